Source: an optimization exercise on an open RTL-to-GDS flow (aim: small area, a short achievable clock period and few clock cycles). Production flows keep margins and buffers that such runs may drop.
In this exercise RTL edits were held to simulation tests only and were not proved equivalent to the original.
Order is by start time. A run may have started before the one above it ended, and the first run may already hold edits.
The series may have gaps, and a smaller design here may also do less where the tests do not look.
Power is estimated from default activity; no workload was simulated.

--- design/flow/design.v ---
package ddo_pkg;
    localparam int CORDIC_STEPS = 24;
    localparam int CORDIC_N     = (CORDIC_STEPS > 32) ? 32 : CORDIC_STEPS;
    localparam int CORDIC_W     = 36;
    localparam int CORDIC_CNT_W = 5;
    localparam int MUL_A_W   = 48;
    localparam int MUL_B_W   = 34;
    localparam int MUL_P_W   = MUL_A_W + MUL_B_W;
    localparam int MUL_CNT_W = $clog2(MUL_B_W);
    localparam int DIV_N_W   = 68;
    localparam int DIV_D_W   = 32;
    localparam int DIV_Q_W   = 47;
    localparam int DIV_CNT_W = $clog2(DIV_N_W);
    localparam logic signed [33:0] PI_Q28      = 34'sd843314857;
    localparam logic signed [33:0] TWO_PI_Q28  = 34'sd1686629713;
    localparam logic signed [33:0] HALF_PI_Q28 = 34'sd421657428;
    localparam logic signed [CORDIC_W-1:0] CORDIC_GAIN_Q30 = 36'sd652032874;
    localparam logic [DIV_Q_W:0] RADIUS_CAP = 48'h4000_0000_0000;
    typedef enum logic [2:0] {
        REG_LEFT_SCALE    = 3'd0,
        REG_RIGHT_SCALE   = 3'd1,
        REG_INVERSE_TRACK = 3'd2,
        REG_TURN_DEADBAND = 3'd3,
        REG_GYRO_DEADBAND = 3'd4
    } t_reg_idx;
    typedef enum logic [3:0] {
        ST_IDLE, ST_MUL_L, ST_MUL_R, ST_MUL_T, ST_WRAP, ST_COS0, ST_DIV_Q,
        ST_DIV_H, ST_COS1, ST_MUL_X, ST_MUL_Y, ST_DONE
    } t_state;
endpackage
import ddo_pkg::*;
module ddo_mul (
    input  logic                         i_clk,
    input  logic                         i_rst_n,
    input  logic                         i_start,
    input  logic [ddo_pkg::MUL_A_W-1:0]  i_a,
    input  logic [ddo_pkg::MUL_B_W-1:0]  i_b,
    output logic                         o_done,
    output logic [ddo_pkg::MUL_P_W-1:0]  o_prod
);
    logic [MUL_A_W-1:0]   r_a;
    logic [MUL_B_W-1:0]   r_b;
    logic [MUL_P_W-1:0]   r_acc;
    logic [MUL_CNT_W-1:0] r_cnt;
    logic                 r_busy;
    logic                 r_done;
    always_ff @(posedge i_clk) begin
        if (!i_rst_n) begin
            r_busy <= 1'b0;
            r_done <= 1'b0;
            r_cnt  <= '0;
        end else begin
            r_done <= 1'b0;
            if (i_start) begin
                r_busy <= 1'b1;
                r_cnt  <= '0;
            end else if (r_busy) begin
                r_cnt <= r_cnt + 1'b1;
                if (r_cnt == MUL_CNT_W'(MUL_B_W - 1)) begin
                    r_busy <= 1'b0;
                    r_done <= 1'b1;
                end
            end
        end
    end
    always_ff @(posedge i_clk) begin
        if (i_start) begin
            r_a   <= i_a;
            r_b   <= i_b;
            r_acc <= '0;
        end else if (r_busy) begin
            r_acc <= {r_acc[MUL_P_W-2:0], 1'b0}
                   + (r_b[MUL_B_W-1] ? MUL_P_W'(r_a) : '0);
            r_b   <= {r_b[MUL_B_W-2:0], 1'b0};
        end
    end
    assign o_done = r_done;
    assign o_prod = r_acc;
endmodule
import ddo_pkg::*;
module ddo_div (
    input  logic                         i_clk,
    input  logic                         i_rst_n,
    input  logic                         i_start,
    input  logic [ddo_pkg::DIV_N_W-1:0]  i_num,
    input  logic [ddo_pkg::DIV_D_W-1:0]  i_den,
    output logic                         o_done,
    output logic [ddo_pkg::DIV_Q_W-1:0]  o_quot
);
    logic [DIV_N_W-1:0]   r_num;
    logic [DIV_D_W-1:0]   r_den;
    logic [DIV_D_W-1:0]   r_rem;
    logic [DIV_Q_W:0]     r_q;
    logic                 r_ovf;
    logic [DIV_CNT_W-1:0] r_cnt;
    logic                 r_busy;
    logic                 r_done;
    logic [DIV_D_W:0]     w_rem_sh;
    logic                 w_ge;
    assign w_rem_sh = {r_rem, r_num[DIV_N_W-1]};
    assign w_ge     = w_rem_sh >= {1'b0, r_den};
    always_ff @(posedge i_clk) begin
        if (!i_rst_n) begin
            r_busy <= 1'b0;
            r_done <= 1'b0;
            r_cnt  <= '0;
        end else begin
            r_done <= 1'b0;
            if (i_start) begin
                r_busy <= 1'b1;
                r_cnt  <= '0;
            end else if (r_busy) begin
                r_cnt <= r_cnt + 1'b1;
                if (r_cnt == DIV_CNT_W'(DIV_N_W - 1)) begin
                    r_busy <= 1'b0;
                    r_done <= 1'b1;
                end
            end
        end
    end
    always_ff @(posedge i_clk) begin
        if (i_start) begin
            r_num <= i_num;
            r_den <= i_den;
            r_rem <= '0;
            r_q   <= '0;
            r_ovf <= 1'b0;
        end else if (r_busy) begin
            r_num <= {r_num[DIV_N_W-2:0], 1'b0};
            r_rem <= DIV_D_W'(w_ge ? w_rem_sh - {1'b0, r_den} : w_rem_sh);
            r_q   <= {r_q[DIV_Q_W-1:0], w_ge};
            r_ovf <= r_ovf | r_q[DIV_Q_W];
        end
    end
    assign o_done = r_done;
    assign o_quot = (r_ovf || (r_q > RADIUS_CAP)) ? RADIUS_CAP[DIV_Q_W-1:0]
                                                  : r_q[DIV_Q_W-1:0];
endmodule
import ddo_pkg::*;
module ddo_cordic (
    input  logic                                i_clk,
    input  logic                                i_rst_n,
    input  logic                                i_start,
    input  logic signed [31:0]                  i_angle,
    output logic                                o_done,
    output logic signed [ddo_pkg::CORDIC_W-1:0] o_cos,
    output logic signed [ddo_pkg::CORDIC_W-1:0] o_sin
);
    logic signed [CORDIC_W-1:0] r_x, r_y, r_z;
    logic                       r_neg;
    logic [CORDIC_CNT_W-1:0]    r_cnt;
    logic                       r_busy;
    logic                       r_done;
    logic signed [33:0]         w_ang;
    logic signed [33:0]         w_fold;
    logic                       w_neg;
    logic signed [CORDIC_W-1:0] w_tx, w_ty, w_at;
    always_comb begin
        w_ang  = 34'(i_angle);
        w_fold = w_ang;
        w_neg  = 1'b0;
        if (w_ang > HALF_PI_Q28) begin
            w_fold = w_ang - PI_Q28;
            w_neg  = 1'b1;
        end else if (w_ang < -HALF_PI_Q28) begin
            w_fold = w_ang + PI_Q28;
            w_neg  = 1'b1;
        end
    end
    function automatic logic signed [CORDIC_W-1:0] atan_q30(input logic [4:0] i);
        case (i)
            5'd0:  atan_q30 = 36'sd843314856;
            5'd1:  atan_q30 = 36'sd497837829;
            5'd2:  atan_q30 = 36'sd263043836;
            5'd3:  atan_q30 = 36'sd133525158;
            5'd4:  atan_q30 = 36'sd67021686;
            5'd5:  atan_q30 = 36'sd33543515;
            5'd6:  atan_q30 = 36'sd16775850;
            5'd7:  atan_q30 = 36'sd8388437;
            5'd8:  atan_q30 = 36'sd4194282;
            5'd9:  atan_q30 = 36'sd2097149;
            5'd10: atan_q30 = 36'sd1048575;
            5'd11: atan_q30 = 36'sd524287;
            5'd12: atan_q30 = 36'sd262143;
            5'd13: atan_q30 = 36'sd131071;
            5'd14: atan_q30 = 36'sd65535;
            5'd15: atan_q30 = 36'sd32767;
            5'd16: atan_q30 = 36'sd16383;
            5'd17: atan_q30 = 36'sd8191;
            5'd18: atan_q30 = 36'sd4095;
            5'd19: atan_q30 = 36'sd2047;
            5'd20: atan_q30 = 36'sd1023;
            5'd21: atan_q30 = 36'sd511;
            5'd22: atan_q30 = 36'sd255;
            5'd23: atan_q30 = 36'sd127;
            5'd24: atan_q30 = 36'sd63;
            5'd25: atan_q30 = 36'sd31;
            5'd26: atan_q30 = 36'sd15;
            5'd27: atan_q30 = 36'sd8;
            5'd28: atan_q30 = 36'sd4;
            5'd29: atan_q30 = 36'sd2;
            5'd30: atan_q30 = 36'sd1;
            default: atan_q30 = 36'sd0;
        endcase
    endfunction
    assign w_tx = r_y >>> r_cnt;
    assign w_ty = r_x >>> r_cnt;
    assign w_at = atan_q30(r_cnt);
    always_ff @(posedge i_clk) begin
        if (!i_rst_n) begin
            r_busy <= 1'b0;
            r_done <= 1'b0;
            r_cnt  <= '0;
        end else begin
            r_done <= 1'b0;
            if (i_start) begin
                r_busy <= 1'b1;
                r_cnt  <= '0;
            end else if (r_busy) begin
                r_cnt <= r_cnt + 1'b1;
                if (r_cnt == CORDIC_CNT_W'(CORDIC_N - 1)) begin
                    r_busy <= 1'b0;
                    r_done <= 1'b1;
                end
            end
        end
    end
    always_ff @(posedge i_clk) begin
        if (i_start) begin
            r_x   <= CORDIC_GAIN_Q30;
            r_y   <= '0;
            r_z   <= CORDIC_W'(w_fold) <<< 2;
            r_neg <= w_neg;
        end else if (r_busy) begin
            if (r_z >= 0) begin
                r_x <= r_x - w_tx;
                r_y <= r_y + w_ty;
                r_z <= r_z - w_at;
            end else begin
                r_x <= r_x + w_tx;
                r_y <= r_y - w_ty;
                r_z <= r_z + w_at;
            end
        end
    end
    assign o_done = r_done;
    assign o_cos  = r_neg ? -r_x : r_x;
    assign o_sin  = r_neg ? -r_y : r_y;
endmodule
import ddo_pkg::*;
module diff_drive_odometry (
    input  logic         i_clk,
    input  logic         i_rst_n,
    input  logic         s_axis_tvalid,
    output logic         s_axis_tready,
    input  logic [63:0]  s_axis_tdata,
    output logic         m_axis_tvalid,
    input  logic         m_axis_tready,
    output logic [127:0] m_axis_tdata,
    input  logic         i_cfg_valid,
    output logic         o_cfg_ready,
    input  logic [2:0]   i_cfg_index,
    input  logic [27:0]  i_cfg_data
);
    logic [23:0] r_left_scale, r_right_scale, r_inv_track;
    logic [19:0] r_turn_db;
    logic [27:0] r_gyro_db;
    logic signed [31:0] r_heading, r_x, r_y, r_gyro;
    ddo_pkg::t_state r_state;
    ddo_pkg::t_state n_state;
    logic   r_run, n_run;
    logic   r_out_valid;
    logic [127:0] r_out_data;
    logic [15:0]        r_lc, r_rc;
    logic signed [41:0] r_wayl, r_wayr;
    logic signed [31:0] r_ddir;
    logic signed [33:0] r_nw;
    logic signed [CORDIC_W-1:0] r_c0, r_s0;
    logic signed [DIV_Q_W:0]    r_q;
    logic [39:0]        r_half;
    logic               r_turn;
    logic signed [53:0] r_dx, r_dy;
    logic                 w_mul_start, w_mul_done;
    logic [MUL_A_W-1:0]   w_mul_a;
    logic [MUL_B_W-1:0]   w_mul_b;
    logic [MUL_P_W-1:0]   w_prod;
    logic                 w_div_start, w_div_done;
    logic [DIV_N_W-1:0]   w_div_num;
    logic [DIV_D_W-1:0]   w_div_den;
    logic [DIV_Q_W-1:0]   w_quot;
    logic                 w_cor_start, w_cor_done;
    logic signed [31:0]   w_cor_ang;
    logic signed [CORDIC_W-1:0] w_c1, w_s1;
    logic [15:0]        w_lc_mag, w_rc_mag;
    logic signed [41:0] w_pw, w_way_new;
    logic signed [42:0] w_diff;
    logic [42:0]        w_dm;
    logic [69:0]        w_t;
    logic               w_t_gt_max, w_t_gt_min;
    logic signed [31:0] w_ddir_new;
    logic [31:0]        w_ddm;
    logic               w_turn;
    logic [41:0]        w_wayl_mag, w_wayr_mag;
    logic signed [48:0] w_r;
    logic [48:0]        w_r_mag;
    logic signed [36:0] w_cd, w_sd;
    logic [36:0]        w_cd_mag, w_sd_mag;
    logic [CORDIC_W-1:0] w_s0_mag, w_c0_mag;
    logic               w_mul_neg;
    logic signed [53:0] w_dp, w_dv;
    logic [31:0]        w_g_mag;
    logic signed [32:0] w_g_sum;
    logic signed [54:0] w_x_sum, w_y_sum;
    logic               w_in_beat, w_out_load;
    function automatic logic signed [31:0] sat32(input logic signed [54:0] v);
        if ((&v[54:31]) || !(|v[54:31])) sat32 = v[31:0];
        else sat32 = v[54] ? 32'sh8000_0000 : 32'sh7FFF_FFFF;
    endfunction
    assign s_axis_tready = (r_state == ST_IDLE);
    assign w_in_beat     = s_axis_tvalid && s_axis_tready;
    assign o_cfg_ready   = 1'b1;
    assign m_axis_tvalid = r_out_valid;
    assign m_axis_tdata  = r_out_data;
    assign w_lc_mag = r_lc[15] ? 16'd0 - r_lc : r_lc;
    assign w_rc_mag = r_rc[15] ? 16'd0 - r_rc : r_rc;
    assign w_pw     = $signed({1'b0, w_prod[40:0]});
    assign w_way_new = ((r_state == ST_MUL_L) ? r_lc[15] : r_rc[15]) ? -w_pw : w_pw;
    assign w_diff = 43'(r_wayr) - 43'(r_wayl);
    assign w_dm   = w_diff[42] ? 43'd0 - w_diff : w_diff;
    assign w_t    = w_prod[81:12];
    assign w_t_gt_max = |w_t[69:31];
    assign w_t_gt_min = (|w_t[69:32]) || (w_t[31] && (|w_t[30:0]));
    always_comb begin
        if (!w_diff[42]) w_ddir_new = w_t_gt_max ? 32'sh7FFF_FFFF : w_t[31:0];
        else             w_ddir_new = w_t_gt_min ? 32'sh8000_0000 : 32'd0 - w_t[31:0];
    end
    assign w_ddm  = r_ddir[31] ? 32'd0 - r_ddir : r_ddir;
    assign w_turn = (r_ddir != 32'sd0) && (w_ddm >= 32'(r_turn_db));
    assign w_wayl_mag = r_wayl[41] ? 42'd0 - r_wayl : r_wayl;
    assign w_wayr_mag = r_wayr[41] ? 42'd0 - r_wayr : r_wayr;
    assign w_r        = 49'(r_q) + $signed({9'd0, r_half});
    assign w_r_mag    = w_r[48] ? 49'd0 - w_r : w_r;
    assign w_cd       = 37'(r_c0) - 37'(w_c1);
    assign w_sd       = 37'(w_s1) - 37'(r_s0);
    assign w_cd_mag   = w_cd[36] ? 37'd0 - w_cd : w_cd;
    assign w_sd_mag   = w_sd[36] ? 37'd0 - w_sd : w_sd;
    assign w_s0_mag   = r_s0[CORDIC_W-1] ? CORDIC_W'(0) - r_s0 : r_s0;
    assign w_c0_mag   = r_c0[CORDIC_W-1] ? CORDIC_W'(0) - r_c0 : r_c0;
    always_comb begin
        w_mul_a   = '0;
        w_mul_b   = '0;
        w_mul_neg = 1'b0;
        case (r_state)
            ST_MUL_L: begin
                w_mul_a = MUL_A_W'(w_lc_mag);
                w_mul_b = MUL_B_W'(r_left_scale);
            end
            ST_MUL_R: begin
                w_mul_a = MUL_A_W'(w_rc_mag);
                w_mul_b = MUL_B_W'(r_right_scale);
            end
            ST_MUL_T: begin
                w_mul_a = MUL_A_W'(w_dm);
                w_mul_b = MUL_B_W'(r_inv_track);
            end
            ST_MUL_X: begin
                if (r_turn) begin
                    w_mul_a   = MUL_A_W'(w_r_mag);
                    w_mul_b   = MUL_B_W'(w_cd_mag);
                    w_mul_neg = w_r[48] ^ w_cd[36];
                end else begin
                    w_mul_a   = MUL_A_W'(w_wayr_mag);
                    w_mul_b   = MUL_B_W'(w_s0_mag);
                    w_mul_neg = r_wayr[41] ^ r_s0[CORDIC_W-1];
                end
            end
            ST_MUL_Y: begin
                if (r_turn) begin
                    w_mul_a   = MUL_A_W'(w_r_mag);
                    w_mul_b   = MUL_B_W'(w_sd_mag);
                    w_mul_neg = w_r[48] ^ w_sd[36];
                end else begin
                    w_mul_a   = MUL_A_W'(w_wayr_mag);
                    w_mul_b   = MUL_B_W'(w_c0_mag);
                    w_mul_neg = r_wayr[41] ^ r_c0[CORDIC_W-1];
                end
            end
            default: ;
        endcase
    end
    assign w_dp = $signed({2'b0, w_prod[81:30]});
    assign w_dv = w_mul_neg ? -w_dp : w_dp;
    assign w_div_num = (r_state == ST_DIV_H) ? DIV_N_W'(1) << 39
                                             : {w_wayl_mag[39:0], 28'd0};
    assign w_div_den = (r_state == ST_DIV_H) ? DIV_D_W'(r_inv_track) : w_ddm;
    assign w_cor_ang = (r_state == ST_COS0) ? r_heading : r_nw[31:0];
    assign w_g_mag = s_axis_tdata[63] ? 32'd0 - s_axis_tdata[63:32] : s_axis_tdata[63:32];
    assign w_g_sum = 33'(r_gyro) + 33'($signed(s_axis_tdata[63:32]));
    assign w_x_sum = 55'(r_x) + 55'(r_dx);
    assign w_y_sum = 55'(r_y) + 55'(r_dy);
    assign w_out_load = (r_state == ST_DONE) && (!r_out_valid || m_axis_tready);
    always_comb begin
        n_state     = r_state;
        n_run       = r_run;
        w_mul_start = 1'b0;
        w_div_start = 1'b0;
        w_cor_start = 1'b0;
        unique case (r_state)
            ST_IDLE: begin
                if (s_axis_tvalid) n_state = ST_MUL_L;
            end
            ST_MUL_L, ST_MUL_R, ST_MUL_T, ST_MUL_X, ST_MUL_Y: begin
                w_mul_start = !r_run;
                n_run       = 1'b1;
                if (w_mul_done) begin
                    n_run = 1'b0;
                    unique case (r_state)
                        ST_MUL_L: n_state = ST_MUL_R;
                        ST_MUL_R: n_state = ST_MUL_T;
                        ST_MUL_T: n_state = ST_WRAP;
                        ST_MUL_X: n_state = ST_MUL_Y;
                        default:  n_state = ST_DONE;
                    endcase
                end
            end
            ST_WRAP: begin
                if (!(r_nw >= PI_Q28) && !(r_nw < -PI_Q28)) n_state = ST_COS0;
            end
            ST_COS0, ST_COS1: begin
                w_cor_start = !r_run;
                n_run       = 1'b1;
                if (w_cor_done) begin
                    n_run = 1'b0;
                    if (r_state == ST_COS1) n_state = ST_MUL_X;
                    else                    n_state = w_turn ? ST_DIV_Q : ST_MUL_X;
                end
            end
            ST_DIV_Q, ST_DIV_H: begin
                w_div_start = !r_run;
                n_run       = 1'b1;
                if (w_div_done) begin
                    n_run = 1'b0;
                    if (r_state == ST_DIV_Q && r_inv_track != 24'd0) n_state = ST_DIV_H;
                    else                                             n_state = ST_COS1;
                end
            end
            ST_DONE: begin
                if (w_out_load) n_state = ST_IDLE;
            end
            default: n_state = ST_IDLE;
        endcase
    end
    always_ff @(posedge i_clk) begin
        if (!i_rst_n) begin
            r_state       <= ST_IDLE;
            r_run         <= 1'b0;
            r_out_valid   <= 1'b0;
            r_left_scale  <= 24'd65536;
            r_right_scale <= 24'd65536;
            r_inv_track   <= 24'd209715;
            r_turn_db     <= 20'd26844;
            r_gyro_db     <= 28'd5368709;
            r_heading     <= '0;
            r_x           <= '0;
            r_y           <= '0;
            r_gyro        <= '0;
        end else begin
            r_state <= n_state;
            r_run   <= n_run;
            if (i_cfg_valid) begin
                unique case (i_cfg_index)
                    REG_LEFT_SCALE:    r_left_scale  <= i_cfg_data[23:0];
                    REG_RIGHT_SCALE:   r_right_scale <= i_cfg_data[23:0];
                    REG_INVERSE_TRACK: r_inv_track   <= i_cfg_data[23:0];
                    REG_TURN_DEADBAND: r_turn_db     <= i_cfg_data[19:0];
                    REG_GYRO_DEADBAND: r_gyro_db     <= i_cfg_data;
                    default: ;
                endcase
            end
            if (w_in_beat && (w_g_mag > 32'(r_gyro_db))) begin
                if (w_g_sum[32] != w_g_sum[31])
                    r_gyro <= w_g_sum[32] ? 32'sh8000_0000 : 32'sh7FFF_FFFF;
                else
                    r_gyro <= w_g_sum[31:0];
            end
            if (w_out_load) begin
                r_heading   <= r_nw[31:0];
                r_x         <= sat32(w_x_sum);
                r_y         <= sat32(w_y_sum);
                r_out_valid <= 1'b1;
            end else if (m_axis_tready) begin
                r_out_valid <= 1'b0;
            end
        end
    end
    always_ff @(posedge i_clk) begin
        if (w_in_beat) begin
            r_lc <= s_axis_tdata[15:0];
            r_rc <= s_axis_tdata[31:16];
        end
        if (w_mul_done) begin
            case (r_state)
                ST_MUL_L: r_wayl <= w_way_new;
                ST_MUL_R: r_wayr <= w_way_new;
                ST_MUL_T: begin
                    r_ddir <= w_ddir_new;
                    r_nw   <= 34'(r_heading) + 34'(w_ddir_new);
                end
                ST_MUL_X: r_dx <= w_dv;
                ST_MUL_Y: r_dy <= w_dv;
                default: ;
            endcase
        end
        if (r_state == ST_WRAP) begin
            if (r_nw >= PI_Q28)       r_nw <= r_nw - TWO_PI_Q28;
            else if (r_nw < -PI_Q28)  r_nw <= r_nw + TWO_PI_Q28;
        end
        if (w_cor_done && r_state == ST_COS0) begin
            r_c0   <= w_c1;
            r_s0   <= w_s1;
            r_turn <= w_turn;
        end
        if (w_div_done) begin
            if (r_state == ST_DIV_Q) begin
                r_q    <= (r_wayl[41] ^ r_ddir[31]) ? -$signed({1'b0, w_quot})
                                                    : $signed({1'b0, w_quot});
                r_half <= '0;
            end else begin
                r_half <= w_quot[39:0];
            end
        end
        if (w_out_load)
            r_out_data <= {r_gyro, sat32(w_y_sum), sat32(w_x_sum), r_nw[31:0]};
    end
    ddo_mul u_mul (
        .i_clk   (i_clk),
        .i_rst_n (i_rst_n),
        .i_start (w_mul_start),
        .i_a     (w_mul_a),
        .i_b     (w_mul_b),
        .o_done  (w_mul_done),
        .o_prod  (w_prod)
    );
    ddo_div u_div (
        .i_clk   (i_clk),
        .i_rst_n (i_rst_n),
        .i_start (w_div_start),
        .i_num   (w_div_num),
        .i_den   (w_div_den),
        .o_done  (w_div_done),
        .o_quot  (w_quot)
    );
    ddo_cordic u_cordic (
        .i_clk   (i_clk),
        .i_rst_n (i_rst_n),
        .i_start (w_cor_start),
        .i_angle (w_cor_ang),
        .o_done  (w_cor_done),
        .o_cos   (w_c1),
        .o_sin   (w_s1)
    );
endmodule
--- design/flow/run.sh ---
#!/bin/bash
# synth_recipe.tcl (not shown) runs the flow's synth.tcl, then flattens the netlist and writes it again
# the make line also repeats each setting of config.mk as NAME=value (left out here)
make -C /OpenROAD-flow-scripts/flow DESIGN_CONFIG=/design/flow/config.mk WORK_HOME=/design/flow/orfs CLKGATE_MAP_FILE= SYNTH_SCRIPT=/design/flow/synth_recipe.tcl finish
--- design/flow/config.mk ---
export PLATFORM = sky130hd
export DESIGN_NAME = diff_drive_odometry
export DESIGN_NICKNAME = diff_drive_odometry
export VERILOG_FILES = /design/flow/design.v
export SDC_FILE = /design/flow/constraint.sdc
export NUM_CORES = 4
export LEC_CHECK = 0
export CAP_MARGIN = 20
export CORE_MARGIN = 2
export CORE_UTILIZATION = 40
export SLEW_MARGIN = 20
--- design/flow/constraint.sdc ---
create_clock -name core_clock -period 11.0 [get_ports {i_clk}]
set_input_delay 2.2000 -clock core_clock [delete_from_list [all_inputs] [get_ports {i_clk}]]
set_output_delay 2.2000 -clock core_clock [all_outputs]
set_load 0.01 [all_outputs]
==> results of run 1 <==
registers in the layout, indices dropped and copies added, names as in the netlist, 34 cells and up:
name / cells
u_mul.r_a: 48
u_mul.r_acc: 82
u_cordic.r_z: 36
r_s0: 36
r_c0: 36
r_nw: 34
u_mul.r_b: 34
r_wayr: 42
u_cordic.r_x: 36
u_div.r_num: 40
r_q: 48
r_dx: 54
u_cordic.r_y: 36
r_half: 40
u_div.r_q: 48
r_out_data: 128
r_dy: 54
r_wayl: 42
layout make-up:
type                       count  area [um2]  share of cell area
clock buffer                 199        4250              0.0385
tap                         3330        4170              0.0378
sequential                  1313       33700               0.305
timing repair buffer         359        3280              0.0298
clock inverter                91         990             0.00897
multi-input combinational   9211       62200               0.564
antenna                        4        10.0           0.0000907
inverter                     467        1760              0.0160
kinds of logic (layout without fill, tap and decap cells):
| kind of cell | Yosys count | after routing | share of synthesized area |
|---|---|---|---|
| simple gates | 3663 | 3663 | 0.175 |
| compound gates | 3464 | 3464 | 0.224 |
| flops | 1313 | 1313 | 0.337 |
| xor+xnor | 1148 | 1148 | 0.101 |
| buf+inv | 1129 | 1116 | 0.0431 |
| fa+ha+maj | 604 | 604 | 0.0764 |
| mux | 331 | 331 | 0.0439 |
| other cells | 1 | 5 | 0.0000375 |
critical path: cells and delay by family (launching register included):
family | cells | cell delay, ps
buffers and inverters | 3 | 510
AND/OR/NAND/NOR | 4 | 750
adder cells (fa/ha/maj) | 3 | 840
flip-flops | 1 | 390
AO/OA/AOI/OAI | 25 | 6660
power by group:
part	internal (mW)	switching [mW]	leakage, nW
logic	4.37	6.82	27.9
registers	6.09	1.01	11.5
clock network	3.03	2.31	2.53
total	13.5	10.1	41.9
metrics by stage:
| stage | power [mW] | worst slack, ps | hold slack, ps | instances | util |
|---|---|---|---|---|---|
| floorplan | 15.0 | 3150 | 406 | 11700 | - |
| global route | 25.1 | 921 | 479 | 15000 | 0.444 |
| global placement | 17.9 | 1630 | 441 | 14700 | 0.423 |
| CTS | 23.5 | 1630 | 467 | 15000 | 0.444 |
| finish | 23.6 | 1700 | 468 | 15000 | 0.444 |
| detailed placement | 18.1 | 1710 | 449 | 14700 | 0.423 |
cells in the mapped netlist, types with 23 or more instances:
cell type | number | share of area
a211o_1 | 30 | 0.0026
a211oi_1 | 102 | 0.0077
a21boi_0 | 148 | 0.011
a21o_1 | 270 | 0.020
a21oi_1 | 787 | 0.039
a221o_1 | 29 | 0.0029
a22o_1 | 58 | 0.0051
a311oi_1 | 25 | 0.0022
a31oi_1 | 137 | 0.0086
and2_1 | 106 | 0.0066
and3_1 | 136 | 0.0085
buf_1 | 64 | 0.0024
clkbuf_1 | 576 | 0.022
dfxtp_1 | 579 | 0.12
edfxtp_1 | 734 | 0.22
ha_1 | 582 | 0.073
inv_1 | 455 | 0.017
mux2_2 | 59 | 0.0066
mux2i_1 | 192 | 0.019
mux4_2 | 80 | 0.018
nand2_1 | 1180 | 0.044
nand2b_1 | 143 | 0.0090
nand3_1 | 234 | 0.012
nand4_1 | 97 | 0.0061
nor2_1 | 939 | 0.035
nor2b_1 | 99 | 0.0062
nor3_1 | 209 | 0.010
nor4_1 | 82 | 0.0051
o2111ai_1 | 23 | 0.0020
o211ai_1 | 88 | 0.0066
o21a_1 | 93 | 0.0070
o21ai_0 | 927 | 0.046
o21bai_1 | 72 | 0.0054
o221ai_1 | 38 | 0.0033
o22ai_1 | 94 | 0.0059
o311ai_0 | 37 | 0.0032
o31a_1 | 31 | 0.0027
o31ai_1 | 170 | 0.013
o41ai_1 | 71 | 0.0062
or2_2 | 76 | 0.0048
or3_1 | 138 | 0.0086
or4_1 | 93 | 0.0070
xnor2_1 | 751 | 0.066
xor2_1 | 391 | 0.034
metal layers:
metal / up-vias / share of wire / global-route usage
met3: 447 / 0.076 / 0.0382
met4: 2 / 0.030 / 0.0734
li1: 42400 / - / -
met5: - / 0.000040 / 0
met2: 3263 / 0.44 / 0.380
met1: 43300 / 0.46 / 0.355
worst paths after layout:
check                                   to  slack [ps]  cells after the start                           from
min          r_left_scale[10]$_SDFFE_PN0P_         470                      2  r_left_scale[10]$_SDFFE_PN0P_
min reg2reg  r_left_scale[10]$_SDFFE_PN0P_         470                      2  r_left_scale[10]$_SDFFE_PN0P_
max reg2reg               r_nw[33]$_DFF_P_        1700                     35            r_wayr[0]$_DFFE_PP_
max                       r_nw[33]$_DFF_P_        1700                     35            r_wayr[0]$_DFFE_PP_
==> results.cfg, run 1 <==
[critical_path]
cp_max_fo = 15
arrival_ps = 9980
crit_top_cell = o21ai_0
cp.required_ps = 11680
worstSetupEndpointType = flip-flop
cp-start-kind = flip-flop
cp_slowest_stage_delay_ps = 690
crit_type = reg2reg
slowest_stage = a2111oi_0

[worst_hold_path]
hold_path.class = reg2reg

[clock_network]
clk_path_buf_depth = 3
root_buffer = clkbuf_16
cts_tree = built
path_clk_slew_ps = 60
cts-hold-fix-buffers = 0
h-tree-depth = 4
clk_latency_ps = 840
cts_setup_buffers = 0
cts.sink_count = 1313
cts_resized = 0
cts_buffers = 155

[timing]
worst_pin_slew_ps = 1140
period_minus_slack_ps = 9300
fin_tns_setup_ps = 0
slew_headroom = 0.232
clock_skew_ps = 48.2
setup-violations-final = 0
finalCritPeriodShare = 0.846
rsz0062_at_grt = no
slew_violations = 0
max_freq_mhz = 107
finalHoldViolations = 0

[yosys]
yosysSeqAreaShare = 0.337
syn_area_per_cell_um2 = 8.58
syn-cell-area_um2 = 99900
synth-main-ff-cell = edfxtp_1
ys_ff_latch = 1313
synth_edf_count = 734
ys_warn_count = 4
synthArstFlopShare = 0
ys_types = 110
postSynthCellCount = 11700

[finish]
fin_area_um2 = 110000
layout_common_cells = nand2_1 (1180), nor2_1 (934), o21ai_0 (926), a21oi_1 (785), xnor2_1 (749)
layout_commonest_cell = nand2_1
final.fill_count = 24100
drive_gt1_frac = 0.0612
area_delta_synth_final_pct = 10.4
nets = 12200

[drt]
routed_wl_um = 328000
firstDrtPassIters = 8
vias = 89400
antenna_left = 0
drc_errors = 0
viasPerCell = 5.97
drtIter0Drc = 8818
wire_per_inst_um = 21.9

[floorplan]
coreArea_um2 = 248000
die_w_um = 504
dieArea_um2 = 254000
ioPinCount = 231
fp.dieH_um = 504
initial_utilization = 0.402
num_rows = 183

[global_route]
grt_pass1_vias = 83100
gr-total-overflow = 0
track_usage = 0.247
grt_antenna_before_repair = 8
grt_start_max_net_pins = 105
grt_first_pass_wirelength_um = 500000

[power]
power_density_nw_per_um2 = 214
p_leak_nw = 41.9
peakVddDrop_uv = 178

[place]
dpl.hpwl_um = 248000
numPortBuffers = 229
gp_congestion = 0.964
place_area_um2 = 105000

[status]
status = timing/DRC/antenna clean

[job]
cap_violations = 0
Testbench counts, summed over its fixed seeds: cycles 675,061.
==> run 2, diff against run 1 <==
==> design/flow/design.v (replaced) <==
package ddo_pkg;
    localparam logic signed [33:0] PI_Q28      = 34'sd843314857;
    localparam logic signed [33:0] TWO_PI_Q28  = 34'sd1686629713;
    localparam logic signed [33:0] HALF_PI_Q28 = 34'sd421657428;
    localparam logic signed [31:0] CORDIC_GAIN_Q30 = 32'sd652032874;
    localparam logic signed [31:0] COS_ZERO_Q30 = 32'sd1073741826;
    localparam logic signed [31:0] SIN_ZERO_Q30 = -32'sd76;
    localparam logic [39:0] HALF_TRACK_DEFAULT = 40'd2621442;
    localparam logic [47:0] RADIUS_CAP = 48'h4000_0000_0000;
endpackage
module ddo_mul (
    input  logic signed [47:0] i_a,
    input  logic signed [47:0] i_acc,
    input  logic [7:0]         i_b,
    input  logic               i_bsig,
    output logic signed [47:0] o_acc,
    output logic [7:0]         o_low
);
    logic [56:0] w_a, w_p0, w_p1, w_p2, w_p3, w_p4, w_p5, w_p6, w_p7, w_sum;
    logic        w_neg;
    assign w_a   = 57'(i_a);
    assign w_neg = i_bsig & i_b[7];
    assign w_p0  = i_b[0] ? w_a        : 57'd0;
    assign w_p1  = i_b[1] ? w_a << 1   : 57'd0;
    assign w_p2  = i_b[2] ? w_a << 2   : 57'd0;
    assign w_p3  = i_b[3] ? w_a << 3   : 57'd0;
    assign w_p4  = i_b[4] ? w_a << 4   : 57'd0;
    assign w_p5  = i_b[5] ? w_a << 5   : 57'd0;
    assign w_p6  = i_b[6] ? w_a << 6   : 57'd0;
    assign w_p7  = i_b[7] ? (w_neg ? ~(w_a << 7) : w_a << 7) : 57'd0;
    assign w_sum = 57'(i_acc) + w_p0 + w_p1 + w_p2 + w_p3 + w_p4 + w_p5 + w_p6 + w_p7
                 + 57'(w_neg);
    assign o_acc = w_sum[55:8];
    assign o_low = w_sum[7:0];
endmodule
module ddo_div (
    input  logic [31:0] i_rem,
    input  logic [1:0]  i_nb,
    input  logic [31:0] i_den,
    output logic [31:0] o_rem,
    output logic [1:0]  o_q
);
    logic [32:0] w_r1, w_r2, w_r1s;
    logic [33:0] w_d1, w_d2;
    assign w_r1  = {i_rem, i_nb[1]};
    assign w_d1  = {1'b0, w_r1} - {2'b0, i_den};
    assign w_r1s = w_d1[33] ? w_r1 : w_d1[32:0];
    assign w_r2  = {w_r1s[31:0], i_nb[0]};
    assign w_d2  = {1'b0, w_r2} - {2'b0, i_den};
    assign o_rem = w_d2[33] ? w_r2[31:0] : w_d2[31:0];
    assign o_q   = {~w_d1[33], ~w_d2[33]};
endmodule
module ddo_cordic (
    input  logic signed [31:0] i_x,
    input  logic signed [31:0] i_y,
    input  logic signed [31:0] i_z,
    input  logic [4:0]         i_i,
    output logic signed [31:0] o_x,
    output logic signed [31:0] o_y,
    output logic signed [31:0] o_z
);
    logic signed [31:0] w_tx, w_ty, w_at;
    always_comb begin
        case (i_i)
            5'd0:  w_at = 32'sd843314856;
            5'd1:  w_at = 32'sd497837829;
            5'd2:  w_at = 32'sd263043836;
            5'd3:  w_at = 32'sd133525158;
            5'd4:  w_at = 32'sd67021686;
            5'd5:  w_at = 32'sd33543515;
            5'd6:  w_at = 32'sd16775850;
            5'd7:  w_at = 32'sd8388437;
            5'd8:  w_at = 32'sd4194282;
            5'd9:  w_at = 32'sd2097149;
            5'd10: w_at = 32'sd1048575;
            5'd11: w_at = 32'sd524287;
            5'd12: w_at = 32'sd262143;
            5'd13: w_at = 32'sd131071;
            5'd14: w_at = 32'sd65535;
            5'd15: w_at = 32'sd32767;
            5'd16: w_at = 32'sd16383;
            5'd17: w_at = 32'sd8191;
            5'd18: w_at = 32'sd4095;
            5'd19: w_at = 32'sd2047;
            5'd20: w_at = 32'sd1023;
            5'd21: w_at = 32'sd511;
            5'd22: w_at = 32'sd255;
            5'd23: w_at = 32'sd127;
            default: w_at = 32'sd0;
        endcase
    end
    assign w_tx = i_y >>> i_i;
    assign w_ty = i_x >>> i_i;
    assign o_x  = i_z[31] ? i_x + w_tx : i_x - w_tx;
    assign o_y  = i_z[31] ? i_y - w_ty : i_y + w_ty;
    assign o_z  = i_z[31] ? i_z + w_at : i_z - w_at;
endmodule
import ddo_pkg::*;
module diff_drive_odometry (
    input  logic         i_clk,
    input  logic         i_rst_n,
    input  logic         s_axis_tvalid,
    output logic         s_axis_tready,
    input  logic [63:0]  s_axis_tdata,
    output logic         m_axis_tvalid,
    input  logic         m_axis_tready,
    output logic [127:0] m_axis_tdata,
    input  logic         i_cfg_valid,
    output logic         o_cfg_ready,
    input  logic [2:0]   i_cfg_index,
    input  logic [27:0]  i_cfg_data
);
    localparam logic [3:0] F_IDLE = 4'd0, F_ML = 4'd1, F_LW = 4'd2, F_MR = 4'd3, F_RW = 4'd4,
                           F_MT   = 4'd5, F_TW = 4'd6, F_NH = 4'd7, F_WRAP = 4'd8,
                           F_DONE = 4'd9;
    localparam logic [3:0] B_IDLE = 4'd0, B_HDIV = 4'd1, B_HDONE = 4'd2, B_CD = 4'd3,
                           B_RDW  = 4'd4, B_RD   = 4'd5, B_MX    = 4'd6, B_XU = 4'd7,
                           B_MY   = 4'd8, B_YU   = 4'd9, B_MR2   = 4'd10, B_SW = 4'd11,
                           B_CINIT = 4'd12, B_FIN = 4'd13;
    logic [23:0] r_left_scale, r_right_scale, r_inv_track;
    logic [19:0] r_turn_db;
    logic [27:0] r_gyro_db;
    logic signed [31:0] r_heading, r_x, r_y, r_gyro;
    logic               r_out_valid;
    logic [3:0] r_fst, r_bst;
    logic [1:0] r_fcnt;
    logic [4:0] r_bcnt;
    logic signed [47:0] r_ma;
    logic [39:0]        r_mb;
    logic signed [47:0] r_acc;
    logic               r_blast;
    logic [39:0]        r_fl;        
    logic               r_flneg;
    logic [31:0]        r_fdmag;     
    logic               r_fdneg, r_fturn;
    logic signed [33:0] r_fnh;       
    logic [31:0] r_rem;
    logic [47:0] r_nq;
    logic        r_ovf;
    logic [31:0] r_dmag;
    logic        r_lneg, r_dneg, r_turn;
    logic signed [31:0] r_cx, r_cy, r_cz, r_c0, r_s0;
    logic        r_cneg, r_n0;
    logic [39:0] r_half;
    logic        r_half_ok;
    logic        r_sgx, r_sgy;
    logic signed [47:0] w_mul_acc;
    logic [7:0]  w_mul_low;
    logic [31:0] w_div_rem;
    logic [1:0]  w_div_q;
    logic signed [31:0] w_cor_x, w_cor_y, w_cor_z;
    logic        w_f_step, w_b_step, w_f_mul, w_b_mul;
    assign w_f_step = (r_fst == F_ML) || (r_fst == F_MR) || (r_fst == F_MT);
    assign w_b_step = (r_bst == B_MX) || (r_bst == B_MY) || (r_bst == B_MR2);
    assign w_f_mul  = w_f_step || (r_fst == F_LW) || (r_fst == F_RW) || (r_fst == F_TW);
    assign w_b_mul  = (r_bst == B_RDW) || (r_bst == B_RD) || (r_bst == B_MX) || (r_bst == B_XU) ||
                      (r_bst == B_MY) || (r_bst == B_YU) || (r_bst == B_MR2) || (r_bst == B_SW);
    ddo_mul u_mul (.i_a(r_ma), .i_acc(r_acc), .i_b(r_mb[7:0]), .i_bsig(r_blast),
                   .o_acc(w_mul_acc), .o_low(w_mul_low));
    ddo_div u_div (.i_rem(r_rem), .i_nb(r_nq[47:46]), .i_den(r_dmag), .o_rem(w_div_rem), .o_q(w_div_q));
    ddo_cordic u_cor (.i_x(r_cx), .i_y(r_cy), .i_z(r_cz), .i_i(r_bcnt),
                      .o_x(w_cor_x), .o_y(w_cor_y), .o_z(w_cor_z));
    logic [15:0] w_lc, w_rc, w_lc_mag;
    assign w_lc     = s_axis_tdata[15:0];
    assign w_rc     = s_axis_tdata[31:16];
    assign w_lc_mag = w_lc[15] ? 16'd0 - w_lc : w_lc;
    logic signed [40:0] w_wr;
    logic signed [41:0] w_diff;
    assign w_wr   = $signed({r_acc[24:0], r_mb[39:24]});
    assign w_diff = r_flneg ? 42'(w_wr) + 42'(r_fl) : 42'(w_wr) - 42'(r_fl);
    logic [59:0] w_gx;
    logic        w_pneg, w_pfrac, w_big;
    logic [32:0] w_m33;
    logic [31:0] w_dmag_new;
    logic        w_dsat;
    assign w_pneg  = r_acc[47];
    assign w_pfrac = |r_mb[27:16];
    assign w_gx    = w_pneg ? ~{r_acc, r_mb[39:28]} : {r_acc, r_mb[39:28]};
    assign w_big   = |w_gx[59:32];
    assign w_m33   = {1'b0, w_gx[31:0]} + 33'(w_pneg & ~w_pfrac);
    always_comb begin
        if (w_pneg) begin
            w_dsat     = w_big || w_m33[32] || (w_m33[31] && (|w_m33[30:0]));
            w_dmag_new = w_dsat ? 32'h8000_0000 : w_m33[31:0];
        end else begin
            w_dsat     = w_big || w_m33[32] || w_m33[31];
            w_dmag_new = w_dsat ? 32'h7FFF_FFFF : w_m33[31:0];
        end
    end
    logic        w_ge_pi, w_lt_mpi, w_gt_hpi, w_lt_mhpi, w_in_range;
    logic signed [33:0] w_ang_a, w_ang_b, w_ang_sum;
    logic        w_ang_cin, w_fneg;
    assign w_ge_pi    = r_fnh >= PI_Q28;
    assign w_lt_mpi   = r_fnh < -PI_Q28;
    assign w_gt_hpi   = r_fnh > HALF_PI_Q28;
    assign w_lt_mhpi  = r_fnh < -HALF_PI_Q28;
    assign w_in_range = !w_ge_pi && !w_lt_mpi;
    always_comb begin
        w_ang_cin = 1'b0;
        w_fneg    = 1'b0;
        w_ang_a   = r_fnh;
        if (r_fst == F_NH) begin
            w_ang_a   = 34'(r_heading);
            w_ang_b   = r_fdneg ? ~$signed({2'b0, r_fdmag}) : $signed({2'b0, r_fdmag});
            w_ang_cin = r_fdneg;
        end else if (w_ge_pi)   w_ang_b = -TWO_PI_Q28;
        else if (w_lt_mpi)      w_ang_b = TWO_PI_Q28;
        else if (w_gt_hpi) begin
            w_ang_b = -PI_Q28;
            w_fneg  = 1'b1;
        end else if (w_lt_mhpi) begin
            w_ang_b = PI_Q28;
            w_fneg  = 1'b1;
        end else                w_ang_b = '0;
    end
    assign w_ang_sum = w_ang_a + w_ang_b + 34'(w_ang_cin);
    logic [47:0] w_qc;
    logic        w_qneg;
    logic signed [47:0] w_r;
    logic signed [32:0] w_cdp, w_sdp;
    logic        w_same;
    assign w_qc   = (r_ovf || (r_nq > RADIUS_CAP)) ? RADIUS_CAP : r_nq;
    assign w_qneg = r_lneg ^ r_dneg;
    assign w_r    = $signed({8'd0, r_half}) + $signed(w_qneg ? ~w_qc : w_qc) + 48'(w_qneg);
    assign w_same = (r_n0 == r_cneg);
    assign w_cdp  = w_same ? 33'(r_c0) - 33'(r_cx) : 33'(r_c0) + 33'(r_cx);
    assign w_sdp  = w_same ? 33'(r_s0) - 33'(r_cy) : 33'(r_s0) + 33'(r_cy);
    logic signed [57:0] w_f;
    logic        w_ffrac, w_fbig, w_sg, w_cin;
    logic signed [31:0] w_pos;
    logic signed [35:0] w_psum;
    logic signed [31:0] w_pos_new;
    assign w_f     = $signed({r_acc, r_mb[39:30]});
    assign w_ffrac = r_acc[47] && (|r_mb[29:0]);
    assign w_fbig  = !((&w_f[57:33]) || !(|w_f[57:33]));
    assign w_sg    = (r_bst == B_XU) ? r_sgx : r_sgy;
    assign w_pos   = (r_bst == B_XU) ? r_x : r_y;
    assign w_cin   = w_sg ? !w_ffrac : w_ffrac;
    assign w_psum  = 36'(w_pos) + (w_sg ? ~w_f[35:0] : w_f[35:0]) + 36'(w_cin);
    always_comb begin
        if (w_fbig)
            w_pos_new = (w_sg ^ w_f[57]) ? 32'sh8000_0000 : 32'sh7FFF_FFFF;
        else if ((&w_psum[35:31]) || !(|w_psum[35:31]))
            w_pos_new = w_psum[31:0];
        else
            w_pos_new = w_psum[35] ? 32'sh8000_0000 : 32'sh7FFF_FFFF;
    end
    logic signed [31:0] w_g;
    logic [31:0] w_gx32;
    logic        w_g_pass;
    logic signed [32:0] w_g_sum;
    assign w_g      = s_axis_tdata[63:32];
    assign w_gx32   = w_g[31] ? ~w_g : w_g;
    assign w_g_pass = w_g[31] ? (w_gx32 >= 32'(r_gyro_db)) : (w_gx32 > 32'(r_gyro_db));
    assign w_g_sum  = 33'(r_gyro) + 33'(w_g);
    logic w_bstart, w_take;
    assign w_bstart      = (r_bst == B_IDLE) && r_half_ok && (r_fst == F_DONE) && !r_out_valid;
    assign w_take        = (w_bstart && r_fturn) || (r_bst == B_FIN);
    assign s_axis_tready = w_take;
    assign o_cfg_ready   = 1'b1;
    assign m_axis_tvalid = r_out_valid;
    assign m_axis_tdata  = {r_gyro, r_y, r_x, r_heading};
    always_ff @(posedge i_clk) begin
        if (!i_rst_n) begin
            r_fst         <= F_IDLE;
            r_bst         <= B_IDLE;
            r_out_valid   <= 1'b0;
            r_left_scale  <= 24'd65536;
            r_right_scale <= 24'd65536;
            r_inv_track   <= 24'd209715;
            r_turn_db     <= 20'd26844;
            r_gyro_db     <= 28'd5368709;
            r_heading     <= '0;
            r_x           <= '0;
            r_y           <= '0;
            r_gyro        <= '0;
            r_cx          <= COS_ZERO_Q30;
            r_cy          <= SIN_ZERO_Q30;
            r_cneg        <= 1'b0;
            r_half        <= HALF_TRACK_DEFAULT;
            r_half_ok     <= 1'b1;
        end else begin
            if (w_take) begin
                r_heading <= r_fnh[31:0];
                if (w_g_pass) begin
                    if (w_g_sum[32] != w_g_sum[31])
                        r_gyro <= w_g_sum[32] ? 32'sh8000_0000 : 32'sh7FFF_FFFF;
                    else
                        r_gyro <= w_g_sum[31:0];
                end
            end
            if (((r_bst == B_YU) && r_turn) || (r_bst == B_FIN))
                r_out_valid <= 1'b1;
            else if (m_axis_tready)
                r_out_valid <= 1'b0;
            case (r_fst)
                F_IDLE: if (s_axis_tvalid && !w_b_mul) r_fst <= F_ML;
                F_ML:   if (r_fcnt == 2'd1) r_fst <= F_LW;
                F_LW:   r_fst <= F_MR;
                F_MR:   if (r_fcnt == 2'd1) r_fst <= F_RW;
                F_RW:   r_fst <= F_MT;
                F_MT:   if (r_fcnt == 2'd2) r_fst <= F_TW;
                F_TW:   r_fst <= F_NH;
                F_NH:   r_fst <= F_WRAP;
                F_WRAP: if (w_in_range) r_fst <= F_DONE;
                F_DONE: if (w_take) r_fst <= F_IDLE;
                default: r_fst <= F_IDLE;
            endcase
            case (r_bst)
                B_IDLE: begin
                    if (!r_half_ok) begin
                        if (r_inv_track == 24'd0) begin
                            r_half    <= '0;
                            r_half_ok <= 1'b1;
                        end else begin
                            r_bst <= B_HDIV;
                        end
                    end else if (w_bstart) begin
                        if (r_fturn) begin
                            r_cx   <= CORDIC_GAIN_Q30;
                            r_cy   <= '0;
                            r_cneg <= w_fneg;
                            r_bst  <= B_CD;
                        end else begin
                            r_bst  <= B_MR2;
                        end
                    end
                end
                B_HDIV:  if (r_bcnt == 5'd23) r_bst <= B_HDONE;
                B_HDONE: begin
                    r_half    <= r_nq[39:0];
                    r_half_ok <= 1'b1;
                    r_bst     <= B_IDLE;
                end
                B_CINIT: begin
                    r_cx   <= CORDIC_GAIN_Q30;
                    r_cy   <= '0;
                    r_cneg <= w_fneg;
                    r_bst  <= B_CD;
                end
                B_CD: begin
                    r_cx <= w_cor_x;
                    r_cy <= w_cor_y;
                    if (r_bcnt == 5'd23) r_bst <= !r_turn ? B_FIN : (w_f_mul ? B_RDW : B_RD);
                end
                B_RDW: if (!w_f_mul) r_bst <= B_RD;
                B_RD:  r_bst <= B_MX;
                B_MX:  if (r_bcnt == 5'd4) r_bst <= B_XU;
                B_XU: begin
                    r_x   <= w_pos_new;
                    r_bst <= B_MY;
                end
                B_MY:  if (r_bcnt == 5'd4) r_bst <= B_YU;
                B_YU: begin
                    r_y   <= w_pos_new;
                    r_bst <= r_turn ? B_IDLE : B_CINIT;
                end
                B_MR2: if (r_bcnt == 5'd1) r_bst <= B_SW;
                B_SW:  r_bst <= B_MX;
                B_FIN: r_bst <= B_IDLE;
                default: r_bst <= B_IDLE;
            endcase
            if (i_cfg_valid) begin
                case (i_cfg_index)
                    3'd0: r_left_scale  <= i_cfg_data[23:0];
                    3'd1: r_right_scale <= i_cfg_data[23:0];
                    3'd2: begin
                        r_inv_track <= i_cfg_data[23:0];
                        r_half_ok   <= 1'b0;
                        r_fst       <= F_IDLE;
                        r_bst       <= B_IDLE;
                    end
                    3'd3: r_turn_db     <= i_cfg_data[19:0];
                    3'd4: r_gyro_db     <= i_cfg_data;
                    default: ;
                endcase
            end
        end
    end
    always_ff @(posedge i_clk) begin
        r_fcnt <= w_f_step ? r_fcnt + 2'd1 : 2'd0;
        case (r_bst)
            B_HDIV, B_CD, B_MX, B_MY, B_MR2: r_bcnt <= r_bcnt + 5'd1;
            default: r_bcnt <= '0;
        endcase
        r_blast <= ((r_fst == F_MR) && (r_fcnt == 2'd0)) ||
                   ((r_bst == B_MR2) && (r_bcnt == 5'd0)) ||
                   ((r_bst == B_MX || r_bst == B_MY) && (r_bcnt == 5'd3));
        if (w_f_step || w_b_step) begin
            r_acc <= w_mul_acc;
            r_mb  <= {w_mul_low, r_mb[39:8]};
        end else if (r_fst == F_IDLE && !w_b_mul) begin
            r_ma  <= 48'(r_left_scale);
            r_mb  <= 40'(w_lc_mag);
            r_acc <= '0;
        end else if (r_fst == F_LW) begin
            r_ma  <= 48'(r_right_scale);
            r_mb  <= 40'($signed(w_rc));
            r_acc <= '0;
        end else if (r_fst == F_RW) begin
            r_ma  <= 48'(w_diff);
            r_mb  <= 40'(r_inv_track);
            r_acc <= '0;
        end else if (r_bst == B_IDLE) begin
            r_ma  <= 48'(r_right_scale);
            r_mb  <= 40'($signed(w_rc));
            r_acc <= '0;
        end else if (r_bst == B_RD) begin
            r_ma  <= w_r;
            r_mb  <= 40'(w_cdp);
            r_acc <= '0;
        end else if (r_bst == B_XU) begin
            r_mb  <= 40'($signed(r_nq[32:0]));
            r_acc <= '0;
        end else if (r_bst == B_SW) begin
            r_ma  <= 48'(w_wr);
            r_mb  <= 40'(r_cy);
            r_acc <= '0;
        end
        case (r_fst)
            F_LW: begin
                r_fl    <= {r_acc[23:0], r_mb[39:24]};
                r_flneg <= w_lc[15];
            end
            F_TW: begin
                r_fdmag <= w_dmag_new;
                r_fdneg <= w_pneg && (w_dmag_new != 32'd0);
            end
            F_NH: begin
                r_fnh   <= w_ang_sum;
                r_fturn <= (r_fdmag != 32'd0) && (r_fdmag >= 32'(r_turn_db));
            end
            F_WRAP: if (!w_in_range) r_fnh <= w_ang_sum;
            default: ;
        endcase
        case (r_bst)
            B_IDLE: begin
                if (!r_half_ok) begin
                    r_rem  <= '0;
                    r_nq   <= 48'd1 << 39;
                    r_dmag <= 32'(r_inv_track);
                end else begin
                    r_rem  <= 32'(r_fl[39:20]);
                    r_nq   <= {r_fl[19:0], 28'd0};
                    r_dmag <= r_fdmag;
                    r_ovf  <= 32'(r_fl[39:20]) >= r_fdmag;
                    r_lneg <= r_flneg;
                    r_dneg <= r_fdneg;
                    r_turn <= r_fturn;
                    r_cz   <= w_ang_sum[31:0] <<< 2;
                    r_c0   <= r_cx;
                    r_s0   <= r_cy;
                    r_n0   <= r_cneg;
                end
            end
            B_HDIV, B_CD: begin
                r_rem <= w_div_rem;
                r_nq  <= {r_nq[45:0], w_div_q};
                if (r_bst == B_CD) r_cz <= w_cor_z;
            end
            B_CINIT: r_cz <= w_ang_sum[31:0] <<< 2;
            B_RD: begin
                r_sgx <= r_n0;
                r_nq  <= 48'(w_sdp);
                r_sgy <= !r_n0;
            end
            B_SW: begin
                r_sgx <= r_cneg;
                r_nq  <= 48'(r_cx);
                r_sgy <= r_cneg;
            end
            default: ;
        endcase
    end
endmodule
==> results.cfg, run 2 <==
[timing]
slew_violations = 0
finalCritPeriodShare = 0.770
worst_pin_slew_ps = 1190
setup_slack_ps = 2530
setup-violations-final = 0
fin_tns_setup_ps = 0
rsz0062_at_grt = no
period_minus_slack_ps = 8470
finalHoldViolations = 0
slew_headroom = 0.202
max_freq_mhz = 118
clock_skew_ps = 43.1
holdWs_ps = 444

[drt]
drtIter0Drc = 7983
routed_wl_um = 310000
drc_errors = 0
wire_per_inst_um = 24.8
antenna_left = 0
vias = 74500
firstDrtPassIters = 6
viasPerCell = 5.95

[critical_path]
worstRegToRegCells = 26
worstSetupEndpointType = flip-flop
critical-path-top-delay-family = compound AO/OA/AOI/OAI gates
crit_type = reg2reg
critPathBufInv = 3
crit_top_cell = o21ai_0
slowest_stage = buf_4
arrival_ps = 9000
cp_max_fo = 45
cp-startpoint = r_nq[47]$_DFFE_PP_
timing.rr.end = r_rem[0]$_DFFE_PP_
cp_slowest_stage_delay_ps = 540
r2r_slack_ps = 2530
r2r_start = r_nq[47]$_DFFE_PP_
cp-start-kind = flip-flop
cp.required_ps = 11530

[clock_network]
clk_path_buf_depth = 3
cts_setup_buffers = 0
cts_tree = built
cts_buffers = 105
cts.sink_count = 861
clk_latency_ps = 810
cts_resized = 0
h-tree-depth = 3
path_clk_slew_ps = 60
cts-hold-fix-buffers = 0
root_buffer = clkbuf_16

[worst_hold_path]
min_from = r_fcnt[0]$_SDFF_PN0_
holdPathEnd = r_fcnt[0]$_SDFF_PN0_
min_path_cells = 1
hold_path.class = reg2reg

[yosys]
synthArstFlopShare = 0
synth-simple-area-share = 0.171
synth.largest_area_cell = edfxtp_1
yosys-top-cells-area = edfxtp_1 (17%), dfxtp_1 (9.7%), fa_1 (8.9%), ha_1 (8.5%), nand2_1 (6.1%)
ys_ff_latch = 861
synthAdderAreaFrac = 0.178
synth_comb_area_leader = compound AO/OA/AOI/OAI gates
ys_types = 101
syn-cell-area_um2 = 82500
synthMuxAreaShare = 0.0441
synth_edf_count = 460
synth_commonest_cells = nand2_1 (1336), a21oi_1 (905), inv_1 (661)
synth_xor_xnor_area_share = 0.0893
yosysSeqAreaShare = 0.265
synth_compound_area_frac = 0.195
postSynthCellCount = 9817
yosysTopAreaCellShare = 0.167
ys_warn_count = 2
syn_area_per_cell_um2 = 8.40
synth-main-ff-cell = edfxtp_1
yosysMostFrequentCell = nand2_1

[finish]
final.fill_count = 20100
layout_commonest_cell = nand2_1
drive_gt1_frac = 0.0619
layout_common_cells = nand2_1 (1334), a21oi_1 (902), inv_1 (659), nor2_1 (630), ha_1 (559)
largestRegisters = r_acc x48, r_ma x48, r_nq x48
fin_area_um2 = 90900
nets = 10800
area_delta_synth_final_pct = 10.2

[global_route]
grt_first_pass_wirelength_um = 460000
gr-total-overflow = 0
grt_start_max_net_pins = 88
grt_antenna_before_repair = 21
track_usage = 0.287
grt_pass1_vias = 72000

[power]
swShare = 0.433
p_int_mw = 9.06
p_leak_nw = 37.5
netSwitchingPower_mw = 6.92
power_density_nw_per_um2 = 176
clockPowerShare = 0.232
peakVddDrop_uv = 245
comb_power_share = 0.518
pwr-share-seq = 0.250

[floorplan]
dieArea_um2 = 210000
fp.dieH_um = 458
coreArea_um2 = 205000
ioPinCount = 231
die_w_um = 458
num_rows = 166
initial_utilization = 0.403

[job]
cap_violations = 0

[place]
numPortBuffers = 229
place_area_um2 = 87200
pre_cts_ws_ps = 2510
dpl.hpwl_um = 233000
gp_congestion = 1.02

[status]
status = timing/DRC/antenna clean
run 2: final cells by class:
| cell class | instances | area, um2 | area share |
|---|---|---|---|
| antenna | 13 | 32.5 | 0.000358 |
| timing repair buffer | 378 | 3420 | 0.0376 |
| sequential | 861 | 21900 | 0.240 |
| clock inverter | 51 | 573 | 0.00630 |
| inverter | 675 | 2540 | 0.0280 |
| tap | 2688 | 3360 | 0.0370 |
| multi-input combinational | 7706 | 56100 | 0.617 |
| clock buffer | 148 | 3050 | 0.0335 |
run 2: power by group through the flow:
| stage | Clock, mW | Combinational, mW | Sequential [mW] |
|---|---|---|---|
| after global routing | 3.88 | 9.26 | 3.99 |
| after floorplan | 0 | 6.30 | 3.83 |
| after CTS | 3.76 | 8.24 | 3.97 |
| final | 3.71 | 8.28 | 3.99 |
| after detailed placement | 0 | 8.17 | 4.04 |
| after global placement | 0 | 8.10 | 4.04 |
run 2: layer usage:
| layer | up-vias | global-route usage | wire length, um |
|---|---|---|---|
| met5 | - | 0 | 76 |
| met4 | 10 | 0.162 | 20300 |
| met3 | 754 | 0.0400 | 22500 |
| met2 | 3190 | 0.453 | 139000 |
| met1 | 36300 | 0.377 | 129000 |
| li1 | 34300 | - | - |
run 2: worst max-delay path by stage:
stage                     endpoint  slack (ps)  depth (start not counted)
2_1_floorplan  r_y[1]$_SDFFE_PN0P_        4350                         27
3_3_place_gp    r_rem[0]$_DFFE_PP_        2650                         26
3_5_place_dp    r_rem[0]$_DFFE_PP_        2510                         26
4_1_cts         r_rem[0]$_DFFE_PP_        2500                         26
5_1_grt         r_rem[0]$_DFFE_PP_        2270                         26
6_report        r_rem[0]$_DFFE_PP_        2530                         26
run 2: cells by family after synthesis:
logic type                 count (synthesis)
AOI/OAI and AO/OA                       2586
xor gates and xnor gates                 840
adders and majority gates                957
buffers and inverters                   1250
DFF                                      861
muxes                                    243
other                                      1
and+or+nand+nor                         3079
run 2: through the flow:
stage          total power [mW]   util  instances
2_1_floorplan              10.1      -       9817
3_3_place_gp               12.1  0.426      12300
3_5_place_dp               12.2  0.426      12300
4_1_cts                    16.0  0.444      12500
5_1_grt                    17.1  0.444      12500
6_report                   16.0  0.444      12500
Testbench counts for the RTL of run 2, summed over its fixed seeds: cycles 70,348.
==> run 3, diff against run 2 <==
--- a/design/flow/design.v
+++ b/design/flow/design.v
@@ -115,6 +115,6 @@
                            F_DONE = 4'd9;
-    localparam logic [3:0] B_IDLE = 4'd0, B_HDIV = 4'd1, B_HDONE = 4'd2, B_CD = 4'd3,
-                           B_RDW  = 4'd4, B_RD   = 4'd5, B_MX    = 4'd6, B_XU = 4'd7,
-                           B_MY   = 4'd8, B_YU   = 4'd9, B_MR2   = 4'd10, B_SW = 4'd11,
-                           B_CINIT = 4'd12, B_FIN = 4'd13;
+    localparam logic [2:0] C_IDLE = 3'd0, C_HDIV = 3'd1, C_HDONE = 3'd2, C_CD = 3'd3,
+                           C_WAIT = 3'd4, C_SCD  = 3'd5, C_FIN   = 3'd6;
+    localparam logic [2:0] M_IDLE = 3'd0, M_MX = 3'd1, M_XU = 3'd2, M_MY = 3'd3,
+                           M_YU   = 3'd4, M_MR2 = 3'd5, M_SW = 3'd6, M_CINIT = 3'd7;
     logic [23:0] r_left_scale, r_right_scale, r_inv_track;
@@ -122,7 +122,10 @@
     logic [27:0] r_gyro_db;
-    logic signed [31:0] r_heading, r_x, r_y, r_gyro;
+    logic signed [31:0] r_heading, r_gyro;
+    logic signed [31:0] r_out_h, r_x, r_y, r_out_g;
     logic               r_out_valid;
-    logic [3:0] r_fst, r_bst;
+    logic [3:0] r_fst;
+    logic [2:0] r_cst, r_mst;
     logic [1:0] r_fcnt;
-    logic [4:0] r_bcnt;
+    logic [4:0] r_ccnt;
+    logic [2:0] r_mcnt;
     logic signed [47:0] r_ma;
@@ -140,3 +143,3 @@
     logic [31:0] r_dmag;
-    logic        r_lneg, r_dneg, r_turn;
+    logic        r_lneg, r_dneg;
     logic signed [31:0] r_cx, r_cy, r_cz, r_c0, r_s0;
@@ -145,3 +148,4 @@
     logic        r_half_ok;
-    logic        r_sgx, r_sgy;
+    logic        r_sgx, r_sgy, r_mstr;
+    logic signed [32:0] r_ymul;
     logic signed [47:0] w_mul_acc;
@@ -151,8 +155,7 @@
     logic signed [31:0] w_cor_x, w_cor_y, w_cor_z;
-    logic        w_f_step, w_b_step, w_f_mul, w_b_mul;
+    logic        w_f_step, w_m_step, w_f_mul, w_m_busy;
     assign w_f_step = (r_fst == F_ML) || (r_fst == F_MR) || (r_fst == F_MT);
-    assign w_b_step = (r_bst == B_MX) || (r_bst == B_MY) || (r_bst == B_MR2);
+    assign w_m_step = (r_mst == M_MX) || (r_mst == M_MY) || (r_mst == M_MR2);
     assign w_f_mul  = w_f_step || (r_fst == F_LW) || (r_fst == F_RW) || (r_fst == F_TW);
-    assign w_b_mul  = (r_bst == B_RDW) || (r_bst == B_RD) || (r_bst == B_MX) || (r_bst == B_XU) ||
-                      (r_bst == B_MY) || (r_bst == B_YU) || (r_bst == B_MR2) || (r_bst == B_SW);
+    assign w_m_busy = (r_mst != M_IDLE) || (r_cst == C_WAIT);
     ddo_mul u_mul (.i_a(r_ma), .i_acc(r_acc), .i_b(r_mb[7:0]), .i_bsig(r_blast),
@@ -160,3 +163,3 @@
     ddo_div u_div (.i_rem(r_rem), .i_nb(r_nq[47:46]), .i_den(r_dmag), .o_rem(w_div_rem), .o_q(w_div_q));
-    ddo_cordic u_cor (.i_x(r_cx), .i_y(r_cy), .i_z(r_cz), .i_i(r_bcnt),
+    ddo_cordic u_cor (.i_x(r_cx), .i_y(r_cy), .i_z(r_cz), .i_i(r_ccnt),
                       .o_x(w_cor_x), .o_y(w_cor_y), .o_z(w_cor_z));
@@ -235,4 +238,4 @@
     assign w_fbig  = !((&w_f[57:33]) || !(|w_f[57:33]));
-    assign w_sg    = (r_bst == B_XU) ? r_sgx : r_sgy;
-    assign w_pos   = (r_bst == B_XU) ? r_x : r_y;
+    assign w_sg    = (r_mst == M_XU) ? r_sgx : r_sgy;
+    assign w_pos   = (r_mst == M_XU) ? r_x : r_y;
     assign w_cin   = w_sg ? !w_ffrac : w_ffrac;
@@ -251,2 +254,3 @@
     logic signed [32:0] w_g_sum;
+    logic signed [31:0] w_gyro_new;
     assign w_g      = s_axis_tdata[63:32];
@@ -255,5 +259,13 @@
     assign w_g_sum  = 33'(r_gyro) + 33'(w_g);
-    logic w_bstart, w_take;
-    assign w_bstart      = (r_bst == B_IDLE) && r_half_ok && (r_fst == F_DONE) && !r_out_valid;
-    assign w_take        = (w_bstart && r_fturn) || (r_bst == B_FIN);
+    always_comb begin
+        if (!w_g_pass)                     w_gyro_new = r_gyro;
+        else if (w_g_sum[32] != w_g_sum[31]) w_gyro_new = w_g_sum[32] ? 32'sh8000_0000 : 32'sh7FFF_FFFF;
+        else                               w_gyro_new = w_g_sum[31:0];
+    end
+    logic w_rd, w_cstart, w_sstart, w_take;
+    assign w_rd     = (r_cst == C_WAIT) && (r_mst == M_IDLE) && !w_f_mul && !r_out_valid;
+    assign w_cstart = ((r_cst == C_IDLE) || w_rd) && r_half_ok && (r_fst == F_DONE) && r_fturn;
+    assign w_sstart = (r_cst == C_IDLE) && (r_mst == M_IDLE) && r_half_ok && (r_fst == F_DONE) &&
+                      !r_fturn && !r_out_valid;
+    assign w_take   = w_cstart || (r_cst == C_FIN);
     assign s_axis_tready = w_take;
@@ -261,3 +273,3 @@
     assign m_axis_tvalid = r_out_valid;
-    assign m_axis_tdata  = {r_gyro, r_y, r_x, r_heading};
+    assign m_axis_tdata  = {r_out_g, r_y, r_x, r_out_h};
     always_ff @(posedge i_clk) begin
@@ -265,3 +277,4 @@
             r_fst         <= F_IDLE;
-            r_bst         <= B_IDLE;
+            r_cst         <= C_IDLE;
+            r_mst         <= M_IDLE;
             r_out_valid   <= 1'b0;
@@ -273,5 +286,5 @@
             r_heading     <= '0;
+            r_gyro        <= '0;
             r_x           <= '0;
             r_y           <= '0;
-            r_gyro        <= '0;
             r_cx          <= COS_ZERO_Q30;
@@ -284,10 +297,5 @@
                 r_heading <= r_fnh[31:0];
-                if (w_g_pass) begin
-                    if (w_g_sum[32] != w_g_sum[31])
-                        r_gyro <= w_g_sum[32] ? 32'sh8000_0000 : 32'sh7FFF_FFFF;
-                    else
-                        r_gyro <= w_g_sum[31:0];
-                end
+                r_gyro    <= w_gyro_new;
             end
-            if (((r_bst == B_YU) && r_turn) || (r_bst == B_FIN))
+            if (((r_mst == M_YU) && !r_mstr) || (r_cst == C_FIN))
                 r_out_valid <= 1'b1;
@@ -296,3 +304,3 @@
             case (r_fst)
-                F_IDLE: if (s_axis_tvalid && !w_b_mul) r_fst <= F_ML;
+                F_IDLE: if (s_axis_tvalid && !w_m_busy) r_fst <= F_ML;
                 F_ML:   if (r_fcnt == 2'd1) r_fst <= F_LW;
@@ -308,29 +316,53 @@
             endcase
-            case (r_bst)
-                B_IDLE: begin
-                    if (!r_half_ok) begin
-                        if (r_inv_track == 24'd0) begin
-                            r_half    <= '0;
-                            r_half_ok <= 1'b1;
-                        end else begin
-                            r_bst <= B_HDIV;
-                        end
-                    end else if (w_bstart) begin
-                        if (r_fturn) begin
-                            r_cx   <= CORDIC_GAIN_Q30;
-                            r_cy   <= '0;
-                            r_cneg <= w_fneg;
-                            r_bst  <= B_CD;
-                        end else begin
-                            r_bst  <= B_MR2;
+            if (w_cstart) begin
+                r_cx   <= CORDIC_GAIN_Q30;
+                r_cy   <= '0;
+                r_cneg <= w_fneg;
+                r_cst  <= C_CD;
+            end else begin
+                case (r_cst)
+                    C_IDLE: begin
+                        if (!r_half_ok) begin
+                            if (r_inv_track == 24'd0) begin
+                                r_half    <= '0;
+                                r_half_ok <= 1'b1;
+                            end else begin
+                                r_cst <= C_HDIV;
+                            end
                         end
                     end
+                    C_HDIV:  if (r_ccnt == 5'd23) r_cst <= C_HDONE;
+                    C_HDONE: begin
+                        r_half    <= r_nq[39:0];
+                        r_half_ok <= 1'b1;
+                        r_cst     <= C_IDLE;
+                    end
+                    C_CD, C_SCD: begin
+                        r_cx <= w_cor_x;
+                        r_cy <= w_cor_y;
+                        if (r_ccnt == 5'd23) r_cst <= (r_cst == C_CD) ? C_WAIT : C_FIN;
+                    end
+                    C_WAIT: if (w_rd) r_cst <= C_IDLE;
+                    C_FIN:  r_cst <= C_IDLE;
+                    default: r_cst <= C_IDLE;
+                endcase
+            end
+            case (r_mst)
+                M_IDLE: begin
+                    if (w_rd)          r_mst <= M_MX;
+                    else if (w_sstart) r_mst <= M_MR2;
                 end
-                B_HDIV:  if (r_bcnt == 5'd23) r_bst <= B_HDONE;
-                B_HDONE: begin
-                    r_half    <= r_nq[39:0];
-                    r_half_ok <= 1'b1;
-                    r_bst     <= B_IDLE;
+                M_MX:  if (r_mcnt == 3'd4) r_mst <= M_XU;
+                M_XU: begin
+                    r_x   <= w_pos_new;
+                    r_mst <= M_MY;
+                end
+                M_MY:  if (r_mcnt == 3'd4) r_mst <= M_YU;
+                M_YU: begin
+                    r_y   <= w_pos_new;
+                    r_mst <= r_mstr ? M_CINIT : M_IDLE;
                 end
-                B_CINIT: begin
+                M_MR2: if (r_mcnt == 3'd1) r_mst <= M_SW;
+                M_SW:  r_mst <= M_MX;
+                M_CINIT: begin
                     r_cx   <= CORDIC_GAIN_Q30;
@@ -338,25 +370,6 @@
                     r_cneg <= w_fneg;
-                    r_bst  <= B_CD;
+                    r_cst  <= C_SCD;
+                    r_mst  <= M_IDLE;
                 end
-                B_CD: begin
-                    r_cx <= w_cor_x;
-                    r_cy <= w_cor_y;
-                    if (r_bcnt == 5'd23) r_bst <= !r_turn ? B_FIN : (w_f_mul ? B_RDW : B_RD);
-                end
-                B_RDW: if (!w_f_mul) r_bst <= B_RD;
-                B_RD:  r_bst <= B_MX;
-                B_MX:  if (r_bcnt == 5'd4) r_bst <= B_XU;
-                B_XU: begin
-                    r_x   <= w_pos_new;
-                    r_bst <= B_MY;
-                end
-                B_MY:  if (r_bcnt == 5'd4) r_bst <= B_YU;
-                B_YU: begin
-                    r_y   <= w_pos_new;
-                    r_bst <= r_turn ? B_IDLE : B_CINIT;
-                end
-                B_MR2: if (r_bcnt == 5'd1) r_bst <= B_SW;
-                B_SW:  r_bst <= B_MX;
-                B_FIN: r_bst <= B_IDLE;
-                default: r_bst <= B_IDLE;
+                default: r_mst <= M_IDLE;
             endcase
@@ -370,3 +383,4 @@
                         r_fst       <= F_IDLE;
-                        r_bst       <= B_IDLE;
+                        r_cst       <= C_IDLE;
+                        r_mst       <= M_IDLE;
                     end
@@ -381,13 +395,20 @@
         r_fcnt <= w_f_step ? r_fcnt + 2'd1 : 2'd0;
-        case (r_bst)
-            B_HDIV, B_CD, B_MX, B_MY, B_MR2: r_bcnt <= r_bcnt + 5'd1;
-            default: r_bcnt <= '0;
-        endcase
+        r_mcnt <= w_m_step ? r_mcnt + 3'd1 : 3'd0;
+        if (w_cstart) r_ccnt <= '0;
+        else if (r_cst == C_HDIV || r_cst == C_CD || r_cst == C_SCD) r_ccnt <= r_ccnt + 5'd1;
+        else r_ccnt <= '0;
         r_blast <= ((r_fst == F_MR) && (r_fcnt == 2'd0)) ||
-                   ((r_bst == B_MR2) && (r_bcnt == 5'd0)) ||
-                   ((r_bst == B_MX || r_bst == B_MY) && (r_bcnt == 5'd3));
-        if (w_f_step || w_b_step) begin
+                   ((r_mst == M_MR2) && (r_mcnt == 3'd0)) ||
+                   ((r_mst == M_MX || r_mst == M_MY) && (r_mcnt == 3'd3));
+        if (w_rd) begin
+            r_out_h <= r_heading;
+            r_out_g <= r_gyro;
+        end else if (r_cst == C_FIN) begin
+            r_out_h <= r_fnh[31:0];
+            r_out_g <= w_gyro_new;
+        end
+        if (w_f_step || w_m_step) begin
             r_acc <= w_mul_acc;
             r_mb  <= {w_mul_low, r_mb[39:8]};
-        end else if (r_fst == F_IDLE && !w_b_mul) begin
+        end else if (r_fst == F_IDLE && !w_m_busy) begin
             r_ma  <= 48'(r_left_scale);
@@ -403,7 +424,3 @@
             r_acc <= '0;
-        end else if (r_bst == B_IDLE) begin
-            r_ma  <= 48'(r_right_scale);
-            r_mb  <= 40'($signed(w_rc));
-            r_acc <= '0;
-        end else if (r_bst == B_RD) begin
+        end else if (w_rd) begin
             r_ma  <= w_r;
@@ -411,6 +428,10 @@
             r_acc <= '0;
-        end else if (r_bst == B_XU) begin
-            r_mb  <= 40'($signed(r_nq[32:0]));
+        end else if (w_sstart) begin
+            r_ma  <= 48'(r_right_scale);
+            r_mb  <= 40'($signed(w_rc));
+            r_acc <= '0;
+        end else if (r_mst == M_XU) begin
+            r_mb  <= 40'(r_ymul);
             r_acc <= '0;
-        end else if (r_bst == B_SW) begin
+        end else if (r_mst == M_SW) begin
             r_ma  <= 48'(w_wr);
@@ -419,7 +440,9 @@
         end
+        if (r_fst == F_LW) begin
+            r_fl    <= {r_acc[23:0], r_mb[39:24]};
+            r_flneg <= w_lc[15];
+        end
+        if (w_rd)                 r_ymul <= w_sdp;
+        else if (r_mst == M_SW)   r_ymul <= 33'(r_cx);
         case (r_fst)
-            F_LW: begin
-                r_fl    <= {r_acc[23:0], r_mb[39:24]};
-                r_flneg <= w_lc[15];
-            end
             F_TW: begin
@@ -435,40 +458,33 @@
         endcase
-        case (r_bst)
-            B_IDLE: begin
-                if (!r_half_ok) begin
-                    r_rem  <= '0;
-                    r_nq   <= 48'd1 << 39;
-                    r_dmag <= 32'(r_inv_track);
-                end else begin
-                    r_rem  <= 32'(r_fl[39:20]);
-                    r_nq   <= {r_fl[19:0], 28'd0};
-                    r_dmag <= r_fdmag;
-                    r_ovf  <= 32'(r_fl[39:20]) >= r_fdmag;
-                    r_lneg <= r_flneg;
-                    r_dneg <= r_fdneg;
-                    r_turn <= r_fturn;
-                    r_cz   <= w_ang_sum[31:0] <<< 2;
-                    r_c0   <= r_cx;
-                    r_s0   <= r_cy;
-                    r_n0   <= r_cneg;
-                end
-            end
-            B_HDIV, B_CD: begin
-                r_rem <= w_div_rem;
-                r_nq  <= {r_nq[45:0], w_div_q};
-                if (r_bst == B_CD) r_cz <= w_cor_z;
-            end
-            B_CINIT: r_cz <= w_ang_sum[31:0] <<< 2;
-            B_RD: begin
-                r_sgx <= r_n0;
-                r_nq  <= 48'(w_sdp);
-                r_sgy <= !r_n0;
-            end
-            B_SW: begin
-                r_sgx <= r_cneg;
-                r_nq  <= 48'(r_cx);
-                r_sgy <= r_cneg;
-            end
-            default: ;
-        endcase
+        if (w_rd) begin
+            r_sgx  <= r_n0;
+            r_sgy  <= !r_n0;
+            r_mstr <= 1'b0;
+        end else if (w_sstart) begin
+            r_mstr <= 1'b1;
+        end else if (r_mst == M_SW) begin
+            r_sgx  <= r_cneg;
+            r_sgy  <= r_cneg;
+        end
+        if (w_cstart) begin
+            r_rem  <= 32'(r_fl[39:20]);
+            r_nq   <= {r_fl[19:0], 28'd0};
+            r_dmag <= r_fdmag;
+            r_ovf  <= 32'(r_fl[39:20]) >= r_fdmag;
+            r_lneg <= r_flneg;
+            r_dneg <= r_fdneg;
+            r_cz   <= w_ang_sum[31:0] <<< 2;
+            r_c0   <= r_cx;
+            r_s0   <= r_cy;
+            r_n0   <= r_cneg;
+        end else if (r_cst == C_IDLE && !r_half_ok) begin
+            r_rem  <= '0;
+            r_nq   <= 48'd1 << 39;
+            r_dmag <= 32'(r_inv_track);
+        end else if (r_cst == C_HDIV || r_cst == C_CD || r_cst == C_SCD) begin
+            r_rem <= w_div_rem;
+            r_nq  <= {r_nq[45:0], w_div_q};
+            if (r_cst != C_HDIV) r_cz <= w_cor_z;
+        end
+        if (r_mst == M_CINIT) r_cz <= w_ang_sum[31:0] <<< 2;
     end
==> results.cfg, run 3 <==
[status]
status = timing/DRC/antenna clean

[timing]
setup-violations-final = 0
finalHoldViolations = 0
fin_tns_setup_ps = 0
setup_slack_ps = 3390
clock_skew_ps = 55.1
finalCritPeriodShare = 0.691
worst_pin_slew_ps = 1070
period_minus_slack_ps = 7610
max_freq_mhz = 131
rsz0062_at_grt = no
slew_headroom = 0.286
slew_violations = 0

[clock_network]
cts_resized = 0
clk_path_buf_depth = 3
path_clk_slew_ps = 70
cts_setup_buffers = 0
cts_buffers = 118
root_buffer = clkbuf_16
cts_tree = built
cts-hold-fix-buffers = 0
clk_latency_ps = 830
h-tree-depth = 3
cts.sink_count = 963

[global_route]
track_usage = 0.272
grt_pass1_vias = 73500
grt_start_max_net_pins = 145
gr-total-overflow = 0
grt_antenna_before_repair = 39
grt_first_pass_wirelength_um = 457000

[finish]
largestRegisters = r_acc x48, r_ma x48, r_nq x48
area_delta_synth_final_pct = 10.6
layout_commonest_cell = nand2_1
fin_cells = 13000
nets = 11100
fin_area_um2 = 95200
drive_gt1_frac = 0.0573
final.fill_count = 20800
layout_common_cells = nand2_1 (1523), a21oi_1 (852), inv_1 (683), nor2_1 (632), ha_1 (557)

[place]
numPortBuffers = 229
place_area_um2 = 90900
dp.cells = 12700
gp_congestion = 0.992
pre_cts_ws_ps = 3470
dpl.hpwl_um = 230000

[worst_hold_path]
hold_path.class = reg2reg

[yosys]
yosysTopAreaCellShare = 0.179
ys_types = 108
synth-main-ff-cell = edfxtp_1
syn_area_per_cell_um2 = 8.50
yosysSeqAreaShare = 0.284
ys_ff_latch = 963
postSynthCellCount = 10100
syn-cell-area_um2 = 86100
ys_warn_count = 2
synthArstFlopShare = 0
yosysMostFrequentCell = nand2_1
synth.largest_area_cell = edfxtp_1
synth_edf_count = 514
yosys-top-cells-area = edfxtp_1 (18%), dfxtp_1 (10%), fa_1 (8.5%), ha_1 (8.1%), nand2_1 (6.7%)
synth_commonest_cells = nand2_1 (1527), a21oi_1 (857), inv_1 (686)

[floorplan]
initial_utilization = 0.402
ioPinCount = 231
die_w_um = 468
dieArea_um2 = 219000
coreArea_um2 = 214000
num_rows = 170
fp.dieH_um = 468

[critical_path]
crit_type = reg2reg
cp_max_fo = 49
slowest_stage = nand2_1
crit_top_cell = o21ai_0
cp-start-kind = flip-flop
cp_slowest_stage_delay_ps = 630
arrival_ps = 8130
worstSetupEndpointType = flip-flop
cp.required_ps = 11530

[drt]
antenna_left = 0
firstDrtPassIters = 6
vias = 76400
drc_errors = 0
drtIter0Drc = 7418
viasPerCell = 5.87
wire_per_inst_um = 23.5
routed_wl_um = 306000

[power]
power_mw = 27.1
power_density_nw_per_um2 = 285
peakVddDrop_uv = 513
p_leak_nw = 38.8

[job]
cap_violations = 0
-- run 3: cell types whose count changed after synthesis, moves of 35 or more --
cell,before,now
edfxtp_1,460,514
dfxtp_1,401,449
nand2_1,1336,1527
a21oi_1,905,857
a211oi_1,56,119
a22oi_1,147,58
nor3_1,159,124
nand3_1,204,169
-- run 3: metrics by stage --
| step | hold WS (ps) | util |
|---|---|---|
| 6_report | 450 | 0.445 |
| 5_1_grt | 468 | 0.445 |
| 4_1_cts | 448 | 0.444 |
| 3_5_place_dp | 439 | 0.424 |
| 3_3_place_gp | 431 | 0.424 |
| 2_1_floorplan | 409 | - |
-- run 3: worst paths after layout --
check                                     startpoint  slack [ps]                    to  depth (start not counted)
worst max-delay path             r_dmag[1]$_DFFE_PP_        3390    r_rem[3]$_DFFE_PP_                         25
worst min-delay path            r_fcnt[0]$_SDFF_PN0_         450  r_fcnt[0]$_SDFF_PN0_                          1
worst max register to register   r_dmag[1]$_DFFE_PP_        3390    r_rem[3]$_DFFE_PP_                         25
worst min register to register  r_fcnt[0]$_SDFF_PN0_         450  r_fcnt[0]$_SDFF_PN0_                          1
-- run 3: cells by family (layout without fill, tap and decap cells) --
kind of cell	Yosys count	count (layout)	synth area share
simple gates	3264	3264	0.173
compound gates	2644	2644	0.195
buf+inv	1280	1285	0.0573
flops	963	963	0.284
fa+ha+maj	929	929	0.167
xor+xnor	853	853	0.0868
mux	196	196	0.0371
other cells	1	32	0.0000436
-- run 3: cell type report --
class	count	area (um2)	share of cell area
Multi-Input combinational cell	7887	57000	0.598
Sequential cell	963	24400	0.257
Tap cell	2838	3550	0.0373
Timing Repair Buffer	365	3330	0.0350
Clock buffer	147	3210	0.0337
Inverter	695	2620	0.0275
Clock inverter	78	1060	0.0111
Antenna cell	31	77.6	0.000815
-- run 3: per-layer routing --
layer	wire length, um	share of wire	vias up	track usage
li1	-	-	35400	-
met5	14	0.000046	-	0
met2	140000	0.46	3082	0.435
met4	17800	0.058	4	0.141
met1	124000	0.41	37200	0.351
met3	23600	0.077	703	0.0476
-- run 3: worst max-delay path: cells and delay by family, from the launching register on --
kind | cells | cell delay (ps)
AND/OR/NAND/NOR | 4 | 1180
buffers and inverters | 3 | 870
AO/OA/AOI/OAI | 15 | 3790
multiplexers | 1 | 420
adder cells (fa/ha/maj) | 2 | 650
flip-flops | 1 | 380
-- run 3: where the power goes --
part	internal (mW)	switching, mW
clock network	2.51	1.78
registers	4.34	0.437
logic	7.20	10.8
Testbench counts for the RTL of run 3, summed over its fixed seeds: cycles 46,301.
==> run 4, diff against run 3 <==
--- a/design/flow/design.v
+++ b/design/flow/design.v
@@ -93,5 +93,11 @@
     assign w_ty = i_x >>> i_i;
-    assign o_x  = i_z[31] ? i_x + w_tx : i_x - w_tx;
-    assign o_y  = i_z[31] ? i_y - w_ty : i_y + w_ty;
-    assign o_z  = i_z[31] ? i_z + w_at : i_z - w_at;
+    logic        w_neg;
+    logic [32:0] w_sx, w_sy, w_sz;
+    assign w_neg = i_z[31];
+    assign w_sx  = {i_x, 1'b1} + {(w_neg ? w_tx : ~w_tx), ~w_neg};
+    assign w_sy  = {i_y, 1'b1} + {(w_neg ? ~w_ty : w_ty), w_neg};
+    assign w_sz  = {i_z, 1'b1} + {(w_neg ? w_at : ~w_at), ~w_neg};
+    assign o_x   = w_sx[32:1];
+    assign o_y   = w_sy[32:1];
+    assign o_z   = w_sz[32:1];
 endmodule
@@ -113,4 +119,3 @@
     localparam logic [3:0] F_IDLE = 4'd0, F_ML = 4'd1, F_LW = 4'd2, F_MR = 4'd3, F_RW = 4'd4,
-                           F_MT   = 4'd5, F_TW = 4'd6, F_NH = 4'd7, F_WRAP = 4'd8,
-                           F_DONE = 4'd9;
+                           F_MT   = 4'd5, F_TW = 4'd6, F_WRAP = 4'd8, F_DONE = 4'd9;
     localparam logic [2:0] C_IDLE = 3'd0, C_HDIV = 3'd1, C_HDONE = 3'd2, C_CD = 3'd3,
@@ -159,3 +164,3 @@
     assign w_f_mul  = w_f_step || (r_fst == F_LW) || (r_fst == F_RW) || (r_fst == F_TW);
-    assign w_m_busy = (r_mst != M_IDLE) || (r_cst == C_WAIT);
+    assign w_m_busy = ((r_mst != M_IDLE) && (r_mst != M_YU)) || (r_cst == C_WAIT);
     ddo_mul u_mul (.i_a(r_ma), .i_acc(r_acc), .i_b(r_mb[7:0]), .i_bsig(r_blast),
@@ -172,3 +177,5 @@
     assign w_wr   = $signed({r_acc[24:0], r_mb[39:24]});
-    assign w_diff = r_flneg ? 42'(w_wr) + 42'(r_fl) : 42'(w_wr) - 42'(r_fl);
+    logic [42:0] w_diff_s;
+    assign w_diff_s = {42'(w_wr), 1'b1} + {(r_flneg ? 42'(r_fl) : ~(42'(r_fl))), !r_flneg};
+    assign w_diff   = $signed(w_diff_s[42:1]);
     logic [59:0] w_gx;
@@ -192,5 +199,12 @@
     end
+    logic [34:0] w_nh_s;
+    logic signed [33:0] w_nh_new;
+    assign w_nh_s   = {34'(r_heading), 1'b1} + {r_acc[21:0], r_mb[39:28], (w_pneg & w_pfrac)};
+    assign w_nh_new = w_dsat ? (w_pneg ? 34'(r_heading) - 34'sh8000_0000
+                                       : 34'(r_heading) + 34'sh7FFF_FFFF)
+                             : $signed(w_nh_s[34:1]);
     logic        w_ge_pi, w_lt_mpi, w_gt_hpi, w_lt_mhpi, w_in_range;
     logic signed [33:0] w_ang_a, w_ang_b, w_ang_sum;
-    logic        w_ang_cin, w_fneg;
+    logic        w_ang_cin, w_fneg, w_z0neg;
+    localparam logic signed [33:0] ATAN0_Q28 = 34'sd210828714;    
     assign w_ge_pi    = r_fnh >= PI_Q28;
@@ -203,18 +217,21 @@
         w_fneg    = 1'b0;
+        w_z0neg   = 1'b0;
         w_ang_a   = r_fnh;
-        if (r_fst == F_NH) begin
-            w_ang_a   = 34'(r_heading);
-            w_ang_b   = r_fdneg ? ~$signed({2'b0, r_fdmag}) : $signed({2'b0, r_fdmag});
-            w_ang_cin = r_fdneg;
-        end else if (w_ge_pi)   w_ang_b = -TWO_PI_Q28;
+        if (w_ge_pi)            w_ang_b = -TWO_PI_Q28;
         else if (w_lt_mpi)      w_ang_b = TWO_PI_Q28;
         else if (w_gt_hpi) begin
-            w_ang_b = -PI_Q28;
+            w_ang_b = -PI_Q28 + ATAN0_Q28;
             w_fneg  = 1'b1;
+            w_z0neg = 1'b1;
         end else if (w_lt_mhpi) begin
-            w_ang_b = PI_Q28;
+            w_ang_b = PI_Q28 - ATAN0_Q28;
             w_fneg  = 1'b1;
-        end else                w_ang_b = '0;
+        end else if (r_fnh[33]) begin
+            w_ang_b = ATAN0_Q28;
+            w_z0neg = 1'b1;
+        end else                w_ang_b = -ATAN0_Q28;
     end
-    assign w_ang_sum = w_ang_a + w_ang_b + 34'(w_ang_cin);
+    logic [34:0] w_ang_s;
+    assign w_ang_s   = {w_ang_a, 1'b1} + {w_ang_b, w_ang_cin};
+    assign w_ang_sum = $signed(w_ang_s[34:1]);
     logic [47:0] w_qc;
@@ -224,8 +241,13 @@
     logic        w_same;
-    assign w_qc   = (r_ovf || (r_nq > RADIUS_CAP)) ? RADIUS_CAP : r_nq;
+    assign w_qc   = r_ovf ? RADIUS_CAP : r_nq;
     assign w_qneg = r_lneg ^ r_dneg;
-    assign w_r    = $signed({8'd0, r_half}) + $signed(w_qneg ? ~w_qc : w_qc) + 48'(w_qneg);
+    logic [48:0] w_r_s;
+    assign w_r_s  = {8'd0, r_half, 1'b1} + {(w_qneg ? ~w_qc : w_qc), w_qneg};
+    assign w_r    = $signed(w_r_s[48:1]);
     assign w_same = (r_n0 == r_cneg);
-    assign w_cdp  = w_same ? 33'(r_c0) - 33'(r_cx) : 33'(r_c0) + 33'(r_cx);
-    assign w_sdp  = w_same ? 33'(r_s0) - 33'(r_cy) : 33'(r_s0) + 33'(r_cy);
+    logic [33:0] w_cdp_s, w_sdp_s;
+    assign w_cdp_s = {33'(r_c0), 1'b1} + {(w_same ? ~(33'(r_cx)) : 33'(r_cx)), w_same};
+    assign w_sdp_s = {33'(r_s0), 1'b1} + {(w_same ? ~(33'(r_cy)) : 33'(r_cy)), w_same};
+    assign w_cdp   = $signed(w_cdp_s[33:1]);
+    assign w_sdp   = $signed(w_sdp_s[33:1]);
     logic signed [57:0] w_f;
@@ -241,3 +263,5 @@
     assign w_cin   = w_sg ? !w_ffrac : w_ffrac;
-    assign w_psum  = 36'(w_pos) + (w_sg ? ~w_f[35:0] : w_f[35:0]) + 36'(w_cin);
+    logic [36:0] w_psum_s;
+    assign w_psum_s = {36'(w_pos), 1'b1} + {(w_sg ? ~w_f[35:0] : w_f[35:0]), w_cin};
+    assign w_psum   = $signed(w_psum_s[36:1]);
     always_comb begin
@@ -310,4 +334,3 @@
                 F_MT:   if (r_fcnt == 2'd2) r_fst <= F_TW;
-                F_TW:   r_fst <= F_NH;
-                F_NH:   r_fst <= F_WRAP;
+                F_TW:   r_fst <= F_WRAP;
                 F_WRAP: if (w_in_range) r_fst <= F_DONE;
@@ -318,3 +341,3 @@
                 r_cx   <= CORDIC_GAIN_Q30;
-                r_cy   <= '0;
+                r_cy   <= w_z0neg ? -CORDIC_GAIN_Q30 : CORDIC_GAIN_Q30;
                 r_cneg <= w_fneg;
@@ -333,3 +356,3 @@
                     end
-                    C_HDIV:  if (r_ccnt == 5'd23) r_cst <= C_HDONE;
+                    C_HDIV:  if (r_ccnt == 5'd22) r_cst <= C_HDONE;
                     C_HDONE: begin
@@ -368,3 +391,3 @@
                     r_cx   <= CORDIC_GAIN_Q30;
-                    r_cy   <= '0;
+                    r_cy   <= w_z0neg ? -CORDIC_GAIN_Q30 : CORDIC_GAIN_Q30;
                     r_cneg <= w_fneg;
@@ -396,3 +419,3 @@
         r_mcnt <= w_m_step ? r_mcnt + 3'd1 : 3'd0;
-        if (w_cstart) r_ccnt <= '0;
+        if (w_cstart || r_mst == M_CINIT) r_ccnt <= 5'd1;
         else if (r_cst == C_HDIV || r_cst == C_CD || r_cst == C_SCD) r_ccnt <= r_ccnt + 5'd1;
@@ -450,8 +473,8 @@
                 r_fdneg <= w_pneg && (w_dmag_new != 32'd0);
+                r_fnh   <= w_nh_new;
             end
-            F_NH: begin
-                r_fnh   <= w_ang_sum;
+            F_WRAP: begin
                 r_fturn <= (r_fdmag != 32'd0) && (r_fdmag >= 32'(r_turn_db));
+                if (!w_in_range) r_fnh <= w_ang_sum;
             end
-            F_WRAP: if (!w_in_range) r_fnh <= w_ang_sum;
             default: ;
@@ -469,6 +492,6 @@
         if (w_cstart) begin
-            r_rem  <= 32'(r_fl[39:20]);
-            r_nq   <= {r_fl[19:0], 28'd0};
+            r_rem  <= 32'(r_fl[39:18]);
+            r_nq   <= {r_fl[17:0], 30'd0};
             r_dmag <= r_fdmag;
-            r_ovf  <= 32'(r_fl[39:20]) >= r_fdmag;
+            r_ovf  <= 32'(r_fl[39:18]) >= r_fdmag;
             r_lneg <= r_flneg;
@@ -481,3 +504,3 @@
             r_rem  <= '0;
-            r_nq   <= 48'd1 << 39;
+            r_nq   <= 48'd1 << 41;
             r_dmag <= 32'(r_inv_track);
--- a/design/flow/config.mk
+++ b/design/flow/config.mk
@@ -10,2 +10,3 @@
 export CORE_UTILIZATION = 40
+export SETUP_SLACK_MARGIN = 5
 export SLEW_MARGIN = 20
==> results.cfg, run 4 <==
[worst_hold_path]
min_path_cells = 0
min_from = r_fdneg$_DFFE_PP_
holdPathEnd = r_dneg$_DFFE_PP_
hold_path.class = reg2reg

[timing]
slew_headroom = 0.110
finalCritPeriodShare = 0.539
worst_pin_slew_ps = 1320
fin_tns_setup_ps = 0
max_freq_mhz = 169
rsz0062_at_grt = yes
finalHoldViolations = 0
setup-violations-final = 0
clock_skew_ps = 54.0
period_minus_slack_ps = 5930
slew_violations = 0

[finish]
layout_commonest_cell = nand2_1
largestRegisters = r_acc x48, r_ma x48, r_nq x48
fin_cells = 13300
nets = 11400
layout_common_cells = nand2_1 (1501), a21oi_1 (763), inv_1 (703), o21ai_0 (635), nor2_1 (606)
final.fill_count = 20800
area_delta_synth_final_pct = 14.0
fin_area_um2 = 98300
fin_util = 0.458
drive_gt1_frac = 0.0802

[floorplan]
die_w_um = 468
dieArea_um2 = 219000
num_rows = 170
fp.dieH_um = 468
coreArea_um2 = 214000
ioPinCount = 231
initial_utilization = 0.402

[yosys]
ys_types = 98
yosysSeqAreaShare = 0.276
syn-cell-area_um2 = 86300
yosys-top-cells-area = edfxtp_1 (18%), dfxtp_1 (9.7%), ha_1 (8.6%), fa_1 (8.3%), nand2_1 (6.6%)
ys_ff_latch = 933
yosysMostFrequentCell = nand2_1
synth-main-ff-cell = edfxtp_1
synth_commonest_cells = nand2_1 (1513), a21oi_1 (788), inv_1 (717)
synthArstFlopShare = 0
yosysTopAreaCellShare = 0.179
synth_edf_count = 514
ys_warn_count = 2
synth.largest_area_cell = edfxtp_1
postSynthCellCount = 10300
syn_area_per_cell_um2 = 8.34

[clock_network]
cts_tree = built
cts_buffers = 118
clk_latency_ps = 820
path_clk_slew_ps = 60
cts.sink_count = 933
root_buffer = clkbuf_16
cts-hold-fix-buffers = 0
h-tree-depth = 3
clk_path_buf_depth = 3

[global_route]
grt_first_pass_wirelength_um = 474000
track_usage = 0.281
grt_pass1_vias = 75100
grt_start_max_net_pins = 111
gr-total-overflow = 0
grt_antenna_before_repair = 18

[drt]
routed_wl_um = 325000
viasPerCell = 5.96
firstDrtPassIters = 6
antenna_left = 0
wire_per_inst_um = 24.4
vias = 79500
drtIter0Drc = 8054
drc_errors = 0

[place]
dpl.hpwl_um = 237000
numPortBuffers = 229
place_area_um2 = 91200
dp.cells = 13000
gp_congestion = 0.966

[critical_path]
cp_max_fo = 12
cp-start-kind = flip-flop
r2r_slack_ps = 5070
worstSetupEndpointType = flip-flop
r2r_start = r_mb[2]$_DFFE_PP_
timing.rr.end = r_acc[42]$_SDFFCE_PN0P_
cp.required_ps = 11520
crit_type = reg2reg
worstRegToRegCells = 24
arrival_ps = 6450

[power]
comb_power_share = 0.732
clockPowerShare = 0.126
netSwitchingPower_mw = 16.2
peakVddDrop_uv = 754
power_density_nw_per_um2 = 340
p_int_mw = 17.2
swShare = 0.485
power_mw = 33.4
pwr-share-seq = 0.141
p_leak_nw = 40.6

[status]
status = timing/DRC/antenna clean

[job]
cap_violations = 0
## run 4: changes by cell type in the layout (fill, tap and decap cells not counted), moves of 47 or more
cell,previous run,this run
buf_4,134,208
o21ai_0,527,635
a21oi_1,852,763
xor2_1,332,258
mux4_2,81,34
xnor2_1,518,598
a21o_1,267,321
## run 4: worst max path at each step
stage,slack [ps],depth (start not counted),startpoint,to
2_1_floorplan,5010,23,r_ccnt[0]$_SDFF_PP1_,r_cx[30]$_SDFFE_PN1P_
3_3_place_gp,3680,21,r_blast$_DFF_P_,r_acc[44]$_SDFFCE_PN0P_
3_5_place_dp,3770,26,r_rem[6]$_DFFE_PP_,r_rem[7]$_DFFE_PP_
4_1_cts,4940,25,r_mb[3]$_DFFE_PP_,r_acc[44]$_SDFFCE_PN0P_
5_1_grt,4890,25,r_mb[3]$_DFFE_PP_,r_acc[42]$_SDFFCE_PN0P_
6_report,5070,24,r_mb[2]$_DFFE_PP_,r_acc[42]$_SDFFCE_PN0P_
## run 4: cell type report
cell class / instances / area [um2] / share of cell area
Clock buffer: 150 / 3300 / 0.0336
Antenna cell: 17 / 42.5 / 0.000433
Timing Repair Buffer: 495 / 5090 / 0.0517
Sequential cell: 933 / 23800 / 0.243
Timing Repair inverter: 2 / 17.5 / 0.000178
Multi-Input combinational cell: 8108 / 58800 / 0.598
Tap cell: 2838 / 3550 / 0.0361
Clock inverter: 75 / 910 / 0.00925
Inverter: 725 / 2760 / 0.0281
## run 4: through the flow
| stage | setup WS [ps] | hold WS [ps] |
|---|---|---|
| 3_3_place_gp | 3680 | 417 |
| 6_report | 5070 | 436 |
| 5_1_grt | 4890 | 438 |
| 4_1_cts | 4940 | 434 |
| 2_1_floorplan | 5010 | 400 |
| 3_5_place_dp | 3770 | 420 |
## run 4: per-layer routing
layer | routed length [um] | share of wire | vias to the layer above | global-route usage
li1 | - | - | 36600 | -
met1 | 133000 | 0.41 | 38700 | 0.370
met2 | 148000 | 0.45 | 3530 | 0.451
met3 | 25100 | 0.077 | 762 | 0.0401
met4 | 18700 | 0.058 | 2 | 0.144
met5 | 8 | 0.000025 | - | 0
## run 4: power by group through the flow
stage	clock network (mW)	logic, mW	registers [mW]
2_1_floorplan	0	15.6	4.55
3_3_place_gp	0	20.6	4.77
3_5_place_dp	0	20.8	4.78
4_1_cts	4.28	22.2	4.71
5_1_grt	4.40	27.0	4.75
6_report	4.22	24.5	4.73
## run 4: cell families after synthesis
| group | Yosys count | share of synthesized area |
|---|---|---|
| AOI/OAI and AO/OA | 2873 | 0.213 |
| buffers and inverters | 1303 | 0.0571 |
| xor gates and xnor gates | 862 | 0.0875 |
| muxes | 154 | 0.0233 |
| other | 1 | 0.0000435 |
| adders and majority gates | 957 | 0.170 |
| DFF | 933 | 0.276 |
| and+or+nand+nor | 3257 | 0.173 |
## run 4: critical path: stages, from the launching register on
cell and delay (ps):
edfxtp_1 350, buf_4 190, buf_16 180, nand2_1 90, fa_1 550, inv_1 60, fa_1 490, inv_1 50
fa_1 500, fa_1 560, inv_2 50, ha_4 230, a21o_1 180, a21o_1 170, a21o_1 160, a21o_1 180
a21o_1 160, a21o_1 190, a2111oi_4 450, buf_4 200, o31ai_4 90, a211oi_2 220, o21bai_1 100, xnor2_1 170
nor2_1 50
## run 4: repair_timing
item,CTS,global route
setup endpoints to repair,235,216
pin swaps,21,87
resized for setup,141,178
setup buffers,32,71
gates cloned,16,15
Testbench counts for the RTL of run 4, summed over its fixed seeds: cycles 43,643.
==> run 5, diff against run 4 <==
--- a/design/flow/design.v
+++ b/design/flow/design.v
@@ -201,6 +201,12 @@
     logic signed [33:0] w_nh_new;
-    assign w_nh_s   = {34'(r_heading), 1'b1} + {r_acc[21:0], r_mb[39:28], (w_pneg & w_pfrac)};
-    assign w_nh_new = w_dsat ? (w_pneg ? 34'(r_heading) - 34'sh8000_0000
-                                       : 34'(r_heading) + 34'sh7FFF_FFFF)
-                             : $signed(w_nh_s[34:1]);
+    logic        w_sat_pos, w_sat_neg, w_nsat;
+    logic [33:0] w_nh_b;
+    assign w_sat_pos = !w_pneg && (|r_acc[47:19]);
+    assign w_sat_neg = w_pneg && !(&r_acc[47:19]) &&
+                       !(w_pfrac && (&r_acc[47:20]) && !r_acc[19] && (&r_acc[18:0]) && (&r_mb[39:28]));
+    assign w_nsat    = w_sat_pos || w_sat_neg;
+    assign w_nh_b    = w_sat_pos ? 34'sh7FFF_FFFF : w_sat_neg ? -34'sh8000_0000
+                                                  : {r_acc[21:0], r_mb[39:28]};
+    assign w_nh_s    = {34'(r_heading), 1'b1} + {w_nh_b, (w_pneg & w_pfrac & !w_nsat)};
+    assign w_nh_new  = $signed(w_nh_s[34:1]);
     logic        w_ge_pi, w_lt_mpi, w_gt_hpi, w_lt_mhpi, w_in_range;
--- a/design/flow/config.mk
+++ b/design/flow/config.mk
@@ -9,3 +9,3 @@
 export CORE_MARGIN = 2
-export CORE_UTILIZATION = 40
+export CORE_UTILIZATION = 60
 export SETUP_SLACK_MARGIN = 5
==> results.cfg, run 5 <==
[clock_network]
cts_buffers = 108
clk_path_buf_depth = 3
cts.sink_count = 933
cts_tree = built
clk_latency_ps = 780
root_buffer = clkbuf_16
h-tree-depth = 3
path_clk_slew_ps = 70

[timing]
fin_tns_setup_ps = 0
slew_violations = 0
holdWs_ps = 434
finalHoldViolations = 0
finalCritPeriodShare = 0.591
worst_pin_slew_ps = 1140
slew_headroom = 0.238
setup-violations-final = 0
rsz0062_at_grt = yes
period_minus_slack_ps = 6500
clock_skew_ps = 54.3
max_freq_mhz = 154

[yosys]
yosys-top-cells-area = edfxtp_1 (18%), dfxtp_1 (10%), ha_1 (8.8%), fa_1 (8.5%), nand2_1 (6.4%)
ys_types = 111
syn_area_per_cell_um2 = 8.44
synth_comb_area_leader = compound AO/OA/AOI/OAI gates
yosysMostFrequentCell = nand2_1
synth_xor_xnor_area_share = 0.0858
synthMuxAreaShare = 0.0328
postSynthCellCount = 9980
synth.largest_area_cell = edfxtp_1
synth-main-ff-cell = edfxtp_1
synth-simple-area-share = 0.166
synth_commonest_cells = nand2_1 (1446), a21oi_1 (753), inv_1 (705)
synthAdderAreaFrac = 0.174
ys_warn_count = 2
synthArstFlopShare = 0
yosysTopAreaCellShare = 0.183
synth_compound_area_frac = 0.201
syn-cell-area_um2 = 84300
ys_ff_latch = 933
synth_edf_count = 514
yosysSeqAreaShare = 0.283

[finish]
layout_common_cells = nand2_1 (1430), a21oi_1 (722), inv_1 (679), nor2_1 (619), xnor2_1 (573)
area_delta_synth_final_pct = 14.2
largestRegisters = r_acc x48, r_ma x48, r_nq x48
layout_commonest_cell = nand2_1
drive_gt1_frac = 0.101
nets = 11200
final.fill_count = 11300

[place]
dpl.hpwl_um = 220000
numPortBuffers = 229
gp_congestion = 1.01

[power]
comb_power_share = 0.739
p_leak_nw = 40.0
netSwitchingPower_mw = 16.4
power_density_nw_per_um2 = 353
p_int_mw = 17.5
clockPowerShare = 0.120
pwr-share-seq = 0.141
peakVddDrop_uv = 608
swShare = 0.483

[global_route]
grt_first_pass_wirelength_um = 450000
grt_pass1_vias = 73400
grt_start_max_net_pins = 82
grt_antenna_before_repair = 18
track_usage = 0.413
gr-total-overflow = 0

[floorplan]
coreArea_um2 = 140000
fp.dieH_um = 379
ioPinCount = 231
die_w_um = 379
num_rows = 137
initial_utilization = 0.604
dieArea_um2 = 143000

[critical_path]
crit_top_cell = o21ai_2
cp-startpoint = r_dmag[1]$_DFFE_PP_
worstSetupEndpointType = flip-flop
cp.required_ps = 11510
cp-start-kind = flip-flop
r2r_start = r_dmag[1]$_DFFE_PP_
arrival_ps = 7010
crit_type = reg2reg
worstRegToRegCells = 31
slowest_stage = a2111o_1
timing.rr.end = r_rem[0]$_DFFE_PP_
cp_slowest_stage_delay_ps = 440
r2r_slack_ps = 4500
setup.worst_path.end = r_rem[0]$_DFFE_PP_
cp_max_fo = 7

[drt]
vias = 78700
routed_wl_um = 311000
wire_per_inst_um = 25.6
viasPerCell = 6.49
drtIter0Drc = 9087
firstDrtPassIters = 6
antenna_left = 0
drc_errors = 0

[job]
cap_violations = 0

[status]
status = timing/DRC/antenna clean

[worst_hold_path]
hold_path.class = reg2reg
## run 5: metrics by stage
| stage | total power [mW] | setup slack, ps | area [um2] | cells | util |
|---|---|---|---|---|---|
| 4_1_cts | 30.9 | 4680 | 94200 | 12000 | 0.675 |
| 2_1_floorplan | 19.6 | 4990 | 84400 | 9980 | - |
| 3_5_place_dp | 24.6 | 3470 | 88200 | 11700 | 0.632 |
| 3_3_place_gp | 24.4 | 3550 | 88200 | 11700 | 0.632 |
| 5_1_grt | 36.2 | 4290 | 96200 | 12100 | 0.690 |
| 6_report | 34.0 | 4500 | 96300 | 12100 | 0.690 |
## run 5: repair_timing
| action | 4_1_cts | 5_1_grt |
|---|---|---|
| setup endpoints to repair | 221 | 230 |
| cloned | 18 | 18 |
| resized for setup | 212 | 236 |
| endpoints found under the hold margin | 0 | 0 |
| setup buffers | 87 | 101 |
| pin swaps | 81 | 159 |
| hold buffers | 0 | 0 |
## run 5: power groups by stage
| stage | clock network [mW] | logic (mW) | registers, mW |
|---|---|---|---|
| global placement | 0 | 19.5 | 4.91 |
| detailed placement | 0 | 19.7 | 4.92 |
| finish | 4.07 | 25.1 | 4.79 |
| global route | 4.21 | 27.2 | 4.79 |
| floorplan | 0 | 15.0 | 4.54 |
| CTS | 4.08 | 22.1 | 4.75 |
## run 5: final cells by class
class	instances	area, um2	area share
tap	1876	2350	0.0244
sequential	933	23800	0.248
antenna	11	27.5	0.000286
clock inverter	82	1040	0.0108
multi-input combinational	7796	57400	0.596
timing repair buffer	598	6000	0.0623
clock buffer	124	2950	0.0306
inverter	711	2680	0.0279
## run 5: layer usage
layer  global-route usage  vias to the layer above  part of all wire
li1                     -                    35200                 -
met1                0.535                    38000              0.38
met2                0.643                     4372              0.44
met3               0.0824                     1041              0.11
met4                0.237                        4             0.071
met5                    0                        -           0.00010
## run 5: cells by family after synthesis
kind of cell | after synthesis
compound gates | 2669
xor+xnor | 825
fa+ha+maj | 956
buf+inv | 1259
flops | 933
mux | 231
other cells | 1
simple gates | 3106
## run 5: critical path, delay by kind of cell, from the launching register on
| kind | cells | cell delay [ps] |
|---|---|---|
| flip-flops | 1 | 420 |
| AO/OA/AOI/OAI | 19 | 3690 |
| adder cells (fa/ha/maj) | 2 | 480 |
| AND/OR/NAND/NOR | 4 | 620 |
| multiplexers | 2 | 440 |
| buffers and inverters | 4 | 600 |
## run 5: how the worst min path moves through the flow
stage,startpoint,end,depth (start not counted)
after global placement,r_fdneg$_DFFE_PP_,r_dneg$_DFFE_PP_,0
after CTS,r_fdneg$_DFFE_PP_,r_dneg$_DFFE_PP_,0
final,r_fdneg$_DFFE_PP_,r_dneg$_DFFE_PP_,0
after floorplan,r_fdneg$_DFFE_PP_,r_dneg$_DFFE_PP_,0
after detailed placement,r_fdneg$_DFFE_PP_,r_dneg$_DFFE_PP_,0
after global routing,r_fdneg$_DFFE_PP_,r_dneg$_DFFE_PP_,0
Testbench counts for the RTL of run 5, summed over its fixed seeds: cycles 43,643.
==> run 6, diff against run 5 <==
--- a/design/flow/design.v
+++ b/design/flow/design.v
@@ -118,3 +118,3 @@
 );
-    localparam logic [3:0] F_IDLE = 4'd0, F_ML = 4'd1, F_LW = 4'd2, F_MR = 4'd3, F_RW = 4'd4,
+    localparam logic [3:0] F_IDLE = 4'd0, F_ML = 4'd1, F_MR = 4'd3, F_RW = 4'd4,
                            F_MT   = 4'd5, F_TW = 4'd6, F_WRAP = 4'd8, F_DONE = 4'd9;
@@ -163,3 +163,3 @@
     assign w_m_step = (r_mst == M_MX) || (r_mst == M_MY) || (r_mst == M_MR2);
-    assign w_f_mul  = w_f_step || (r_fst == F_LW) || (r_fst == F_RW) || (r_fst == F_TW);
+    assign w_f_mul  = w_f_step || (r_fst == F_RW) || (r_fst == F_TW);
     assign w_m_busy = ((r_mst != M_IDLE) && (r_mst != M_YU)) || (r_cst == C_WAIT);
@@ -167,3 +167,8 @@
                    .o_acc(w_mul_acc), .o_low(w_mul_low));
-    ddo_div u_div (.i_rem(r_rem), .i_nb(r_nq[47:46]), .i_den(r_dmag), .o_rem(w_div_rem), .o_q(w_div_q));
+    ddo_div u_div (.i_rem(r_rem), .i_nb(r_nq[47:46]), .i_den(r_dmag),
+                   .o_rem(w_div_rem), .o_q(w_div_q));
+    logic [31:0] w_div0_rem;
+    logic [1:0]  w_div0_q;
+    ddo_div u_div0 (.i_rem(32'(r_fl[39:18])), .i_nb(r_fl[17:16]), .i_den(r_fdmag),
+                    .o_rem(w_div0_rem), .o_q(w_div0_q));
     ddo_cordic u_cor (.i_x(r_cx), .i_y(r_cy), .i_z(r_cz), .i_i(r_ccnt),
@@ -212,5 +217,3 @@
     logic        w_ge_pi, w_lt_mpi, w_gt_hpi, w_lt_mhpi, w_in_range;
-    logic signed [33:0] w_ang_a, w_ang_b, w_ang_sum;
-    logic        w_ang_cin, w_fneg, w_z0neg;
-    localparam logic signed [33:0] ATAN0_Q28 = 34'sd210828714;    
+    logic signed [33:0] w_ang_sum;
     assign w_ge_pi    = r_fnh >= PI_Q28;
@@ -220,24 +223,44 @@
     assign w_in_range = !w_ge_pi && !w_lt_mpi;
+    assign w_ang_sum  = r_fnh + (w_ge_pi ? -TWO_PI_Q28 : TWO_PI_Q28);
+    localparam logic signed [33:0] ATAN0_Q28 = 34'sd210828714;    
+    localparam logic signed [31:0] ATAN0_Q30 = 32'sd843314856;
+    localparam logic signed [31:0] ATAN1_Q30 = 32'sd497837829;
+    localparam logic signed [31:0] GAIN_H    = 32'sd326016437;     
+    localparam logic signed [31:0] GAIN_3H   = 32'sd978049311;     
+    logic        w_fneg, w_s0, w_s1;
+    logic        r_ffneg, r_fs0, r_fs1;    
+    logic [31:0] w_kz, w_cz0;
+    logic signed [31:0] w_cx0, w_cy0;
     always_comb begin
-        w_ang_cin = 1'b0;
-        w_fneg    = 1'b0;
-        w_z0neg   = 1'b0;
-        w_ang_a   = r_fnh;
-        if (w_ge_pi)            w_ang_b = -TWO_PI_Q28;
-        else if (w_lt_mpi)      w_ang_b = TWO_PI_Q28;
-        else if (w_gt_hpi) begin
-            w_ang_b = -PI_Q28 + ATAN0_Q28;
-            w_fneg  = 1'b1;
-            w_z0neg = 1'b1;
+        if (w_gt_hpi) begin
+            w_fneg = 1'b1;
+            w_s0   = 1'b0;
+            w_s1   = r_fnh >= PI_Q28 - ATAN0_Q28;
         end else if (w_lt_mhpi) begin
-            w_ang_b = PI_Q28 - ATAN0_Q28;
-            w_fneg  = 1'b1;
-        end else if (r_fnh[33]) begin
-            w_ang_b = ATAN0_Q28;
-            w_z0neg = 1'b1;
-        end else                w_ang_b = -ATAN0_Q28;
+            w_fneg = 1'b1;
+            w_s0   = 1'b1;
+            w_s1   = r_fnh >= ATAN0_Q28 - PI_Q28;
+        end else begin
+            w_fneg = 1'b0;
+            w_s0   = !r_fnh[33];
+            w_s1   = r_fnh[33] ? (r_fnh >= -ATAN0_Q28) : (r_fnh >= ATAN0_Q28);
+        end
+    end
+    logic [31:0] w_kz2;
+    always_comb begin
+        case ({r_ffneg, r_fs0})
+            2'b10:   w_kz = 32'(-(PI_Q28 <<< 2));
+            2'b11:   w_kz = 32'(PI_Q28 <<< 2);
+            default: w_kz = '0;
+        endcase
+        case ({r_fs0, r_fs1})
+            2'b11:   w_kz2 = w_kz - ATAN0_Q30 - ATAN1_Q30;
+            2'b10:   w_kz2 = w_kz - ATAN0_Q30 + ATAN1_Q30;
+            2'b01:   w_kz2 = w_kz + ATAN0_Q30 - ATAN1_Q30;
+            default: w_kz2 = w_kz + ATAN0_Q30 + ATAN1_Q30;
+        endcase
     end
-    logic [34:0] w_ang_s;
-    assign w_ang_s   = {w_ang_a, 1'b1} + {w_ang_b, w_ang_cin};
-    assign w_ang_sum = $signed(w_ang_s[34:1]);
+    assign w_cz0 = {r_fnh[29:0], 2'b00} + w_kz2;
+    assign w_cx0 = (r_fs0 == r_fs1) ? GAIN_H : GAIN_3H;
+    assign w_cy0 = r_fs0 ? (r_fs1 ? GAIN_3H : GAIN_H) : (r_fs1 ? -GAIN_H : -GAIN_3H);
     logic [47:0] w_qc;
@@ -335,4 +358,3 @@
                 F_IDLE: if (s_axis_tvalid && !w_m_busy) r_fst <= F_ML;
-                F_ML:   if (r_fcnt == 2'd1) r_fst <= F_LW;
-                F_LW:   r_fst <= F_MR;
+                F_ML:   if (r_fcnt == 2'd1) r_fst <= F_MR;
                 F_MR:   if (r_fcnt == 2'd1) r_fst <= F_RW;
@@ -346,5 +368,5 @@
             if (w_cstart) begin
-                r_cx   <= CORDIC_GAIN_Q30;
-                r_cy   <= w_z0neg ? -CORDIC_GAIN_Q30 : CORDIC_GAIN_Q30;
-                r_cneg <= w_fneg;
+                r_cx   <= w_cx0;
+                r_cy   <= w_cy0;
+                r_cneg <= r_ffneg;
                 r_cst  <= C_CD;
@@ -396,5 +418,5 @@
                 M_CINIT: begin
-                    r_cx   <= CORDIC_GAIN_Q30;
-                    r_cy   <= w_z0neg ? -CORDIC_GAIN_Q30 : CORDIC_GAIN_Q30;
-                    r_cneg <= w_fneg;
+                    r_cx   <= w_cx0;
+                    r_cy   <= w_cy0;
+                    r_cneg <= r_ffneg;
                     r_cst  <= C_SCD;
@@ -423,5 +445,5 @@
     always_ff @(posedge i_clk) begin
-        r_fcnt <= w_f_step ? r_fcnt + 2'd1 : 2'd0;
+        r_fcnt <= (w_f_step && !(r_fst == F_ML && r_fcnt == 2'd1)) ? r_fcnt + 2'd1 : 2'd0;
         r_mcnt <= w_m_step ? r_mcnt + 3'd1 : 3'd0;
-        if (w_cstart || r_mst == M_CINIT) r_ccnt <= 5'd1;
+        if (w_cstart || r_mst == M_CINIT) r_ccnt <= 5'd2;
         else if (r_cst == C_HDIV || r_cst == C_CD || r_cst == C_SCD) r_ccnt <= r_ccnt + 5'd1;
@@ -438,3 +460,7 @@
         end
-        if (w_f_step || w_m_step) begin
+        if (r_fst == F_ML && r_fcnt == 2'd1) begin
+            r_ma  <= 48'(r_right_scale);
+            r_mb  <= 40'($signed(w_rc));
+            r_acc <= '0;
+        end else if (w_f_step || w_m_step) begin
             r_acc <= w_mul_acc;
@@ -445,6 +471,2 @@
             r_acc <= '0;
-        end else if (r_fst == F_LW) begin
-            r_ma  <= 48'(r_right_scale);
-            r_mb  <= 40'($signed(w_rc));
-            r_acc <= '0;
         end else if (r_fst == F_RW) begin
@@ -469,4 +491,4 @@
         end
-        if (r_fst == F_LW) begin
-            r_fl    <= {r_acc[23:0], r_mb[39:24]};
+        if (r_fst == F_ML && r_fcnt == 2'd1) begin
+            r_fl    <= {w_mul_acc[23:0], w_mul_low, r_mb[39:32]};
             r_flneg <= w_lc[15];
@@ -483,2 +505,5 @@
                 r_fturn <= (r_fdmag != 32'd0) && (r_fdmag >= 32'(r_turn_db));
+                r_ffneg <= w_fneg;
+                r_fs0   <= w_s0;
+                r_fs1   <= w_s1;
                 if (!w_in_range) r_fnh <= w_ang_sum;
@@ -498,4 +523,4 @@
         if (w_cstart) begin
-            r_rem  <= 32'(r_fl[39:18]);
-            r_nq   <= {r_fl[17:0], 30'd0};
+            r_rem  <= w_div0_rem;
+            r_nq   <= {r_fl[15:0], 30'd0, w_div0_q};
             r_dmag <= r_fdmag;
@@ -504,3 +529,3 @@
             r_dneg <= r_fdneg;
-            r_cz   <= w_ang_sum[31:0] <<< 2;
+            r_cz   <= w_cz0;
             r_c0   <= r_cx;
@@ -517,3 +542,3 @@
         end
-        if (r_mst == M_CINIT) r_cz <= w_ang_sum[31:0] <<< 2;
+        if (r_mst == M_CINIT) r_cz <= w_cz0;
     end
==> results.cfg, run 6 <==
[yosys]
synth-main-ff-cell = dfxtp_1
yosysMostFrequentCell = nand2_1
synth-simple-area-share = 0.168
synthArstFlopShare = 0
ys_warn_count = 2
synthAdderAreaFrac = 0.178
syn_area_per_cell_um2 = 8.24
synthMuxAreaShare = 0.0269
yosys-top-cells-area = edfxtp_1 (15%), dfxtp_1 (11%), ha_1 (9.7%), fa_1 (8.1%), nand2_1 (6.3%)
yosysTopAreaCellShare = 0.153
ys_types = 94
syn-cell-area_um2 = 89500
synth_xor_xnor_area_share = 0.0898
synth.largest_area_cell = edfxtp_1
ys_ff_latch = 936
postSynthCellCount = 10900
yosysSeqAreaShare = 0.260
synth_commonest_cells = nand2_1 (1512), a21oi_1 (970), o21ai_0 (780)
synth_compound_area_frac = 0.222
synth_edf_count = 457
synth_comb_area_leader = compound AO/OA/AOI/OAI gates

[critical_path]
slowest_stage = edfxtp_1
crit_type = reg2reg
arrival_ps = 6610
cp-start-kind = flip-flop
cp.required_ps = 11510
cp_max_fo = 6
worstSetupEndpointType = flip-flop
cp_slowest_stage_delay_ps = 530

[clock_network]
clk_path_buf_depth = 3
cts-hold-fix-buffers = 0
root_buffer = clkbuf_16
cts_tree = built
h-tree-depth = 3
path_clk_slew_ps = 70
cts.sink_count = 936
cts_buffers = 107
clk_latency_ps = 780

[floorplan]
dieArea_um2 = 152000
initial_utilization = 0.605
num_rows = 141
fp.dieH_um = 390
ioPinCount = 231
die_w_um = 390
coreArea_um2 = 148000

[finish]
layout_commonest_cell = nand2_1
drive_gt1_frac = 0.0876
nets = 12100
fin_cells = 13000
area_delta_synth_final_pct = 13.0
largestRegisters = r_acc x48, r_ma x48, r_nq x48
layout_common_cells = nand2_1 (1500), a21oi_1 (927), o21ai_0 (746), ha_1 (655), inv_1 (644)

[global_route]
grt_start_max_net_pins = 122
grt_pass1_vias = 79900
gr-total-overflow = 0
grt_antenna_before_repair = 16
grt_first_pass_wirelength_um = 486000
track_usage = 0.415

[drt]
route.met2.wl_um = 145000
wire_per_inst_um = 25.9
drc_errors = 0
drtIter0Drc = 10200
antenna_left = 0
viasPerCell = 6.62
vias = 85700
firstDrtPassIters = 14
wl_met1_um = 128000
wl_met3_um = 40000
routed.top_layer = met5
routed_wl_um = 336000

[timing]
slew_headroom = 0.209
setup_slack_ps = 4900
worst_pin_slew_ps = 1190
finalCritPeriodShare = 0.554
period_minus_slack_ps = 6100
rsz0062_at_grt = yes
setup-violations-final = 0
fin_tns_setup_ps = 0
max_freq_mhz = 164
clock_skew_ps = 46.3
finalHoldViolations = 0
holdWs_ps = 455
slew_violations = 0

[power]
p_leak_nw = 42.2
power_mw = 25.1
power_density_nw_per_um2 = 248
peakVddDrop_uv = 641

[place]
numPortBuffers = 229
dpl.hpwl_um = 242000
dp.cells = 12500
pre_cts_ws_ps = 3360
gp_congestion = 1.08

[worst_hold_path]
hold_path.class = reg2reg

[job]
cap_violations = 0

[status]
status = timing/DRC/antenna clean
==> run 6: changes by cell type in the layout (fill, tap and decap cells not counted), sizes merged, moves of 30 or more <==
cell / delta
nand2: +60
a21o: +81
nor2: -50
o21ai: +155
edfxtp: -57
inv: -55
nand4: +46
buf: -46
a21oi: +215
ha: +103
xor2: +34
dfxtp: +60
mux2: -30
xnor2: +55
==> run 6: final timing paths <==
kind / to / slack, ps / cells after the start / start
max: r_rem[30]$_DFFE_PP_ / 4900 / 27 / r_nq[47]$_DFFE_PP_
min reg2reg: r_turn_db[16]$_SDFFE_PN0P_ / 460 / 2 / r_turn_db[16]$_SDFFE_PN0P_
min: r_turn_db[16]$_SDFFE_PN0P_ / 460 / 2 / r_turn_db[16]$_SDFFE_PN0P_
max reg2reg: r_rem[30]$_DFFE_PP_ / 4900 / 27 / r_nq[47]$_DFFE_PP_
==> run 6: critical path: cells and delay by family, from the launching register on <==
family,cells,cell delay (ps)
compound gates,14,3220
buf+inv,5,860
simple gates,6,820
flops,1,530
fa+ha+maj,2,390
==> run 6: logic make-up after synthesis <==
group                      after synthesis
AOI/OAI and AO/OA                     3189
muxes                                  196
buffers and inverters                 1291
adders and majority gates             1058
and+or+nand+nor                       3279
other                                    2
DFF                                    936
xor gates and xnor gates               915
==> run 6: what timing repair did <==
action                                  4_1_cts  5_1_grt
gates cloned                                 11       19
endpoints found under the setup margin      192      161
setup buffers                                35      127
resized for setup                           160      291
pin swaps                                    25      145
==> run 6: routing by layer <==
metal	track usage	vias to the layer above
li1	-	38400
met4	0.225	8
met3	0.0983	1169
met2	0.637	4998
met5	0	-
met1	0.540	41100
==> run 6: report_power, final <==
| group | internal, mW | switching, mW | leakage [nW] |
|---|---|---|---|
| combinational | 5.86 | 10.5 | 32.3 |
| sequential | 4.39 | 0.368 | 8.09 |
| clock | 2.27 | 1.70 | 1.86 |
==> run 6: area by class of cell <==
cell class,count,area [um2]
fillers,12200,46900
diodes,3,7.51
inverters,672,2560
flip-flops and latches,936,23400
well taps,1930,2410
repair buffers,559,5660
clock buffers,138,3020
multi-input cells,8648,63200
clock inverters,66,866
==> run 6: per-stage QoR <==
stage	cell area, um2	util
after floorplan	89600	-
after global placement	93200	0.630
after detailed placement	93200	0.630
after CTS	98400	0.664
after global routing	101000	0.683
final	101000	0.683
Testbench counts for the RTL of run 6, summed over its fixed seeds: cycles 41,842.
==> run 7, diff against run 6 <==
==> design/flow/design.v: back to that of run 5 <==
--- a/design/flow/config.mk
+++ b/design/flow/config.mk
@@ -9,3 +9,3 @@
 export CORE_MARGIN = 2
-export CORE_UTILIZATION = 60
+export CORE_UTILIZATION = 40
 export SETUP_SLACK_MARGIN = 5
==> results.cfg, run 7 <==
[clock_network]
cts_tree = built
cts.sink_count = 933
path_clk_slew_ps = 60
clk_latency_ps = 800
cts_buffers = 114
h-tree-depth = 3
cts-hold-fix-buffers = 0
root_buffer = clkbuf_16
clk_path_buf_depth = 3

[finish]
nets = 11200
drive_gt1_frac = 0.102
final.fill_count = 20200
layout_common_cells = nand2_1 (1437), a21oi_1 (722), inv_1 (682), nor2_1 (621), xnor2_1 (572)
largestRegisters = r_acc x48, r_ma x48, r_nq x48
fin_area_um2 = 97500
layout_commonest_cell = nand2_1
area_delta_synth_final_pct = 15.7
fin_util = 0.465

[critical_path]
worstSetupEndpointType = flip-flop
slowest_stage = a2111o_1
arrival_ps = 6950
cp_slowest_stage_delay_ps = 490
cp.required_ps = 11550
crit_type = reg2reg
cp_max_fo = 18
cp-start-kind = flip-flop

[yosys]
synth.largest_area_cell = edfxtp_1
syn-cell-area_um2 = 84300
yosysSeqAreaShare = 0.283
synthArstFlopShare = 0
ys_warn_count = 2
synth-main-ff-cell = edfxtp_1
postSynthCellCount = 9980
synthMuxAreaShare = 0.0328
yosys-top-cells-area = edfxtp_1 (18%), dfxtp_1 (10%), ha_1 (8.8%), fa_1 (8.5%), nand2_1 (6.4%)
yosysTopAreaCellShare = 0.183
synth_xor_xnor_area_share = 0.0858
ys_types = 111
synth-simple-area-share = 0.166
synth_comb_area_leader = compound AO/OA/AOI/OAI gates
syn_area_per_cell_um2 = 8.44
ys_ff_latch = 933
synth_commonest_cells = nand2_1 (1446), a21oi_1 (753), inv_1 (705)
synthAdderAreaFrac = 0.174
synth_edf_count = 514
synth_compound_area_frac = 0.201
yosysMostFrequentCell = nand2_1

[power]
comb_power_share = 0.742
power_density_nw_per_um2 = 349
pwr-share-seq = 0.139
peakVddDrop_uv = 620
swShare = 0.477
p_int_mw = 17.8
clockPowerShare = 0.119
p_leak_nw = 40.0
netSwitchingPower_mw = 16.2

[floorplan]
coreArea_um2 = 210000
dieArea_um2 = 214000
ioPinCount = 231
die_w_um = 463
initial_utilization = 0.402
fp.dieH_um = 463
num_rows = 168

[drt]
firstDrtPassIters = 7
drtIter0Drc = 7529
antenna_left = 0
vias = 76300
wire_per_inst_um = 24.2
viasPerCell = 5.83
routed_wl_um = 317000
drc_errors = 0

[place]
dpl.hpwl_um = 228000
gp_congestion = 0.960
numPortBuffers = 229
place_area_um2 = 89200

[global_route]
gr-total-overflow = 0
grt_start_max_net_pins = 107
grt_antenna_before_repair = 27
track_usage = 0.281
grt_pass1_vias = 73500
grt_first_pass_wirelength_um = 463000

[timing]
clock_skew_ps = 71.8
finalHoldViolations = 0
fin_tns_setup_ps = 0
finalCritPeriodShare = 0.582
max_freq_mhz = 156
slew_headroom = 0.216
setup-violations-final = 0
rsz0062_at_grt = yes
period_minus_slack_ps = 6400
slew_violations = 0
worst_pin_slew_ps = 1170

[job]
cap_violations = 0

[worst_hold_path]
hold_path.class = reg2reg

[status]
status = timing/DRC/antenna clean
## run 7: changes by cell type in the layout (fill, tap and decap cells not counted), sizes merged, moves of 50 or more
cell    delta
nor2      +50
xnor2     -55
inv       +52
nand2     -60
buf       +57
a21oi    -214
ha       -103
dfxtp     -60
a21o      -81
o21ai    -155
edfxtp    +57
## run 7: metrics by stage
| step | worst slack, ps | hold WS [ps] | std cells | power (mW) |
|---|---|---|---|---|
| finish | 4600 | 455 | 13100 | 34.1 |
| detailed placement | 3450 | 447 | 12600 | 24.3 |
| floorplan | 4990 | 400 | 9980 | 19.6 |
| global placement | 3440 | 432 | 12600 | 24.1 |
| CTS | 4700 | 456 | 13000 | 31.2 |
| global route | 4350 | 470 | 13100 | 36.7 |
## run 7: layer usage
metal / global-route usage / up-vias / share of wire
met5: 0 / - / 0.00021
li1: - / 35300 / -
met2: 0.455 / 3140 / 0.46
met4: 0.152 / 8 / 0.059
met3: 0.0410 / 703 / 0.077
met1: 0.360 / 37200 / 0.40
## run 7: logic make-up (layout without fill, tap and decap cells)
| kind of cell | after synthesis | after routing |
|---|---|---|
| compound gates | 2669 | 2671 |
| fa+ha+maj | 956 | 956 |
| simple gates | 3106 | 3111 |
| mux | 231 | 231 |
| xor+xnor | 825 | 825 |
| flops | 933 | 933 |
| other cells | 1 | 14 |
| buf+inv | 1259 | 1535 |
## run 7: layout make-up
| cell class | instances | area [um2] | share of cell area |
|---|---|---|---|
| multi-input cells | 7795 | 57400 | 0.589 |
| well taps | 2805 | 3510 | 0.0360 |
| clock inverters | 62 | 676 | 0.00693 |
| diodes | 13 | 32.5 | 0.000334 |
| clock buffers | 156 | 3330 | 0.0342 |
| flip-flops and latches | 933 | 23800 | 0.244 |
| inverters | 711 | 2680 | 0.0275 |
| repair buffers | 606 | 6050 | 0.0620 |
## run 7: what timing repair did
item | 4_1_cts | 5_1_grt
resized for setup | 222 | 200
setup buffers | 124 | 103
pin swaps | 105 | 189
endpoints found under the setup margin | 222 | 211
gates cloned | 17 | 11
## run 7: critical path: cells and delay by family (launching register included)
| kind | cells | cell delay (ps) |
|---|---|---|
| flops | 1 | 460 |
| simple gates | 5 | 620 |
| mux | 1 | 330 |
| buf+inv | 5 | 750 |
| compound gates | 19 | 3410 |
| fa+ha+maj | 2 | 540 |
## run 7: path summary, 6_finish.rpt
path	end	from	slack, ps	cells past startpoint
hold reg to reg	r_gyro_db[6]$_SDFFE_PN0P_	r_gyro_db[6]$_SDFFE_PN0P_	460	2
setup / recovery	r_rem[1]$_DFFE_PP_	r_nq[47]$_DFFE_PP_	4600	32
setup reg to reg	r_rem[1]$_DFFE_PP_	r_nq[47]$_DFFE_PP_	4600	32
hold / removal	r_gyro_db[6]$_SDFFE_PN0P_	r_gyro_db[6]$_SDFFE_PN0P_	460	2
## run 7: power groups by stage
stage	Combinational (mW)	Sequential [mW]	Clock (mW)
6_report	25.3	4.75	4.05
3_5_place_dp	19.4	4.88	0
4_1_cts	22.4	4.73	4.12
5_1_grt	27.7	4.75	4.25
2_1_floorplan	15.0	4.54	0
3_3_place_gp	19.2	4.87	0
Testbench counts for the RTL of run 7, summed over its fixed seeds: cycles 43,643.
==> run 8, diff against run 7 <==
==> design/flow/design.v: back to that of run 6 <==
==> results.cfg, run 8 <==
[floorplan]
fp.dieH_um = 477
die_w_um = 477
dieArea_um2 = 228000
initial_utilization = 0.403
num_rows = 173
ioPinCount = 231
coreArea_um2 = 222000

[critical_path]
slowest_stage = a2111oi_4
critPathBufInv = 5
crit_type = reg2reg
arrival_ps = 6520
critical-path-top-delay-family = compound AO/OA/AOI/OAI gates
cp-start-kind = flip-flop
cp_slowest_stage_delay_ps = 520
worstSetupEndpointType = flip-flop
cp.required_ps = 11520
cp_max_fo = 7

[yosys]
synth-main-ff-cell = dfxtp_1
ys_types = 94
yosysSeqAreaShare = 0.260
synthArstFlopShare = 0
synth.largest_area_cell = edfxtp_1
syn_area_per_cell_um2 = 8.24
yosysTopAreaCellShare = 0.153
synth_commonest_cells = nand2_1 (1512), a21oi_1 (970), o21ai_0 (780)
yosys-top-cells-area = edfxtp_1 (15%), dfxtp_1 (11%), ha_1 (9.7%), fa_1 (8.1%), nand2_1 (6.3%)
synth_edf_count = 457
syn-cell-area_um2 = 89500
ys_ff_latch = 936
yosysMostFrequentCell = nand2_1
ys_warn_count = 2
postSynthCellCount = 10900

[power]
pwr-share-seq = 0.197
swShare = 0.479
power_density_nw_per_um2 = 236
p_leak_nw = 42.4
netSwitchingPower_mw = 11.6
clockPowerShare = 0.176
peakVddDrop_uv = 511
p_int_mw = 12.6
comb_power_share = 0.628

[clock_network]
cts_buffers = 117
root_buffer = clkbuf_16
cts-hold-fix-buffers = 0
cts.sink_count = 936
path_clk_slew_ps = 60
clk_latency_ps = 800
h-tree-depth = 3
clk_path_buf_depth = 3
cts_tree = built

[finish]
nets = 12100
drive_gt1_frac = 0.0874
regArea_um2 = 23400
multi_input_comb_area_um2 = 63100
area_delta_synth_final_pct = 14.6
largestRegisters = r_acc x48, r_ma x48, r_nq x48
layout_common_cells = nand2_1 (1506), a21oi_1 (925), o21ai_0 (742), inv_1 (650), ha_1 (644)
fin_area_um2 = 103000
layout_commonest_cell = nand2_1
final.fill_count = 21600

[drt]
vias = 82800
drtIter0Drc = 7180
wl_met1_um = 141000
viasPerCell = 5.91
routed.top_layer = met5
routed_wl_um = 341000
drc_errors = 0
route.met2.wl_um = 155000
wire_per_inst_um = 24.3
firstDrtPassIters = 6
wl_met3_um = 24900
antenna_left = 0

[timing]
finalCritPeriodShare = 0.545
finalHoldViolations = 0
setup-violations-final = 0
max_freq_mhz = 167
fin_tns_setup_ps = 0
period_minus_slack_ps = 6000
worst_pin_slew_ps = 1220
slew_violations = 0
setup_slack_ps = 5000
clock_skew_ps = 41.9
rsz0062_at_grt = yes
slew_headroom = 0.189

[place]
place_area_um2 = 94600
gp_congestion = 0.991
numPortBuffers = 229
pre_cts_ws_ps = 3520
dpl.hpwl_um = 250000

[job]
cap_violations = 0

[global_route]
grt_start_max_net_pins = 89
grt_antenna_before_repair = 16
grt_pass1_vias = 79300
gr-total-overflow = 0
grt_first_pass_wirelength_um = 501000
track_usage = 0.285

[status]
status = timing/DRC/antenna clean

[worst_hold_path]
hold_path.class = reg2reg
-- run 8: area by class of cell --
cell class / instances / share of cell area
diodes: 8 / 0.000195
repair inverters: 2 / 0.000171
flip-flops and latches: 936 / 0.228
well taps: 2975 / 0.0363
repair buffers: 554 / 0.0545
multi-input cells: 8642 / 0.615
clock buffers: 155 / 0.0334
clock inverters: 69 / 0.00770
inverters: 672 / 0.0249
-- run 8: layer usage --
metal,global-route usage,vias to the layer above
li1,-,38500
met1,0.368,40400
met2,0.463,3210
met3,0.0431,692
met4,0.140,6
met5,0,-
-- run 8: worst register-to-register path, delay by kind of cell, from the launching register on --
family,cells,cell delay (ps)
flops,1,410
fa+ha+maj,3,790
buf+inv,5,600
mux,1,330
xor+xnor,1,150
compound gates,18,3470
-- run 8: final timing paths --
kind,from,end,slack (ps),cells after the start
max,r_fl[17]$_DFFE_PP_,r_rem[30]$_DFFE_PP_,5000,28
min reg2reg,r_left_scale[19]$_SDFFE_PN0P_,r_left_scale[19]$_SDFFE_PN0P_,450,2
max reg2reg,r_fl[17]$_DFFE_PP_,r_rem[30]$_DFFE_PP_,5000,28
min,r_left_scale[19]$_SDFFE_PN0P_,r_left_scale[19]$_SDFFE_PN0P_,450,2
-- run 8: stage by stage --
step                power [mW]  hold slack, ps   util  std cells
finish                    24.2             453  0.461      14000
global route              25.5             471  0.461      14000
CTS                       23.0             453  0.453      13900
detailed placement        17.9             445  0.426      13600
global placement          17.8             442  0.425      13600
floorplan                 13.6             400      -      10900
-- run 8: logic make-up after synthesis --
group | count (synthesis) | synth area share
AND/OR/NAND/NOR | 3279 | 0.168
AO/OA/AOI/OAI | 3189 | 0.222
buffers and inverters | 1291 | 0.0544
adder cells (fa/ha/maj) | 1058 | 0.178
flip-flops | 936 | 0.260
XOR/XNOR | 915 | 0.0898
multiplexers | 196 | 0.0269
other | 2 | 0.0000839
-- run 8: what timing repair did --
action | 4_1_cts | 5_1_grt
pin swaps | 57 | 99
cloned | 17 | 6
hold endpoints to repair | 0 | 0
setup buffers | 62 | 89
gates resized for setup | 202 | 212
endpoints found under the setup margin | 216 | 225
-- run 8: power groups by stage --
stage	Clock [mW]	Combinational, mW	Sequential [mW]
finish	4.25	15.2	4.76
global route	4.44	16.3	4.77
CTS	4.31	14.0	4.74
detailed placement	0	13.1	4.82
global placement	0	13.0	4.82
floorplan	0	8.98	4.57
Testbench counts for the RTL of run 8, summed over its fixed seeds: cycles 41,842.
==> run 9, diff against run 8 <==
--- a/design/flow/design.v
+++ b/design/flow/design.v
@@ -223,3 +223,2 @@
     assign w_in_range = !w_ge_pi && !w_lt_mpi;
-    assign w_ang_sum  = r_fnh + (w_ge_pi ? -TWO_PI_Q28 : TWO_PI_Q28);
     localparam logic signed [33:0] ATAN0_Q28 = 34'sd210828714;    
@@ -262,3 +261,8 @@
     end
-    assign w_cz0 = {r_fnh[29:0], 2'b00} + w_kz2;
+    logic [35:0] w_h4_b, w_h4_sum;
+    assign w_h4_b    = (r_fst == F_WRAP) ? (w_ge_pi ? 36'(-(TWO_PI_Q28 <<< 2)) : 36'(TWO_PI_Q28 <<< 2))
+                                         : 36'(w_kz2);
+    assign w_h4_sum  = {r_fnh, 2'b00} + w_h4_b;
+    assign w_ang_sum = $signed(w_h4_sum[35:2]);
+    assign w_cz0     = w_h4_sum[31:0];
     assign w_cx0 = (r_fs0 == r_fs1) ? GAIN_H : GAIN_3H;
==> results.cfg, run 9 <==
[timing]
period_minus_slack_ps = 6060
clock_skew_ps = 44.2
slew_violations = 0
finalHoldViolations = 0
holdWs_ps = 443
finalCritPeriodShare = 0.551
setup-violations-final = 0
max_freq_mhz = 165
rsz0062_at_grt = yes
slew_headroom = 0.199
fin_tns_setup_ps = 0
worst_pin_slew_ps = 1190

[yosys]
yosysSeqAreaShare = 0.262
synth_commonest_cells = nand2_1 (1481), o21ai_0 (836), a21oi_1 (773)
ys_warn_count = 2
synthArstFlopShare = 0
syn_area_per_cell_um2 = 8.34
yosysTopAreaCellShare = 0.154
synth.largest_area_cell = edfxtp_1
synth-main-ff-cell = dfxtp_1
yosysMostFrequentCell = nand2_1
syn-cell-area_um2 = 89100
synth_edf_count = 457
ys_ff_latch = 936
ys_types = 104
postSynthCellCount = 10700
yosys-top-cells-area = edfxtp_1 (15%), dfxtp_1 (11%), ha_1 (9.4%), fa_1 (8.1%), nand2_1 (6.2%)

[global_route]
grt_first_pass_wirelength_um = 511000
gr-total-overflow = 0
grt_antenna_before_repair = 17
track_usage = 0.297
grt_pass1_vias = 78800
grt_start_max_net_pins = 111

[finish]
largestRegisters = r_acc x48, r_ma x48, r_nq x48
fin_area_um2 = 102000
layout_common_cells = nand2_1 (1464), o21ai_0 (795), a21oi_1 (741), inv_1 (629), ha_1 (627)
area_delta_synth_final_pct = 14.5
layout_commonest_cell = nand2_1
fin_cells = 13900
regArea_um2 = 23400
multi_input_comb_area_um2 = 62900
nets = 11900
drive_gt1_frac = 0.0957
final.fill_count = 21500

[clock_network]
cts.sink_count = 936
h-tree-depth = 3
cts_buffers = 113
path_clk_slew_ps = 60
clk_latency_ps = 790
cts_tree = built
clk_path_buf_depth = 3
root_buffer = clkbuf_16

[drt]
wire_per_inst_um = 25.4
wl_met1_um = 145000
vias = 82500
routed_wl_um = 352000
viasPerCell = 5.95
firstDrtPassIters = 6
wl_met3_um = 26500
drc_errors = 0
routed.top_layer = met5
antenna_left = 0
drtIter0Drc = 8320
route.met2.wl_um = 158000

[place]
dpl.hpwl_um = 258000
dp.cells = 13400
gp_congestion = 0.994
numPortBuffers = 229
place_area_um2 = 94200

[critical_path]
critPathBufInv = 2
cp_max_fo = 7
crit_type = reg2reg
worstSetupEndpointType = flip-flop
slowest_stage = edfxtp_1
cp_slowest_stage_delay_ps = 490
critical-path-top-delay-family = compound AO/OA/AOI/OAI gates
cp.required_ps = 11520
arrival_ps = 6570
cp-start-kind = flip-flop

[floorplan]
initial_utilization = 0.402
dieArea_um2 = 227000
ioPinCount = 231
die_w_um = 476
coreArea_um2 = 222000
num_rows = 173
fp.dieH_um = 476

[job]
cap_violations = 0

[power]
pwr-share-seq = 0.191
p_leak_nw = 41.3
power_mw = 25.1
netSwitchingPower_mw = 11.9
peakVddDrop_uv = 623
comb_power_share = 0.646
clockPowerShare = 0.163
power_density_nw_per_um2 = 245
p_int_mw = 13.1
swShare = 0.476

[worst_hold_path]
hold_path.class = reg2reg

[status]
status = timing/DRC/antenna clean
## run 9: cell types whose count changed in the layout (fill, tap and decap cells not counted), sizes merged, moves of 16 or more
cell    previous run  this run
nand3            181       154
nor2b            135       165
nand2           1512      1482
a21boi            19       149
mux4              29        45
a31oi            117        96
a21o             381       323
inv              680       657
a21oi            970       774
mux2              60        78
nor3             147       123
ha               694       669
o21ai            785       840
## run 9: metrics by stage
step                       util  worst slack, ps
after floorplan               -             5020
after global placement    0.424             3530
after detailed placement  0.425             3490
after CTS                 0.451             4870
after global routing      0.460             4790
final                     0.460             4940
## run 9: timing repair
action | in CTS | in global routing
gates resized for setup | 237 | 228
endpoints found under the setup margin | 228 | 214
hold buffers | 0 | 0
cloned | 11 | 13
pin swaps | 54 | 107
endpoints found under the hold margin | 0 | 0
setup buffers | 84 | 80
## run 9: kinds of logic (layout without fill, tap and decap cells)
family | count (synthesis) | in the layout | share of synthesized area
flip-flops | 936 | 936 | 0.262
multiplexers | 232 | 232 | 0.0337
AO/OA/AOI/OAI | 3103 | 3103 | 0.220
adder cells (fa/ha/maj) | 1037 | 1037 | 0.176
XOR/XNOR | 893 | 893 | 0.0880
other | 2 | 22 | 0.0000842
buffers and inverters | 1264 | 1431 | 0.0537
AND/OR/NAND/NOR | 3225 | 3227 | 0.167
## run 9: power by group through the flow
stage,registers (mW),logic [mW],clock network (mW)
2_1_floorplan,4.55,9.09,0
6_report,4.78,16.2,4.09
4_1_cts,4.78,14.2,4.14
5_1_grt,4.78,17.3,4.26
3_3_place_gp,4.87,13.0,0
3_5_place_dp,4.87,13.1,0
## run 9: final cells by class
cell class / instances / area share
inverters: 657 / 0.0246
repair inverters: 1 / 0.0000613
clock buffers: 149 / 0.0317
diodes: 17 / 0.000417
clock inverters: 63 / 0.00703
repair buffers: 561 / 0.0553
multi-input cells: 8497 / 0.616
well taps: 2975 / 0.0365
flip-flops and latches: 936 / 0.229
## run 9: worst paths after layout
check / from / to / slack, ps / depth (start not counted)
max reg2reg: r_fdmag[0]$_DFFE_PP_ / r_rem[30]$_DFFE_PP_ / 4940 / 25
max: r_fdmag[0]$_DFFE_PP_ / r_rem[30]$_DFFE_PP_ / 4940 / 25
min reg2reg: r_fdneg$_DFFE_PP_ / r_dneg$_DFFE_PP_ / 440 / 0
min: r_fdneg$_DFFE_PP_ / r_dneg$_DFFE_PP_ / 440 / 0
## run 9: layer usage
metal,global-route usage,up-vias
met5,0,-
met4,0.165,8
met3,0.0396,764
met2,0.469,3420
met1,0.392,40400
li1,-,37900
## run 9: worst register-to-register path: stages, from the launching register on
cell and delay, ps:
edfxtp_1 490, ha_2 240, inv_2 40, fa_2 370, a211oi_2 240, o211ai_1 180
a31oi_2 250, o2111ai_2 180, a311oi_2 280, nor2_2 100, o21a_4 300, mux2_4 360
ha_4 170, buf_4 130, o21a_1 190, o21ai_2 240, o31ai_4 110, a22o_1 250
a211o_1 310, a2111oi_4 290, or3_4 200, o21ai_2 70, a41o_1 230, a31oi_2 190
xor2_1 210, o221ai_1 150
Testbench counts for the RTL of run 9, summed over its fixed seeds: cycles 41,842.

[separate check: timing with driven ports]
In the flow no input, the clock included, has a driving cell. The finished layouts below were timed again as built, in two steps.
Step 1 sets driving cells, clkbuf_16 on the clock port and buf_2 on the other inputs (assumed; they add their load-dependent delay and slew).
Step 2, shift: input delay + t, output delay - t, t = (earliest + latest rising clock arrival at the registers) / 2. This alone moves slack from input paths to output paths.
a / b / c = ideal ports / drivers / drivers and shift; a / b = the first two.
run | shift t [ns] | setup WS [ns] | latest minus earliest clock arrival (ns) | slew at the worst register clock pin (ns) | cell pins on the clock port's net
run 1 | 0.914 | 1.695 / 1.695 / 1.695 | 0.054 / 0.054 | 0.07 / 0.07 | 1
run 2 | 0.873 | 2.526 / 2.526 / 2.526 | 0.046 / 0.045 | 0.07 / 0.07 | 1
run 3 | 0.897 | 3.395 / 3.395 / 3.395 | 0.058 / 0.058 | 0.07 / 0.07 | 1
run 4 | 0.881 | 5.069 / 4.994 / 4.351 | 0.054 / 0.054 | 0.07 / 0.07 | 1
run 5 | 0.843 | 4.499 / 4.499 / 4.439 | 0.058 / 0.057 | 0.07 / 0.07 | 1
run 6 | 0.841 | 4.904 / 4.904 / 4.454 | 0.048 / 0.048 | 0.07 / 0.07 | 1
run 7 | 0.854 | 4.597 / 4.597 / 4.408 | 0.071 / 0.072 | 0.08 / 0.08 | 1
run 8 | 0.867 | 5.002 / 5.002 / 4.315 | 0.048 / 0.048 | 0.07 / 0.07 | 1
run 9 | 0.859 | 4.944 / 4.944 / 4.517 | 0.044 / 0.044 | 0.07 / 0.07 | 1
After both steps every run listed still meets setup and hold. For run 4, which loses most, drivers alone change the setup slack by -0.075 ns; drivers and shift together by -0.718 ns.
